This is an optimization exercise on Yosys and OpenROAD, whose aim is small area, not a production implementation. In this exercise RTL edits were held to simulation tests only and were not proved equivalent to the original. The runs stand in the order in which they began. Some may have run side by side, so a run need not build on the results above it, and the first need not be the original design. The series may have gaps, and a smaller design here may also do less where the tests do not look. Power and IR drop assume default switching activity. The clock port is modelled as an ideal driver; clocking choices that lean on that would not hold on a real chip.

==> design.v <==
package pcie_app_pkg;
  localparam int DATA_W      = 64;
  localparam int KEEP_W      = DATA_W / 8;
  localparam int REG_ADDR_W  = 10;
  localparam int USER_ADDR_W = 9;
  localparam logic [31:0] DESIGN_ID = 32'hA5E0_0101;
  localparam logic [7:0] FMT_TYPE_MRD32 = 8'h00;
  localparam logic [7:0] FMT_TYPE_MWR32 = 8'h40;
  localparam logic [7:0] FMT_TYPE_CPLD  = 8'h4A;
  typedef union packed {
    struct packed {
      logic [15:0] rid;
      logic [7:0]  tag;
      logic [3:0]  last_be;
      logic [3:0]  first_be;
      logic [7:0]  fmt_type;
      logic        rsvd0;
      logic [2:0]  tc;
      logic [3:0]  rsvd1;
      logic        td;
      logic        ep;
      logic [1:0]  attr;
      logic [1:0]  rsvd2;
      logic [9:0]  length;
    } hdr;
    struct packed {
      logic [31:0] data;
      logic [29:0] addr;
      logic [1:0]  addr_rsvd;
    } ad;
  } tlp_beat_u;
endpackage
`timescale 1ns/100ps
import pcie_app_pkg::*;
module pcie_app
#(
  parameter int NUM_REGS = 16
)
(
  input  logic                   pcie_core_clk_i,
  input  logic                   rst_n_i,
  input  logic                   s_axis_tx_tready_i,
  output logic [DATA_W-1:0]      s_axis_tx_tdata_o,
  output logic [KEEP_W-1:0]      s_axis_tx_tkeep_o,
  output logic                   s_axis_tx_tlast_o,
  output logic                   s_axis_tx_tvalid_o,
  input  logic [DATA_W-1:0]      m_axis_rx_tdata_i,
  input  logic                   m_axis_rx_tlast_i,
  input  logic                   m_axis_rx_tvalid_i,
  output logic                   m_axis_rx_tready_o,
  input  logic [7:0]             cfg_bus_number_i,
  input  logic [4:0]             cfg_device_number_i,
  input  logic [2:0]             cfg_function_number_i,
  output logic [31:0]            user_data_o,
  output logic [USER_ADDR_W-1:0] user_addr_o,
  output logic                   user_wr_req_o,
  input  logic [31:0]            user_data_i,
  input  logic                   user_rd_ack_i,
  output logic                   user_rd_req_o
);
  function automatic int bits_for(input int n);
    bits_for = 1;
    while ((1 << bits_for) < n)
      bits_for++;
  endfunction
  localparam int NR = NUM_REGS - 1;         
  localparam int PW = bits_for(NUM_REGS);   
  localparam logic [2:0] ST_CLR  = 3'd0;   
  localparam logic [2:0] ST_IDLE = 3'd1;   
  localparam logic [2:0] ST_DISC = 3'd2;   
  localparam logic [2:0] ST_WR   = 3'd3;   
  localparam logic [2:0] ST_RD   = 3'd4;   
  localparam logic [2:0] ST_CPL0 = 3'd5;   
  localparam logic [2:0] ST_CPL1 = 3'd6;   
  function automatic logic [31:0] dw_swap(input logic [31:0] dw);
    dw_swap = {dw[7:0], dw[15:8], dw[23:16], dw[31:24]};
  endfunction
  logic [2:0]       st_q;
  logic [PW-1:0]    pos_q;
  logic [NR*32-1:0] ring_q;
  logic [31:0]      ring_out;
  logic [31:0]      ring_in;
  logic [31:0]      val_q;      
  logic [31:0]      val_src;
  logic [2:0]       tc_q;
  logic [1:0]       attr_q;
  logic [15:0]      rid_q;
  logic [7:0]       tag_q;
  logic [63:0] d;
  logic [9:0]  a;
  logic        vld;
  logic        a_user;
  logic        a_reg;
  logic        a_here;
  logic        hdr_ok;
  logic        wr_now;
  assign d      = m_axis_rx_tdata_i;
  assign a      = d[11:2];
  assign vld    = m_axis_rx_tvalid_i;
  assign a_user = a[9];
  assign a_reg  = !a[9] && (a != 10'd0) && (a < 10'(NUM_REGS));
  assign a_here = (a[PW-1:0] == pos_q);
  assign hdr_ok = ((d[31:24] == FMT_TYPE_MRD32) || (d[31:24] == FMT_TYPE_MWR32)) &&
                  (d[9:0] == 10'd1);
  assign ring_out = ring_q[NR*32-1 -: 32];
  assign wr_now   = (st_q == ST_WR) && vld && a_reg && a_here;
  always_comb
  begin
    if (st_q == ST_CLR)
      ring_in = '0;
    else if (wr_now)
      ring_in = dw_swap(d[63:32]);
    else
      ring_in = ring_out;
  end
  generate
    if (NR > 1)
    begin : g_ring
      always_ff @(posedge pcie_core_clk_i)
        ring_q <= {ring_q[NR*32-33:0], ring_in};
    end
    else
    begin : g_word
      always_ff @(posedge pcie_core_clk_i)
        ring_q <= ring_in;
    end
  endgenerate
  always_ff @(posedge pcie_core_clk_i or negedge rst_n_i)
  begin
    if (!rst_n_i)
    begin
      st_q  <= ST_CLR;
      pos_q <= PW'(1);
    end
    else
    begin
      pos_q <= (pos_q == PW'(NR)) ? PW'(1) : pos_q + PW'(1);
      case (st_q)
        ST_CLR:
          if (pos_q == PW'(NR))
            st_q <= ST_IDLE;
        ST_IDLE:
          if (vld && !m_axis_rx_tlast_i)
            st_q <= !hdr_ok ? ST_DISC : d[30] ? ST_WR : ST_RD;
        ST_DISC:
          if (vld && m_axis_rx_tlast_i)
            st_q <= ST_IDLE;
        ST_WR:
          if (vld && (!a_reg || a_here))
            st_q <= ST_IDLE;
        ST_RD:
          if (vld && (a_user ? user_rd_ack_i : (!a_reg || a_here)))
            st_q <= ST_CPL0;
        ST_CPL0:
          if (s_axis_tx_tready_i)
            st_q <= ST_CPL1;
        ST_CPL1:
          if (s_axis_tx_tready_i)
            st_q <= ST_IDLE;
        default:
          st_q <= ST_IDLE;
      endcase
    end
  end
  always_comb
  begin
    if (a_user)
      val_src = user_data_i;
    else if (a_reg)
      val_src = ring_out;
    else if (a == 10'd0)
      val_src = DESIGN_ID;
    else
      val_src = '0;
  end
  always_ff @(posedge pcie_core_clk_i)
  begin
    if (st_q == ST_IDLE)
    begin
      tc_q   <= d[22:20];
      attr_q <= d[13:12];
      rid_q  <= d[63:48];
      tag_q  <= d[47:40];
    end
    if (st_q == ST_RD)
      val_q <= dw_swap(val_src);
  end
  assign m_axis_rx_tready_o = (st_q == ST_IDLE) || (st_q == ST_DISC) ||
                              ((st_q == ST_WR) && (!a_reg || a_here)) ||
                              ((st_q == ST_CPL1) && s_axis_tx_tready_i);
  assign user_wr_req_o = (st_q == ST_WR) && vld && a_user;
  assign user_rd_req_o = (st_q == ST_RD) && vld && a_user;
  assign user_addr_o   = a[USER_ADDR_W-1:0];
  assign user_data_o   = dw_swap(d[63:32]);
  assign s_axis_tx_tvalid_o = (st_q == ST_CPL0) || (st_q == ST_CPL1);
  assign s_axis_tx_tlast_o  = (st_q == ST_CPL1);
  assign s_axis_tx_tkeep_o  = '1;
  assign s_axis_tx_tdata_o  = (st_q == ST_CPL1) ?
    {val_q, rid_q, tag_q, 1'b0, a[4:0], 2'b00} :
    {cfg_bus_number_i, cfg_device_number_i, cfg_function_number_i, 3'b000, 1'b0, 12'd4,
     FMT_TYPE_CPLD, 1'b0, tc_q, 4'b0000, 2'b00, attr_q, 2'b00, 10'd1};
endmodule
==> config.mk <==
export PLATFORM = sky130hd
export DESIGN_NAME = pcie_app
export DESIGN_NICKNAME = pcie_app
export VERILOG_FILES = /design/flow/design.v
export SDC_FILE = /design/flow/constraint.sdc
export NUM_CORES = 4
export LEC_CHECK = 0
export CAP_MARGIN = 20
export CORE_MARGIN = 2
export CORE_UTILIZATION = 40
export SLEW_MARGIN = 20
==> constraint.sdc <==
create_clock -name core_clock -period 4.0 [get_ports {pcie_core_clk_i}]
set_input_delay 0.8000 -clock core_clock [delete_from_list [all_inputs] [get_ports {pcie_core_clk_i}]]
set_output_delay 0.8000 -clock core_clock [all_outputs]
set_load 0.01 [all_outputs]
==> run.sh <==
#!/bin/bash
# synth_recipe.tcl (not shown) runs the flow's synth.tcl, then flattens the netlist and writes it again
# the make line also repeats each setting of config.mk as NAME=value (left out here)
make -C /OpenROAD-flow-scripts/flow DESIGN_CONFIG=/design/flow/config.mk WORK_HOME=/design/flow/orfs CLKGATE_MAP_FILE= SYNTH_SCRIPT=/design/flow/synth_recipe.tcl finish
==> results of run 1 <==
==> registers in the layout, summed over array words and instances, names as in the netlist <==
name / count
pos_q: 4
val_q: 32
attr_q: 2
tag_q: 8
ring_q: 480
tc_q: 3
rid_q: 16
st_q: 3
==> final cells by class <==
cell class | instances | share of cell area, %
timing repair buffer | 233 | 12.87
clock inverter | 17 | 0.8160
sequential | 548 | 64.75
multi-input combinational | 313 | 9.917
tap | 455 | 3.173
clock buffer | 76 | 8.320
inverter | 7 | 0.1465
==> worst max-delay path, delay by kind of cell <==
kind,cells,cell delay [ns]
simple gates,1,0.32
compound gates,1,0.38
xor+xnor,1,0.15
buf+inv,2,1.18
==> power groups by stage <==
stage / Sequential [mW] / Clock (mW) / Combinational, mW
2_1_floorplan: 5.85 / 0 / 0.329
3_3_place_gp: 5.87 / 0 / 0.629
3_5_place_dp: 5.88 / 0 / 0.642
4_1_cts: 5.76 / 4.74 / 0.644
5_1_grt: 5.76 / 4.97 / 0.717
6_report: 5.75 / 4.60 / 0.669
==> stage by stage <==
step / setup WS (ns) / hold WS, ns
3_5_place_dp: 0.3439 / 0.3121
3_3_place_gp: 0.3882 / 0.3097
2_1_floorplan: 1.193 / 0.3096
4_1_cts: 0.3326 / 0.3175
6_report: 0.3696 / 0.3134
5_1_grt: 0.2413 / 0.3255
==> kinds of logic after synthesis <==
kind of cell             share of synthesized area [%]
flip-flops                                       83.53
AND/OR/NAND/NOR                                  7.539
buffers and inverters                            4.111
AO/OA/AOI/OAI                                    4.210
XOR/XNOR                                        0.3148
other                                          0.05400
multiplexers                                    0.1529
adder cells (fa/ha/maj)                        0.08995
==> cells in the mapped netlist (all sizes together) (4+ instances only) <==
cell type  instances  share of area (%)
o21ai             12               0.43
dfxtp            480                 69
a21oi             36                1.8
inv                7               0.19
nor2              12               0.32
dfrtp              6                1.1
xnor2              4               0.25
clkbuf            20               0.54
nand3              4               0.14
or3                5               0.22
a22o              23                1.4
buf               60                3.4
and2              37                1.7
edfxtp            61                 13
nor4               5               0.42
nand2            140                4.1
==> worst min path at each step <==
| stage | end | slack [ns] | cells after the start |
|---|---|---|---|
| 5_1_grt | ring_q[373] | 0.33 | 0 |
| 3_3_place_gp | ring_q[443] | 0.31 | 0 |
| 4_1_cts | ring_q[273] | 0.32 | 0 |
| 3_5_place_dp | ring_q[470] | 0.31 | 0 |
| 6_report | ring_q[306] | 0.31 | 0 |
| 2_1_floorplan | ring_q[100] | 0.31 | 0 |
==> metal layers <==
metal	part of all wire, %	global-route usage, %
met5	0	0
met4	2.1	4.502
met3	5.7	3.018
met2	46	22.64
met1	47	19.36
==> impl_metrics.ini, run 1 <==
[worst_setup_path]
crit_path_start_kind = input port
r2r_end = st_q[1]
r2r_start = st_q[1]
slowest_delay_ns = 0.60
cpMaxStageDelayCell = clkdlybuf4s50_1
crit_top_cell = clkdlybuf4s50_1
rrSetupSlack_ns = 1.74
crit_chain = clkdlybuf4s50_1 -> xnor2_1 -> nand4_1 -> a41oi_1 -> clkdlybuf4s50_1
worstPathArrival_ns = 2.83
crit_end = m_axis_rx_tready_o
crit_type = input port to output pin
reg2reg_depth = 5
cp_max_fo = 4
cp-end-kind = output pin
startpoint = m_axis_rx_tdata_i[3]
worstPathRequired_ns = 3.20

[floorplanning]
rows = 68
core_sq_mm = 0.03437
fp.dieW_um = 190.5
start_util_pct = 40.46
die_h_um = 190.5
die_area_sq_mm = 0.03628
io_pins = 236

[yosys]
avgSynthCellArea_sq_um = 14.80
synth_seq_cells = 548
syn-cell-area_sq_mm = 0.01391
ys_seq_area_share_pct = 83.53
ys.flop_type = dfxtp_1
postSynth.asyncResetShare_pct = 1.277
synthCells = 940
yosysUniqueCellTypes = 45
ys_warn_count = 1
synth_edf_count = 61

[final_layout]
fillCellCount = 2950
drive_above_1_share_pct = 12.06
nNetsFinal = 1272
multiInputGateArea_sq_mm = 0.001779
finalInstanceArea_sq_mm = 0.01794
area_delta_synth_final_pct = 28.99
mostFrequentLayoutCells = dfxtp_1, clkdlybuf4s50_1, nand2_1, edfxtp_1, clkbuf_16
insertedDiodeCount = 0
register_area_sq_mm = 0.01162
final_common_cell = dfxtp_1
fin_util_pct = 52.20
finalNonFillerCells = 1649

[global_routing]
grt_overflow = 0
grt_max_degree = 33
grt_usage_pct = 14.19
grt_pass1_wl_um = 39120
grt_pass1_vias = 7047
antenna_found_initial = 0

[worst_hold_path]
hold_class = register to register
min_from = ring_q[274]

[clock_network]
clk_pin_slew_ns = 0.07
cts_buffers = 50
clk_path_buf_depth = 3
cts_tree = done
cts-htree-levels = 2
clock_latency_ns = 0.55
clkSinkCount = 548
ctsRootBufferMaster = clkbuf_16
post_cts_resized = 0
post-cts-setup-buffers = 0
holdBufCountCts = 0

[pwr]
switching_share_pct = 21.42
pwr_density_cell_mw_per_mm2 = 614.6
clock_power_share_pct = 41.8
leakage_nw = 6.904
power_mw = 11.03
p_sw_mw = 2.362
vdd_drop_max_mv = 0.3016
pwr-share-seq_pct = 52.2
internal_power_mw = 8.665
p_comb_share_pct = 6.1

[timing]
fmax_mhz = 275.5
fin_crit_sh_pct = 90.76
max_slew_margin_pct = 49.17
period_needed_ns = 3.630
tns_ns = 0
slew_violations = 0
clock_skew_ns = 0.01460
finalHoldViolCount = 0
worstMarginPinSlew_ns = 0.7578
rsz0062_at_grt = false
setup_viol = 0

[routing]
antenna_left = 0
drc = 0
drt-pass1-iter-count = 4
vias_per_cell = 4.238
wirelength_um = 25760
first_iter_violations = 212
drt-wirelength-per-cell_um = 15.62
vias = 6988

[status]
status = finished clean

[place]
portBuffers = 218
dp.cells = 1555
globalplace.congestion = 0.7434
dpl-instance-area_sq_mm = 0.01627
dpl.hpwl_um = 16860

[job]
drv_cap = 0
==> inputs of run 2 (changes only) <==
--- a/config.mk
+++ b/config.mk
@@ -9,3 +9,4 @@
 export CORE_MARGIN = 2
 export CORE_UTILIZATION = 40
+export CTS_BUF_LIST = sky130_fd_sc_hd__clkbuf_4
 export SLEW_MARGIN = 20
==> run 2 against run 1 <==
Against the previous run: flip-flop and latch count unchanged; final area increased by 0.25%; sequential share of layout area decreased by 0.16 points; core utilization up 0.13 points; first-iteration DRC count rose by 9.9%; non-clock buffer count unchanged; worst setup slack lost 0.042 ns; die area is the same; critical path depth unchanged; register-to-register slack hardly changed; critical path type unchanged; critical endpoint unchanged.
==> impl_metrics.ini, run 2 <==
[clock_network]
clk_pin_slew_ns = 0.07
cts_tree = done
post-cts-setup-buffers = 0
cts_buffers = 131
post_cts_resized = 0
cts-htree-levels = 4
clk_path_buf_depth = 3
clkSinkCount = 548
holdBufCountCts = 0
clock_latency_ns = 0.74
ctsRootBufferMaster = clkbuf_4

[global_routing]
grt_max_degree = 33
grt_overflow = 0
grt_usage_pct = 14.90
grt_pass1_wl_um = 40950
antenna_found_initial = 1
grt_pass1_vias = 7806

[timing]
fin_crit_sh_pct = 91.81
slew_violations = 0
rsz0062_at_grt = false
finalHoldViolCount = 0
clock_skew_ns = 0.04675
max_slew_margin_pct = 50.74
setup_viol = 0
holdWs_ns = 0.2805
worstMarginPinSlew_ns = 0.7344
period_needed_ns = 3.672
fmax_mhz = 272.3
finalWorstSetupSlack_ns = 0.3276
tns_ns = 0

[job]
drv_cap = 0

[routing]
wirelength_um = 26480
drt-pass1-iter-count = 4
drt-wirelength-per-cell_um = 14.82
drc = 0
vias = 7489
antenna_left = 0
first_iter_violations = 233
vias_per_cell = 4.191

[yosys]
ys_warn_count = 1
syn-cell-area_sq_mm = 0.01391
synth_top_area_cell = dfxtp_1
postSynth.asyncResetShare_pct = 1.277
ys_seq_area_share_pct = 83.53
synthTopCellsByCount = dfxtp_1, nand2_1, edfxtp_1, buf_4, and2_1
synth_top_area_share_pct = 69.09
ys.flop_type = dfxtp_1
synth_most_common_cell = dfxtp_1
yosysUniqueCellTypes = 45
synth_seq_cells = 548
synthTopCellsByArea = dfxtp_1, edfxtp_1, nand2_1
synth_edf_count = 61
synthCells = 940
avgSynthCellArea_sq_um = 14.80

[final_layout]
nNetsFinal = 1353
largest_register_ffs = 480
top_regs = ring_q: 480 flops, val_q: 32 flops, rid_q: 16 flops
drive_above_1_share_pct = 21.04
top_register = ring_q
area_delta_synth_final_pct = 29.32
mostFrequentLayoutCells = dfxtp_1, clkdlybuf4s50_1, clkbuf_4, nand2_1, edfxtp_1
final_common_cell = dfxtp_1

[worst_setup_path]
startpoint = m_axis_rx_tdata_i[3]
crit_path_start_kind = input port
crit_top_cell = clkdlybuf4s50_1
slowest_delay_ns = 0.60
cp_max_fo = 4
worstPathArrival_ns = 2.87
cpMaxStageDelayCell = clkdlybuf4s50_1
crit_type = input port to output pin
cp-end-kind = output pin
crit_chain = clkdlybuf4s50_1 -> xnor2_1 -> nand4_1 -> a41oi_1 -> clkdlybuf4s50_1
r2r_start = st_q[1]
worstPathRequired_ns = 3.20
cp_top_family = buffers and inverters
crit_buf_inv = 2

[place]
portBuffers = 218
globalplace.congestion = 0.7434
dpl.hpwl_um = 16860
pre_cts_ws_ns = 0.3439

[status]
status = finished clean

[floorplanning]
die_area_sq_mm = 0.03628
die_h_um = 190.5
start_util_pct = 40.46
fp.dieW_um = 190.5
rows = 68
core_sq_mm = 0.03437
io_pins = 236

[pwr]
leakage_nw = 7.095
pwr_density_cell_mw_per_mm2 = 599.7
vdd_drop_max_mv = 0.2948

[worst_hold_path]
hold_class = register to register
min_from = ring_q[331]
run 2: path summary, 6_finish.rpt:
path,cells past startpoint,slack (ns),to
worst max-delay path,5,0.33,m_axis_rx_tready_o
worst min-delay path,0,0.28,ring_q[363]
worst max register to register,5,1.75,st_q[1]
worst min register to register,0,0.28,ring_q[363]
max in group asynchronous,1,3.38,pos_q[0]
min in group asynchronous,1,0.33,pos_q[2]
run 2: routing by layer:
metal	vias up	GRT usage (%)	part of all wire (%)
met3	43	4.932	5.1
met4	0	6.619	1.9
met5	-	0	0
met2	195	23.29	46
met1	3584	18.85	47
li1	3667	-	-
run 2: stage by stage:
stage                     util (%)  power [mW]  cells  cell area (sq um)
after CTS                    52.23       10.96   1785              17950
after global placement       47.35       6.502   1555              16270
after floorplan                  -       6.178    948              13940
after global routing         52.33       11.34   1787              17990
final                        52.33       10.79   1787              17990
after detailed placement     47.35       6.521   1555              16270
run 2: cells by family after synthesis:
group | share of synthesized area [%]
flops | 83.53
simple gates | 7.539
buf+inv | 4.111
compound gates | 4.210
xor+xnor | 0.3148
other cells | 0.05400
mux | 0.1529
fa+ha+maj | 0.08995
run 2: worst register-to-register path: stages, from the launching register on:
cell       delay [ns]
dfrtp_1          0.50
or3b_2           0.55
clkinv_1         0.42
nand2_1          0.12
o2111ai_1        0.17
mux2_2           0.38
run 2: area by class of cell:
class,count,area (sq um)
clock buffer,200,1501
multi-input combinational,313,1779
sequential,548,11620
tap,455,569.3
fill,3025,16390
inverter,7,28.78
timing repair buffer,233,2310
clock inverter,30,177.7
antenna,1,2.502
run 2: report_power, final:
group	total, mW	internal, mW	switching, mW
logic	0.673	0.295	0.378
clock network	4.36	2.36	2.01
registers	5.75	5.70	0.0473
total	10.8	8.36	2.43
==> inputs of run 3 (changes only) <==
--- a/config.mk
+++ b/config.mk
@@ -8,5 +8,4 @@
 export CAP_MARGIN = 20
 export CORE_MARGIN = 2
-export CORE_UTILIZATION = 40
-export CTS_BUF_LIST = sky130_fd_sc_hd__clkbuf_4
+export CORE_UTILIZATION = 65
 export SLEW_MARGIN = 20
==> run 3 against run 2 <==
Against the previous run: total power is 0.83% higher; area after synthesis stayed put; clock power increased by 3%; sequential share of layout area grew 1.4 points; sequential power barely moved; maximum frequency grew 1.3%; final cell count decreased by 18%; final area down 2.1%; synthesized cell count unchanged; worst setup slack better by 0.047 ns.
==> impl_metrics.ini, run 3 <==
[yosys]
synth_top_area_cell = dfxtp_1
syn-cell-area_sq_mm = 0.01391
synth_mux_area_share_pct = 0.1529
ys_seq_area_share_pct = 83.53
synth_seq_cells = 548
synth_edf_count = 61
synthTopCellsByCount = dfxtp_1, nand2_1, edfxtp_1, buf_4, and2_1
yosys.area_share.adder_pct = 0.08996
ys.flop_type = dfxtp_1
postSynth.asyncResetShare_pct = 1.277
synth_most_common_cell = dfxtp_1
synthXorXnorAreaFrac_pct = 0.3149
ys_warn_count = 1
synth_top_area_share_pct = 69.09
avgSynthCellArea_sq_um = 14.80
yosysUniqueCellTypes = 45
synthCells = 940
synthTopCellsByArea = dfxtp_1, edfxtp_1, nand2_1
synth-compound-area-share_pct = 4.210
yosys.area_share.simple_pct = 7.539
synth_comb_area_leader = simple AND/OR/NAND/NOR gates

[worst_setup_path]
crit_type = register to output pin
r2r_end = st_q[1]
crit_path_start_kind = register
reg2reg_depth = 5
worstPathArrival_ns = 2.83
worstPathRequired_ns = 3.20
r2r_start = st_q[1]
startpoint = st_q[0]
cp-end-kind = output pin
cp_max_fo = 31
rrSetupSlack_ns = 1.58

[final_layout]
top_register = ring_q
area_delta_synth_final_pct = 26.58
final_common_cell = dfxtp_1
finalInstanceArea_sq_mm = 0.01761
mostFrequentLayoutCells = dfxtp_1, clkdlybuf4s50_1, nand2_1, edfxtp_1, clkbuf_16
drive_above_1_share_pct = 11.65
top_regs = ring_q: 480 flops, val_q: 32 flops, rid_q: 16 flops
nNetsFinal = 1266
largest_register_ffs = 480
insertedDiodeCount = 0
fin_util_pct = 83.75

[timing]
worstMarginPinSlew_ns = 1.048
clock_skew_ns = 0.01197
fin_crit_sh_pct = 90.63
setup_viol = 0
period_needed_ns = 3.625
finalWorstSetupSlack_ns = 0.3749
tns_ns = 0
rsz0062_at_grt = false
max_slew_margin_pct = 29.96
slew_violations = 0
finalHoldViolCount = 0
fmax_mhz = 275.9

[floorplanning]
fp.dieW_um = 150.3
rows = 53
core_sq_mm = 0.02102
io_pins = 236
die_h_um = 150.3
die_area_sq_mm = 0.02258
start_util_pct = 66.16

[place]
dpl-instance-area_sq_mm = 0.01605
globalplace.congestion = 0.8049
dpl.hpwl_um = 15370
pre_cts_ws_ns = 0.4448
portBuffers = 218

[clock_network]
post-cts-setup-buffers = 0
cts_buffers = 47
post_cts_resized = 0
clk_path_buf_depth = 3
ctsRootBufferMaster = clkbuf_16
cts_tree = done
clock_latency_ns = 0.55
holdBufCountCts = 0
cts-htree-levels = 2
clk_pin_slew_ns = 0.07
clkSinkCount = 548

[routing]
vias_per_cell = 4.854
first_iter_violations = 357
vias = 7087
wirelength_um = 27160
drc = 0
drt-pass1-iter-count = 5
drt-wirelength-per-cell_um = 18.60
antenna_left = 0

[global_routing]
grt_overflow = 0
grt_pass1_wl_um = 41330
grt_usage_pct = 24.47
grt_pass1_vias = 7419
antenna_found_initial = 0
grt_max_degree = 33

[status]
status = finished clean

[worst_hold_path]
min_from = ring_q[201]
hold_class = register to register
whs_path_depth = 0
whs_endpoint = ring_q[233]

[job]
drv_cap = 0

[pwr]
pwr_density_cell_mw_per_mm2 = 617.8
vdd_drop_max_mv = 0.5515
leakage_nw = 6.860
power_mw = 10.88
run 3: cell counts after synthesis:
Identical to the previous run, type by type.
run 3: logic make-up (layout without fill, tap and decap cells):
logic type | after synthesis | count (layout)
compound gates | 80 | 80
xor+xnor | 5 | 5
fa+ha+maj | 1 | 1
buf+inv | 87 | 324
flops | 548 | 548
mux | 2 | 2
other cells | 2 | 10
simple gates | 215 | 215
run 3: power breakdown:
part / internal (mW) / switching, mW
Sequential: 5.71 / 0.0511
Clock: 2.57 / 1.93
Combinational: 0.263 / 0.360
Total: 8.54 / 2.34
run 3: layout make-up:
class	instances	area [sq um]
clock buffer	71	1398
tap	275	344.1
multi-input combinational	313	1779
clock inverter	16	161.4
fill	1047	3416
sequential	548	11620
timing repair buffer	230	2280
inverter	7	26.28
run 3: how the worst max path moves through the flow:
stage	end	depth (start not counted)
2_1_floorplan	m_axis_rx_tready_o	3
3_3_place_gp	m_axis_rx_tready_o	5
3_5_place_dp	m_axis_rx_tready_o	5
4_1_cts	s_axis_tx_tdata_o[19]	6
5_1_grt	s_axis_tx_tdata_o[17]	6
6_report	s_axis_tx_tdata_o[19]	6
run 3: through the flow:
step | instances | hold WS [ns]
final | 1460 | 0.3181
after global routing | 1460 | 0.3211
after CTS | 1460 | 0.3177
after detailed placement | 1373 | 0.3121
after global placement | 1373 | 0.3107
after floorplan | 948 | 0.3096
run 3: routing by layer:
layer	part of all wire, %	global-route usage [%]
met1	41	30.16
met2	52	43.30
met3	5.2	5.364
met4	1.9	7.264
met5	0	0
run 3: critical path: stages, from the launching register on:
cell             delay [ns]
dfrtp_1                0.49
inv_1                  0.16
nand3_1                0.15
inv_2                  0.49
buf_4                  0.31
and2_1                 0.15
clkdlybuf4s50_1        0.53
==> inputs of run 4 (changes only) <==
--- a/config.mk
+++ b/config.mk
@@ -8,4 +8,6 @@
 export CAP_MARGIN = 20
 export CORE_MARGIN = 2
-export CORE_UTILIZATION = 65
+export CORE_UTILIZATION = 40
+export CTS_BUF_LIST = sky130_fd_sc_hd__clkbuf_8
+export CTS_CLUSTER_SIZE = 30
 export SLEW_MARGIN = 20
==> run 4 against run 3 <==
Against the previous run: synthesized cell count unchanged; sequential power is essentially flat; register-to-register slack gained 0.18 ns; routed wire length shrank 3.5%; largest cell class unchanged; sequential share of layout area fell by 1.5 points; first-iteration DRC count is 44% lower; worst setup slack got worse by 0.043 ns; final area increased by 2.3%; still clean; clock skew rose by 0.012 ns.
==> impl_metrics.ini, run 4 <==
[yosys]
synthTopCellsByArea = dfxtp_1, edfxtp_1, nand2_1
synth_top_area_cell = dfxtp_1
synth_edf_count = 61
syn-cell-area_sq_mm = 0.01391
synthTopCellsByCount = dfxtp_1, nand2_1, edfxtp_1, buf_4, and2_1
avgSynthCellArea_sq_um = 14.80
synth_seq_cells = 548
postSynth.asyncResetShare_pct = 1.277
synth_top_area_share_pct = 69.09
ys_seq_area_share_pct = 83.53
yosysUniqueCellTypes = 45
synthCells = 940
ys.flop_type = dfxtp_1
ys_warn_count = 1
synth_most_common_cell = dfxtp_1

[clock_network]
post-cts-setup-buffers = 0
clkSinkCount = 548
ctsRootBufferMaster = clkbuf_8
cts-htree-levels = 3
clk_pin_slew_ns = 0.06
holdBufCountCts = 0
clk_path_buf_depth = 3
cts_tree = done
post_cts_resized = 0
clock_latency_ns = 0.59
cts_buffers = 81

[status]
status = finished clean

[timing]
setup_viol = 0
period_needed_ns = 3.668
fmax_mhz = 272.6
worstMarginPinSlew_ns = 0.7253
slew_violations = 0
tns_ns = 0
finalHoldViolCount = 0
finalWorstSetupSlack_ns = 0.3319
fin_crit_sh_pct = 91.70
max_slew_margin_pct = 51.35
rsz0062_at_grt = false
clock_skew_ns = 0.02355

[floorplanning]
io_pins = 236
rows = 68
die_area_sq_mm = 0.03628
start_util_pct = 40.46
core_sq_mm = 0.03437
fp.dieW_um = 190.5
die_h_um = 190.5

[routing]
drt-wirelength-per-cell_um = 15.36
vias = 7167
drc = 0
first_iter_violations = 201
drt-pass1-iter-count = 4
vias_per_cell = 4.199
antenna_left = 0
wirelength_um = 26220

[worst_setup_path]
crit_path_start_kind = input port
cp-end-kind = output pin
crit_type = input port to output pin
worstPathArrival_ns = 2.87
cp_max_fo = 4
worstPathRequired_ns = 3.20

[pwr]
vdd_drop_max_mv = 0.2756
leakage_nw = 7.089
pwr_density_cell_mw_per_mm2 = 607.6

[global_routing]
grt_usage_pct = 14.52
grt_max_degree = 33
grt_overflow = 0
grt_pass1_vias = 7376
grt_pass1_wl_um = 39990
antenna_found_initial = 0

[final_layout]
nNetsFinal = 1303
area_delta_synth_final_pct = 29.53
largest_register_ffs = 480
drive_above_1_share_pct = 15.02
mostFrequentLayoutCells = dfxtp_1, clkdlybuf4s50_1, nand2_1, clkbuf_8, edfxtp_1
insertedDiodeCount = 0
final_common_cell = dfxtp_1
top_register = ring_q
top_regs = ring_q: 480 flops, val_q: 32 flops, rid_q: 16 flops

[place]
globalplace.congestion = 0.7434
portBuffers = 218
dpl.hpwl_um = 16860
pre_cts_ws_ns = 0.3439

[worst_hold_path]
hold_class = register to register

[job]
drv_cap = 0
[run 4: cell count changes in the layout (fill, tap and decap cells not counted), sizes merged]
| cell | delta |
|---|---|
| buf | +3 |
| clkbuf | +26 |
| clkinvlp | +2 |
| bufinv | +2 |
| clkinv | +9 |
| inv | +25 |
[run 4: routing by layer]
metal / GRT usage (%) / part of all wire [%]
met4: 4.919 / 1.5
met5: 0 / 0
met1: 19.10 / 47
met2: 23.12 / 46
met3: 4.030 / 5.2
[run 4: worst max-delay path: stages]
cell	delay (ns)
clkdlybuf4s50_1	0.60
xnor2_1	0.15
nand4_1	0.34
a41oi_1	0.40
clkdlybuf4s50_1	0.58
[run 4: final timing paths]
kind,from,to,slack [ns],cells past startpoint
worst min register to register,ring_q[108],ring_q[140],0.31,0
worst max register to register,st_q[1],st_q[1],1.76,5
worst max-delay path,m_axis_rx_tdata_i[3],m_axis_rx_tready_o,0.33,5
max in group asynchronous,rst_n_i,pos_q[0],3.21,1
worst min-delay path,ring_q[108],ring_q[140],0.31,0
min in group asynchronous,rst_n_i,st_q[0],0.49,1
[run 4: cells by family after synthesis]
kind of cell / after synthesis / share of synthesized area [%]
AOI/OAI and AO/OA: 80 / 4.210
xor gates and xnor gates: 5 / 0.3148
adders and majority gates: 1 / 0.08995
buffers and inverters: 87 / 4.111
DFF: 548 / 83.53
muxes: 2 / 0.1529
other: 2 / 0.05400
and+or+nand+nor: 215 / 7.539
[run 4: power breakdown]
| group | internal [mW] | switching [mW] | total (mW) | leakage, nW |
|---|---|---|---|---|
| Combinational | 0.295 | 0.380 | 0.675 | 1.58 |
| Sequential | 5.71 | 0.0472 | 5.76 | 4.52 |
| Clock | 2.50 | 2.02 | 4.52 | 0.990 |
| Total | 8.50 | 2.45 | 10.9 | 7.09 |
[run 4: cell type report]
cell class	instances	area [sq um]
clock buffer	97	1335
clock inverter	54	377.9
fill	2955	16360
inverter	7	26.28
multi-input combinational	313	1779
sequential	548	11620
tap	455	569.3
timing repair buffer	233	2310
[run 4: stage by stage]
stage	cells	hold WS (ns)	util (%)	area [sq um]	total power [mW]
global route	1707	0.3096	52.41	18010	11.41
floorplan	948	0.3096	-	13940	6.178
CTS	1706	0.3134	52.33	17990	11.07
finish	1707	0.3104	52.41	18010	10.95
detailed placement	1555	0.3121	47.35	16270	6.521
global placement	1555	0.3097	47.35	16270	6.502
==> inputs of run 5 (changes only) <==
--- a/config.mk
+++ b/config.mk
@@ -8,6 +8,6 @@
 export CAP_MARGIN = 20
 export CORE_MARGIN = 2
-export CORE_UTILIZATION = 40
-export CTS_BUF_LIST = sky130_fd_sc_hd__clkbuf_8
-export CTS_CLUSTER_SIZE = 30
+export CORE_UTILIZATION = 60
+export CTS_BUF_LIST = sky130_fd_sc_hd__clkbuf_4 sky130_fd_sc_hd__clkbuf_8
+export CTS_CLUSTER_SIZE = 25
 export SLEW_MARGIN = 20
==> run 5 against run 4 <==
Against the previous run: core utilization rose by 26 points; global-route usage is 6.7 points higher; sequential power about the same; combinational power fell by 9.2%; maximum frequency grew 3.5%; via count shrank 1.6%; flip-flop and latch count is the same; non-clock buffer count shrank 5; clock skew up 0.0064 ns; synthesized cell count unchanged; first-iteration DRC count is 77% higher; die area down 33%; critical path type unchanged; critical endpoint unchanged.
==> impl_metrics.ini, run 5 <==
[global_routing]
grt_pass1_wl_um = 39320
grt_overflow = 0
grt_usage_pct = 21.17
grt_pass1_vias = 7392
grt_max_degree = 33
antenna_found_initial = 1

[yosys]
avgSynthCellArea_sq_um = 14.80
synth_top_area_cell = dfxtp_1
synth_seq_cells = 548
synth_edf_count = 61
postSynth.asyncResetShare_pct = 1.277
synth_most_common_cell = dfxtp_1
synthTopCellsByArea = dfxtp_1, edfxtp_1, nand2_1
ys.flop_type = dfxtp_1
synthTopCellsByCount = dfxtp_1, nand2_1, edfxtp_1, buf_4, and2_1
ys_warn_count = 1
syn-cell-area_sq_mm = 0.01391
ys_seq_area_share_pct = 83.53
synth_top_area_share_pct = 69.09
yosysUniqueCellTypes = 45
synthCells = 940

[worst_hold_path]
hold_class = register to register

[place]
portBuffers = 218
dpl.hpwl_um = 15050
dpl-instance-area_sq_mm = 0.01605
globalplace.congestion = 0.7532

[clock_network]
post-cts-setup-buffers = 0
cts_buffers = 78
cts-htree-levels = 3
clock_latency_ns = 0.60
cts_tree = done
post_cts_resized = 0
holdBufCountCts = 0
clk_pin_slew_ns = 0.06
ctsRootBufferMaster = clkbuf_8
clk_path_buf_depth = 3
clkSinkCount = 548

[worst_setup_path]
cpMaxStageDelayCell = or4_4
worstPathArrival_ns = 2.74
cp-end-kind = output pin
crit_chain = clkdlybuf4s50_1 -> or4_4 -> nor4_4 -> a41oi_1 -> clkdlybuf4s50_1
slowest_delay_ns = 0.55
crit_path_start_kind = input port
crit_type = input port to output pin
crit_buf_inv = 2
worstPathRequired_ns = 3.20
cp_max_fo = 3
crit_top_cell = clkdlybuf4s50_1
cp_top_family = buffers and inverters

[timing]
worstMarginPinSlew_ns = 1.033
period_needed_ns = 3.544
max_slew_margin_pct = 30.97
clock_skew_ns = 0.03000
fmax_mhz = 282.1
rsz0062_at_grt = false
fin_crit_sh_pct = 88.61
finalHoldViolCount = 0
tns_ns = 0
slew_violations = 0
setup_viol = 0

[pwr]
leakage_nw = 6.986
pwr_density_cell_mw_per_mm2 = 617.9
vdd_drop_max_mv = 0.4108

[floorplanning]
io_pins = 236
start_util_pct = 61.25
fp.dieW_um = 156.3
die_h_um = 156.3
rows = 55
die_area_sq_mm = 0.02441
core_sq_mm = 0.02271

[final_layout]
final_common_cell = dfxtp_1
top_regs = ring_q: 480 flops, val_q: 32 flops, rid_q: 16 flops
area_delta_synth_final_pct = 27.77
top_register = ring_q
drive_above_1_share_pct = 15.98
finalInstanceArea_sq_mm = 0.01777
mostFrequentLayoutCells = dfxtp_1, clkdlybuf4s50_1, nand2_1, clkbuf_8, edfxtp_1
nNetsFinal = 1295
largest_register_ffs = 480

[routing]
vias = 7052
drt-wirelength-per-cell_um = 16.57
drc = 0
first_iter_violations = 355
drt-pass1-iter-count = 4
antenna_left = 0
wirelength_um = 25170
vias_per_cell = 4.643

[job]
drv_cap = 0

[status]
status = finished clean
==> run 5: final cells by class <==
| cell class | count | area, sq um |
|---|---|---|
| diodes | 1 | 2.502 |
| clock inverters | 17 | 219.0 |
| repair buffers | 228 | 2277 |
| multi-input cells | 313 | 1770 |
| inverters | 7 | 26.28 |
| well taps | 285 | 356.6 |
| clock buffers | 120 | 1501 |
| fillers | 1342 | 4938 |
| flip-flops and latches | 548 | 11620 |
==> run 5: metal layers <==
metal	track usage, %	vias to the layer above	share of wire, %
li1	-	3482	-
met1	27.53	3327	45
met2	34.15	196	48
met3	6.037	47	5.2
met4	7.689	0	2.2
met5	0	-	0
==> run 5: per-stage QoR <==
step	power (mW)	util, %	hold WS (ns)	setup slack, ns	instances
6_report	10.98	78.25	0.3066	0.4557	1519
5_1_grt	11.38	78.25	0.3094	0.3566	1519
4_1_cts	11.09	78.24	0.3048	0.4492	1518
3_5_place_dp	6.501	70.67	0.3121	0.4199	1381
3_3_place_gp	6.492	70.67	0.3100	0.4353	1381
2_1_floorplan	6.178	-	0.3096	1.193	948
==> run 5: kinds of logic after synthesis <==
group,Yosys count,synth area share (%)
mux,2,0.1529
fa+ha+maj,1,0.08995
compound gates,80,4.210
other cells,2,0.05400
simple gates,215,7.539
xor+xnor,5,0.3148
flops,548,83.53
buf+inv,87,4.111
==> run 5: path summary, 6_finish.rpt <==
path | startpoint | endpoint | slack (ns) | depth (start not counted)
worst max-delay path | m_axis_rx_tdata_i[6] | m_axis_rx_tready_o | 0.46 | 5
worst min-delay path | ring_q[422] | ring_q[454] | 0.31 | 0
worst max register to register | pos_q[0] | ring_q[17] | 1.81 | 6
worst min register to register | ring_q[422] | ring_q[454] | 0.31 | 0
max in group asynchronous | rst_n_i | pos_q[0] | 3.21 | 1
min in group asynchronous | rst_n_i | pos_q[3] | 0.49 | 1
==> run 5: power by group <==
group          switching, mW  total, mW  leakage, nW  internal (mW)
combinational          0.351      0.613         1.56          0.263
sequential            0.0517       5.76         4.52           5.71
clock                   1.98       4.60        0.909           2.62
==> run 5: worst register-to-register path, delay by kind of cell, from the launching register on <==
kind                   cells  cell delay, ns
buffers and inverters      1            0.29
XOR/XNOR                   1            0.13
flip-flops                 1            0.58
AND/OR/NAND/NOR            3            0.98
AO/OA/AOI/OAI              1            0.08
==> inputs of run 6 (changes only) <==
--- a/design.v
+++ b/design.v
@@ -72,5 +72,6 @@
   localparam logic [2:0] ST_RD   = 3'd4;   
   localparam logic [2:0] ST_CPL0 = 3'd5;   
-  localparam logic [2:0] ST_CPL1 = 3'd6;   
+  localparam logic [2:0] ST_RDW  = 3'd6;   
+  localparam logic [2:0] ST_CPL1 = 3'd7;   
   function automatic logic [31:0] dw_swap(input logic [31:0] dw);
     dw_swap = {dw[7:0], dw[15:8], dw[23:16], dw[31:24]};
@@ -105,13 +106,5 @@
   assign ring_out = ring_q[NR*32-1 -: 32];
   assign wr_now   = (st_q == ST_WR) && vld && a_reg && a_here;
-  always_comb
-  begin
-    if (st_q == ST_CLR)
-      ring_in = '0;
-    else if (wr_now)
-      ring_in = dw_swap(d[63:32]);
-    else
-      ring_in = ring_out;
-  end
+  assign ring_in = (st_q == ST_CLR) ? '0 : wr_now ? dw_swap(d[63:32]) : ring_out;
   generate
     if (NR > 1)
@@ -150,8 +143,11 @@
             st_q <= ST_IDLE;
         ST_RD:
-          if (vld && (a_user ? user_rd_ack_i : (!a_reg || a_here)))
+          if (vld)
             st_q <= ST_CPL0;
         ST_CPL0:
           if (s_axis_tx_tready_i)
+            st_q <= ST_RDW;
+        ST_RDW:
+          if (a_user ? user_rd_ack_i : (!a_reg || a_here))
             st_q <= ST_CPL1;
         ST_CPL1:
@@ -163,15 +159,9 @@
     end
   end
-  always_comb
-  begin
-    if (a_user)
-      val_src = user_data_i;
-    else if (a_reg)
-      val_src = ring_out;
-    else if (a == 10'd0)
-      val_src = DESIGN_ID;
-    else
-      val_src = '0;
-  end
+  assign val_src = (st_q == ST_IDLE) ?
+                     {cfg_bus_number_i, cfg_device_number_i, cfg_function_number_i, 16'h0004} :
+                   a_user          ? dw_swap(user_data_i) :
+                   a_reg           ? dw_swap(ring_out) :
+                   (a == 10'd0)    ? dw_swap(DESIGN_ID) : '0;
   always_ff @(posedge pcie_core_clk_i)
   begin
@@ -183,6 +173,6 @@
       tag_q  <= d[47:40];
     end
-    if (st_q == ST_RD)
-      val_q <= dw_swap(val_src);
+    if ((st_q == ST_IDLE) || (st_q == ST_RDW))
+      val_q <= val_src;
   end
   assign m_axis_rx_tready_o = (st_q == ST_IDLE) || (st_q == ST_DISC) ||
@@ -190,5 +180,5 @@
                               ((st_q == ST_CPL1) && s_axis_tx_tready_i);
   assign user_wr_req_o = (st_q == ST_WR) && vld && a_user;
-  assign user_rd_req_o = (st_q == ST_RD) && vld && a_user;
+  assign user_rd_req_o = (st_q == ST_RDW) && a_user;
   assign user_addr_o   = a[USER_ADDR_W-1:0];
   assign user_data_o   = dw_swap(d[63:32]);
@@ -198,5 +188,4 @@
   assign s_axis_tx_tdata_o  = (st_q == ST_CPL1) ?
     {val_q, rid_q, tag_q, 1'b0, a[4:0], 2'b00} :
-    {cfg_bus_number_i, cfg_device_number_i, cfg_function_number_i, 3'b000, 1'b0, 12'd4,
-     FMT_TYPE_CPLD, 1'b0, tc_q, 4'b0000, 2'b00, attr_q, 2'b00, 10'd1};
+    {val_q, FMT_TYPE_CPLD, 1'b0, tc_q, 4'b0000, 2'b00, attr_q, 2'b00, 10'd1};
 endmodule
==> flow/run.sh (new file) <==
#!/bin/bash
# Standard ORFS layout with smaller port buffers and a leaner clock tree.
set -euo pipefail
export BUFFER_PORTS_ARGS="-buffer_cell sky130_fd_sc_hd__buf_1"
export CTS_ARGS="-sink_clustering_enable -repair_clock_nets -dont_use_dummy_load -buf_list sky130_fd_sc_hd__clkbuf_16 -sink_clustering_size 30 -sink_clustering_max_diameter 100"
bash standard.sh > standard.log 2>&1
==> standard.sh (new file) <==
#!/bin/bash
# synth_recipe.tcl (not shown) runs the flow's synth.tcl, then flattens the netlist and writes it again
# the make line also repeats each setting of config.mk as NAME=value (left out here)
make -C /OpenROAD-flow-scripts/flow DESIGN_CONFIG=/design/flow/config.mk WORK_HOME=/design/flow/orfs CLKGATE_MAP_FILE= SYNTH_SCRIPT=/design/flow/synth_recipe.tcl "${@:-finish}"
--- a/config.mk
+++ b/config.mk
@@ -8,6 +8,4 @@
 export CAP_MARGIN = 20
 export CORE_MARGIN = 2
-export CORE_UTILIZATION = 60
-export CTS_BUF_LIST = sky130_fd_sc_hd__clkbuf_4 sky130_fd_sc_hd__clkbuf_8
-export CTS_CLUSTER_SIZE = 25
+export CORE_UTILIZATION = 40
 export SLEW_MARGIN = 20
removed: run.sh
==> run 6 against run 5 <==
Against the previous run: hold slack worse by 0.12 ns; maximum frequency up 9.0%; final area down 14%; sequential share of layout area up 11 points; global-route usage down 8.7 points; clock-buffer cell count down 98; sequential power up 4.9%; highest routed layer is now met5.
==> impl_metrics.ini, run 6 <==
[final_layout]
largest_register_ffs = 480
finalInstanceArea_sq_mm = 0.01524
fillCellCount = 2983
mostFrequentLayoutCells = dfxtp_1, buf_1, nor2_1, edfxtp_1, mux2i_1
register_area_sq_mm = 0.01162
multiInputGateArea_sq_mm = 0.001567
final_common_cell = dfxtp_1
top_regs = ring_q: 480 flops, val_q: 32 flops, rid_q: 16 flops
area_delta_synth_final_pct = 11.44
nNetsFinal = 1181
top_register = ring_q
insertedDiodeCount = 0
drive_above_1_share_pct = 5.000

[place]
portBuffers = 218
dpl-instance-area_sq_mm = 0.01469
globalplace.congestion = 0.7957
dpl.hpwl_um = 15400

[worst_setup_path]
worstPathArrival_ns = 2.45
crit_path_start_kind = register
r2r_start = pos_q[0]
worstPathRequired_ns = 3.20
r2r_end = ring_q[5]
crit_type = register to output pin
reg2reg_depth = 5
rrSetupSlack_ns = 1.47
cp-end-kind = output pin
cp_max_fo = 13

[timing]
slew_violations = 0
period_needed_ns = 3.251
finalHoldViolCount = 0
max_slew_margin_pct = 46.16
fmax_mhz = 307.6
fin_crit_sh_pct = 81.27
setup_viol = 0
tns_ns = 0
worstMarginPinSlew_ns = 0.8067
rsz0062_at_grt = false
clock_skew_ns = 0.05097

[clock_network]
clock_latency_ns = 0.54
post-cts-setup-buffers = 0
clkSinkCount = 548
holdBufCountCts = 0
clk_path_buf_depth = 3
cts_buffers = 22
clk_pin_slew_ns = 0.11
post_cts_resized = 0
cts-htree-levels = 1
cts_tree = done
ctsRootBufferMaster = clkbuf_16

[pwr]
vdd_drop_max_mv = 0.3882
leakage_nw = 5.733
pwr_density_cell_mw_per_mm2 = 626.6

[yosys]
synthTopCellsByArea = dfxtp_1, edfxtp_1, buf_4
synth_top_area_cell = dfxtp_1
avgSynthCellArea_sq_um = 15.65
synth_top_area_share_pct = 70.27
synth_most_common_cell = dfxtp_1
synthCells = 874
postSynth.asyncResetShare_pct = 1.277
ys.flop_type = dfxtp_1
synth_seq_cells = 548
synth_edf_count = 61
ys_warn_count = 1
synthTopCellsByCount = dfxtp_1, nor2_1, edfxtp_1, buf_4, mux2i_1
syn-cell-area_sq_mm = 0.01368
yosysUniqueCellTypes = 42
ys_seq_area_share_pct = 84.95

[global_routing]
antenna_found_initial = 3
grt_overflow = 0
grt_max_degree = 37
grt_usage_pct = 12.52
grt_pass1_wl_um = 34290
grt_pass1_vias = 6187

[routing]
vias = 6443
vias_per_cell = 4.273
wirelength_um = 23020
first_iter_violations = 349
drt-pass1-iter-count = 5
drt-wirelength-per-cell_um = 15.26
antenna_left = 0
drc = 0

[floorplanning]
rows = 67
start_util_pct = 40.68
die_area_sq_mm = 0.03568
fp.dieW_um = 188.9
core_sq_mm = 0.03362
die_h_um = 188.9
io_pins = 236

[status]
status = finished clean

[job]
drv_cap = 0

[worst_hold_path]
hold_class = input port to async pin
[run 6: changes by cell type in the layout (fill, tap and decap cells not counted), sizes merged, moves of 6 or more]
cell           change
buf              +218
and2              -16
clkinv             -8
a22o              -23
inv                -6
nor2              +66
a221oi            +14
mux2i             +32
clkdlybuf4s50    -217
clkbuf            -97
a22oi             +11
nand2            -127
a21oi             -24
[run 6: stage by stage]
stage                     std cells  util (%)  setup slack (ns)  power (mW)  hold slack, ns
after detailed placement       1486     43.70            0.8595       7.225          0.3121
final                          1508     45.33            0.7492       9.549          0.1871
after global routing           1508     45.33            0.5693       9.978          0.2069
after global placement         1486     43.70            0.8422       7.197          0.3105
after CTS                      1508     45.33            0.6863       9.707          0.1816
after floorplan                 882         -             1.505       6.759          0.3096
[run 6: worst max path at each step]
stage,from,endpoint
after detailed placement,m_axis_rx_tdata_i[9],m_axis_rx_tready_o
after CTS,st_q[1],s_axis_tx_tdata_o[5]
after floorplan,m_axis_rx_tdata_i[5],m_axis_rx_tready_o
after global routing,st_q[1],s_axis_tx_tdata_o[5]
after global placement,m_axis_rx_tdata_i[9],m_axis_rx_tready_o
final,st_q[1],s_axis_tx_tdata_o[6]
[run 6: cell families after synthesis]
family	count (synthesis)	share of synthesized area (%)
DFF	548	84.95
and+or+nand+nor	142	4.904
AOI/OAI and AO/OA	57	2.900
buffers and inverters	80	3.870
adders and majority gates	1	0.09148
xor gates and xnor gates	5	0.3202
muxes	39	2.909
other	2	0.05492
[run 6: cell type report]
type / instances / area share [%]
multi-input combinational: 254 / 10.28
tap: 448 / 3.678
clock buffer: 22 / 3.612
timing repair buffer: 230 / 6.051
sequential: 548 / 76.23
inverter: 6 / 0.1478
[run 6: metal layers]
metal,vias to the layer above,wire (um),GRT usage [%]
li1,3170,-,-
met1,3063,11090,17.44
met2,157,10090,19.72
met3,47,1097,2.576
met4,6,700,3.786
met5,-,43,0
[run 6: critical path, cell delays in order (launching register included)]
cell and delay (ns):
dfrtp_1 0.59, nand3_1 0.15, inv_1 0.62, buf_4 0.27, and2_1 0.13, buf_1 0.14
[run 6: where the power goes]
part	leakage (nW)	switching [mW]	internal [mW]
Clock	0.271	1.48	0.993
Combinational	0.920	0.733	0.304
Sequential	4.54	0.0958	5.94
==> inputs of run 7 (changes only) <==
==> flow/run.sh (replaced) <==
#!/bin/bash
# Standard ORFS layout with smaller port buffers and a leaner clock tree.
set -euo pipefail
export BUFFER_PORTS_ARGS="-buffer_cell sky130_fd_sc_hd__buf_1"
export CTS_ARGS="-sink_clustering_enable -repair_clock_nets -dont_use_dummy_load -buf_list sky130_fd_sc_hd__clkbuf_8 -sink_clustering_size 20 -sink_clustering_max_diameter 60"
bash standard.sh > standard.log 2>&1
==> run 7 against run 6 <==
Against the previous run: critical endpoint unchanged; final area down 0.18%; register-to-register slack about the same; via count up 1.2%; largest power group unchanged; die area unchanged; final cell count up 1.1%; synthesized cell count unchanged; combinational power about the same.
==> impl_metrics.ini, run 7 <==
[floorplanning]
start_util_pct = 40.68
die_h_um = 188.9
io_pins = 236
core_sq_mm = 0.03362
die_area_sq_mm = 0.03568
rows = 67
fp.dieW_um = 188.9

[timing]
fmax_mhz = 310.3
fin_crit_sh_pct = 80.56
setup_viol = 0
max_slew_margin_pct = 47.97
tns_ns = 0
worstMarginPinSlew_ns = 0.7763
period_needed_ns = 3.222
rsz0062_at_grt = false
finalHoldViolCount = 0
slew_violations = 0
clock_skew_ns = 0.04783

[clock_network]
clk_pin_slew_ns = 0.10
clk_path_buf_depth = 3
ctsRootBufferMaster = clkbuf_8
cts_buffers = 38
post-cts-setup-buffers = 0
post_cts_resized = 0
cts_tree = done
clock_latency_ns = 0.56
cts-htree-levels = 2
clkSinkCount = 548
holdBufCountCts = 0

[worst_setup_path]
worstPathRequired_ns = 3.20
worstPathArrival_ns = 2.42
cp-end-kind = output pin
reg2reg_depth = 5
crit_path_start_kind = register
cp_max_fo = 13
rrSetupSlack_ns = 1.46
crit_type = register to output pin

[final_layout]
final_common_cell = dfxtp_1
mostFrequentLayoutCells = dfxtp_1, buf_1, nor2_1, edfxtp_1, clkbuf_8
insertedDiodeCount = 0
finalInstanceArea_sq_mm = 0.01521
top_regs = ring_q: 480 flops, val_q: 32 flops, rid_q: 16 flops
largest_register_ffs = 480
drive_above_1_share_pct = 6.413
finalNonFillerCells = 1524
area_delta_synth_final_pct = 11.24
top_register = ring_q
nNetsFinal = 1197

[place]
portBuffers = 218
dp.cells = 1486
dpl-instance-area_sq_mm = 0.01469
globalplace.congestion = 0.7957
dpl.hpwl_um = 15400

[job]
drv_cap = 0

[status]
status = finished clean

[pwr]
pwr_density_cell_mw_per_mm2 = 620.0
power_mw = 9.432
vdd_drop_max_mv = 0.3284
leakage_nw = 5.735

[yosys]
yosysUniqueCellTypes = 42
synth_top_area_share_pct = 70.27
postSynth.asyncResetShare_pct = 1.277
avgSynthCellArea_sq_um = 15.65
synth_top_area_cell = dfxtp_1
synth_seq_cells = 548
synthCells = 874
synthTopCellsByArea = dfxtp_1, edfxtp_1, buf_4
ys.flop_type = dfxtp_1
synthTopCellsByCount = dfxtp_1, nor2_1, edfxtp_1, buf_4, mux2i_1
syn-cell-area_sq_mm = 0.01368
ys_warn_count = 1
synth_most_common_cell = dfxtp_1
synth_edf_count = 61
ys_seq_area_share_pct = 84.95

[routing]
antenna_left = 0
vias = 6519
drt-pass1-iter-count = 4
first_iter_violations = 268
drt-wirelength-per-cell_um = 15.26
wirelength_um = 23250
drc = 0
vias_per_cell = 4.278

[global_routing]
grt_max_degree = 37
antenna_found_initial = 3
grt_overflow = 0
grt_pass1_wl_um = 34840
grt_usage_pct = 12.83
grt_pass1_vias = 6356

[worst_hold_path]
hold_class = input port to async pin
-- run 7: per-stage QoR --
stage,utilization [%],hold slack [ns],worst slack (ns)
6_report,45.25,0.1903,0.7776
5_1_grt,45.25,0.1848,0.5450
4_1_cts,45.25,0.1671,0.6700
3_5_place_dp,43.70,0.3121,0.8595
3_3_place_gp,43.70,0.3105,0.8422
2_1_floorplan,-,0.3096,1.505
-- run 7: path summary, 6_finish.rpt --
check                            start              endpoint
max                            st_q[1]  s_axis_tx_tdata_o[6]
min                            rst_n_i               st_q[1]
max reg2reg                   pos_q[0]             ring_q[5]
min reg2reg                ring_q[112]           ring_q[144]
max in group asynchronous      rst_n_i              pos_q[0]
min in group core_clock    ring_q[112]           ring_q[144]
-- run 7: where the power goes --
part	internal [mW]	switching, mW	total (mW)
registers	5.94	0.0957	6.04
logic	0.303	0.728	1.03
clock network	0.859	1.50	2.36
-- run 7: logic make-up after synthesis --
group / Yosys count / synth area share (%)
DFF: 548 / 84.95
and+or+nand+nor: 142 / 4.904
buffers and inverters: 80 / 3.870
AOI/OAI and AO/OA: 57 / 2.900
muxes: 39 / 2.909
xor gates and xnor gates: 5 / 0.3202
other: 2 / 0.05492
adders and majority gates: 1 / 0.09148
-- run 7: cell type report --
| type | instances | area [sq um] |
|---|---|---|
| sequential | 548 | 11620 |
| fill | 3007 | 18400 |
| tap | 448 | 560.5 |
| timing repair buffer | 230 | 922.1 |
| multi-input combinational | 254 | 1567 |
| clock buffer | 38 | 523.0 |
| inverter | 6 | 22.52 |
-- run 7: layer usage --
layer	track usage, %	part of all wire (%)	wire (um)	vias to the layer above
li1	-	-	-	3194
met1	17.63	47	10960	3089
met2	19.51	44	10180	175
met3	3.244	5.9	1377	55
met4	4.988	3.0	694	6
met5	0	0.18	41	-
-- run 7: critical path, cell delays in order, from the launching register on --
cell and delay [ns]:
dfrtp_1 0.58, nand3_1 0.16, inv_1 0.59, buf_4 0.26, and2_1 0.13, buf_1 0.15
==> inputs of run 8 (changes only) <==
--- a/config.mk
+++ b/config.mk
@@ -6,4 +6,5 @@
 export NUM_CORES = 4
 export LEC_CHECK = 0
+export ABC_AREA = 1
 export CAP_MARGIN = 20
 export CORE_MARGIN = 2
==> run 8 against run 7 <==
Against the previous run: still clean on timing, DRC and antenna; critical path depth up 4; hold slack worse by 0.043 ns; flip-flop and latch count unchanged; die area up 2.4%; global-route usage up 1.0 points; total power down 0.70%; non-clock buffer count down 2; via count up 12%; final cell count up 11%.
==> impl_metrics.ini, run 8 <==
[timing]
clock_skew_ns = 0.07700
max_slew_margin_pct = 33.08
tns_ns = 0
fin_crit_sh_pct = 79.27
holdWs_ns = 0.1475
fmax_mhz = 315.4
rsz0062_at_grt = false
period_needed_ns = 3.171
slew_violations = 0
worstMarginPinSlew_ns = 1.000
finalHoldViolCount = 0
setup_viol = 0

[pwr]
leakage_nw = 6.057
vdd_drop_max_mv = 0.3211
pwr_density_cell_mw_per_mm2 = 604.4

[routing]
drt-pass1-iter-count = 4
vias_per_cell = 4.295
drc = 0
first_iter_violations = 385
wirelength_um = 25610
vias = 7285
antenna_left = 0
drt-wirelength-per-cell_um = 15.10

[clock_network]
clkSinkCount = 548
clk_pin_slew_ns = 0.10
holdBufCountCts = 0
cts_tree = done
clk_path_buf_depth = 3
cts-htree-levels = 2
clock_latency_ns = 0.56
cts_buffers = 37
post_cts_resized = 0
post-cts-setup-buffers = 0
ctsRootBufferMaster = clkbuf_8

[floorplanning]
die_area_sq_mm = 0.03653
start_util_pct = 40.55
die_h_um = 191.1
core_sq_mm = 0.03454
fp.dieW_um = 191.1
io_pins = 236
rows = 68

[yosys]
syn-cell-area_sq_mm = 0.01401
postSynth.asyncResetShare_pct = 1.277
synthTopCellsByCount = dfxtp_1, nand2_1, nor2_1, edfxtp_1, buf_4
synth_seq_cells = 548
synth_mux_area_share_pct = 0
synthTopCellsByArea = dfxtp_1, edfxtp_1, nand2_1
yosys.area_share.simple_pct = 8.799
synth_edf_count = 61
ys_warn_count = 1
synth-compound-area-share_pct = 2.912
synth_most_common_cell = dfxtp_1
yosysUniqueCellTypes = 29
synthXorXnorAreaFrac_pct = 0.06253
synthCells = 1046
ys.flop_type = dfxtp_1
synth_top_area_cell = dfxtp_1
ys_seq_area_share_pct = 82.95
synth_top_area_share_pct = 68.61
synth_comb_area_leader = simple AND/OR/NAND/NOR gates
avgSynthCellArea_sq_um = 13.39
yosys.area_share.adder_pct = 0.08933

[final_layout]
largest_register_ffs = 480
mostFrequentLayoutCells = dfxtp_1, buf_1, nand2_1, nor2_1, edfxtp_1
drive_above_1_share_pct = 5.242
nNetsFinal = 1361
area_delta_synth_final_pct = 10.64
top_register = ring_q
top_regs = ring_q: 480 flops, val_q: 32 flops, rid_q: 16 flops
final_common_cell = dfxtp_1

[status]
status = finished clean

[worst_hold_path]
hold_class = input port to async pin

[global_routing]
grt_pass1_wl_um = 38250
antenna_found_initial = 1
grt_usage_pct = 13.86
grt_pass1_vias = 6941
grt_max_degree = 49
grt_overflow = 0

[worst_setup_path]
crit_path_start_kind = register
crit_top_cell = nand2_1
crit_chain = inv_1 -> nand2_1 -> nand2_1 -> nor2_1 -> nand2_2 -> nand2_1 -> nand2_1 -> nand4_1 -> buf_1
worstPathArrival_ns = 2.37
cp_max_fo = 19
crit_buf_inv = 2
slowest_delay_ns = 0.57
cp_top_family = simple AND/OR/NAND/NOR gates
cpMaxStageDelayCell = dfstp_2
r2r_start = st_q[0]
worstPathRequired_ns = 3.20
crit_type = register to output pin
startpoint = pos_q[0]
cp-end-kind = output pin

[job]
drv_cap = 0

[place]
globalplace.congestion = 0.8346
portBuffers = 218
dpl.hpwl_um = 17010
run 8: final cells by class:
cell class,count,area (sq um)
Fill cell,3248,19050
Sequential cell,548,11620
Multi-Input combinational cell,376,1712
Timing Repair Buffer,228,894.6
Tap cell,455,569.3
Clock buffer,37,509.2
Inverter,51,191.4
Antenna cell,1,2.502
run 8: worst paths after layout:
path	end	cells past startpoint	slack [ns]
worst max-delay path	m_axis_rx_tready_o	9	0.83
worst min-delay path	pos_q[1]	1	0.15
worst max register to register	val_q[18]	5	1.52
worst min register to register	ring_q[259]	0	0.27
max in group asynchronous	pos_q[2]	1	3.48
min in group core_clock	ring_q[259]	0	0.27
run 8: through the flow:
step           instance area, sq um  std cells  total power, mW  setup slack, ns  utilization, %
6_report                      15500       1696            9.365           0.8294           44.86
5_1_grt                       15500       1696            9.799           0.5970           44.86
4_1_cts                       15490       1695            9.505           0.7803           44.85
3_5_place_dp                  14980       1658            7.160           0.9563           43.38
3_3_place_gp                  14980       1658            7.137           0.9763           43.38
2_1_floorplan                 14040       1054            6.748            1.673               -
run 8: power by group:
group	internal [mW]	leakage (nW)	switching, mW
combinational	0.252	1.25	0.747
clock	0.838	0.266	1.51
sequential	5.93	4.54	0.0952
run 8: kinds of logic (layout without fill, tap and decap cells):
logic type,count (synthesis),after routing
AO/OA/AOI/OAI,78,78
buffers and inverters,130,316
other,2,11
XOR/XNOR,1,1
adder cells (fa/ha/maj),1,1
AND/OR/NAND/NOR,286,286
flip-flops,548,548
run 8: routing by layer:
layer  up-vias  track usage (%)  routed length (um)
met5         -                0                   0
met1      3442            19.68               12460
li1       3620                -                   -
met4         0            4.645                 641
met3        51            2.607                1172
met2       172            21.31               11340
==> inputs of run 9 (changes only) <==
==> flow/run.sh (replaced) <==
#!/bin/bash
# Standard ORFS layout with smaller port buffers and a leaner clock tree.
set -euo pipefail
export BUFFER_PORTS_ARGS="-buffer_cell sky130_fd_sc_hd__buf_1"
export CTS_ARGS="-sink_clustering_enable -repair_clock_nets -dont_use_dummy_load -buf_list sky130_fd_sc_hd__clkbuf_4 -sink_clustering_size 12 -sink_clustering_max_diameter 40"
bash standard.sh > standard.log 2>&1
--- a/config.mk
+++ b/config.mk
@@ -6,5 +6,4 @@
 export NUM_CORES = 4
 export LEC_CHECK = 0
-export ABC_AREA = 1
 export CAP_MARGIN = 20
 export CORE_MARGIN = 2
==> run 9 against run 8 <==
Against the previous run: via count shrank 8.3%; largest power group unchanged; area after synthesis shrank 2.4%; first-iteration DRC count fell by 15%; clock power shrank 5%; clock skew down 0.0035 ns; still clean on timing, DRC and antenna.
==> impl_metrics.ini, run 9 <==
[place]
portBuffers = 218
globalplace.congestion = 0.7957
dpl.hpwl_um = 15400
dp.cells = 1486

[worst_setup_path]
worstPathArrival_ns = 2.61
crit_path_start_kind = register
cp_max_fo = 13
crit_type = register to output pin
cp-end-kind = output pin
worstPathRequired_ns = 3.20

[routing]
drt-wirelength-per-cell_um = 15.24
antenna_left = 0
vias_per_cell = 4.315
vias = 6679
drt-pass1-iter-count = 4
wirelength_um = 23590
first_iter_violations = 326
drc = 0

[final_layout]
mostFrequentLayoutCells = dfxtp_1, buf_1, nor2_1, edfxtp_1, clkbuf_4
nNetsFinal = 1220
top_regs = ring_q: 480 flops, val_q: 32 flops, rid_q: 16 flops
final_common_cell = dfxtp_1
area_delta_synth_final_pct = 10.80
drive_above_1_share_pct = 8.280
finalNonFillerCells = 1548
largest_register_ffs = 480
top_register = ring_q

[timing]
setup_viol = 0
fin_crit_sh_pct = 85.21
worstMarginPinSlew_ns = 0.7872
max_slew_margin_pct = 47.23
rsz0062_at_grt = false
fmax_mhz = 293.4
clock_skew_ns = 0.07345
slew_violations = 0
period_needed_ns = 3.408
finalHoldViolCount = 0
tns_ns = 0

[yosys]
yosysUniqueCellTypes = 42
synth_mux_area_share_pct = 2.909
ys.flop_type = dfxtp_1
ys_warn_count = 1
synthTopCellsByCount = dfxtp_1, nor2_1, edfxtp_1, buf_4, mux2i_1
synth_most_common_cell = dfxtp_1
syn-cell-area_sq_mm = 0.01368
synth_comb_area_leader = simple AND/OR/NAND/NOR gates
yosys.area_share.adder_pct = 0.09149
synthCells = 874
synth-compound-area-share_pct = 2.900
synth_seq_cells = 548
synth_top_area_cell = dfxtp_1
synthXorXnorAreaFrac_pct = 0.3202
synth_edf_count = 61
synthTopCellsByArea = dfxtp_1, edfxtp_1, buf_4
postSynth.asyncResetShare_pct = 1.277
ys_seq_area_share_pct = 84.95
avgSynthCellArea_sq_um = 15.65
synth_top_area_share_pct = 70.27
yosys.area_share.simple_pct = 4.904

[clock_network]
cts_tree = done
ctsRootBufferMaster = clkbuf_4
clkSinkCount = 548
holdBufCountCts = 1
clk_path_buf_depth = 3
cts_buffers = 60
post_cts_resized = 0
cts-htree-levels = 2
clk_pin_slew_ns = 0.10
clock_latency_ns = 0.75
post-cts-setup-buffers = 0

[global_routing]
grt_overflow = 0
grt_pass1_vias = 6535
grt_usage_pct = 13.10
grt_pass1_wl_um = 35390
grt_max_degree = 37
antenna_found_initial = 4

[worst_hold_path]
hold_class = input port to register

[job]
drv_cap = 0

[floorplanning]
die_h_um = 188.9
io_pins = 236
rows = 67
fp.dieW_um = 188.9
start_util_pct = 40.68
die_area_sq_mm = 0.03568
core_sq_mm = 0.03362

[pwr]
power_mw = 9.295
pwr_density_cell_mw_per_mm2 = 613.5
leakage_nw = 5.742
vdd_drop_max_mv = 0.2525

[status]
status = finished clean
-- run 9: per-layer routing --
metal	wire [um]	up-vias	GRT usage (%)
li1	-	3257	-
met1	11220	3148	17.67
met2	10200	202	19.48
met3	1329	68	3.892
met4	809	4	5.919
met5	27	-	0
-- run 9: worst paths after layout --
check	start	to	slack [ns]	cells past startpoint
worst max-delay path	st_q[1]	s_axis_tx_tdata_o[5]	0.59	5
worst min-delay path	m_axis_rx_tdata_i[12]	attr_q[0]	0.21	1
worst max register to register	pos_q[0]	ring_q[15]	1.43	5
worst min register to register	ring_q[75]	ring_q[107]	0.27	0
max in group asynchronous	rst_n_i	pos_q[0]	3.04	2
min in group asynchronous	rst_n_i	st_q[1]	0.54	2
-- run 9: worst max-delay path, stage by stage (launching register included) --
cell and delay, ns:
dfrtp_1 0.58, nand3_1 0.16, inv_1 0.59, buf_4 0.26
and2_1 0.12, buf_1 0.15
-- run 9: kinds of logic after synthesis --
family	after synthesis
AOI/OAI and AO/OA	57
other	2
buffers and inverters	80
adders and majority gates	1
muxes	39
DFF	548
xor gates and xnor gates	5
and+or+nand+nor	142
-- run 9: cell type report --
class | count | area [sq um]
flip-flops and latches | 548 | 11620
fillers | 3025 | 18460
well taps | 448 | 560.5
inverters | 6 | 22.52
repair buffers | 231 | 932.1
diodes | 1 | 2.502
multi-input cells | 254 | 1567
clock buffers | 60 | 450.4
-- run 9: power by group --
group | internal (mW) | leakage [nW] | switching (mW)
logic | 0.304 | 0.924 | 0.732
registers | 5.94 | 4.54 | 0.0961
clock network | 0.687 | 0.276 | 1.53
-- run 9: stage by stage --
step	cell area, sq um	hold slack (ns)	util, %	setup slack, ns
after CTS	15150	0.1046	45.07	0.4115
final	15150	0.2142	45.07	0.5916
after global routing	15150	0.1279	45.07	0.3001
after detailed placement	14690	0.3121	43.70	0.8595
after global placement	14690	0.3105	43.70	0.8422
after floorplan	13710	0.3096	-	1.505
==> inputs of run 10 (changes only) <==
==> flow/run.sh (replaced) <==
#!/bin/bash
# Standard ORFS layout with smaller port buffers and a leaner clock tree.
set -euo pipefail
export BUFFER_PORTS_ARGS="-buffer_cell sky130_fd_sc_hd__buf_1"
export CTS_ARGS="-sink_clustering_enable -repair_clock_nets -dont_use_dummy_load -buf_list sky130_fd_sc_hd__clkbuf_8 -sink_clustering_size 20 -sink_clustering_max_diameter 60"
bash standard.sh > standard.log 2>&1
--- a/config.mk
+++ b/config.mk
@@ -8,4 +8,4 @@
 export CAP_MARGIN = 20
 export CORE_MARGIN = 2
-export CORE_UTILIZATION = 40
+export CORE_UTILIZATION = 60
 export SLEW_MARGIN = 20
==> run 10 against run 9 <==
Against the previous run: total power down 1.6%; core utilization up 21 points; sequential power about the same; maximum frequency down 2.7%; via count down 3.8%; routed wire length down 8.6%; clock skew down 0.030 ns; final area down 2.0%; clock power down 4%; combinational power down 6%; area after synthesis unchanged; register-to-register slack worse by 0.47 ns; critical endpoint is now s_axis_tx_tdata_o[19]; largest power group unchanged; highest routed layer is now met4.
==> impl_metrics.ini, run 10 <==
[yosys]
synth_top_area_share_pct = 70.27
ys.flop_type = dfxtp_1
ys_warn_count = 1
synthTopCellsByArea = dfxtp_1, edfxtp_1, buf_4
syn-cell-area_sq_mm = 0.01368
avgSynthCellArea_sq_um = 15.65
synth_most_common_cell = dfxtp_1
synth_edf_count = 61
ys_seq_area_share_pct = 84.95
synthTopCellsByCount = dfxtp_1, nor2_1, edfxtp_1, buf_4, mux2i_1
postSynth.asyncResetShare_pct = 1.277
synthCells = 874
synth_top_area_cell = dfxtp_1
yosysUniqueCellTypes = 42
synth_seq_cells = 548

[routing]
drt-pass1-iter-count = 6
antenna_left = 0
vias_per_cell = 4.769
vias = 6428
first_iter_violations = 279
drt-wirelength-per-cell_um = 16.00
drc = 0
wirelength_um = 21570

[timing]
max_slew_margin_pct = 31.62
period_needed_ns = 3.501
clock_skew_ns = 0.04374
fin_crit_sh_pct = 87.53
finalHoldViolCount = 0
rsz0062_at_grt = false
finalWorstSetupSlack_ns = 0.4987
slew_violations = 0
fmax_mhz = 285.6
tns_ns = 0
holdWs_ns = 0.09726
worstMarginPinSlew_ns = 1.020
setup_viol = 0

[worst_setup_path]
cp_max_fo = 22
worstPathRequired_ns = 3.20
crit_type = register to output pin
cp-end-kind = output pin
crit_path_start_kind = register
worstPathArrival_ns = 2.70

[clock_network]
clk_path_buf_depth = 3
cts_tree = done
holdBufCountCts = 0
clk_pin_slew_ns = 0.10
cts_buffers = 31
clkSinkCount = 548
ctsRootBufferMaster = clkbuf_8
cts-htree-levels = 1
post-cts-setup-buffers = 0
clock_latency_ns = 0.60
post_cts_resized = 0

[status]
status = finished clean

[final_layout]
top_regs = ring_q: 480 flops, val_q: 32 flops, rid_q: 16 flops
largest_register_ffs = 480
final_common_cell = dfxtp_1
top_register = ring_q
area_delta_synth_final_pct = 8.618
mostFrequentLayoutCells = dfxtp_1, buf_1, nor2_1, edfxtp_1, mux2i_1
insertedDiodeCount = 0
fillCellCount = 1674
nNetsFinal = 1184
drive_above_1_share_pct = 5.268

[job]
drv_cap = 0

[global_routing]
grt_max_degree = 40
grt_overflow = 0
grt_usage_pct = 17.87
grt_pass1_vias = 6160
antenna_found_initial = 0
grt_pass1_wl_um = 32980

[place]
dpl.hpwl_um = 13620
pre_cts_ws_ns = 0.8535
globalplace.congestion = 0.7962
portBuffers = 218

[pwr]
leakage_nw = 5.650
p_comb_share_pct = 10.7
vdd_drop_max_mv = 0.4702
internal_power_mw = 6.904
switching_share_pct = 24.51
clock_power_share_pct = 23.3
p_sw_mw = 2.241
pwr_density_cell_mw_per_mm2 = 615.7
pwr-share-seq_pct = 66.0

[floorplanning]
core_sq_mm = 0.02250
die_h_um = 155.0
rows = 55
io_pins = 236
die_area_sq_mm = 0.02402
start_util_pct = 60.77
fp.dieW_um = 155.0

[worst_hold_path]
hold_class = input port to async pin
-- run 10: path summary, 6_finish.rpt --
check	startpoint	endpoint	slack (ns)	cells after the start
max in group asynchronous	rst_n_i	pos_q[0]	3.55	1
min in group core_clock	ring_q[282]	ring_q[314]	0.31	0
worst min-delay path	rst_n_i	st_q[0]	0.1	1
worst max-delay path	st_q[1]	s_axis_tx_tdata_o[19]	0.50	5
worst min register to register	ring_q[282]	ring_q[314]	0.31	0
worst max register to register	st_q[1]	val_q[21]	0.96	6
-- run 10: final cells by class --
type                       instances  area [sq um]  share of cell area (%)
clock buffer                      31         426.7                   2.872
inverter                           6         22.52                  0.1516
multi-input combinational        254          1567                   10.55
sequential                       548         11620                   78.21
tap                              285         356.6                   2.401
timing repair buffer             224         864.6                   5.820
-- run 10: metal layers --
| layer | part of all wire [%] | GRT usage (%) | wire length [um] |
|---|---|---|---|
| met5 | 0 | 0 | 0 |
| met2 | 43 | 27.68 | 9274 |
| met4 | 2.7 | 5.335 | 588 |
| met1 | 49 | 25.99 | 10500 |
| met3 | 5.6 | 3.315 | 1205 |
-- run 10: cell families after synthesis --
logic type	Yosys count	synth area share (%)
DFF	548	84.95
and+or+nand+nor	142	4.904
buffers and inverters	80	3.870
AOI/OAI and AO/OA	57	2.900
muxes	39	2.909
xor gates and xnor gates	5	0.3202
other	2	0.05492
adders and majority gates	1	0.09148
-- run 10: power by group through the flow --
stage | Sequential (mW) | Combinational [mW] | Clock (mW)
after floorplan | 6.23 | 0.534 | 0
after detailed placement | 6.17 | 0.998 | 0
after CTS | 6.04 | 0.997 | 2.22
after global placement | 6.16 | 0.983 | 0
after global routing | 6.07 | 1.08 | 2.41
final | 6.04 | 0.975 | 2.13
-- run 10: worst max-delay path, stage by stage (launching register included) --
cell and delay (ns):
dfrtp_1 0.58, nand3_1 0.14, buf_4 0.23, inv_1 0.69, and2_1 0.24, buf_1 0.20
-- run 10: stage by stage --
step	utilization (%)	total power, mW	area [sq um]	std cells
3_3_place_gp	64.11	7.141	14430	1317
6_report	66.01	9.145	14850	1348
4_1_cts	66.01	9.258	14850	1348
2_1_floorplan	-	6.759	13710	882
5_1_grt	66.01	9.560	14850	1348
3_5_place_dp	64.11	7.164	14430	1317
==> inputs of run 11 (changes only) <==
--- a/config.mk
+++ b/config.mk
@@ -8,4 +8,4 @@
 export CAP_MARGIN = 20
 export CORE_MARGIN = 2
-export CORE_UTILIZATION = 60
+export CORE_UTILIZATION = 80
 export SLEW_MARGIN = 20
==> run 11 against run 10 <==
Against the previous run: global-route usage increased by 15 points; clock-buffer cell count unchanged; maximum frequency decreased by 0.53%; critical path type unchanged; critical endpoint is now s_axis_tx_tdata_o[5].
==> impl_metrics.ini, run 11 <==
[place]
pre_cts_ws_ns = 1.017
globalplace.congestion = 0.8130
dpl.hpwl_um = 17330
portBuffers = 218

[clock_network]
holdBufCountCts = 0
post-cts-setup-buffers = 0
clk_pin_slew_ns = 0.12
clock_latency_ns = 0.61
post_cts_resized = 0
cts_buffers = 31
cts-htree-levels = 1
clkSinkCount = 548
clk_path_buf_depth = 3
ctsRootBufferMaster = clkbuf_8
cts_tree = done

[yosys]
avgSynthCellArea_sq_um = 15.65
ys_warn_count = 1
synthCells = 874
synth_top_area_cell = dfxtp_1
postSynth.asyncResetShare_pct = 1.277
synth_most_common_cell = dfxtp_1
ys_seq_area_share_pct = 84.95
synthTopCellsByCount = dfxtp_1, nor2_1, edfxtp_1, buf_4, mux2i_1
synth_edf_count = 61
syn-cell-area_sq_mm = 0.01368
yosysUniqueCellTypes = 42
synthTopCellsByArea = dfxtp_1, edfxtp_1, buf_4
synth_seq_cells = 548
ys.flop_type = dfxtp_1
synth_top_area_share_pct = 70.27

[worst_setup_path]
reg2reg_depth = 5
cp-end-kind = output pin
worstPathArrival_ns = 2.72
cp_max_fo = 22
crit_path_start_kind = register
crit_chain = nand3_1 -> buf_4 -> inv_1 -> and2_1 -> buf_1
crit_cells = 5
crit_buf_inv = 3
crit_type = register to output pin
cpMaxStageDelayCell = inv_1
slowest_delay_ns = 0.65
worstPathRequired_ns = 3.20
cp_top_family = buffers and inverters

[timing]
fmax_mhz = 284.1
setup_viol = 0
fin_crit_sh_pct = 88.00
rsz0062_at_grt = false
finalHoldViolCount = 0
max_slew_margin_pct = 28.70
worstMarginPinSlew_ns = 1.060
finalWorstSetupSlack_ns = 0.4799
tns_ns = 0
clock_skew_ns = 0.04799
slew_violations = 0
period_needed_ns = 3.520

[routing]
wirelength_um = 29520
drt-pass1-iter-count = 5
vias = 7209
drt-wirelength-per-cell_um = 22.94
antenna_left = 0
first_iter_violations = 559
vias_per_cell = 5.601
drc = 0

[global_routing]
grt_overflow = 0
antenna_found_initial = 0
grt_pass1_wl_um = 43350
grt_usage_pct = 32.58
grt_max_degree = 43
grt_pass1_vias = 7510

[final_layout]
area_delta_synth_final_pct = 8.243
mostFrequentLayoutCells = dfxtp_1, buf_1, nor2_1, edfxtp_1, mux2i_1
final_common_cell = dfxtp_1
drive_above_1_share_pct = 5.623
top_regs = ring_q: 480 flops, val_q: 32 flops, rid_q: 16 flops
top_register = ring_q
insertedDiodeCount = 0
largest_register_ffs = 480
nNetsFinal = 1188

[floorplanning]
rows = 47
core_sq_mm = 0.01664
io_pins = 236
start_util_pct = 82.17
die_h_um = 134.7
fp.dieW_um = 134.7
die_area_sq_mm = 0.01816

[pwr]
pwr_density_cell_mw_per_mm2 = 633.6
vdd_drop_max_mv = 0.6015
leakage_nw = 5.670

[job]
drv_cap = 0

[worst_hold_path]
hold_class = input port to async pin

[status]
status = finished clean
==> run 11: cell counts after synthesis <==
Identical to the previous run, type by type.
==> run 11: worst paths after layout <==
check / start / endpoint / slack, ns
setup reg to reg: pos_q[0] / ring_q[12] / 1.35
max in group asynchronous: rst_n_i / pos_q[0] / 3.60
min in group core_clock: ring_q[94] / ring_q[126] / 0.28
setup / recovery: st_q[0] / s_axis_tx_tdata_o[5] / 0.48
hold reg to reg: ring_q[94] / ring_q[126] / 0.28
hold / removal: rst_n_i / pos_q[1] / 0.08
==> run 11: final cells by class <==
type,count,area [sq um]
Sequential cell,548,11620
Timing Repair Buffer,228,894.6
Fill cell,606,1839
Clock buffer,31,426.7
Multi-Input combinational cell,254,1567
Inverter,6,22.52
Tap cell,220,275.3
==> run 11: metrics by stage <==
| stage | utilization (%) | total power [mW] | cells | cell area, sq um | hold slack, ns |
|---|---|---|---|---|---|
| after global routing | 88.95 | 9.633 | 1287 | 14800 | 0.09103 |
| after detailed placement | 86.38 | 7.206 | 1256 | 14380 | 0.3121 |
| after CTS | 88.95 | 9.364 | 1287 | 14800 | 0.06727 |
| after global placement | 86.38 | 7.142 | 1256 | 14380 | 0.3103 |
| final | 88.95 | 9.379 | 1287 | 14800 | 0.07723 |
| after floorplan | - | 6.759 | 882 | 13710 | 0.3096 |
==> run 11: per-layer routing <==
layer / up-vias / wire [um] / track usage [%]
met2: 414 / 15360 / 57.59
met4: 0 / 1168 / 12.16
met3: 103 / 1941 / 5.968
li1: 3180 / - / -
met5: - / 0 / 0
met1: 3512 / 11060 / 40.34
==> run 11: worst reg2reg max path, stage by stage, from the launching register on <==
cell,delay [ns]
dfstp_2,0.60
xor2_1,0.09
nor4_2,0.44
and4_4,0.81
mux2i_1,0.27
nor2_1,0.33
==> run 11: cells by family after synthesis <==
group / count (synthesis) / share of synthesized area (%)
adder cells (fa/ha/maj): 1 / 0.09148
AND/OR/NAND/NOR: 142 / 4.904
multiplexers: 39 / 2.909
XOR/XNOR: 5 / 0.3202
other: 2 / 0.05492
buffers and inverters: 80 / 3.870
flip-flops: 548 / 84.95
AO/OA/AOI/OAI: 57 / 2.900
==> run 11: where the power goes <==
group | switching [mW] | internal (mW)
Combinational | 0.810 | 0.288
Sequential | 0.120 | 5.95
Clock | 1.51 | 0.699
==> inputs of run 12 (changes only) <==
--- a/design.v
+++ b/design.v
@@ -79,4 +79,6 @@
   logic [2:0]       st_q;
   logic [PW-1:0]    pos_q;
+  logic [PW-1:0]    pos_nxt;
+  logic             pos_last;   
   logic [NR*32-1:0] ring_q;
   logic [31:0]      ring_out;
@@ -119,4 +121,16 @@
     end
   endgenerate
+  generate
+    if (NUM_REGS == 16)
+    begin : g_lfsr
+      assign pos_nxt  = {pos_q[2:0], pos_q[3] ^ pos_q[2]};
+      assign pos_last = (pos_q == 4'b1000);
+    end
+    else
+    begin : g_count
+      assign pos_nxt  = (pos_q == PW'(NR)) ? PW'(1) : pos_q + PW'(1);
+      assign pos_last = (pos_q == PW'(NR));
+    end
+  endgenerate
   always_ff @(posedge pcie_core_clk_i or negedge rst_n_i)
   begin
@@ -128,8 +142,8 @@
     else
     begin
-      pos_q <= (pos_q == PW'(NR)) ? PW'(1) : pos_q + PW'(1);
+      pos_q <= pos_nxt;
       case (st_q)
         ST_CLR:
-          if (pos_q == PW'(NR))
+          if (pos_last)
             st_q <= ST_IDLE;
         ST_IDLE:
--- a/config.mk
+++ b/config.mk
@@ -8,4 +8,4 @@
 export CAP_MARGIN = 20
 export CORE_MARGIN = 2
-export CORE_UTILIZATION = 80
+export CORE_UTILIZATION = 60
 export SLEW_MARGIN = 20
==> run 12 against run 11 <==
Against the previous run: still clean; worst setup slack lost 0.087 ns; sequential share of layout area shrank 0.46 points; routed wire length down 25%; die area grew 32%; final area up 0.58%.
==> impl_metrics.ini, run 12 <==
[floorplanning]
die_area_sq_mm = 0.02392
core_sq_mm = 0.02243
start_util_pct = 60.72
io_pins = 236
rows = 55
fp.dieW_um = 154.7
die_h_um = 154.7

[global_routing]
antenna_found_initial = 0
grt_pass1_vias = 6067
grt_pass1_wl_um = 33380
grt_overflow = 0
grt_max_degree = 40
busiest_layer = met2
grtUsageMet3_pct = 3.502
grt_use_met2_pct = 27.98
grt_util_met1_pct = 27.04
grt_usage_pct = 18.26

[pwr]
p_sw_mw = 1.988
internal_power_mw = 6.722
leakage_nw = 5.661
switching_share_pct = 22.83
pwr_density_cell_mw_per_mm2 = 585.0
p_comb_share_pct = 7.7
pwr-share-seq_pct = 67.7
vdd_drop_max_mv = 0.3898
clock_power_share_pct = 24.6

[yosys]
yosysUniqueCellTypes = 39
ys_seq_area_share_pct = 85.29
ys.flop_type = dfxtp_1
synth_seq_cells = 548
synthCells = 909
synth_top_area_share_pct = 70.54
synthTopCellsByArea = dfxtp_1, edfxtp_1, buf_4
synth_top_area_cell = dfxtp_1
postSynth.asyncResetShare_pct = 1.277
avgSynthCellArea_sq_um = 14.99
synth_most_common_cell = dfxtp_1
syn-cell-area_sq_mm = 0.01362
ys_warn_count = 1
synth_edf_count = 61
synthTopCellsByCount = dfxtp_1, nand2_1, edfxtp_1, buf_4, nor2_1

[worst_setup_path]
cpMaxStageDelayCell = dfrtp_1
cp-end-kind = output pin
cp_top_family = buffers and inverters
startpoint = st_q[0]
crit_buf_inv = 3
crit_path_start_kind = register
worstPathRequired_ns = 3.20
cp_max_fo = 19
crit_type = register to output pin
worstPathArrival_ns = 2.81
slowest_delay_ns = 0.72
crit_chain = nand3_1 -> inv_1 -> buf_4 -> and2_1 -> buf_1
r2r_start = st_q[2]

[status]
status = finished clean

[place]
pre_cts_ws_ns = 0.7965
dpl.hpwl_um = 14280
dpl-instance-area_sq_mm = 0.01446
globalplace.congestion = 0.7644
portBuffers = 218
dp.cells = 1357

[clock_network]
clk_path_buf_depth = 3
holdBufCountCts = 0
post_cts_resized = 0
clkSinkCount = 548
cts_tree = done
ctsRootBufferMaster = clkbuf_8
cts_buffers = 31
post-cts-setup-buffers = 0
clock_latency_ns = 0.61
cts-htree-levels = 1
clk_pin_slew_ns = 0.11

[routing]
vias = 6563
antenna_left = 0
drt-pass1-iter-count = 4
drc = 0
wirelength_um = 22250
first_iter_violations = 315
vias_per_cell = 4.728
drt-wirelength-per-cell_um = 16.03

[final_layout]
fillCellCount = 1710
nNetsFinal = 1224
largest_register_ffs = 480
mostFrequentLayoutCells = dfxtp_1, buf_1, nand2_1, edfxtp_1, nor2_1
top_register = ring_q
finalNonFillerCells = 1388
insertedDiodeCount = 0
finalInstanceArea_sq_mm = 0.01489
final_common_cell = dfxtp_1
top_regs = ring_q: 480 flops, val_q: 32 flops, rid_q: 16 flops
multiInputGateArea_sq_mm = 0.001504
register_area_sq_mm = 0.01162
area_delta_synth_final_pct = 9.305
drive_above_1_share_pct = 5.530

[timing]
period_needed_ns = 3.607
tns_ns = 0
setup_viol = 0
holdWs_ns = 0.09973
fin_crit_sh_pct = 90.18
finalHoldViolCount = 0
slew_violations = 0
rsz0062_at_grt = false
clock_skew_ns = 0.04012
fmax_mhz = 277.2
max_slew_margin_pct = 28.68
finalWorstSetupSlack_ns = 0.3930
worstMarginPinSlew_ns = 1.066

[worst_hold_path]
hold_class = input port to async pin

[job]
drv_cap = 0
run 12: cell count changes after synthesis, sizes merged, moves of 4 or more:
cell	previous run	this run
nand2	13	76
clkbuf	16	24
inv	6	10
a21oi	12	40
mux2i	33	0
nor2	78	42
run 12: final timing paths:
| check | cells after the start | endpoint | slack (ns) |
|---|---|---|---|
| min in group core_clock | 0 | ring_q[32] | 0.30 |
| worst max register to register | 6 | val_q[10] | 1.59 |
| worst min-delay path | 1 | st_q[0] | 0.1 |
| max in group asynchronous | 1 | pos_q[0] | 3.57 |
| worst max-delay path | 5 | s_axis_tx_tdata_o[15] | 0.39 |
| worst min register to register | 0 | ring_q[32] | 0.30 |
run 12: cells by family (layout without fill, tap and decap cells):
kind of cell	count (synthesis)	in the layout	share of synthesized area [%]
simple gates	171	171	5.787
buf+inv	90	276	4.060
flops	548	548	85.29
xor+xnor	4	4	0.2572
mux	5	5	0.4133
other cells	2	10	0.05513
compound gates	88	88	4.051
fa+ha+maj	1	1	0.09184
run 12: layer usage:
layer	wire (um)	vias up
li1	-	3261
met1	10740	3115
met2	9884	156
met3	1157	31
met4	468	0
met5	0	-
run 12: layout make-up:
class	count	area share, %
sequential	548	78.03
multi-input combinational	279	10.10
timing repair buffer	235	6.361
clock buffer	31	2.866
tap	285	2.395
inverter	10	0.2521
run 12: power groups by stage:
stage | logic (mW) | registers [mW] | clock network, mW
detailed placement | 0.684 | 6.02 | 0
finish | 0.673 | 5.90 | 2.14
global placement | 0.673 | 6.02 | 0
CTS | 0.685 | 5.90 | 2.22
floorplan | 0.336 | 6.08 | 0
global route | 0.737 | 5.92 | 2.41
run 12: per-stage QoR:
stage | total power, mW | utilization [%]
5_1_grt | 9.066 | 66.37
4_1_cts | 8.800 | 66.37
6_report | 8.710 | 66.37
3_5_place_dp | 6.707 | 64.47
3_3_place_gp | 6.694 | 64.47
2_1_floorplan | 6.414 | -
run 12: worst reg2reg max path, delay by kind of cell, from the launching register on:
kind | cells | cell delay (ns)
buffers and inverters | 3 | 1.28
flip-flops | 1 | 0.54
AND/OR/NAND/NOR | 3 | 0.35
==> inputs of run 13 (changes only) <==
--- a/design.v
+++ b/design.v
@@ -98,4 +98,9 @@
   logic        hdr_ok;
   logic        wr_now;
+  logic        ring_keep;
+  logic        sel_cfg;
+  logic        sel_usr;
+  logic        sel_reg;
+  logic        sel_id;
   assign d      = m_axis_rx_tdata_i;
   assign a      = d[11:2];
@@ -108,5 +113,6 @@
   assign ring_out = ring_q[NR*32-1 -: 32];
   assign wr_now   = (st_q == ST_WR) && vld && a_reg && a_here;
-  assign ring_in = (st_q == ST_CLR) ? '0 : wr_now ? dw_swap(d[63:32]) : ring_out;
+  assign ring_keep = (st_q != ST_CLR) && !wr_now;
+  assign ring_in   = ({32{wr_now}} & dw_swap(d[63:32])) | ({32{ring_keep}} & ring_out);
   generate
     if (NR > 1)
@@ -173,9 +179,13 @@
     end
   end
-  assign val_src = (st_q == ST_IDLE) ?
-                     {cfg_bus_number_i, cfg_device_number_i, cfg_function_number_i, 16'h0004} :
-                   a_user          ? dw_swap(user_data_i) :
-                   a_reg           ? dw_swap(ring_out) :
-                   (a == 10'd0)    ? dw_swap(DESIGN_ID) : '0;
+  assign sel_cfg = (st_q == ST_IDLE);
+  assign sel_usr = !sel_cfg && a_user;
+  assign sel_reg = !sel_cfg && a_reg;
+  assign sel_id  = !sel_cfg && (a == 10'd0);
+  assign val_src = ({32{sel_cfg}} & {cfg_bus_number_i, cfg_device_number_i, cfg_function_number_i,
+                                     16'h0004}) |
+                   ({32{sel_usr}} & dw_swap(user_data_i)) |
+                   ({32{sel_reg}} & dw_swap(ring_out)) |
+                   ({32{sel_id}}  & dw_swap(DESIGN_ID));
   always_ff @(posedge pcie_core_clk_i)
   begin
==> run 13 against run 12 <==
Against the previous run: maximum frequency increased by 12%; global-route usage grew 0.46 points; die area down 1.5%; final area fell by 1.4%; clock-buffer cell count unchanged; hold slack improved by 0.016 ns.
==> impl_metrics.ini, run 13 <==
[routing]
drc = 0
drt-wirelength-per-cell_um = 17.29
antenna_left = 0
vias_per_cell = 4.920
drt-pass1-iter-count = 5
wirelength_um = 22350
first_iter_violations = 491
vias = 6361

[global_routing]
antenna_found_initial = 0
grt_pass1_vias = 6414
grt_pass1_wl_um = 34560
grt_overflow = 0
grt_usage_pct = 18.71
grt_max_degree = 34

[pwr]
leakage_nw = 5.678
pwr_density_cell_mw_per_mm2 = 617.0
vdd_drop_max_mv = 0.3562

[floorplanning]
die_area_sq_mm = 0.02357
io_pins = 236
fp.dieW_um = 153.5
rows = 54
start_util_pct = 61.29
die_h_um = 153.5
core_sq_mm = 0.02189

[worst_setup_path]
worstPathArrival_ns = 2.41
rrSetupSlack_ns = 1.21
slowest_delay_ns = 0.81
cp_max_fo = 8
crit_path_start_kind = input port
crit_cells = 6
r2r_start = st_q[0]
reg2reg_depth = 6
crit_buf_inv = 2
r2r_end = val_q[26]
crit_top_cell = buf_1
crit_type = input port to output pin
worstPathRequired_ns = 3.20
cp-end-kind = output pin
cp_top_family = simple AND/OR/NAND/NOR gates
crit_chain = buf_1 -> nor4_2 -> nor4_1 -> nand3_1 -> a22o_1 -> buf_1
cpMaxStageDelayCell = nor4_2

[place]
globalplace.congestion = 0.7717
dpl.hpwl_um = 14660
portBuffers = 218
dp.cells = 1262
pre_cts_ws_ns = 0.7973

[final_layout]
nNetsFinal = 1134
finalNonFillerCells = 1293
top_regs = ring_q: 480 flops, val_q: 32 flops, rid_q: 16 flops
mostFrequentLayoutCells = dfxtp_1, buf_1, edfxtp_1, a22o_1, clkbuf_8
final_common_cell = dfxtp_1
drive_above_1_share_pct = 5.824
fin_util_pct = 67.06
top_register = ring_q
largest_register_ffs = 480
area_delta_synth_final_pct = 9.410
insertedDiodeCount = 0

[clock_network]
cts_buffers = 31
holdBufCountCts = 0
post-cts-setup-buffers = 0
clk_path_buf_depth = 3
ctsRootBufferMaster = clkbuf_8
post_cts_resized = 0
clock_latency_ns = 0.61
clkSinkCount = 548
cts-htree-levels = 1
clk_pin_slew_ns = 0.11
cts_tree = done

[yosys]
synth_top_area_cell = dfxtp_1
synthCells = 819
avgSynthCellArea_sq_um = 16.38
synth_edf_count = 61
ys_seq_area_share_pct = 86.59
yosysUniqueCellTypes = 43
synth_most_common_cell = dfxtp_1
ys.flop_type = dfxtp_1
synthTopCellsByArea = dfxtp_1, edfxtp_1, buf_4
ys_warn_count = 1
synth_seq_cells = 548
synthTopCellsByCount = dfxtp_1, edfxtp_1, buf_4, a22o_1, and2_1
syn-cell-area_sq_mm = 0.01342
postSynth.asyncResetShare_pct = 1.277
synth_top_area_share_pct = 71.62

[status]
status = finished clean

[timing]
setup_viol = 0
worstMarginPinSlew_ns = 1.054
fmax_mhz = 311.7
finalHoldViolCount = 0
slew_violations = 0
holdWs_ns = 0.1153
period_needed_ns = 3.208
clock_skew_ns = 0.02805
max_slew_margin_pct = 28.76
rsz0062_at_grt = false
finalWorstSetupSlack_ns = 0.7918
tns_ns = 0
fin_crit_sh_pct = 80.20

[worst_hold_path]
hold_class = input port to async pin

[job]
drv_cap = 0
-- run 13: final cells by class --
| cell class | count | area [sq um] |
|---|---|---|
| sequential | 548 | 11620 |
| fill | 1584 | 7212 |
| multi-input combinational | 185 | 1304 |
| timing repair buffer | 227 | 898.4 |
| clock buffer | 31 | 426.7 |
| tap | 280 | 350.3 |
| inverter | 22 | 82.58 |
-- run 13: worst max path at each step --
stage	start	to	slack, ns
after floorplan	st_q[2]	val_q[0]	0.58
after global placement	m_axis_rx_tdata_i[2]	m_axis_rx_tready_o	0.82
after detailed placement	m_axis_rx_tdata_i[7]	val_q[26]	0.80
after CTS	m_axis_rx_tdata_i[2]	m_axis_rx_tready_o	0.82
after global routing	m_axis_rx_tdata_i[2]	m_axis_rx_tready_o	0.66
final	m_axis_rx_tdata_i[2]	m_axis_rx_tready_o	0.79
-- run 13: per-stage QoR --
| stage | cell area [sq um] | power (mW) |
|---|---|---|
| after floorplan | 13450 | 6.667 |
| after global placement | 14250 | 7.015 |
| after detailed placement | 14250 | 7.054 |
| after CTS | 14680 | 9.135 |
| after global routing | 14680 | 9.428 |
| final | 14680 | 9.058 |
-- run 13: cells by family after synthesis --
family / share of synthesized area [%]
XOR/XNOR: 0.2611
multiplexers: 0.4196
AND/OR/NAND/NOR: 3.385
adder cells (fa/ha/maj): 0.09324
AO/OA/AOI/OAI: 5.055
buffers and inverters: 4.141
other: 0.05598
flip-flops: 86.59
-- run 13: metal layers --
metal	track usage, %	share of wire, %
met5	0	0
met3	3.213	4.7
met4	6.247	2.8
met2	29.31	45
met1	26.92	48
-- run 13: where the power goes --
| part | leakage [nW] | internal, mW | total [mW] | switching (mW) |
|---|---|---|---|---|
| Sequential | 4.53 | 5.91 | 6.02 | 0.108 |
| Combinational | 0.921 | 0.276 | 0.907 | 0.631 |
| Clock | 0.223 | 0.697 | 2.13 | 1.44 |
==> inputs of run 14 (changes only) <==
--- a/design.v
+++ b/design.v
@@ -86,6 +86,4 @@
   logic [31:0]      val_q;      
   logic [31:0]      val_src;
-  logic [2:0]       tc_q;
-  logic [1:0]       attr_q;
   logic [15:0]      rid_q;
   logic [7:0]       tag_q;
@@ -184,5 +182,5 @@
   assign sel_id  = !sel_cfg && (a == 10'd0);
   assign val_src = ({32{sel_cfg}} & {cfg_bus_number_i, cfg_device_number_i, cfg_function_number_i,
-                                     16'h0004}) |
+                                     d[22:20], d[13:12], 11'h004}) |
                    ({32{sel_usr}} & dw_swap(user_data_i)) |
                    ({32{sel_reg}} & dw_swap(ring_out)) |
@@ -192,6 +190,4 @@
     if (st_q == ST_IDLE)
     begin
-      tc_q   <= d[22:20];
-      attr_q <= d[13:12];
       rid_q  <= d[63:48];
       tag_q  <= d[47:40];
@@ -201,5 +197,5 @@
   end
   assign m_axis_rx_tready_o = (st_q == ST_IDLE) || (st_q == ST_DISC) ||
-                              ((st_q == ST_WR) && (!a_reg || a_here)) ||
+                              ((st_q == ST_WR) && (!vld || !a_reg || a_here)) ||
                               ((st_q == ST_CPL1) && s_axis_tx_tready_i);
   assign user_wr_req_o = (st_q == ST_WR) && vld && a_user;
@@ -212,4 +208,5 @@
   assign s_axis_tx_tdata_o  = (st_q == ST_CPL1) ?
     {val_q, rid_q, tag_q, 1'b0, a[4:0], 2'b00} :
-    {val_q, FMT_TYPE_CPLD, 1'b0, tc_q, 4'b0000, 2'b00, attr_q, 2'b00, 10'd1};
+    {val_q[31:16], 5'b00000, val_q[10:0],
+     FMT_TYPE_CPLD, 1'b0, val_q[15:13], 4'b0000, 2'b00, val_q[12:11], 2'b00, 10'd1};
 endmodule
--- a/flow/run.sh
+++ b/flow/run.sh
@@ -4,3 +4,4 @@
 export BUFFER_PORTS_ARGS="-buffer_cell sky130_fd_sc_hd__buf_1"
 export CTS_ARGS="-sink_clustering_enable -repair_clock_nets -dont_use_dummy_load -buf_list sky130_fd_sc_hd__clkbuf_8 -sink_clustering_size 20 -sink_clustering_max_diameter 60"
+export REMOVE_ABC_BUFFERS=1
 bash standard.sh > standard.log 2>&1
--- a/config.mk
+++ b/config.mk
@@ -9,3 +9,4 @@
 export CORE_MARGIN = 2
 export CORE_UTILIZATION = 60
+export GPL_TIMING_DRIVEN = 0
 export SLEW_MARGIN = 20
==> run 14 against run 13 <==
Against the previous run: critical path type unchanged; sequential share of layout area decreased by 0.73 points; combinational power increased by 1%; register-to-register slack better by 0.17 ns; routed wire length decreased by 6.5%; flip-flop and latch count fell by 5; maximum frequency fell by 11%; sequential power down 2%; global-route usage down 1.2 points; worst setup slack lost 0.40 ns; clock power about the same; still clean; total power down 1.6%.
==> impl_metrics.ini, run 14 <==
[worst_setup_path]
crit_buf_inv = 2
cpMaxStageDelayCell = nor3_1
crit_path_start_kind = input port
crit_top_cell = buf_1
slowest_delay_ns = 0.67
crit_chain = buf_1 -> or4_4 -> nor3_1 -> nand3b_1 -> o21ai_0 -> nand2_1 -> buf_1
worstPathRequired_ns = 3.20
cp_top_family = simple AND/OR/NAND/NOR gates
cp_max_fo = 10
cp-end-kind = output pin
worstPathArrival_ns = 2.81
crit_type = input port to output pin

[status]
status = finished clean

[routing]
first_iter_violations = 358
vias = 6327
vias_per_cell = 4.889
drt-wirelength-per-cell_um = 16.15
drc = 0
wirelength_um = 20900
drt-pass1-iter-count = 5
antenna_left = 0

[final_layout]
nNetsFinal = 1135
multiInputGateArea_sq_mm = 0.001354
fin_util_pct = 66.60
finalNonFillerCells = 1294
mostFrequentLayoutCells = dfxtp_1, buf_1, edfxtp_1, a22o_1, clkbuf_8
fillCellCount = 1602
top_register = ring_q
register_area_sq_mm = 0.01147
final_common_cell = dfxtp_1
drive_above_1_share_pct = 5.523
largest_register_ffs = 480
insertedDiodeCount = 0
top_regs = ring_q: 480 flops, val_q: 32 flops, rid_q: 16 flops
area_delta_synth_final_pct = 8.142

[yosys]
postSynth.asyncResetShare_pct = 1.289
synth_top_area_share_pct = 71.06
syn-cell-area_sq_mm = 0.01352
synthTopCellsByCount = dfxtp_1, buf_4, edfxtp_1, a22o_1, and2_1
synthTopCellsByArea = dfxtp_1, edfxtp_1, buf_4
synth_seq_cells = 543
ys_warn_count = 1
synth_most_common_cell = dfxtp_1
synth_edf_count = 56
ys_seq_area_share_pct = 84.80
synthCells = 848
ys.flop_type = dfxtp_1
yosysUniqueCellTypes = 48
avgSynthCellArea_sq_um = 15.95
synth_top_area_cell = dfxtp_1

[floorplanning]
die_area_sq_mm = 0.02375
rows = 54
io_pins = 236
die_h_um = 154.1
start_util_pct = 61.58
fp.dieW_um = 154.1
core_sq_mm = 0.02196

[job]
drv_cap = 0

[place]
globalplace.congestion = 0.7668
dpl.hpwl_um = 13760
dp.cells = 1263
pre_cts_ws_ns = 0.4234
portBuffers = 218

[timing]
fmax_mhz = 277.3
tns_ns = 0
holdWs_ns = 0.1120
slew_violations = 0
setup_viol = 0
finalHoldViolCount = 0
max_slew_margin_pct = 43.39
fin_crit_sh_pct = 90.15
finalWorstSetupSlack_ns = 0.3938
rsz0062_at_grt = false
clock_skew_ns = 0.04914
worstMarginPinSlew_ns = 0.8426
period_needed_ns = 3.606

[clock_network]
cts_tree = done
clock_latency_ns = 0.59
cts-htree-levels = 1
clkSinkCount = 543
holdBufCountCts = 0
cts_buffers = 31
ctsRootBufferMaster = clkbuf_8
post-cts-setup-buffers = 0
clk_path_buf_depth = 3
clk_pin_slew_ns = 0.11

[pwr]
vdd_drop_max_mv = 0.4218
pwr_density_cell_mw_per_mm2 = 609.3
leakage_nw = 5.648

[global_routing]
grt_overflow = 0
grt_max_degree = 38
grt_pass1_vias = 6401
grt_usage_pct = 17.49
antenna_found_initial = 0
grt_pass1_wl_um = 32940

[worst_hold_path]
hold_class = input port to async pin
## run 14: cell count changes in the layout (fill, tap and decap cells not counted), sizes merged, moves of 2 or more
cell    previous run  this run
o21ai             13        11
nand3              5         1
o22a               2         0
and2              22        27
a222oi            14        16
nand2             15        17
a22o              42        39
nand3b             0         2
a21oi              2         5
edfxtp            61        56
## run 14: report_power, final
group / internal (mW) / switching (mW)
registers: 5.80 / 0.0875
logic: 0.308 / 0.608
clock network: 0.697 / 1.41
total: 6.81 / 2.11
## run 14: kinds of logic (layout without fill, tap and decap cells)
kind of cell	Yosys count	after routing	share of synthesized area (%)
multiplexers	5	5	0.4163
adder cells (fa/ha/maj)	1	1	0.09251
AND/OR/NAND/NOR	85	85	3.636
AO/OA/AOI/OAI	86	86	5.117
XOR/XNOR	4	4	0.2590
other	2	10	0.05554
flip-flops	543	543	84.80
buffers and inverters	122	280	5.625
## run 14: through the flow
step / instance area [sq um] / power, mW
floorplan: 12880 / 6.453
global placement: 14050 / 6.795
detailed placement: 14200 / 6.938
CTS: 14620 / 9.011
global route: 14620 / 9.307
finish: 14620 / 8.911
## run 14: worst reg2reg max path, delay by kind of cell, from the launching register on
family / cells / cell delay (ns)
AO/OA/AOI/OAI: 1 / 0.23
buffers and inverters: 1 / 0.25
flip-flops: 1 / 0.62
AND/OR/NAND/NOR: 4 / 1.40
## run 14: cell type report
cell class	count	share of cell area (%)
flip-flops and latches	543	78.41
multi-input cells	191	9.257
repair buffers	226	6.417
clock buffers	31	2.918
well taps	280	2.396
inverters	23	0.5989
## run 14: what timing repair did
action | CTS | global route
endpoints found under the setup margin | 5 | 0
resized for setup | 1 | 0
endpoints found under the hold margin | 0 | 0
## run 14: path summary, 6_finish.rpt
check	start	to	slack, ns	cells past startpoint
worst max-delay path	m_axis_rx_tdata_i[7]	m_axis_rx_tready_o	0.39	7
worst min-delay path	rst_n_i	pos_q[1]	0.11	1
worst max register to register	st_q[1]	ring_q[15]	1.38	6
worst min register to register	ring_q[310]	ring_q[342]	0.33	0
max in group asynchronous	rst_n_i	pos_q[0]	3.54	1
min in group core_clock	ring_q[310]	ring_q[342]	0.33	0
## run 14: layer usage
layer	track usage, %	vias to the layer above	routed length [um]
met1	24.77	3026	9656
li1	-	3039	-
met3	3.213	33	1186
met2	28.14	229	9630
met4	4.673	0	425
met5	0	-	0
==> inputs of run 15 (changes only) <==
--- a/flow/run.sh
+++ b/flow/run.sh
@@ -4,4 +4,3 @@
 export BUFFER_PORTS_ARGS="-buffer_cell sky130_fd_sc_hd__buf_1"
 export CTS_ARGS="-sink_clustering_enable -repair_clock_nets -dont_use_dummy_load -buf_list sky130_fd_sc_hd__clkbuf_8 -sink_clustering_size 20 -sink_clustering_max_diameter 60"
-export REMOVE_ABC_BUFFERS=1
 bash standard.sh > standard.log 2>&1
--- a/config.mk
+++ b/config.mk
@@ -6,7 +6,6 @@
 export NUM_CORES = 4
 export LEC_CHECK = 0
-export CAP_MARGIN = 20
+export CAP_MARGIN = 0
 export CORE_MARGIN = 2
 export CORE_UTILIZATION = 60
-export GPL_TIMING_DRIVEN = 0
-export SLEW_MARGIN = 20
+export SLEW_MARGIN = 0
==> run 15 against run 14 <==
Against the previous run: largest cell class unchanged; global-route usage increased by 0.48 points; register-to-register slack lost 0.02 ns; via count decreased by 0.25%; highest routed layer unchanged; still clean; critical path depth down 1; combinational power shrank 9.3%; critical endpoint is now s_axis_tx_tdata_o[47]; sequential share of layout area is 0.40 points higher.
==> impl_metrics.ini, run 15 <==
[status]
status = finished clean

[clock_network]
clkSinkCount = 543
cts_buffers = 31
cts_tree = done
holdBufCountCts = 0
clk_path_buf_depth = 3
clk_pin_slew_ns = 0.11
post-cts-setup-buffers = 0
ctsRootBufferMaster = clkbuf_8
post_cts_resized = 0
clock_latency_ns = 0.60
cts-htree-levels = 1

[routing]
antenna_left = 0
vias = 6311
drc = 0
first_iter_violations = 394
drt-wirelength-per-cell_um = 16.46
wirelength_um = 21300
drt-pass1-iter-count = 5
vias_per_cell = 4.877

[global_routing]
grt_max_degree = 33
grt_overflow = 0
grt_pass1_vias = 6387
antenna_found_initial = 0
grt_usage_pct = 17.97
grt_pass1_wl_um = 33800

[timing]
rsz0062_at_grt = false
fin_crit_sh_pct = 85.59
slew_violations = 0
worstMarginPinSlew_ns = 0.9856
max_slew_margin_pct = 34.06
fmax_mhz = 292.1
period_needed_ns = 3.423
tns_ns = 0
clock_skew_ns = 0.07595
setup_viol = 0
finalHoldViolCount = 0
finalWorstSetupSlack_ns = 0.5766

[final_layout]
top_regs = ring_q: 480 flops, val_q: 32 flops, rid_q: 16 flops
top_register = ring_q
nNetsFinal = 1135
largest_register_ffs = 480
final_common_cell = dfxtp_1
mostFrequentLayoutCells = dfxtp_1, buf_1, edfxtp_1, a22o_1, clkbuf_8
insertedDiodeCount = 0
area_delta_synth_final_pct = 7.587
drive_above_1_share_pct = 5.424

[worst_setup_path]
crit_path_start_kind = register
cp_max_fo = 18
worstPathArrival_ns = 2.62
cp-end-kind = output pin
crit_type = register to output pin
worstPathRequired_ns = 3.20

[job]
drv_cap = 0

[worst_hold_path]
hold_class = input port to async pin

[floorplanning]
core_sq_mm = 0.02196
io_pins = 236
die_h_um = 154.1
rows = 54
die_area_sq_mm = 0.02375
fp.dieW_um = 154.1
start_util_pct = 61.58

[place]
pre_cts_ws_ns = 0.8919
dpl.hpwl_um = 13660
portBuffers = 218
globalplace.congestion = 0.8795

[yosys]
ys.flop_type = dfxtp_1
syn-cell-area_sq_mm = 0.01352
postSynth.asyncResetShare_pct = 1.289
synth_top_area_cell = dfxtp_1
synth_top_area_share_pct = 71.06
synthTopCellsByCount = dfxtp_1, buf_4, edfxtp_1, a22o_1, and2_1
ys_warn_count = 1
avgSynthCellArea_sq_um = 15.95
synthCells = 848
synth_seq_cells = 543
synth_most_common_cell = dfxtp_1
yosysUniqueCellTypes = 48
ys_seq_area_share_pct = 84.80
synthTopCellsByArea = dfxtp_1, edfxtp_1, buf_4
synth_edf_count = 56

[pwr]
power_mw = 8.850
pwr_density_cell_mw_per_mm2 = 608.3
leakage_nw = 5.621
vdd_drop_max_mv = 0.3956
## run 15: cell counts after synthesis
Identical to the previous run, type by type.
## run 15: kinds of logic after synthesis
| group | count (synthesis) | share of synthesized area [%] |
|---|---|---|
| XOR/XNOR | 4 | 0.2590 |
| AO/OA/AOI/OAI | 86 | 5.117 |
| buffers and inverters | 122 | 5.625 |
| AND/OR/NAND/NOR | 85 | 3.636 |
| multiplexers | 5 | 0.4163 |
| other | 2 | 0.05554 |
| adder cells (fa/ha/maj) | 1 | 0.09251 |
| flip-flops | 543 | 84.80 |
## run 15: layer usage
layer  global-route usage, %  up-vias  share of wire [%]
met5                       0        -                  0
met4                   5.162        0                2.4
met3                   3.185       48                4.3
met2                   28.96      182                 46
met1                   25.34     3046                 47
li1                        -     3035                  -
## run 15: final cells by class
type	instances	area, sq um
multi-input combinational	191	1340
inverter	23	86.33
fill	1588	7410
timing repair buffer	226	878.3
sequential	543	11470
tap	280	350.3
clock buffer	31	426.7
## run 15: path summary, 6_finish.rpt
| check | from | endpoint | slack (ns) | cells after the start |
|---|---|---|---|---|
| max | st_q[0] | s_axis_tx_tdata_o[47] | 0.58 | 6 |
| min | rst_n_i | pos_q[3] | 0.1 | 1 |
| max reg2reg | st_q[1] | val_q[18] | 1.36 | 7 |
| min reg2reg | ring_q[384] | ring_q[416] | 0.28 | 0 |
| max in group asynchronous | rst_n_i | pos_q[0] | 3.54 | 1 |
| min in group core_clock | ring_q[384] | ring_q[416] | 0.28 | 0 |
## run 15: worst max-delay path, cell delays in order (launching register included)
cell      delay (ns)
dfrtp_1         0.51
and2_1          0.26
nand2_1         0.09
clkinv_1        0.48
buf_4           0.41
and2_1          0.19
buf_1           0.13
## run 15: stage by stage
stage | instances | utilization [%] | hold WS (ns) | instance area [sq um]
global placement | 1263 | 64.31 | 0.3100 | 14120
detailed placement | 1263 | 64.31 | 0.3121 | 14120
CTS | 1294 | 66.26 | 0.06271 | 14550
floorplan | 856 | - | 0.3096 | 13550
finish | 1294 | 66.26 | 0.09739 | 14550
global route | 1294 | 66.26 | 0.08623 | 14550
## run 15: power by group
part | total (mW) | leakage (nW) | internal, mW | switching [mW]
Combinational | 0.831 | 0.913 | 0.245 | 0.586
Clock | 2.12 | 0.223 | 0.697 | 1.43
Sequential | 5.89 | 4.49 | 5.81 | 0.0889
Total | 8.85 | 5.62 | 6.75 | 2.10
==> inputs of run 16 (changes only) <==
--- a/config.mk
+++ b/config.mk
@@ -8,4 +8,4 @@
 export CAP_MARGIN = 0
 export CORE_MARGIN = 2
-export CORE_UTILIZATION = 60
+export CORE_UTILIZATION = 70
 export SLEW_MARGIN = 0
==> run 16 against run 15 <==
Against the previous run: critical endpoint is now s_axis_tx_tdata_o[22]; sequential share of layout area rose by 0.12 points; critical path type unchanged; area after synthesis did not move; total power barely moved; synthesized cell count did not move; first-iteration DRC count fell by 1.8%; maximum frequency rose by 0.77%; flip-flop and latch count did not move; still clean on timing, DRC and antenna; hold slack improved by 0.0094 ns; combinational power rose by 2%.
==> impl_metrics.ini, run 16 <==
[timing]
fin_crit_sh_pct = 84.93
max_slew_margin_pct = 39.41
fmax_mhz = 294.4
finalHoldViolCount = 0
setup_viol = 0
period_needed_ns = 3.397
tns_ns = 0
worstMarginPinSlew_ns = 0.9057
finalWorstSetupSlack_ns = 0.6028
clock_skew_ns = 0.05401
slew_violations = 0
rsz0062_at_grt = false

[final_layout]
fillCellCount = 1132
area_delta_synth_final_pct = 7.420
nNetsFinal = 1136
drive_above_1_share_pct = 5.517
largest_register_ffs = 480
top_register = ring_q
insertedDiodeCount = 0
mostFrequentLayoutCells = dfxtp_1, buf_1, edfxtp_1, a22o_1, clkbuf_8
top_regs = ring_q: 480 flops, val_q: 32 flops, rid_q: 16 flops
final_common_cell = dfxtp_1

[floorplanning]
fp.dieW_um = 143.0
io_pins = 236
core_sq_mm = 0.01883
die_h_um = 143.0
start_util_pct = 71.81
rows = 50
die_area_sq_mm = 0.02045

[clock_network]
cts_tree = done
clkSinkCount = 543
clk_pin_slew_ns = 0.11
ctsRootBufferMaster = clkbuf_8
post-cts-setup-buffers = 0
clock_latency_ns = 0.60
clk_path_buf_depth = 3
cts_buffers = 31
holdBufCountCts = 0
post_cts_resized = 0
cts-htree-levels = 1

[status]
status = finished clean

[worst_hold_path]
hold_class = input port to async pin

[yosys]
synthCells = 848
synthTopCellsByCount = dfxtp_1, buf_4, edfxtp_1, a22o_1, and2_1
synth_seq_cells = 543
syn-cell-area_sq_mm = 0.01352
ys.flop_type = dfxtp_1
yosysUniqueCellTypes = 48
synth_top_area_share_pct = 71.06
avgSynthCellArea_sq_um = 15.95
synth_edf_count = 56
synth_most_common_cell = dfxtp_1
ys_seq_area_share_pct = 84.80
ys_warn_count = 1
synth_top_area_cell = dfxtp_1
postSynth.asyncResetShare_pct = 1.289
synthTopCellsByArea = dfxtp_1, edfxtp_1, buf_4

[worst_setup_path]
crit_type = register to output pin
crit_path_start_kind = register
cp-end-kind = output pin
worstPathRequired_ns = 3.20
cp_max_fo = 21
worstPathArrival_ns = 2.60

[routing]
vias_per_cell = 5.075
wirelength_um = 22330
drc = 0
drt-pass1-iter-count = 5
first_iter_violations = 387
vias = 6471
antenna_left = 0
drt-wirelength-per-cell_um = 17.51

[job]
drv_cap = 0

[global_routing]
grt_usage_pct = 21.64
antenna_found_initial = 2
grtUsageMet3_pct = 3.789
grt_util_met1_pct = 30.10
busiest_layer = met2
grt_overflow = 0
grt_max_degree = 33
grt_pass1_vias = 6574
grt_use_met2_pct = 35.15
grt_pass1_wl_um = 34070

[pwr]
leakage_nw = 5.624
p_sw_mw = 2.097
vdd_drop_max_mv = 0.4148
switching_share_pct = 23.70
p_comb_share_pct = 9.5
clock_power_share_pct = 23.7
internal_power_mw = 6.751
pwr-share-seq_pct = 66.7
pwr_density_cell_mw_per_mm2 = 609.1

[place]
pre_cts_ws_ns = 0.9027
dpl.hpwl_um = 14800
portBuffers = 218
globalplace.congestion = 0.8635
-- run 16: worst paths after layout --
| path | to | slack, ns | cells after the start | startpoint |
|---|---|---|---|---|
| worst max-delay path | s_axis_tx_tdata_o[22] | 0.60 | 6 | st_q[0] |
| worst min-delay path | st_q[2] | 0.11 | 1 | rst_n_i |
| worst max register to register | val_q[21] | 1.27 | 7 | st_q[2] |
| worst min register to register | ring_q[339] | 0.31 | 0 | ring_q[307] |
| max in group asynchronous | pos_q[0] | 3.55 | 1 | rst_n_i |
| min in group core_clock | ring_q[339] | 0.31 | 0 | ring_q[307] |
-- run 16: worst max-delay path, stage by stage, from the launching register on --
cell and delay, ns:
dfrtp_1 0.52, and2_1 0.26, nand2_1 0.10, clkinv_1 0.35, buf_4 0.37, mux2_2 0.30, buf_1 0.13
-- run 16: kinds of logic after synthesis --
kind of cell	Yosys count	synth area share, %
XOR/XNOR	4	0.2590
buffers and inverters	122	5.625
AND/OR/NAND/NOR	85	3.636
flip-flops	543	84.80
multiplexers	5	0.4163
AO/OA/AOI/OAI	86	5.117
other	2	0.05554
adder cells (fa/ha/maj)	1	0.09251
-- run 16: layer usage --
layer | wire length [um] | share of wire, % | vias up
met4 | 579 | 2.6 | 2
met1 | 10040 | 45 | 3145
met3 | 1149 | 5.1 | 50
met5 | 13 | 0.058 | -
li1 | - | - | 3040
met2 | 10550 | 47 | 234
-- run 16: metrics by stage --
stage	total power, mW	instance area, sq um	util (%)	hold WS [ns]	cells
finish	8.848	14530	77.14	0.1068	1275
global route	9.195	14530	77.14	0.09438	1275
CTS	8.900	14530	77.14	0.08004	1275
detailed placement	6.869	14100	74.88	0.3121	1244
global placement	6.816	14100	74.88	0.3113	1244
floorplan	6.660	13550	-	0.3096	856
-- run 16: power by group through the flow --
stage	Combinational [mW]	Clock, mW	Sequential, mW
after floorplan	0.688	0	5.97
after global placement	0.801	0	6.01
after detailed placement	0.842	0	6.03
after CTS	0.844	2.15	5.90
after global routing	0.917	2.35	5.93
final	0.844	2.10	5.90
-- run 16: area by class of cell --
| class | count | area (sq um) | area share [%] |
|---|---|---|---|
| Timing Repair Buffer | 227 | 885.9 | 6.098 |
| Multi-Input combinational cell | 191 | 1335 | 9.190 |
| Clock buffer | 31 | 426.7 | 2.937 |
| Tap cell | 260 | 325.3 | 2.239 |
| Inverter | 23 | 86.33 | 0.5943 |
| Sequential cell | 543 | 11470 | 78.94 |
==> inputs of run 17 (changes only) <==
==> flow/run.sh (replaced) <==
#!/bin/bash
# Standard ORFS layout with smaller port buffers and a leaner clock tree.
set -euo pipefail
export BUFFER_PORTS_ARGS="-buffer_cell sky130_fd_sc_hd__buf_1"
export CTS_ARGS="-sink_clustering_enable -repair_clock_nets -dont_use_dummy_load -buf_list sky130_fd_sc_hd__clkbuf_16 -sink_clustering_size 36 -sink_clustering_max_diameter 80"
bash standard.sh > standard.log 2>&1
--- a/config.mk
+++ b/config.mk
@@ -8,4 +8,4 @@
 export CAP_MARGIN = 0
 export CORE_MARGIN = 2
-export CORE_UTILIZATION = 70
+export CORE_UTILIZATION = 60
 export SLEW_MARGIN = 0
==> run 17 against run 16 <==
Against the previous run: core utilization shrank 11 points; die area grew 16%; register-to-register slack gained 0.07 ns; flip-flop and latch count is the same; via count shrank 3.1%; largest power group unchanged; non-clock buffer count shrank 1.
==> impl_metrics.ini, run 17 <==
[yosys]
synthCells = 848
synth_seq_cells = 543
synthTopCellsByArea = dfxtp_1, edfxtp_1, buf_4
postSynth.asyncResetShare_pct = 1.289
synth_edf_count = 56
ys_seq_area_share_pct = 84.80
avgSynthCellArea_sq_um = 15.95
synthTopCellsByCount = dfxtp_1, buf_4, edfxtp_1, a22o_1, and2_1
ys_warn_count = 1
syn-cell-area_sq_mm = 0.01352
synth_top_area_share_pct = 71.06
yosysUniqueCellTypes = 48
synth_top_area_cell = dfxtp_1
synth_most_common_cell = dfxtp_1
ys.flop_type = dfxtp_1

[floorplanning]
core_sq_mm = 0.02196
die_h_um = 154.1
io_pins = 236
fp.dieW_um = 154.1
start_util_pct = 61.58
die_area_sq_mm = 0.02375
rows = 54

[pwr]
p_comb_share_pct = 9.3
internal_power_mw = 6.919
pwr-share-seq_pct = 65.5
vdd_drop_max_mv = 0.4207
leakage_nw = 5.633
switching_share_pct = 23.17
power_mw = 9.005
clock_power_share_pct = 25.3
pwr_density_cell_mw_per_mm2 = 616.9
p_sw_mw = 2.086

[worst_setup_path]
worstPathArrival_ns = 2.62
r2r_end = val_q[18]
cp-end-kind = output pin
worstPathRequired_ns = 3.20
crit_chain = and2_1 -> nand2_1 -> clkinv_1 -> buf_4 -> and2_1 -> buf_1
reg2reg_depth = 7
crit_type = register to output pin
r2r_start = st_q[1]
cp_max_fo = 18
slowest_delay_ns = 0.53
cpMaxStageDelayCell = dfrtp_1
crit_top_cell = and2_1
rrSetupSlack_ns = 1.34
crit_path_start_kind = register

[clock_network]
post_cts_resized = 0
clk_path_buf_depth = 3
clock_latency_ns = 0.53
clkSinkCount = 543
cts_tree = done
cts-htree-levels = 1
post-cts-setup-buffers = 0
cts_buffers = 19
ctsRootBufferMaster = clkbuf_16
clk_pin_slew_ns = 0.08
holdBufCountCts = 0

[final_layout]
largest_register_ffs = 480
nNetsFinal = 1123
final_common_cell = dfxtp_1
insertedDiodeCount = 0
multiInputGateArea_sq_mm = 0.001340
fillCellCount = 1579
area_delta_synth_final_pct = 7.948
register_area_sq_mm = 0.01147
top_regs = ring_q: 480 flops, val_q: 32 flops, rid_q: 16 flops
top_register = ring_q
mostFrequentLayoutCells = dfxtp_1, buf_1, edfxtp_1, a22o_1, and2_1
drive_above_1_share_pct = 4.291

[job]
drv_cap = 0

[routing]
vias_per_cell = 4.893
drt-pass1-iter-count = 5
drt-met1-wl_um = 9992
first_iter_violations = 439
antenna_left = 0
wirelength_um = 21160
drt-wirelength-per-cell_um = 16.50
highest_layer = met4
vias = 6273
wl_met3_um = 902
route.met2.wl_um = 9852
drc = 0

[global_routing]
grt_overflow = 0
grt_pass1_wl_um = 33300
grt_max_degree = 37
grt_usage_pct = 17.72
antenna_found_initial = 0
grt_pass1_vias = 6280

[place]
pre_cts_ws_ns = 0.8919
globalplace.congestion = 0.8795
portBuffers = 218
dpl.hpwl_um = 13660

[timing]
tns_ns = 0
clock_skew_ns = 0.03985
rsz0062_at_grt = false
fin_crit_sh_pct = 85.41
setup_viol = 0
slew_violations = 0
finalHoldViolCount = 0
worstMarginPinSlew_ns = 0.9696
period_needed_ns = 3.416
max_slew_margin_pct = 35.13
fmax_mhz = 292.7
finalWorstSetupSlack_ns = 0.5836

[worst_hold_path]
hold_class = input port to async pin

[status]
status = finished clean
==> run 17: cell counts after synthesis <==
No cell type changed its count.
==> run 17: worst max path at each step <==
stage | startpoint | cells after the start | slack [ns] | end
after floorplan | m_axis_rx_tdata_i[7] | 5 | 0.99 | m_axis_rx_tready_o
after global placement | m_axis_rx_tdata_i[7] | 8 | 0.93 | m_axis_rx_tready_o
after detailed placement | m_axis_rx_tdata_i[7] | 8 | 0.89 | m_axis_rx_tready_o
after CTS | st_q[0] | 6 | 0.54 | s_axis_tx_tdata_o[47]
after global routing | st_q[0] | 6 | 0.45 | s_axis_tx_tdata_o[26]
final | st_q[0] | 6 | 0.58 | s_axis_tx_tdata_o[47]
==> run 17: area by class of cell <==
class / instances / share of cell area [%]
repair buffers: 226 / 6.017
multi-input cells: 191 / 9.180
well taps: 280 / 2.400
inverters: 23 / 0.5914
clock buffers: 19 / 3.257
flip-flops and latches: 543 / 78.55
==> run 17: critical path, delay by kind of cell (launching register included) <==
family,cells,cell delay [ns]
flip-flops,1,0.53
AND/OR/NAND/NOR,3,0.56
buffers and inverters,3,1.04
==> run 17: kinds of logic after synthesis <==
group	synth area share (%)
other	0.05554
AOI/OAI and AO/OA	5.117
and+or+nand+nor	3.636
buffers and inverters	5.625
adders and majority gates	0.09251
xor gates and xnor gates	0.2590
DFF	84.80
muxes	0.4163
==> run 17: power groups by stage <==
stage               sequential, mW  combinational (mW)  clock [mW]
floorplan                     5.97               0.688           0
global placement              6.01               0.801           0
finish                        5.90               0.833        2.28
detailed placement            6.02               0.835           0
CTS                           5.90               0.840        2.33
global route                  5.92               0.917        2.51
==> run 17: stage by stage <==
step                hold slack (ns)  instances  util [%]  cell area, sq um
detailed placement           0.3121       1263     64.31             14120
global route                 0.2022       1282     66.48             14600
CTS                          0.1745       1282     66.48             14600
floorplan                    0.3096        856         -             13550
global placement             0.3100       1263     64.31             14120
finish                       0.1871       1282     66.48             14600
==> run 17: layer usage <==
metal / track usage (%) / vias up
met5: 0 / -
met4: 4.895 / 0
met3: 2.480 / 43
met2: 28.83 / 187
met1: 25.27 / 3022
li1: - / 3021
==> inputs of run 18 (changes only) <==
==> flow/run.sh (replaced) <==
#!/bin/bash
# Standard ORFS layout with smaller port buffers and a leaner clock tree.
set -euo pipefail
export BUFFER_PORTS_ARGS="-buffer_cell sky130_fd_sc_hd__buf_1"
export CTS_ARGS="-sink_clustering_enable -repair_clock_nets -dont_use_dummy_load -buf_list sky130_fd_sc_hd__clkbuf_4 -sink_clustering_size 12 -sink_clustering_max_diameter 40"
bash standard.sh > standard.log 2>&1
==> run 18 against run 17 <==
Against the previous run: final area down 0.24%; flip-flop and latch count stayed put; sequential power barely moved; combinational power about the same; global-route usage is 0.83 points higher; critical path type unchanged; critical endpoint unchanged; largest power group unchanged.
==> impl_metrics.ini, run 18 <==
[status]
status = finished clean

[pwr]
power_mw = 8.829
leakage_nw = 5.660
internal_power_mw = 6.696
clock_power_share_pct = 23.8
pwr_density_cell_mw_per_mm2 = 606.3
switching_share_pct = 24.15
p_sw_mw = 2.133
p_comb_share_pct = 9.4
pwr-share-seq_pct = 66.8
vdd_drop_max_mv = 0.3759

[yosys]
synthTopCellsByCount = dfxtp_1, buf_4, edfxtp_1, a22o_1, and2_1
ys.flop_type = dfxtp_1
synth_seq_cells = 543
synth_top_area_share_pct = 71.06
postSynth.asyncResetShare_pct = 1.289
synth_most_common_cell = dfxtp_1
synth_edf_count = 56
ys_warn_count = 1
ys_seq_area_share_pct = 84.80
yosysUniqueCellTypes = 48
synth_top_area_cell = dfxtp_1
avgSynthCellArea_sq_um = 15.95
synthCells = 848
syn-cell-area_sq_mm = 0.01352
synthTopCellsByArea = dfxtp_1, edfxtp_1, buf_4

[global_routing]
antenna_found_initial = 1
grt_max_degree = 33
grt_pass1_wl_um = 34600
grt_usage_pct = 18.55
grt_pass1_vias = 6681
grt_overflow = 0

[final_layout]
area_delta_synth_final_pct = 7.689
mostFrequentLayoutCells = dfxtp_1, buf_1, clkbuf_4, edfxtp_1, a22o_1
top_register = ring_q
nNetsFinal = 1161
largest_register_ffs = 480
final_common_cell = dfxtp_1
drive_above_1_share_pct = 7.692
top_regs = ring_q: 480 flops, val_q: 32 flops, rid_q: 16 flops

[worst_setup_path]
crit_top_cell = and2_1
rrSetupSlack_ns = 1.35
worstPathArrival_ns = 2.72
slowest_delay_ns = 0.52
crit_chain = and2_1 -> nand2_1 -> clkinv_1 -> buf_4 -> and2_1 -> buf_1
crit_type = register to output pin
reg2reg_depth = 7
crit_path_start_kind = register
cp-end-kind = output pin
worstPathRequired_ns = 3.20
cp_max_fo = 18
cpMaxStageDelayCell = dfrtp_1

[place]
pre_cts_ws_ns = 0.8919
portBuffers = 218
globalplace.congestion = 0.8795
dpl.hpwl_um = 13660

[floorplanning]
io_pins = 236
core_sq_mm = 0.02196
start_util_pct = 61.58
die_h_um = 154.1
fp.dieW_um = 154.1
rows = 54
die_area_sq_mm = 0.02375

[timing]
slew_violations = 0
worstMarginPinSlew_ns = 0.9715
rsz0062_at_grt = false
clock_skew_ns = 0.07313
tns_ns = 0
finalWorstSetupSlack_ns = 0.4769
max_slew_margin_pct = 35.00
finalHoldViolCount = 0
fmax_mhz = 283.8
period_needed_ns = 3.523
fin_crit_sh_pct = 88.08
setup_viol = 0

[clock_network]
ctsRootBufferMaster = clkbuf_4
clk_pin_slew_ns = 0.11
post_cts_resized = 0
holdBufCountCts = 1
cts-htree-levels = 2
cts_buffers = 56
clk_path_buf_depth = 3
cts_tree = done
clkSinkCount = 543
clock_latency_ns = 0.69
post-cts-setup-buffers = 0

[job]
drv_cap = 0

[routing]
drc = 0
antenna_left = 0
first_iter_violations = 415
vias_per_cell = 4.892
wirelength_um = 21640
drt-pass1-iter-count = 5
drt-wirelength-per-cell_um = 16.35
vias = 6477

[worst_hold_path]
whs_path_depth = 0
hold_class = register to register
run 18: cell counts after synthesis:
Identical to the previous run, type by type.
run 18: critical path, delay by kind of cell (launching register included):
family | cells | cell delay [ns]
buf+inv | 3 | 1.02
flops | 1 | 0.52
simple gates | 3 | 0.55
run 18: routing by layer:
layer  vias up  GRT usage (%)  part of all wire, %
li1       3111              -                    -
met1      3113          24.96                   46
met2       200          29.47                   47
met3        53          4.425                  5.3
met4         0          7.210                  2.4
met5         -              0                    0
run 18: stage by stage:
stage | instances | util (%) | instance area [sq um] | hold slack (ns)
5_1_grt | 1324 | 66.32 | 14560 | 0.2598
3_3_place_gp | 1263 | 64.31 | 14120 | 0.3100
3_5_place_dp | 1263 | 64.31 | 14120 | 0.3121
6_report | 1324 | 66.32 | 14560 | 0.2694
4_1_cts | 1320 | 66.27 | 14550 | 0.2642
2_1_floorplan | 856 | - | 13550 | 0.3096
run 18: layout make-up:
type / count / area, sq um
Antenna cell: 4 / 10.01
Inverter: 23 / 86.33
Fill cell: 1600 / 7396
Clock buffer: 56 / 420.4
Multi-Input combinational cell: 191 / 1340
Timing Repair Buffer: 227 / 888.4
Tap cell: 280 / 350.3
Sequential cell: 543 / 11470
run 18: worst paths after layout:
path / startpoint / endpoint
worst min-delay path: ring_q[250] / ring_q[282]
max in group asynchronous: rst_n_i / pos_q[0]
worst min register to register: ring_q[250] / ring_q[282]
worst max-delay path: st_q[0] / s_axis_tx_tdata_o[47]
worst max register to register: st_q[1] / val_q[18]
min in group asynchronous: rst_n_i / pos_q[3]
run 18: cell families after synthesis:
family	after synthesis	share of synthesized area [%]
AOI/OAI and AO/OA	86	5.117
xor gates and xnor gates	4	0.2590
adders and majority gates	1	0.09251
buffers and inverters	122	5.625
DFF	543	84.80
muxes	5	0.4163
other	2	0.05554
and+or+nand+nor	85	3.636
run 18: power groups by stage:
stage / Combinational, mW / Clock (mW) / Sequential [mW]
after CTS: 0.841 / 2.20 / 5.90
after floorplan: 0.688 / 0 / 5.97
final: 0.832 / 2.10 / 5.89
after global placement: 0.801 / 0 / 6.01
after detailed placement: 0.835 / 0 / 6.02
after global routing: 0.917 / 2.41 / 5.92
==> inputs of run 19 (changes only) <==
==> flow/run.sh (replaced) <==
#!/bin/bash
# Standard ORFS layout with smaller port buffers and a leaner clock tree.
set -euo pipefail
export BUFFER_PORTS_ARGS="-buffer_cell sky130_fd_sc_hd__buf_1"
export CTS_ARGS="-sink_clustering_enable -repair_clock_nets -dont_use_dummy_load -buf_list sky130_fd_sc_hd__clkbuf_8 -sink_clustering_size 20 -sink_clustering_max_diameter 60"
export REMOVE_ABC_BUFFERS=1
bash standard.sh > standard.log 2>&1
--- a/config.mk
+++ b/config.mk
@@ -9,3 +9,4 @@
 export CORE_MARGIN = 2
 export CORE_UTILIZATION = 60
+export GPL_TIMING_DRIVEN = 0
 export SLEW_MARGIN = 0
==> run 19 against run 18 <==
Against the previous run: flip-flop and latch count unchanged; core utilization rose by 0.45 points; critical endpoint is now m_axis_rx_tready_o; largest cell class unchanged; final area grew 0.68%; area after synthesis unchanged; critical path type is now input port to output pin; via count down 2.4%; routed wire length decreased by 1.2%.
==> impl_metrics.ini, run 19 <==
[status]
status = finished clean

[clock_network]
cts-htree-levels = 2
cts_tree = done
post-cts-setup-buffers = 0
ctsRootBufferMaster = clkbuf_8
clk_pin_slew_ns = 0.11
clock_latency_ns = 0.53
clk_path_buf_depth = 3
cts_buffers = 34
holdBufCountCts = 0
clkSinkCount = 543

[yosys]
synthTopCellsByCount = dfxtp_1, buf_4, edfxtp_1, a22o_1, and2_1
synth_mux_area_share_pct = 0.4164
yosys.area_share.adder_pct = 0.09252
synthXorXnorAreaFrac_pct = 0.2591
synthCells = 848
synth_edf_count = 56
synth_seq_cells = 543
ys_seq_area_share_pct = 84.80
synth-compound-area-share_pct = 5.117
ys.flop_type = dfxtp_1
synth_top_area_share_pct = 71.06
synth_top_area_cell = dfxtp_1
avgSynthCellArea_sq_um = 15.95
yosysUniqueCellTypes = 48
yosys.area_share.simple_pct = 3.636
synthTopCellsByArea = dfxtp_1, edfxtp_1, buf_4
postSynth.asyncResetShare_pct = 1.289
syn-cell-area_sq_mm = 0.01352
synth_comb_area_leader = buffers and inverters
synth_most_common_cell = dfxtp_1
ys_warn_count = 1

[final_layout]
fin_util_pct = 66.77
finalInstanceArea_sq_mm = 0.01466
largest_register_ffs = 480
top_regs = ring_q: 480 flops, val_q: 32 flops, rid_q: 16 flops
drive_above_1_share_pct = 5.801
top_register = ring_q
fillCellCount = 1601
finalNonFillerCells = 1297
nNetsFinal = 1138
final_common_cell = dfxtp_1
insertedDiodeCount = 0
mostFrequentLayoutCells = dfxtp_1, buf_1, edfxtp_1, a22o_1, clkbuf_8
area_delta_synth_final_pct = 8.420

[routing]
wirelength_um = 21390
drt-pass1-iter-count = 5
drt-wirelength-per-cell_um = 16.49
vias_per_cell = 4.876
first_iter_violations = 374
drc = 0
vias = 6324
antenna_left = 0

[worst_hold_path]
hold_class = input port to async pin

[pwr]
leakage_nw = 5.662
pwr_density_cell_mw_per_mm2 = 615.1
power_mw = 9.018
vdd_drop_max_mv = 0.4264

[worst_setup_path]
rrSetupSlack_ns = 1.18
r2r_end = ring_q[26]
cp-end-kind = output pin
crit_path_start_kind = input port
reg2reg_depth = 6
worstPathArrival_ns = 2.88
cp_max_fo = 10
r2r_start = st_q[1]
worstPathRequired_ns = 3.20
crit_type = input port to output pin

[timing]
fin_crit_sh_pct = 92.10
period_needed_ns = 3.684
fmax_mhz = 271.4
worstMarginPinSlew_ns = 0.9912
clock_skew_ns = 0.04595
max_slew_margin_pct = 33.42
holdWs_ns = 0.1664
slew_violations = 0
finalHoldViolCount = 0
rsz0062_at_grt = false
tns_ns = 0
setup_viol = 0
finalWorstSetupSlack_ns = 0.3161

[floorplanning]
fp.dieW_um = 154.1
io_pins = 236
die_h_um = 154.1
rows = 54
start_util_pct = 61.58
die_area_sq_mm = 0.02375
core_sq_mm = 0.02196

[place]
dp.cells = 1262
dpl-instance-area_sq_mm = 0.01418
pre_cts_ws_ns = 0.3456
dpl.hpwl_um = 13930
globalplace.congestion = 0.7668
portBuffers = 218

[global_routing]
grt_pass1_vias = 6489
grt_overflow = 0
grt_max_degree = 38
grt_usage_pct = 17.95
grt_pass1_wl_um = 33410
antenna_found_initial = 0

[job]
drv_cap = 0
-- run 19: cell count changes in the layout (fill, tap and decap cells not counted), sizes merged --
cell / previous run / this run
buf: 226 / 225
dlygate4sd3: 1 / 0
clkbuf: 56 / 35
clkinvlp: 0 / 1
diode: 4 / 0
clkinv: 1 / 0
-- run 19: worst max path at each step --
stage,to,cells past startpoint,slack (ns),start
2_1_floorplan,ring_q[0],5,0.52,m_axis_rx_tdata_i[7]
6_report,m_axis_rx_tready_o,7,0.32,m_axis_rx_tdata_i[7]
3_5_place_dp,m_axis_rx_tready_o,7,0.35,m_axis_rx_tdata_i[7]
4_1_cts,s_axis_tx_tdata_o[21],5,0.05,st_q[0]
3_3_place_gp,ring_q[19],6,-1.40,m_axis_rx_tdata_i[7]
5_1_grt,m_axis_rx_tready_o,7,0.07,m_axis_rx_tdata_i[7]
-- run 19: area by class of cell --
type	instances	area (sq um)	area share [%]
timing repair buffer	226	945.9	6.452
inverter	23	90.09	0.6144
sequential	543	11470	78.21
clock buffer	34	467.9	3.192
tap	280	350.3	2.389
multi-input combinational	191	1340	9.140
-- run 19: cell families (layout without fill, tap and decap cells) --
kind of cell	count (synthesis)	in the layout
buffers and inverters	122	283
other	2	10
AO/OA/AOI/OAI	86	86
AND/OR/NAND/NOR	85	85
XOR/XNOR	4	4
adder cells (fa/ha/maj)	1	1
flip-flops	543	543
multiplexers	5	5
-- run 19: worst max-delay path: stages --
cell	delay (ns)
buf_1	0.09
or4_4	0.56
nor3_1	0.68
nand3b_1	0.25
o21ai_0	0.26
nand2_1	0.11
buf_1	0.14
-- run 19: metal layers --
layer  wire (um)  global-route usage, %
met2        9790                  28.42
met4         515                  6.542
met5           0                      0
met1        9928                  24.92
met3        1152                  3.551
-- run 19: power by group --
group,switching [mW],leakage [nW],total (mW),internal [mW]
Sequential,0.0897,4.49,5.89,5.80
Clock,1.44,0.244,2.22,0.773
Combinational,0.611,0.932,0.907,0.295
Total,2.15,5.66,9.02,6.87
-- run 19: what timing repair did --
action / 4_1_cts / 5_1_grt
gates resized for setup: 0 / 1
endpoints found under the hold margin: 0 / 0
endpoints found under the setup margin: 0 / 31
==> inputs of run 20 (changes only) <==
--- a/design.v
+++ b/design.v
@@ -67,11 +67,11 @@
   localparam int PW = bits_for(NUM_REGS);   
   localparam logic [2:0] ST_CLR  = 3'd0;   
-  localparam logic [2:0] ST_IDLE = 3'd1;   
-  localparam logic [2:0] ST_DISC = 3'd2;   
-  localparam logic [2:0] ST_WR   = 3'd3;   
-  localparam logic [2:0] ST_RD   = 3'd4;   
-  localparam logic [2:0] ST_CPL0 = 3'd5;   
-  localparam logic [2:0] ST_RDW  = 3'd6;   
-  localparam logic [2:0] ST_CPL1 = 3'd7;   
+  localparam logic [2:0] ST_DISC = 3'd1;   
+  localparam logic [2:0] ST_WR   = 3'd2;   
+  localparam logic [2:0] ST_RD   = 3'd3;   
+  localparam logic [2:0] ST_CPL0 = 3'd4;   
+  localparam logic [2:0] ST_CPL1 = 3'd5;   
+  localparam logic [2:0] ST_IDLE = 3'd6;   
+  localparam logic [2:0] ST_RDW  = 3'd7;   
   function automatic logic [31:0] dw_swap(input logic [31:0] dw);
     dw_swap = {dw[7:0], dw[15:8], dw[23:16], dw[31:24]};
--- a/flow/run.sh
+++ b/flow/run.sh
@@ -4,4 +4,3 @@
 export BUFFER_PORTS_ARGS="-buffer_cell sky130_fd_sc_hd__buf_1"
 export CTS_ARGS="-sink_clustering_enable -repair_clock_nets -dont_use_dummy_load -buf_list sky130_fd_sc_hd__clkbuf_8 -sink_clustering_size 20 -sink_clustering_max_diameter 60"
-export REMOVE_ABC_BUFFERS=1
 bash standard.sh > standard.log 2>&1
--- a/config.mk
+++ b/config.mk
@@ -9,4 +9,3 @@
 export CORE_MARGIN = 2
 export CORE_UTILIZATION = 60
-export GPL_TIMING_DRIVEN = 0
 export SLEW_MARGIN = 0
==> run 20 against run 19 <==
Against the previous run: still clean on timing, DRC and antenna; critical path depth unchanged; register-to-register slack improved by 0.32 ns; flip-flop and latch count unchanged; critical endpoint unchanged; highest routed layer unchanged.
==> impl_metrics.ini, run 20 <==
[status]
status = finished clean

[pwr]
leakage_nw = 5.653
pwr_density_cell_mw_per_mm2 = 632.7
vdd_drop_max_mv = 0.3727

[final_layout]
drive_above_1_share_pct = 5.638
final_common_cell = dfxtp_1
nNetsFinal = 1132
mostFrequentLayoutCells = dfxtp_1, buf_1, edfxtp_1, a22o_1, clkbuf_8
top_register = ring_q
area_delta_synth_final_pct = 7.879
top_regs = ring_q: 480 flops, val_q: 32 flops, rid_q: 16 flops
fillCellCount = 1614
largest_register_ffs = 480
finalInstanceArea_sq_mm = 0.01453

[floorplanning]
rows = 54
die_h_um = 153.8
fp.dieW_um = 153.8
io_pins = 236
core_sq_mm = 0.02196
start_util_pct = 61.33
die_area_sq_mm = 0.02366

[place]
dpl.hpwl_um = 13740
dpl-instance-area_sq_mm = 0.01410
portBuffers = 218
pre_cts_ws_ns = 0.6492
globalplace.congestion = 0.8895

[yosys]
yosysUniqueCellTypes = 38
syn-cell-area_sq_mm = 0.01347
avgSynthCellArea_sq_um = 16.03
synthCells = 840
ys_seq_area_share_pct = 85.15
synth_top_area_share_pct = 71.36
synth_seq_cells = 543
synth_top_area_cell = dfxtp_1
ys.flop_type = dfxtp_1
synth_most_common_cell = dfxtp_1
synthTopCellsByCount = dfxtp_1, buf_4, edfxtp_1, a22o_1
synth_edf_count = 56
ys_warn_count = 1
postSynth.asyncResetShare_pct = 1.289
synthTopCellsByArea = dfxtp_1, edfxtp_1, buf_4

[routing]
drt-pass1-iter-count = 6
antenna_left = 0
first_iter_violations = 524
vias_per_cell = 4.868
drc = 0
drt-wirelength-per-cell_um = 16.88
wirelength_um = 21810
vias = 6290

[worst_setup_path]
reg2reg_depth = 8
crit_chain = buf_1 -> or4_1 -> or4_4 -> nor2b_1 -> nor2b_1 -> o22ai_1 -> buf_1
cp_max_fo = 3
r2r_start = st_q[1]
r2r_end = val_q[11]
worstPathArrival_ns = 2.55
cp_top_family = simple AND/OR/NAND/NOR gates
worstPathRequired_ns = 3.20
cpMaxStageDelayCell = or4_1
slowest_delay_ns = 0.57
crit_buf_inv = 2
crit_path_start_kind = input port
rrSetupSlack_ns = 1.50
crit_end = m_axis_rx_tready_o
crit_cells = 7
cp-end-kind = output pin
crit_type = input port to output pin
startpoint = m_axis_rx_tdata_i[7]

[clock_network]
clk_pin_slew_ns = 0.11
post_cts_resized = 0
clk_path_buf_depth = 3
cts-htree-levels = 1
cts_buffers = 31
clock_latency_ns = 0.61
ctsRootBufferMaster = clkbuf_8
post-cts-setup-buffers = 0
holdBufCountCts = 0
clkSinkCount = 543
cts_tree = done

[global_routing]
grt_overflow = 0
grt_pass1_vias = 6455
antenna_found_initial = 1
grt_usage_pct = 18.33
grt_pass1_wl_um = 34270
grt_max_degree = 37

[timing]
clock_skew_ns = 0.07743
rsz0062_at_grt = false
holdWs_ns = 0.1238
fin_crit_sh_pct = 83.64
slew_violations = 0
max_slew_margin_pct = 42.83
fmax_mhz = 298.9
finalWorstSetupSlack_ns = 0.6546
finalHoldViolCount = 0
period_needed_ns = 3.345
worstMarginPinSlew_ns = 0.8510
tns_ns = 0
setup_viol = 0

[job]
drv_cap = 0

[worst_hold_path]
hold_class = input port to async pin
## run 20: changes by cell type after synthesis, sizes merged, moves of 2 or more
| cell | before | now |
|---|---|---|
| inv | 22 | 26 |
| nand2 | 17 | 14 |
| a21boi | 0 | 2 |
| a22oi | 0 | 2 |
| buf | 86 | 84 |
| nor3 | 4 | 6 |
| o21a | 0 | 2 |
| o21ai | 11 | 13 |
| or3 | 2 | 0 |
## run 20: final cells by class
type                            instances  area [sq um]  share of cell area [%]
Antenna cell                            1         2.502                 0.01723
Clock buffer                           31         426.7                   2.937
Inverter                               26         97.59                  0.6718
Multi-Input combinational cell        182          1282                   8.828
Sequential cell                       543         11470                   78.93
Tap cell                              280         350.3                   2.412
Timing Repair Buffer                  229         900.9                   6.201
## run 20: cell families (layout without fill, tap and decap cells)
group	after synthesis	after routing	share of synthesized area, %
adders and majority gates	1	1	0.09290
xor gates and xnor gates	4	4	0.2601
and+or+nand+nor	74	74	3.159
DFF	543	543	85.15
buffers and inverters	123	286	5.658
AOI/OAI and AO/OA	87	87	5.119
muxes	6	6	0.5017
other	2	11	0.05577
## run 20: worst min path at each step
| stage | start | endpoint | slack (ns) | depth (start not counted) |
|---|---|---|---|---|
| global route | rst_n_i | st_q[2] | 0.09 | 1 |
| global placement | ring_q[440] | ring_q[472] | 0.31 | 0 |
| floorplan | ring_q[68] | ring_q[100] | 0.31 | 0 |
| detailed placement | ring_q[36] | ring_q[68] | 0.31 | 0 |
| CTS | rst_n_i | st_q[1] | 0.09 | 1 |
| finish | rst_n_i | st_q[1] | 0.12 | 1 |
## run 20: metrics by stage
stage / power (mW) / util (%) / instances
CTS: 9.274 / 66.15 / 1291
floorplan: 6.850 / - / 848
detailed placement: 7.197 / 64.21 / 1260
global route: 9.595 / 66.16 / 1292
global placement: 7.156 / 64.21 / 1260
finish: 9.191 / 66.16 / 1292
## run 20: report_power, final
part	total, mW	leakage [nW]	internal (mW)	switching, mW
Sequential	5.91	4.49	5.80	0.103
Clock	2.12	0.223	0.697	1.42
Combinational	1.16	0.942	0.372	0.791
Total	9.19	5.65	6.87	2.32
## run 20: routing by layer
| layer | vias to the layer above | GRT usage, % | share of wire, % |
|---|---|---|---|
| li1 | 3013 | - | - |
| met1 | 3012 | 26.52 | 48 |
| met2 | 221 | 28.74 | 45 |
| met3 | 44 | 2.762 | 5.2 |
| met4 | 0 | 6.275 | 2.6 |
| met5 | - | 0 | 0 |
==> inputs of run 21 (changes only) <==
==> flow/run.sh (replaced) <==
#!/bin/bash
# Standard ORFS layout with smaller port buffers and a leaner clock tree.
set -euo pipefail
export BUFFER_PORTS_ARGS="-buffer_cell sky130_fd_sc_hd__buf_1"
export CTS_ARGS="-sink_clustering_enable -repair_clock_nets -dont_use_dummy_load -buf_list sky130_fd_sc_hd__clkbuf_8 -tree_buf sky130_fd_sc_hd__clkbuf_4 -sink_clustering_size 20 -sink_clustering_max_diameter 60"
bash standard.sh > standard.log 2>&1
==> run 21 against run 20 <==
Against the previous run: register-to-register slack about the same; critical path type unchanged; hold slack unchanged; via count is the same; routed wire length is the same; clock power barely moved; die area did not move.
==> impl_metrics.ini, run 21 <==
[place]
portBuffers = 218
globalplace.congestion = 0.8895
dpl.hpwl_um = 13740

[yosys]
ys_seq_area_share_pct = 85.15
yosys.area_share.adder_pct = 0.09291
synth_comb_area_leader = buffers and inverters
ys.flop_type = dfxtp_1
synth_edf_count = 56
synth_most_common_cell = dfxtp_1
synth_top_area_cell = dfxtp_1
synth_seq_cells = 543
synth_top_area_share_pct = 71.36
yosys.area_share.simple_pct = 3.159
avgSynthCellArea_sq_um = 16.03
synth_mux_area_share_pct = 0.5017
yosysUniqueCellTypes = 38
postSynth.asyncResetShare_pct = 1.289
synthTopCellsByCount = dfxtp_1, buf_4, edfxtp_1, a22o_1
syn-cell-area_sq_mm = 0.01347
synthTopCellsByArea = dfxtp_1, edfxtp_1, buf_4
synth-compound-area-share_pct = 5.119
synthXorXnorAreaFrac_pct = 0.2602
synthCells = 840
ys_warn_count = 1

[clock_network]
cts-htree-levels = 1
holdBufCountCts = 0
clk_pin_slew_ns = 0.11
post-cts-setup-buffers = 0
post_cts_resized = 0
cts_tree = done
clkSinkCount = 543
ctsRootBufferMaster = clkbuf_8
clk_path_buf_depth = 3
clock_latency_ns = 0.61
cts_buffers = 31

[timing]
max_slew_margin_pct = 42.83
finalHoldViolCount = 0
setup_viol = 0
holdWs_ns = 0.1238
rsz0062_at_grt = false
fin_crit_sh_pct = 83.64
clock_skew_ns = 0.07743
fmax_mhz = 298.9
tns_ns = 0
slew_violations = 0
worstMarginPinSlew_ns = 0.8510
period_needed_ns = 3.345

[global_routing]
grt_overflow = 0
grt_usage_pct = 18.33
grt_pass1_wl_um = 34270
antenna_found_initial = 1
grt_max_degree = 37
grt_pass1_vias = 6455

[floorplanning]
die_h_um = 153.8
start_util_pct = 61.33
die_area_sq_mm = 0.02366
io_pins = 236
rows = 54
core_sq_mm = 0.02196
fp.dieW_um = 153.8

[routing]
vias = 6290
first_iter_violations = 524
antenna_left = 0
drt-wirelength-per-cell_um = 16.88
vias_per_cell = 4.868
drt-pass1-iter-count = 6
drc = 0
wirelength_um = 21810

[worst_setup_path]
crit_chain = buf_1 -> or4_1 -> or4_4 -> nor2b_1 -> nor2b_1 -> o22ai_1 -> buf_1
crit_path_start_kind = input port
crit_type = input port to output pin
slowest_delay_ns = 0.57
crit_buf_inv = 2
r2r_start = st_q[1]
cp-end-kind = output pin
startpoint = m_axis_rx_tdata_i[7]
worstPathRequired_ns = 3.20
worstPathArrival_ns = 2.55
cp_max_fo = 3
cp_top_family = simple AND/OR/NAND/NOR gates
cpMaxStageDelayCell = or4_1

[final_layout]
nNetsFinal = 1132
top_regs = ring_q: 480 flops, val_q: 32 flops, rid_q: 16 flops
drive_above_1_share_pct = 5.638
top_register = ring_q
final_common_cell = dfxtp_1
largest_register_ffs = 480
area_delta_synth_final_pct = 7.879
mostFrequentLayoutCells = dfxtp_1, buf_1, edfxtp_1, a22o_1, clkbuf_8

[job]
drv_cap = 0

[status]
status = finished clean

[worst_hold_path]
hold_class = input port to async pin

[pwr]
pwr_density_cell_mw_per_mm2 = 632.7
leakage_nw = 5.653
vdd_drop_max_mv = 0.3727
==> run 21: worst register-to-register path, stage by stage (launching register included) <==
cell	delay, ns
dfrtp_1	0.59
nand2_1	0.13
inv_1	0.10
nand2_1	0.25
inv_2	0.38
nor2_2	0.08
buf_4	0.25
a222oi_1	0.38
inv_1	0.08
==> run 21: final timing paths <==
path / endpoint / slack, ns / cells after the start
max reg2reg: val_q[11] / 1.50 / 8
max in group asynchronous: pos_q[0] / 3.51 / 1
max: m_axis_rx_tready_o / 0.65 / 7
min in group core_clock: ring_q[371] / 0.29 / 0
min: st_q[1] / 0.12 / 1
min reg2reg: ring_q[371] / 0.29 / 0
==> run 21: cell families after synthesis <==
family,after synthesis
flip-flops,543
buffers and inverters,123
AO/OA/AOI/OAI,87
AND/OR/NAND/NOR,74
multiplexers,6
XOR/XNOR,4
other,2
adder cells (fa/ha/maj),1
==> run 21: cell type report <==
class / instances / area, sq um
diodes: 1 / 2.502
clock buffers: 31 / 426.7
fillers: 1614 / 7431
inverters: 26 / 97.59
multi-input cells: 182 / 1282
flip-flops and latches: 543 / 11470
well taps: 280 / 350.3
repair buffers: 229 / 900.9
==> run 21: through the flow <==
stage | area, sq um | utilization [%] | cells | total power [mW] | setup WS [ns]
finish | 14530 | 66.16 | 1292 | 9.191 | 0.6546
global route | 14530 | 66.16 | 1292 | 9.595 | 0.5949
CTS | 14530 | 66.15 | 1291 | 9.274 | 0.6520
detailed placement | 14100 | 64.21 | 1260 | 7.197 | 0.6492
global placement | 14100 | 64.21 | 1260 | 7.156 | 0.6933
floorplan | 13500 | - | 848 | 6.850 | 0.9818
==> run 21: metal layers <==
layer | up-vias | share of wire, % | track usage (%)
li1 | 3013 | - | -
met1 | 3012 | 48 | 26.52
met2 | 221 | 45 | 28.74
met3 | 44 | 5.2 | 2.762
met4 | 0 | 2.6 | 6.275
met5 | - | 0 | 0
==> run 21: power breakdown <==
group,internal [mW],switching (mW)
sequential,5.80,0.103
combinational,0.372,0.791
clock,0.697,1.42
==> inputs of run 22 (changes only) <==
==> run.sh (new file) <==
#!/bin/bash
# synth_recipe.tcl (not shown) runs the flow's synth.tcl, then flattens the netlist and writes it again
# the make line also repeats each setting of config.mk as NAME=value (left out here)
make -C /OpenROAD-flow-scripts/flow DESIGN_CONFIG=/design/flow/config.mk WORK_HOME=/design/flow/orfs CLKGATE_MAP_FILE= SYNTH_SCRIPT=/design/flow/synth_recipe.tcl finish
--- a/config.mk
+++ b/config.mk
@@ -9,3 +9,6 @@
 export CORE_MARGIN = 2
 export CORE_UTILIZATION = 60
+export CTS_BUF_LIST = sky130_fd_sc_hd__clkbuf_8
+export CTS_CLUSTER_DIAMETER = 60
+export CTS_CLUSTER_SIZE = 20
 export SLEW_MARGIN = 0
removed: flow/run.sh
removed: standard.sh
==> run 22 against run 21 <==
Against the previous run: now fails the layout checks on negative setup slack; routed wire length increased by 7.2%; area after synthesis stayed put; clock-buffer cell count grew 4; sequential power about the same; global-route usage grew 1.3 points; via count up 1.1%; final cell count rose by 2.2%; largest cell class unchanged; highest routed layer unchanged.
==> impl_metrics.ini, run 22 <==
[timing]
holdWs_ns = 0.3201
finalHoldViolCount = 0
max_slew_margin_pct = 61.59
fmax_mhz = 249.0
slew_violations = 0
period_needed_ns = 4.016
finalWorstSetupSlack_ns = -0.01616
fin_crit_sh_pct = 100.4
worstMarginPinSlew_ns = 0.5762
clock_skew_ns = 0.02125
tns_ns = -0.01616
setup_viol = 1

[global_routing]
antenna_found_initial = 1
grt_usage_pct = 19.66
grt_overflow = 0
grt_pass1_wl_um = 36490
grt_pass1_vias = 6684
grt_max_degree = 33

[job]
drv_cap = 0

[pwr]
leakage_nw = 6.412
pwr-share-seq_pct = 59.0
pwr_density_cell_mw_per_mm2 = 618.8
p_sw_mw = 2.452
power_mw = 9.987
vdd_drop_max_mv = 0.4107
internal_power_mw = 7.535
switching_share_pct = 24.55
p_comb_share_pct = 16.5
clock_power_share_pct = 24.5

[yosys]
syn-cell-area_sq_mm = 0.01347
synth_edf_count = 56
synthTopCellsByArea = dfxtp_1, edfxtp_1, buf_4
ys.flop_type = dfxtp_1
avgSynthCellArea_sq_um = 16.03
synth_seq_cells = 543
ys_seq_area_share_pct = 85.15
ys_warn_count = 1
synth_top_area_cell = dfxtp_1
synth_top_area_share_pct = 71.36
postSynth.asyncResetShare_pct = 1.289
synth_most_common_cell = dfxtp_1
yosysUniqueCellTypes = 38
synthCells = 840
synthTopCellsByCount = dfxtp_1, buf_4, edfxtp_1, a22o_1

[routing]
vias_per_cell = 4.815
vias = 6361
antenna_left = 0
drc = 0
wirelength_um = 23370
drt-wirelength-per-cell_um = 17.69
drt-pass1-iter-count = 5
first_iter_violations = 470

[floorplanning]
die_h_um = 153.8
fp.dieW_um = 153.8
rows = 54
io_pins = 236
start_util_pct = 61.33
core_sq_mm = 0.02196
die_area_sq_mm = 0.02366

[final_layout]
top_register = ring_q
final_common_cell = dfxtp_1
drive_above_1_share_pct = 6.923
area_delta_synth_final_pct = 19.85
largest_register_ffs = 480
fillCellCount = 1397
top_regs = ring_q: 480 flops, val_q: 32 flops, rid_q: 16 flops
mostFrequentLayoutCells = dfxtp_1, clkdlybuf4s50_1, edfxtp_1, inv_1, a22o_1
finalInstanceArea_sq_mm = 0.01614
nNetsFinal = 1139

[worst_hold_path]
hold_class = register to register

[clock_network]
cts-htree-levels = 2
clk_pin_slew_ns = 0.11
clk_path_buf_depth = 3
ctsRootBufferMaster = clkbuf_8
clock_latency_ns = 0.54
cts_buffers = 34
holdBufCountCts = 0
clkSinkCount = 543
cts_tree = done

[worst_setup_path]
crit_type = input port to output pin
cp-end-kind = output pin
worstPathArrival_ns = 3.22
crit_path_start_kind = input port
crit_chain = clkdlybuf4s50_1 -> or4_4 -> or4_4 -> nor2b_2 -> nor2b_1 -> o22ai_1 -> clkdlybuf4s50_1
slowest_delay_ns = 0.58
cpMaxStageDelayCell = or4_4
cp_max_fo = 3
worstPathRequired_ns = 3.20

[place]
dpl-instance-area_sq_mm = 0.01552
pre_cts_ws_ns = 0.01213
portBuffers = 218
dpl.hpwl_um = 14940
globalplace.congestion = 0.8836

[status]
status = finished with violations
violations = negative setup slack
run 22: what timing repair did:
item                                    in CTS  in global routing
endpoints found under the hold margin        0                  0
gates resized for setup                      0                  2
setup buffers                                0                  0
endpoints found under the setup margin       0                  1
run 22: worst max-delay path: cells and delay by family:
kind | cells | cell delay, ns
buffers and inverters | 2 | 0.96
AO/OA/AOI/OAI | 1 | 0.10
AND/OR/NAND/NOR | 4 | 1.35
run 22: worst paths after layout:
path / start / end / slack [ns] / cells past startpoint
setup / recovery: m_axis_rx_tdata_i[7] / m_axis_rx_tready_o / -0.02 / 7
hold / removal: ring_q[251] / ring_q[283] / 0.32 / 0
setup reg to reg: st_q[1] / val_q[23] / 1.34 / 8
hold reg to reg: ring_q[251] / ring_q[283] / 0.32 / 0
max in group asynchronous: rst_n_i / pos_q[0] / 3.21 / 1
min in group asynchronous: rst_n_i / pos_q[3] / 0.51 / 1
run 22: cell families after synthesis:
group	Yosys count	synth area share, %
buffers and inverters	123	5.658
XOR/XNOR	4	0.2601
adder cells (fa/ha/maj)	1	0.09290
flip-flops	543	85.15
AO/OA/AOI/OAI	87	5.119
multiplexers	6	0.5017
AND/OR/NAND/NOR	74	3.159
other	2	0.05577
run 22: power by group through the flow:
stage | sequential, mW | clock, mW | combinational, mW
5_1_grt | 5.92 | 2.71 | 1.75
3_5_place_dp | 6.02 | 0 | 1.65
3_3_place_gp | 6.01 | 0 | 1.62
2_1_floorplan | 5.98 | 0 | 0.874
4_1_cts | 5.90 | 2.51 | 1.66
6_report | 5.90 | 2.44 | 1.65
run 22: per-stage QoR:
step	cells	utilization (%)
2_1_floorplan	848	-
5_1_grt	1321	73.50
3_3_place_gp	1264	70.67
4_1_cts	1320	73.46
6_report	1321	73.50
3_5_place_dp	1264	70.67
run 22: final cells by class:
class	count	area [sq um]	share of cell area (%)
Clock buffer	35	481.7	2.985
Timing Repair Buffer	233	2320	14.37
Multi-Input combinational cell	182	1289	7.985
Antenna cell	1	2.502	0.01551
Sequential cell	543	11470	71.05
Tap cell	280	350.3	2.171
Clock inverter	21	131.4	0.8140
Inverter	26	97.59	0.6047
run 22: per-layer routing:
layer	GRT usage (%)	vias to the layer above	wire length, um
met2	31.06	204	10770
met4	6.943	0	568
met1	27.46	3045	11010
met3	3.974	53	1016
li1	-	3059	-
met5	0	-	0
==> inputs of run 23 (changes only) <==
--- a/config.mk
+++ b/config.mk
@@ -6,5 +6,5 @@
 export NUM_CORES = 4
 export LEC_CHECK = 0
-export CAP_MARGIN = 0
+export CAP_MARGIN = 20
 export CORE_MARGIN = 2
 export CORE_UTILIZATION = 60
@@ -12,3 +12,3 @@
 export CTS_CLUSTER_DIAMETER = 60
 export CTS_CLUSTER_SIZE = 20
-export SLEW_MARGIN = 0
+export SLEW_MARGIN = 20
==> run 23 against run 22 <==
Against the previous run: still fails the layout checks on negative setup slack; hold slack is the same; critical path depth is the same; final area is the same; via count is the same; non-clock buffer count is the same; largest cell class unchanged; critical endpoint unchanged; total power is the same; routed wire length is the same; clock power is essentially flat; critical path type unchanged.
==> impl_metrics.ini, run 23 <==
[status]
status = finished with violations
violations = negative setup slack

[clock_network]
clk_path_buf_depth = 3
clk_pin_slew_ns = 0.11
clkSinkCount = 543
cts-htree-levels = 2
ctsRootBufferMaster = clkbuf_8
holdBufCountCts = 0
cts_buffers = 34
cts_tree = done
clock_latency_ns = 0.54

[routing]
drt-pass1-iter-count = 5
drt-wirelength-per-cell_um = 17.69
first_iter_violations = 470
vias_per_cell = 4.815
vias = 6361
antenna_left = 0
drc = 0
wirelength_um = 23370

[floorplanning]
die_h_um = 153.8
start_util_pct = 61.33
rows = 54
core_sq_mm = 0.02196
die_area_sq_mm = 0.02366
io_pins = 236
fp.dieW_um = 153.8

[final_layout]
area_delta_synth_final_pct = 19.85
top_regs = ring_q: 480 flops, val_q: 32 flops, rid_q: 16 flops
fin_util_pct = 73.50
drive_above_1_share_pct = 6.923
top_register = ring_q
final_common_cell = dfxtp_1
largest_register_ffs = 480
nNetsFinal = 1139
mostFrequentLayoutCells = dfxtp_1, clkdlybuf4s50_1, edfxtp_1, inv_1, a22o_1

[pwr]
power_mw = 9.987
leakage_nw = 6.412
vdd_drop_max_mv = 0.4107
pwr_density_cell_mw_per_mm2 = 618.8

[yosys]
syn-cell-area_sq_mm = 0.01347
avgSynthCellArea_sq_um = 16.03
postSynth.asyncResetShare_pct = 1.289
synth_seq_cells = 543
ys.flop_type = dfxtp_1
ys_warn_count = 1
synth_edf_count = 56
synth_top_area_cell = dfxtp_1
synthTopCellsByArea = dfxtp_1, edfxtp_1, buf_4
synthTopCellsByCount = dfxtp_1, buf_4, edfxtp_1, a22o_1
yosysUniqueCellTypes = 38
synthCells = 840
synth_top_area_share_pct = 71.36
synth_most_common_cell = dfxtp_1
ys_seq_area_share_pct = 85.15

[worst_hold_path]
hold_class = register to register

[place]
globalplace.congestion = 0.8836
dpl.hpwl_um = 14940
portBuffers = 218

[worst_setup_path]
startpoint = m_axis_rx_tdata_i[7]
crit_end = m_axis_rx_tready_o
cp-end-kind = output pin
crit_path_start_kind = input port
rrSetupSlack_ns = 1.34
cp_max_fo = 3
worstPathArrival_ns = 3.22
reg2reg_depth = 8
crit_type = input port to output pin
worstPathRequired_ns = 3.20
r2r_start = st_q[1]
r2r_end = val_q[23]

[timing]
clock_skew_ns = 0.02125
finalHoldViolCount = 0
setup_viol = 1
fin_crit_sh_pct = 100.4
finalWorstSetupSlack_ns = -0.01616
period_needed_ns = 4.016
slew_violations = 0
fmax_mhz = 249.0
max_slew_margin_pct = 61.59
worstMarginPinSlew_ns = 0.5762
holdWs_ns = 0.3201

[global_routing]
grt_overflow = 0
grt_max_degree = 33
grt_pass1_vias = 6684
grt_usage_pct = 19.66
grt_pass1_wl_um = 36490
antenna_found_initial = 1

[job]
drv_cap = 0
[run 23: cell counts after synthesis]
No cell type changed its count.
[run 23: layer usage]
metal | GRT usage, % | vias to the layer above | wire [um]
li1 | - | 3059 | -
met1 | 27.46 | 3045 | 11010
met2 | 31.06 | 204 | 10770
met3 | 3.974 | 53 | 1016
met4 | 6.943 | 0 | 568
met5 | 0 | - | 0
[run 23: per-stage QoR]
stage / setup WS [ns] / setup TNS (ns) / instance area [sq um] / std cells
6_report: -0.01616 / -0.01616 / 16140 / 1321
3_5_place_dp: 0.01213 / 0 / 15520 / 1264
4_1_cts: 0.007428 / 0 / 16130 / 1320
2_1_floorplan: 0.9818 / 0 / 13500 / 848
5_1_grt: -0.003170 / -0.003170 / 16140 / 1321
3_3_place_gp: 0.05340 / 0 / 15520 / 1264
[run 23: worst max-delay path: stages]
cell             delay (ns)
clkdlybuf4s50_1        0.47
or4_4                  0.58
or4_4                  0.44
nor2b_2                0.16
nor2b_1                0.17
o22ai_1                0.10
clkdlybuf4s50_1        0.49
[run 23: cells by family (layout without fill, tap and decap cells)]
| kind of cell | count (synthesis) | after routing | synth area share, % |
|---|---|---|---|
| buf+inv | 123 | 315 | 5.658 |
| fa+ha+maj | 1 | 1 | 0.09290 |
| flops | 543 | 543 | 85.15 |
| mux | 6 | 6 | 0.5017 |
| other cells | 2 | 11 | 0.05577 |
| compound gates | 87 | 87 | 5.119 |
| xor+xnor | 4 | 4 | 0.2601 |
| simple gates | 74 | 74 | 3.159 |
[run 23: repair_timing]
action / 4_1_cts / 5_1_grt
gates resized for setup: 0 / 2
setup buffers: 0 / 0
endpoints found under the setup margin: 0 / 1
[run 23: area by class of cell]
| type | count | area [sq um] |
|---|---|---|
| flip-flops and latches | 543 | 11470 |
| inverters | 26 | 97.59 |
| multi-input cells | 182 | 1289 |
| diodes | 1 | 2.502 |
| repair buffers | 233 | 2320 |
| well taps | 280 | 350.3 |
| fillers | 1397 | 5819 |
| clock buffers | 35 | 481.7 |
| clock inverters | 21 | 131.4 |
[run 23: worst min path at each step]
stage | from | to | slack (ns) | cells past startpoint
finish | ring_q[251] | ring_q[283] | 0.32 | 0
global route | ring_q[184] | ring_q[216] | 0.32 | 0
CTS | ring_q[184] | ring_q[216] | 0.32 | 0
detailed placement | ring_q[92] | ring_q[124] | 0.31 | 0
global placement | ring_q[25] | ring_q[57] | 0.31 | 0
floorplan | ring_q[68] | ring_q[100] | 0.31 | 0
[run 23: where the power goes]
part	switching [mW]	total, mW	internal [mW]
Clock	1.54	2.44	0.907
Sequential	0.0940	5.90	5.80
Combinational	0.822	1.65	0.826
Total	2.45	9.99	7.53
==> inputs of run 24 (changes only) <==
==> flow/run.sh (new file) <==
#!/bin/bash
# Standard ORFS layout with smaller port buffers and a leaner clock tree.
set -euo pipefail
export BUFFER_PORTS_ARGS="-buffer_cell sky130_fd_sc_hd__buf_1"
export CTS_ARGS="-sink_clustering_enable -repair_clock_nets -dont_use_dummy_load -buf_list sky130_fd_sc_hd__clkbuf_8 -sink_clustering_size 20 -sink_clustering_max_diameter 60"
export SKIP_REPAIR_TIE_FANOUT=1
bash standard.sh > standard.log 2>&1
==> standard.sh (new file) <==
#!/bin/bash
# synth_recipe.tcl (not shown) runs the flow's synth.tcl, then flattens the netlist and writes it again
# the make line also repeats each setting of config.mk as NAME=value (left out here)
make -C /OpenROAD-flow-scripts/flow DESIGN_CONFIG=/design/flow/config.mk WORK_HOME=/design/flow/orfs CLKGATE_MAP_FILE= SYNTH_SCRIPT=/design/flow/synth_recipe.tcl "${@:-finish}"
==> config.mk (replaced) <==
export PLATFORM = sky130hd
export DESIGN_NAME = pcie_app
export DESIGN_NICKNAME = pcie_app
export VERILOG_FILES = /design/flow/design.v
export SDC_FILE = /design/flow/constraint.sdc
export NUM_CORES = 4
export LEC_CHECK = 0
export CAP_MARGIN = 0
export CORE_MARGIN = 2
export CORE_UTILIZATION = 60
export SLEW_MARGIN = 0
removed: run.sh
==> run 24 against run 23 <==
Against the previous run: the run now finishes clean; critical path depth did not move; core utilization is 7.6 points lower; worst setup slack improved by 0.60 ns; hold slack got worse by 0.22 ns; routed wire length shrank 7.5%; highest routed layer unchanged.
==> impl_metrics.ini, run 24 <==
[place]
portBuffers = 218
dpl.hpwl_um = 13650
pre_cts_ws_ns = 0.6073
dp.cells = 1250
globalplace.congestion = 0.8476

[timing]
setup_viol = 0
max_slew_margin_pct = 24.24
tns_ns = 0
clock_skew_ns = 0.04143
worstMarginPinSlew_ns = 1.135
fmax_mhz = 292.8
slew_violations = 0
fin_crit_sh_pct = 85.39
period_needed_ns = 3.416
rsz0062_at_grt = false
finalWorstSetupSlack_ns = 0.5844
finalHoldViolCount = 0

[routing]
wl_met3_um = 1061
drt-met1-wl_um = 10150
vias = 6271
highest_layer = met4
first_iter_violations = 374
drt-pass1-iter-count = 5
wirelength_um = 21610
route.met2.wl_um = 9780
antenna_left = 0
vias_per_cell = 4.895
drc = 0
drt-wirelength-per-cell_um = 16.87

[worst_setup_path]
crit_path_start_kind = input port
slowest_delay_ns = 0.59
rrSetupSlack_ns = 1.25
cp_max_fo = 3
cpMaxStageDelayCell = or4_1
r2r_start = st_q[1]
cp-end-kind = output pin
crit_type = input port to output pin
worstPathRequired_ns = 3.20
crit_chain = buf_1 -> or4_1 -> or4_4 -> nor2b_1 -> nor2b_1 -> o22ai_1 -> buf_1
worstPathArrival_ns = 2.62
reg2reg_depth = 7
startpoint = m_axis_rx_tdata_i[7]
crit_end = m_axis_rx_tready_o
r2r_end = val_q[8]

[status]
status = finished clean

[clock_network]
post-cts-setup-buffers = 0
cts_buffers = 31
cts_tree = done
clk_pin_slew_ns = 0.11
post_cts_resized = 0
holdBufCountCts = 0
clk_path_buf_depth = 3
cts-htree-levels = 1
ctsRootBufferMaster = clkbuf_8
clock_latency_ns = 0.60
clkSinkCount = 543

[final_layout]
top_register = ring_q
final_common_cell = dfxtp_1
drive_above_1_share_pct = 5.495
mostFrequentLayoutCells = dfxtp_1, buf_1, edfxtp_1, a22o_1, clkbuf_8
largest_register_ffs = 480
insertedDiodeCount = 0
area_delta_synth_final_pct = 7.526
nNetsFinal = 1122
finalNonFillerCells = 1281
top_regs = ring_q: 480 flops, val_q: 32 flops, rid_q: 16 flops

[pwr]
leakage_nw = 5.618
vdd_drop_max_mv = 0.3794
power_mw = 9.174
pwr_density_cell_mw_per_mm2 = 633.6

[yosys]
syn-cell-area_sq_mm = 0.01347
synth_most_common_cell = dfxtp_1
synthTopCellsByArea = dfxtp_1, edfxtp_1, buf_4
avgSynthCellArea_sq_um = 16.03
synthCells = 840
ys_warn_count = 1
synth_top_area_share_pct = 71.36
synth_top_area_cell = dfxtp_1
synthTopCellsByCount = dfxtp_1, buf_4, edfxtp_1, a22o_1
yosysUniqueCellTypes = 38
ys.flop_type = dfxtp_1
synth_edf_count = 56
synth_seq_cells = 543
postSynth.asyncResetShare_pct = 1.289
ys_seq_area_share_pct = 85.15

[floorplanning]
io_pins = 236
rows = 54
start_util_pct = 61.33
die_area_sq_mm = 0.02366
die_h_um = 153.8
core_sq_mm = 0.02196
fp.dieW_um = 153.8

[worst_hold_path]
hold_class = input port to async pin

[job]
drv_cap = 0

[global_routing]
grt_max_degree = 37
grt_overflow = 0
grt_pass1_vias = 6343
grt_usage_pct = 18.08
antenna_found_initial = 0
grt_pass1_wl_um = 33670
==> run 24: cell types whose count changed in the layout (fill, tap and decap cells not counted), sizes merged <==
cell / before / now
clkbuf: 35 / 31
conb: 10 / 2
clkinvlp: 1 / 0
clkdlybuf4s50: 218 / 0
buf: 15 / 227
bufinv: 1 / 0
inv: 45 / 26
diode: 1 / 0
==> run 24: kinds of logic after synthesis <==
group / after synthesis / synth area share, %
compound gates: 87 / 5.119
xor+xnor: 4 / 0.2601
fa+ha+maj: 1 / 0.09290
buf+inv: 123 / 5.658
flops: 543 / 85.15
mux: 6 / 0.5017
other cells: 2 / 0.05577
simple gates: 74 / 3.159
==> run 24: worst min path at each step <==
stage,end,slack (ns),depth (start not counted),from
after global placement,ring_q[63],0.31,0,ring_q[31]
after detailed placement,ring_q[124],0.31,0,ring_q[92]
after floorplan,ring_q[100],0.31,0,ring_q[68]
final,pos_q[3],0.10,1,rst_n_i
after global routing,pos_q[3],0.09,1,rst_n_i
after CTS,pos_q[3],0.06,1,rst_n_i
==> run 24: routing by layer <==
layer  global-route usage (%)  up-vias
met3                    3.129       49
li1                         -     2998
met1                    25.93     3027
met2                    28.46      197
met4                    5.830        0
met5                        0        -
==> run 24: per-stage QoR <==
stage	hold slack (ns)	area, sq um	util, %
after CTS	0.06294	14480	65.94
after floorplan	0.3096	13470	-
final	0.1020	14480	65.94
after global placement	0.3109	14050	64.00
after detailed placement	0.3121	14050	64.00
after global routing	0.09268	14480	65.94
==> run 24: report_power, final <==
group          internal (mW)  switching [mW]  leakage (nW)
Sequential              5.80          0.0960          4.49
Clock                  0.697            1.42         0.223
Combinational          0.369           0.789         0.908
Total                   6.87            2.31          5.62
==> run 24: critical path, delay by kind of cell <==
kind / cells / cell delay (ns)
buffers and inverters: 2 / 0.25
and+or+nand+nor: 4 / 1.46
AOI/OAI and AO/OA: 1 / 0.11
==> run 24: final cells by class <==
class,instances,area (sq um)
Clock buffer,31,426.7
Sequential cell,543,11470
Inverter,26,97.59
Multi-Input combinational cell,174,1252
Fill cell,1642,7478
Timing Repair Buffer,227,885.9
Tap cell,280,350.3
==> inputs of run 25 (changes only) <==
==> run.sh (new file) <==
#!/bin/bash
# synth_recipe.tcl (not shown) runs the flow's synth.tcl, then flattens the netlist and writes it again
# the make line also repeats each setting of config.mk as NAME=value (left out here)
make -C /OpenROAD-flow-scripts/flow DESIGN_CONFIG=/design/flow/config.mk WORK_HOME=/design/flow/orfs CLKGATE_MAP_FILE= SYNTH_SCRIPT=/design/flow/synth_recipe.tcl finish
--- a/config.mk
+++ b/config.mk
@@ -6,6 +6,9 @@
 export NUM_CORES = 4
 export LEC_CHECK = 0
-export CAP_MARGIN = 0
+export CAP_MARGIN = 20
 export CORE_MARGIN = 2
-export CORE_UTILIZATION = 60
-export SLEW_MARGIN = 0
+export CORE_UTILIZATION = 40
+export CTS_BUF_LIST = sky130_fd_sc_hd__clkbuf_8
+export CTS_CLUSTER_DIAMETER = 60
+export CTS_CLUSTER_SIZE = 20
+export SLEW_MARGIN = 20
removed: flow/run.sh
removed: standard.sh
==> run 25 against run 24 <==
Against the previous run: still clean; total power increased by 9.6%; final area is 13% higher; register-to-register slack improved by 0.26 ns; worst setup slack got worse by 0.33 ns; non-clock buffer count increased by 6; critical path depth is 2 lower; sequential share of layout area shrank 9.2 points; combinational power grew 45%; final cell count is 16% higher; clock-buffer cell count increased by 5; sequential power about the same; largest power group unchanged.
==> impl_metrics.ini, run 25 <==
[status]
status = finished clean

[timing]
clock_skew_ns = 0.03009
fmax_mhz = 266.8
period_needed_ns = 3.748
slew_violations = 0
setup_viol = 0
holdWs_ns = 0.3140
fin_crit_sh_pct = 93.71
worstMarginPinSlew_ns = 0.6288
rsz0062_at_grt = false
max_slew_margin_pct = 57.98
tns_ns = 0
finalHoldViolCount = 0

[final_layout]
area_delta_synth_final_pct = 21.58
drive_above_1_share_pct = 7.026
final_common_cell = dfxtp_1
nNetsFinal = 1139
insertedDiodeCount = 0
fin_util_pct = 49.07
largest_register_ffs = 480
top_register = ring_q
mostFrequentLayoutCells = dfxtp_1, clkdlybuf4s50_1, edfxtp_1, a22o_1, inv_1
fillCellCount = 2913
finalInstanceArea_sq_mm = 0.01637
top_regs = ring_q: 480 flops, val_q: 32 flops, rid_q: 16 flops

[global_routing]
grt_max_degree = 33
grt_util_met1_pct = 18.54
grt_pass1_wl_um = 36520
grt_usage_pct = 13.57
grt_overflow = 0
grt_pass1_vias = 6406
grtUsageMet3_pct = 2.645
grt_use_met2_pct = 21.99
antenna_found_initial = 0
busiest_layer = met2

[worst_setup_path]
worstPathRequired_ns = 3.20
rrSetupSlack_ns = 1.51
crit_chain = inv_1 -> nor3_2 -> buf_12 -> mux2_2 -> clkdlybuf4s50_1
crit_buf_inv = 3
crit_end = s_axis_tx_tdata_o[21]
r2r_start = st_q[1]
crit_cells = 5
cp_max_fo = 31
cp-end-kind = output pin
reg2reg_depth = 8
r2r_end = val_q[18]
cp_top_family = buffers and inverters
slowest_delay_ns = 0.55
startpoint = st_q[2]
crit_type = register to output pin
cpMaxStageDelayCell = nor3_2
crit_path_start_kind = register
worstPathArrival_ns = 2.95

[yosys]
yosys.area_share.simple_pct = 3.159
synth_top_area_share_pct = 71.36
synthCells = 840
yosys.area_share.adder_pct = 0.09291
synth_edf_count = 56
synth_comb_area_leader = buffers and inverters
synthXorXnorAreaFrac_pct = 0.2602
ys_warn_count = 1
synth_most_common_cell = dfxtp_1
synth_seq_cells = 543
yosysUniqueCellTypes = 38
avgSynthCellArea_sq_um = 16.03
synthTopCellsByArea = dfxtp_1, edfxtp_1, buf_4
synthTopCellsByCount = dfxtp_1, buf_4, edfxtp_1, a22o_1
synth-compound-area-share_pct = 5.119
synth_top_area_cell = dfxtp_1
ys.flop_type = dfxtp_1
syn-cell-area_sq_mm = 0.01347
postSynth.asyncResetShare_pct = 1.289
ys_seq_area_share_pct = 85.15
synth_mux_area_share_pct = 0.5017

[routing]
drt-pass1-iter-count = 4
first_iter_violations = 330
drc = 0
antenna_left = 0
vias = 6276
drt-wirelength-per-cell_um = 16.00
wirelength_um = 23790
vias_per_cell = 4.221

[clock_network]
ctsRootBufferMaster = clkbuf_8
cts-htree-levels = 2
clk_path_buf_depth = 3
clock_latency_ns = 0.56
clkSinkCount = 543
cts_tree = done
holdBufCountCts = 0
clk_pin_slew_ns = 0.12
cts_buffers = 34
post-cts-setup-buffers = 0

[pwr]
power_mw = 10.05
leakage_nw = 6.424
pwr_density_cell_mw_per_mm2 = 613.9
vdd_drop_max_mv = 0.3042

[worst_hold_path]
hold_class = register to register

[floorplanning]
die_area_sq_mm = 0.03515
fp.dieW_um = 187.5
core_sq_mm = 0.03336
die_h_um = 187.5
start_util_pct = 40.36
io_pins = 236
rows = 67

[place]
dpl-instance-area_sq_mm = 0.01572
globalplace.congestion = 0.8267
portBuffers = 218
dpl.hpwl_um = 15180

[job]
drv_cap = 0
## run 25: repair_timing
action / 4_1_cts / 5_1_grt
resized for setup: 0 / 1
endpoints found under the setup margin: 0 / 1
hold endpoints to repair: 0 / 0
## run 25: through the flow
stage	instances	setup slack [ns]
2_1_floorplan	848	0.9818
3_3_place_gp	1431	0.06808
3_5_place_dp	1431	0.06960
4_1_cts	1486	0.07074
5_1_grt	1487	0.1361
6_report	1487	0.2516
## run 25: worst min-delay path by stage
| stage | slack (ns) | from | endpoint | cells after the start |
|---|---|---|---|---|
| floorplan | 0.31 | ring_q[68] | ring_q[100] | 0 |
| global placement | 0.31 | ring_q[428] | ring_q[460] | 0 |
| detailed placement | 0.31 | ring_q[256] | ring_q[288] | 0 |
| CTS | 0.31 | ring_q[18] | ring_q[50] | 0 |
| global route | 0.31 | ring_q[186] | ring_q[218] | 0 |
| finish | 0.31 | ring_q[186] | ring_q[218] | 0 |
## run 25: layout make-up
cell class	instances	area [sq um]	area share (%)
clock inverters	19	127.6	0.7795
well taps	448	560.5	3.424
multi-input cells	182	1282	7.833
inverters	26	97.59	0.5961
repair buffers	233	2342	14.31
clock buffers	36	495.5	3.026
flip-flops and latches	543	11470	70.04
## run 25: layer usage
metal,wire (um),up-vias
met5,0,-
met4,447,0
met3,961,36
met2,10990,132
met1,11390,3046
li1,-,3062
## run 25: cells by family (layout without fill, tap and decap cells)
family,count (synthesis),count (layout)
buffers and inverters,123,314
adders and majority gates,1,1
xor gates and xnor gates,4,4
muxes,6,6
other,2,10
AOI/OAI and AO/OA,87,87
DFF,543,543
and+or+nand+nor,74,74
## run 25: power by group
| part | internal, mW | leakage [nW] | switching [mW] |
|---|---|---|---|
| clock network | 0.924 | 0.363 | 1.56 |
| logic | 0.837 | 1.57 | 0.839 |
| registers | 5.80 | 4.49 | 0.0916 |
| total | 7.56 | 6.42 | 2.49 |
## run 25: worst reg2reg max path: cells and delay by family (launching register included)
| family | cells | cell delay (ns) |
|---|---|---|
| simple gates | 3 | 0.56 |
| compound gates | 1 | 0.27 |
| flops | 1 | 0.58 |
| buf+inv | 4 | 0.81 |

-- afterwards: timing with drivers on the ports --
How much do the figures lean on ideal ports? The routed layouts below were timed once more, with nothing changed but the port constraints.
Step 1 (the two cells are an assumption about what drives the block):
set clk [get_ports {pcie_core_clk_i}]
set_driving_cell -lib_cell sky130_fd_sc_hd__clkbuf_16 $clk
set_driving_cell -lib_cell sky130_fd_sc_hd__buf_2 [delete_from_list [all_inputs] $clk]
Step 2, shift: input delay + t, output delay - t, t = (earliest + latest rising clock arrival at the registers) / 2. This alone moves slack from input paths to output paths.
a / b / c = ideal / step 1 / step 2; a / b = the first two.
run | t (ns) | setup WS [ns] | worst setup path after step 2 | latest minus earliest clock arrival (ns) | pins driven straight from the clock port
run 1 | 0.589 | 0.370 / 0.338 / 0.338 | input to output | 0.022 / 0.021 | 1
run 2 | 0.761 | 0.328 / 0.296 / 0.296 | input to output | 0.056 / 0.056 | 1
run 3 | 0.587 | 0.375 / 0.327 / 0.379 | input to output | 0.019 / 0.019 | 1
run 4 | 0.625 | 0.332 / 0.300 / 0.300 | input to output | 0.031 / 0.031 | 1
run 5 | 0.623 | 0.456 / 0.430 / 0.383 | input to register | 0.037 / 0.037 | 1
run 6 | 0.565 | 0.749 / 0.702 / 0.872 | input to output | 0.053 / 0.054 | 1
run 7 | 0.574 | 0.778 / 0.732 / 0.844 | input to output | 0.058 / 0.057 | 1
run 8 | 0.571 | 0.829 / 0.783 / 0.910 | input to output | 0.080 / 0.081 | 1
run 9 | 0.731 | 0.592 / 0.548 / 0.896 | input to output | 0.124 / 0.124 | 1
run 10 | 0.621 | 0.499 / 0.459 / 0.814 | input to output | 0.053 / 0.053 | 1
run 11 | 0.625 | 0.480 / 0.439 / 0.887 | input to register | 0.048 / 0.049 | 1
run 12 | 0.631 | 0.393 / 0.351 / 0.737 | input to output | 0.041 / 0.041 | 1
run 13 | 0.630 | 0.792 / 0.772 / 0.772 | input to output | 0.038 / 0.038 | 1
run 14 | 0.603 | 0.394 / 0.371 / 0.371 | input to output | 0.053 / 0.054 | 1
run 15 | 0.606 | 0.577 / 0.536 / 0.842 | input to output | 0.076 / 0.076 | 1
run 16 | 0.611 | 0.603 / 0.563 / 0.846 | input to output | 0.055 / 0.054 | 1
run 17 | 0.550 | 0.584 / 0.538 / 0.862 | input to output | 0.048 / 0.048 | 1
run 18 | 0.682 | 0.477 / 0.436 / 0.848 | input to output | 0.107 / 0.107 | 1
run 19 | 0.554 | 0.316 / 0.290 / 0.290 | input to output | 0.066 / 0.065 | 1
run 20 | 0.609 | 0.655 / 0.627 / 0.627 | input to output | 0.080 / 0.080 | 1
run 21 | 0.609 | 0.655 / 0.627 / 0.627 | input to output | 0.080 / 0.080 | 1
run 22 | 0.575 | -0.016 / -0.043 / -0.043 | input to output | 0.024 / 0.025 | 1
run 23 | 0.575 | -0.016 / -0.043 / -0.043 | input to output | 0.024 / 0.025 | 1
run 24 | 0.611 | 0.584 / 0.564 / 0.564 | input to output | 0.049 / 0.049 | 1
run 25 | 0.583 | 0.252 / 0.208 / 0.358 | input to output | 0.037 / 0.037 | 1
The setup slack of run 5, which loses most, moves by -0.026 ns with the drivers and by -0.073 ns with both steps.
